From an optimization exercise on the open Yosys and OpenROAD flow, aimed at small area, a short achievable clock period and few clock cycles per item; shortcuts taken in it are not production practice. Where RTL was checked, it was by simulation tests only, not by an equivalence proof against the original. Order is by start time. A run may have started before the one above it ended, and the first run may already hold edits. Not every run is shown, and edits may drop behaviour that the tests do not exercise. Function not checked in runs 3 to 6, 15 and 16: the RTL went through the layout flow alone.

`design/flow/run.sh`:
```
#!/bin/bash
# synth_recipe.tcl (not shown) runs the flow's synth.tcl, then flattens the netlist and writes it again
# the make line also repeats each setting of config.mk as NAME=value (left out here)
make -C /OpenROAD-flow-scripts/flow DESIGN_CONFIG=/design/flow/config.mk WORK_HOME=/design/flow/orfs CLKGATE_MAP_FILE= SYNTH_SCRIPT=/design/flow/synth_recipe.tcl finish
```
`design/flow/config.mk`:
```
export PLATFORM = sky130hd
export DESIGN_NAME = outlier_rejecting_moving_average_core
export DESIGN_NICKNAME = outlier_rejecting_moving_average_core
export VERILOG_FILES = /design/flow/design.v
export SDC_FILE = /design/flow/constraint.sdc
export NUM_CORES = 4
export LEC_CHECK = 0
export CAP_MARGIN = 20
export CORE_MARGIN = 2
export CORE_UTILIZATION = 40
export SLEW_MARGIN = 20
```
`design/flow/constraint.sdc`:
```
create_clock -name core_clock -period 8.0 [get_ports {clk}]
set_input_delay 1.6000 -clock core_clock [delete_from_list [all_inputs] [get_ports {clk}]]
set_output_delay 1.6000 -clock core_clock [all_outputs]
set_load 0.01 [all_outputs]
```
`design/flow/design.v`:
```
`timescale 1ns / 1ps
`default_nettype none
package orma_pkg;
	localparam int WINDOW      = 10;
	localparam int SAMPLE_BITS = 12;
	localparam int BAND_DIV    = 10;
	localparam int IDX_W  = $clog2(WINDOW);
	localparam int CNT_W  = $clog2(WINDOW + 1);
	localparam int SUM_W  = SAMPLE_BITS + $clog2(WINDOW);
	localparam int REM_W  = CNT_W + 1;
	localparam int STEP_W = $clog2(SAMPLE_BITS);
	localparam int BAND_W = SAMPLE_BITS + 1;
	localparam int AVG_SHIFT   = SUM_W + $clog2(WINDOW);
	localparam int AVG_RECIP_W = SUM_W + 1;
	localparam logic [AVG_RECIP_W-1:0] AVG_RECIP =
		AVG_RECIP_W'(((longint'(1) << AVG_SHIFT) + longint'(WINDOW) - 1) / longint'(WINDOW));
	localparam int BAND_SHIFT   = BAND_W + $clog2(BAND_DIV);
	localparam int BAND_RECIP_W = BAND_W + 1;
	localparam int BAND_Q_W     = BAND_W + BAND_RECIP_W - BAND_SHIFT;
	localparam logic [BAND_RECIP_W-1:0] BAND_RECIP =
		BAND_RECIP_W'(((longint'(1) << BAND_SHIFT) + longint'(BAND_DIV) - 1)
		/ longint'(BAND_DIV));
	typedef enum logic [2:0] {
		ST_IDLE,
		ST_AVG,
		ST_BAND,
		ST_SCAN,
		ST_CHECK,
		ST_DIV,
		ST_DONE
	} state_t;
	typedef struct packed {
		logic             take;
		logic             avg;
		logic             band;
		logic             scan;
		logic [IDX_W-1:0] idx;
		logic             div_init;
		logic             div_step;
		logic             out_load;
	} cmd_t;
	typedef struct packed {
		logic cnt_zero;
	} sts_t;
endpackage
`default_nettype wire
`timescale 1ns / 1ps
`default_nettype none
import orma_pkg::*;
module orma_ctrl (
	input  logic           clk,
	input  logic           arst_n,
	input  logic           in_valid,
	output logic           in_ready,
	output logic           out_valid,
	input  logic           out_ready,
	input  orma_pkg::sts_t sts,
	output orma_pkg::cmd_t cmd
);
	orma_pkg::state_t            state_q;
	orma_pkg::state_t            state_nxt;
	logic [IDX_W-1:0]  idx_q;
	logic [STEP_W-1:0] step_q;
	logic              out_vld_q;
	logic              scan_last;
	logic              step_last;
	assign scan_last = (idx_q == IDX_W'(WINDOW - 1));
	assign step_last = (step_q == STEP_W'(SAMPLE_BITS - 1));
	assign out_valid = out_vld_q;
	always_ff @(posedge clk or negedge arst_n) begin
		if (!arst_n) begin
			state_q   <= ST_IDLE;
			idx_q     <= '0;
			step_q    <= '0;
			out_vld_q <= 1'b0;
		end else begin
			state_q <= state_nxt;
			if (cmd.scan) begin
				idx_q <= scan_last ? '0 : idx_q + IDX_W'(1);
			end
			if (cmd.div_step) begin
				step_q <= step_last ? '0 : step_q + STEP_W'(1);
			end
			if (cmd.out_load) begin
				out_vld_q <= 1'b1;
			end else if (out_ready) begin
				out_vld_q <= 1'b0;
			end
		end
	end
	always_comb begin
		state_nxt = state_q;
		cmd       = '0;
		cmd.idx   = idx_q;
		in_ready  = 1'b0;
		unique case (state_q)
			ST_IDLE: begin
				in_ready = 1'b1;
				if (in_valid) begin
					cmd.take  = 1'b1;
					state_nxt = ST_AVG;
				end
			end
			ST_AVG: begin
				cmd.avg   = 1'b1;
				state_nxt = ST_BAND;
			end
			ST_BAND: begin
				cmd.band  = 1'b1;
				state_nxt = ST_SCAN;
			end
			ST_SCAN: begin
				cmd.scan = 1'b1;
				if (scan_last) begin
					state_nxt = ST_CHECK;
				end
			end
			ST_CHECK: begin
				if (sts.cnt_zero) begin
					state_nxt = ST_DONE;
				end else begin
					cmd.div_init = 1'b1;
					state_nxt    = ST_DIV;
				end
			end
			ST_DIV: begin
				cmd.div_step = 1'b1;
				if (step_last) begin
					state_nxt = ST_DONE;
				end
			end
			ST_DONE: begin
				if (!out_vld_q || out_ready) begin
					cmd.out_load = 1'b1;
					state_nxt    = ST_IDLE;
				end
			end
			default: begin
				state_nxt = ST_IDLE;
			end
		endcase
	end
endmodule
`default_nettype wire
`timescale 1ns / 1ps
`default_nettype none
import orma_pkg::*;
module orma_datapath (
	input  logic                            clk,
	input  logic                            arst_n,
	input  orma_pkg::cmd_t                  cmd,
	input  logic [orma_pkg::SAMPLE_BITS-1:0] sample,
	output orma_pkg::sts_t                  sts,
	output logic [orma_pkg::SAMPLE_BITS-1:0] filtered,
	output logic                            held
);
	logic [SAMPLE_BITS-1:0] win_q [WINDOW];
	logic [SUM_W-1:0]       sum_q;
	logic [SAMPLE_BITS-1:0] avg_q;
	logic [BAND_W-1:0]      hi_q;
	logic [SAMPLE_BITS-1:0] lo_q;
	logic [SUM_W-1:0]       acc_q;
	logic [CNT_W-1:0]       cnt_q;
	logic [REM_W-1:0]       rem_q;
	logic [SAMPLE_BITS-1:0] dvd_q;
	logic [SAMPLE_BITS-1:0] last_q;
	logic                   held_q;
	logic [SAMPLE_BITS-1:0] x;
	logic                   in_band;
	logic [BAND_W-1:0]      avg_ext;
	logic [REM_W-1:0]       trial;
	logic                   fits;
	function automatic logic [SAMPLE_BITS-1:0] avg_of(input logic [SUM_W-1:0] sum);
		logic [SUM_W+AVG_RECIP_W-1:0] prod;
		prod = {{AVG_RECIP_W{1'b0}}, sum} * {{SUM_W{1'b0}}, AVG_RECIP};
		avg_of = prod[AVG_SHIFT +: SAMPLE_BITS];
	endfunction
	function automatic logic [BAND_Q_W-1:0] band_div(input logic [BAND_W-1:0] v);
		logic [BAND_W+BAND_RECIP_W-1:0] prod;
		prod = {{BAND_RECIP_W{1'b0}}, v} * {{BAND_W{1'b0}}, BAND_RECIP};
		band_div = prod[BAND_W+BAND_RECIP_W-1:BAND_SHIFT];
	endfunction
	assign x       = win_q[cmd.idx];
	assign in_band = ({1'b0, x} < hi_q) && (x > lo_q);
	assign avg_ext = {1'b0, avg_q};
	assign trial   = {rem_q[REM_W-2:0], dvd_q[SAMPLE_BITS-1]};
	assign fits    = trial >= {1'b0, cnt_q};
	assign sts.cnt_zero = (cnt_q == '0);
	assign filtered     = last_q;
	assign held         = held_q;
	always_ff @(posedge clk or negedge arst_n) begin
		if (!arst_n) begin
			for (int i = 0; i < WINDOW; i++) begin
				win_q[i] <= '0;
			end
			sum_q  <= '0;
			last_q <= '0;
			held_q <= 1'b0;
		end else begin
			if (cmd.take) begin
				for (int i = 0; i < WINDOW - 1; i++) begin
					win_q[i] <= win_q[i+1];
				end
				win_q[WINDOW-1] <= sample;
				sum_q <= sum_q + {{(SUM_W-SAMPLE_BITS){1'b0}}, sample}
					- {{(SUM_W-SAMPLE_BITS){1'b0}}, win_q[0]};
			end
			if (cmd.out_load) begin
				held_q <= sts.cnt_zero;
				if (!sts.cnt_zero) begin
					last_q <= dvd_q;
				end
			end
		end
	end
	always_ff @(posedge clk) begin
		if (cmd.avg) begin
			avg_q <= avg_of(sum_q);
		end
		if (cmd.band) begin
			hi_q  <= avg_ext + BAND_W'(band_div(avg_ext));
			lo_q  <= avg_q - SAMPLE_BITS'(band_div(avg_ext + BAND_W'(BAND_DIV - 1)));
			acc_q <= '0;
			cnt_q <= '0;
		end else if (cmd.scan && in_band) begin
			acc_q <= acc_q + {{(SUM_W-SAMPLE_BITS){1'b0}}, x};
			cnt_q <= cnt_q + CNT_W'(1);
		end
		if (cmd.div_init) begin
			rem_q <= REM_W'(acc_q[SUM_W-1:SAMPLE_BITS]);
			dvd_q <= acc_q[SAMPLE_BITS-1:0];
		end else if (cmd.div_step) begin
			rem_q <= fits ? (trial - {1'b0, cnt_q}) : trial;
			dvd_q <= {dvd_q[SAMPLE_BITS-2:0], fits};
		end
	end
endmodule
`default_nettype wire
`timescale 1ns / 1ps
`default_nettype none
import orma_pkg::*;
module outlier_rejecting_moving_average_core (
	input  logic                            clk,
	input  logic                            arst_n,
	input  logic                            in_valid,
	output logic                            in_ready,
	input  logic [orma_pkg::SAMPLE_BITS-1:0] in_sample,
	output logic                            out_valid,
	input  logic                            out_ready,
	output logic [orma_pkg::SAMPLE_BITS-1:0] out_filtered,
	output logic                            out_held
);
	orma_pkg::cmd_t cmd;
	orma_pkg::sts_t sts;
	orma_ctrl u_ctrl (
		.clk       (clk),
		.arst_n    (arst_n),
		.in_valid  (in_valid),
		.in_ready  (in_ready),
		.out_valid (out_valid),
		.out_ready (out_ready),
		.sts       (sts),
		.cmd       (cmd)
	);
	orma_datapath u_datapath (
		.clk      (clk),
		.arst_n   (arst_n),
		.cmd      (cmd),
		.sample   (in_sample),
		.sts      (sts),
		.filtered (out_filtered),
		.held     (out_held)
	);
endmodule
`default_nettype wire
```
==> impl_metrics.tcl, run 1 <==
set metrics [dict create \
    nFillCells 5197 \
    slowest_stage "fa_1" \
    cts-htree-levels 1 \
    die_h_um 238.8 \
    syn_area_per_cell_um2 9.497 \
    die_area_mm2 0.05700 \
    coreArea_mm2 0.05477 \
    io_buffers 30 \
    synth_area_mm2 0.02204 \
    critPathLaunch "u_datapath.avg_q[3]$_DFFE_PP_" \
    synthTopCellsByArea "ha_1, dfrtp_1, fa_1" \
    slew_viol_final 0 \
    slowest_delay_ps 560 \
    crit_path_end "u_datapath.lo_q[10]$_DFFE_PP_" \
    setup_tns_ps 0 \
    n_antenna_cell 0 \
    hold_viol 0 \
    rows 86 \
    area_delta_synth_final_pct 10.01 \
    dr.pass1.iters 5 \
    worst_setup_path_start_kind "flip-flop" \
    cts_hold_buf 0 \
    grt_usage 0.1853 \
    cts.sinks 234 \
    yosysSeqAreaShare 0.2731 \
    post_drt_wl_per_cell_um 16.67 \
    fmax_mhz 132.1 \
    cts_buffers 28 \
    crit_type "reg -> reg" \
    period_needed_ps 7567 \
    finClkSkew_ps 11.50 \
    synth_cells 2321 \
    hpwlAfterDp_um 40270 \
    grt_pass1_vias 16120 \
    ios 31 \
    ys_ff_latch 234 \
    ctsLongestPathBuffers 3 \
    timing.rr.end "u_datapath.lo_q[10]$_DFFE_PP_" \
    slew-limit-headroom 0.3267 \
    wirelength_um 51340 \
    synth_warnings 3 \
    final-setup-viol-count 0 \
    synth.distinct_cells 79 \
    ctsRootBufferMaster "clkbuf_16" \
    clk_pin_slew_ps 60 \
    synth_top_cell_area_share 0.2151 \
    routed_via_density 5.164 \
    async_flop_share 0.6880 \
    post-route-period-util 0.9459 \
    tightest_slew_ps 1010 \
    min_path_type "reg -> reg" \
    tritoncts "built" \
    worstPathMaxFanout 6 \
    drt_iter0_markers 1074 \
    status "complete, no violations" \
    postRouteAntennaNets 0 \
    cp_data_required_time_ps 8360 \
    synth_fp_nets 2892 \
    drv_cap 0 \
    drive_gt1_frac 0.05305 \
    start_util 0.4025 \
    yosysTopAreaCell "ha_1" \
    worstSkewPairLatency_ps 550 \
    cp.arrival_ps 7930 \
    regToRegStartpoint "u_datapath.avg_q[3]$_DFFE_PP_" \
    grt_antenna_before_repair 0 \
    rr_worst_depth 30 \
    num_vias 15900 \
    synth_edf_count 53 \
    grt_pass1_wl_um 85230 \
    die_w_um 238.8 \
    grt_max_degree 104 \
    critPathCaptureType "flip-flop" \
    r2r_setup_slack_ps 430 \
    overflow 0 \
    nNetsFinal 2925 \
    mostFrequentLayoutCells "nand2_1, ha_1, inv_1" \
    rsz0062_at_grt "no" \
    routabilityCongestion 0.8882 \
    synth_flop_cell "dfrtp_1" \
    drc 0 \
    final_common_cell "nand2_1" \
]
==> per-layer routing <==
metal / GRT usage / vias up / share of wire
met5: 0 / - / 0
met4: 0.04148 / 0 / 0.020
met3: 0.01582 / 57 / 0.034
met2: 0.3218 / 305 / 0.49
met1: 0.2512 / 7776 / 0.46
li1: - / 7762 / -
==> cells by family (layout without fill, tap and decap cells) <==
group                    count (synthesis)  after routing  share of synthesized area
flip-flops                             234            234                     0.2731
buffers and inverters                  433            487                    0.07526
multiplexers                            31             31                    0.01498
AND/OR/NAND/NOR                        682            682                     0.1336
XOR/XNOR                                85             85                    0.03377
adder cells (fa/ha/maj)                555            555                     0.3750
AO/OA/AOI/OAI                          301            301                    0.09434
==> flip-flops by register name (all words and copies together) (netlist names), 12 cells and up <==
signal / count
u_datapath.win_q: 120
u_datapath.dvd_q: 12
u_datapath.acc_q: 16
u_datapath.lo_q: 12
u_datapath.last_q: 12
u_datapath.sum_q: 16
u_datapath.hi_q: 13
u_datapath.avg_q: 12
==> cells in the mapped netlist (32+ instances only) <==
master	count
nand2_1	446
nand3_1	32
inv_1	373
fa_1	176
ha_1	379
clkbuf_1	49
a21oi_1	71
o21ai_0	64
nor2_1	83
dfrtp_1	161
edfxtp_1	53
xnor2_1	55
==> worst min-delay path by stage <==
| stage | startpoint | end | slack [ps] | cells past startpoint |
|---|---|---|---|---|
| global route | u_datapath.win_q[1][9]$_DFFE_PN0P_ | u_datapath.win_q[0][9]$_DFFE_PN0P_ | 510 | 2 |
| detailed placement | u_datapath.win_q[2][3]$_DFFE_PN0P_ | u_datapath.win_q[1][3]$_DFFE_PN0P_ | 480 | 2 |
| floorplan | u_datapath.acc_q[14]$_SDFFE_PP0P_ | u_datapath.acc_q[14]$_SDFFE_PP0P_ | 450 | 1 |
| CTS | u_datapath.win_q[1][10]$_DFFE_PN0P_ | u_datapath.win_q[0][10]$_DFFE_PN0P_ | 480 | 2 |
| global placement | u_datapath.cnt_q[2]$_SDFFE_PP0P_ | u_datapath.cnt_q[2]$_SDFFE_PP0P_ | 470 | 1 |
| finish | u_datapath.cnt_q[2]$_SDFFE_PP0P_ | u_datapath.cnt_q[2]$_SDFFE_PP0P_ | 490 | 1 |
==> stage by stage <==
stage	instances	hold WS, ps	area, um^2	utilization	setup WS [ps]
floorplan	2321	446.1	22040	-	980.7
global placement	3025	467.9	23210	0.4238	364.0
detailed placement	3025	478.1	23210	0.4238	118.3
CTS	3076	484.5	24180	0.4415	72.49
global route	3079	512.3	24250	0.4428	14.63
finish	3079	486.7	24250	0.4428	432.6
==> worst max-delay path, delay by kind of cell (launching register included) <==
kind | cells | cell delay (ps)
adder cells (fa/ha/maj) | 8 | 3470
XOR/XNOR | 1 | 120
flip-flops | 1 | 490
AND/OR/NAND/NOR | 6 | 890
AO/OA/AOI/OAI | 10 | 2000
buffers and inverters | 5 | 420
==> repair_timing <==
item,CTS,global route
endpoints found under the hold margin,0,0
resized for setup,0,6
endpoints found under the setup margin,0,6
setup buffers,0,3
==> area by class of cell <==
cell class / count / area [um^2] / share of cell area
well taps: 704 / 880.8 / 0.03632
clock inverters: 13 / 148.9 / 0.006140
multi-input cells: 1654 / 14440 / 0.5954
repair buffers: 61 / 534.3 / 0.02203
clock buffers: 38 / 819.5 / 0.03380
inverters: 375 / 1408 / 0.05805
flip-flops and latches: 234 / 6021 / 0.2483
Testbench counts, summed over its fixed seeds: cycles 190,580, items 8,000.
Power of run 1 is left out: the tool's default activity adds up to more than one toggle a clock period on the data nets, which glitch-free logic cannot reach.
==> run 2, diff against run 1 <==
==> design/flow/design.v (replaced) <==
`timescale 1ns / 1ps
`default_nettype none
package orma_pkg;
	localparam int WINDOW      = 10;
	localparam int SAMPLE_BITS = 12;
endpackage
`default_nettype wire
`timescale 1ns / 1ps
`default_nettype none
module outlier_rejecting_moving_average_core (
	input  logic        clk,
	input  logic        arst_n,
	input  logic        in_valid,
	output logic        in_ready,
	input  logic [11:0] in_sample,
	output logic        out_valid,
	input  logic        out_ready,
	output logic [11:0] out_filtered,
	output logic        out_held
);
	localparam int WIN = 10;
	logic adv;
	assign adv      = !out_valid || out_ready;
	assign in_ready = adv;
	logic v0, v1, v2, v3, v4, v5, v6, v7;
	logic [11:0]    h_q [WIN];
	logic [WIN-1:0] hv_q;
	logic [11:0] s0_q, s1_q, s2_q, s3_q;
	logic [15:0] sum_q;
	logic [11:0] a_q;
	logic [12:0] u_q;
	logic [11:0] l_q;
	logic [WIN-1:0] f_q;
	logic [15:0] t_q;
	logic [3:0]  c5_q, c6_q, c7_q;
	logic [3:0]  r6_q, r7_q;
	logic [11:0] d6_q, d7_q;
	always_ff @(posedge clk or negedge arst_n) begin
		if (!arst_n) begin
			v0 <= 1'b0; v1 <= 1'b0; v2 <= 1'b0; v3 <= 1'b0;
			v4 <= 1'b0; v5 <= 1'b0; v6 <= 1'b0; v7 <= 1'b0;
		end else if (adv) begin
			v0 <= in_valid; v1 <= v0; v2 <= v1; v3 <= v2;
			v4 <= v3; v5 <= v4; v6 <= v5; v7 <= v6;
		end
	end
	logic [1:0]  m;
	logic [11:0] old_s;
	assign m = 2'(v1) + 2'(v2) + 2'(v3);
	always_comb begin
		case (m)
			2'd0: old_s = hv_q[0] ? h_q[0] : 12'd0;
			2'd1: old_s = hv_q[1] ? h_q[1] : 12'd0;
			2'd2: old_s = hv_q[2] ? h_q[2] : 12'd0;
			default: old_s = hv_q[3] ? h_q[3] : 12'd0;
		endcase
	end
	always_ff @(posedge clk or negedge arst_n) begin
		if (!arst_n) begin
			sum_q <= '0;
			hv_q  <= '0;
		end else if (adv) begin
			if (v0) begin
				sum_q <= sum_q + {4'd0, s0_q} - {4'd0, old_s};
			end
			if (v3) begin
				hv_q <= {1'b1, hv_q[WIN-1:1]};
			end
		end
	end
	logic [35:0] a_prod;
	assign a_prod = {20'd0, sum_q} * 36'd52429;
	logic [27:0] ad_prod, ac_prod;
	assign ad_prod = {16'd0, a_q} * 28'd6554;
	assign ac_prod = ({16'd0, a_q} + 28'd9) * 28'd6554;
	logic [WIN-1:0] f_d;
	always_comb begin
		for (int i = 0; i < WIN - 1; i++) begin
			f_d[i] = hv_q[i+1] && ({1'b0, h_q[i+1]} < u_q) && (h_q[i+1] > l_q);
		end
		f_d[WIN-1] = ({1'b0, s3_q} < u_q) && (s3_q > l_q);
	end
	logic [15:0] t_d;
	logic [3:0]  c_d;
	always_comb begin
		t_d = '0;
		c_d = '0;
		for (int i = 0; i < WIN; i++) begin
			t_d = t_d + (f_q[i] ? {4'd0, h_q[i]} : 16'd0);
			c_d = c_d + 4'(f_q[i]);
		end
	end
	function automatic logic [15:0] div4(input logic [15:0] rd, input logic [3:0] c);
		logic [3:0]  r;
		logic [11:0] d;
		logic [4:0]  t;
		r = rd[15:12];
		d = rd[11:0];
		for (int k = 0; k < 4; k++) begin
			t = {r, d[11]};
			if (t >= {1'b0, c}) begin
				r = 4'(t - {1'b0, c});
				d = {d[10:0], 1'b1};
			end else begin
				r = t[3:0];
				d = {d[10:0], 1'b0};
			end
		end
		div4 = {r, d};
	endfunction
	logic [15:0] q5_d, q6_d, q7_d;
	assign q5_d = div4(t_q, c5_q);
	assign q6_d = div4({r6_q, d6_q}, c6_q);
	assign q7_d = div4({r7_q, d7_q}, c7_q);
	always_ff @(posedge clk) begin
		if (adv) begin
			s0_q <= in_sample;
			s1_q <= s0_q;
			s2_q <= s1_q;
			s3_q <= s2_q;
			a_q  <= a_prod[30:19];
			u_q  <= {1'b0, a_q} + 13'(ad_prod[27:16]);
			l_q  <= a_q - 12'(ac_prod[27:16]);
			f_q  <= f_d;
			t_q  <= t_d;
			c5_q <= c_d;
			{r6_q, d6_q} <= q5_d;
			c6_q <= c5_q;
			{r7_q, d7_q} <= q6_d;
			c7_q <= c6_q;
		end
	end
	always_ff @(posedge clk) begin
		if (adv && v3) begin
			for (int i = 0; i < WIN - 1; i++) begin
				h_q[i] <= h_q[i+1];
			end
			h_q[WIN-1] <= s3_q;
		end
	end
	always_ff @(posedge clk or negedge arst_n) begin
		if (!arst_n) begin
			out_valid    <= 1'b0;
			out_filtered <= '0;
			out_held     <= 1'b0;
		end else if (adv) begin
			out_valid <= v7;
			if (v7) begin
				out_held <= (c7_q == 4'd0);
				if (c7_q != 4'd0) begin
					out_filtered <= q7_d[11:0];
				end
			end
		end
	end
endmodule
`default_nettype wire
==> run 2 against run 1 <==
Critical path depth did not move. Register-to-register slack improved by 130 ps. Area after synthesis rose by 48%. Flip-flop and latch count rose by 89. Clock-buffer cell count rose by 21. Fmax rose by 1.8%. Via count rose by 36%. Final area rose by 47%. Critical endpoint is now l_q[11]$_DFFE_PN_.
==> impl_metrics.tcl, run 2 <==
set metrics [dict create \
    drv_cap 0 \
    drt_iter0_markers 1393 \
    cp_data_required_time_ps 8310 \
    clk_pin_slew_ps 60 \
    drc 0 \
    grtUsageMet1 0.2790 \
    ios 31 \
    synth_compound_area_frac 0.1073 \
    whs_ps 412.8 \
    cts_buffers 41 \
    synth_area_mm2 0.03253 \
    slowest_stage "fa_1" \
    worstPathMaxFanout 8 \
    synth_cells 2934 \
    die_w_um 289.2 \
    top_register "h_q" \
    yosysSeqAreaShare 0.2908 \
    timing.rr.end "l_q[11]$_DFFE_PN_" \
    routabilityCongestion 0.8963 \
    synth_warnings 2 \
    yosysTopAreaCell "edfxtp_1" \
    crit_type "reg -> reg" \
    grt_pass1_wl_um 126300 \
    area_delta_synth_final_pct 9.397 \
    die_h_um 289.2 \
    coreArea_mm2 0.08055 \
    hpwlAfterDp_um 63580 \
    grt_max_degree 92 \
    postRouteAntennaNets 0 \
    rows 104 \
    synthAdderAreaFrac 0.4221 \
    final_common_cell "ha_1" \
    synth_fp_nets 3877 \
    worstSkewPairLatency_ps 590 \
    synth-simple-area-share 0.07724 \
    critPathCaptureType "flip-flop" \
    fin_area_mm2 0.03559 \
    synth.distinct_cells 71 \
    period_needed_ps 7433 \
    synth_most_common_cell "ha_1" \
    ctsRootBufferMaster "clkbuf_16" \
    status "complete, no violations" \
    synth_flop_cell "edfxtp_1" \
    r2r_setup_slack_ps 570 \
    overflow 0 \
    synth-xor-area-share 0.02989 \
    regToRegStartpoint "a_q[1]$_DFFE_PN_" \
    nFillCells 7583 \
    start_util 0.4038 \
    n_antenna_cell 0 \
    tightest_slew_ps 928.1 \
    final-setup-viol-count 0 \
    cts_hold_buf 0 \
    num_vias 21560 \
    slew_viol_final 0 \
    wirelength_um 80030 \
    largestRegisters "h_q: 120 flops, sum_q: 16 flops, t_q: 16 flops" \
    die_area_mm2 0.08362 \
    drive_gt1_frac 0.04876 \
    slew-limit-headroom 0.3771 \
    rsz0062_at_grt "no" \
    rr_worst_depth 30 \
    grt_antenna_before_repair 1 \
    min_from "s2_q[4]$_DFFE_PN_" \
    synthTopCellsByArea "edfxtp_1, ha_1, fa_1" \
    grt_pass1_vias 22030 \
    grt_util_met2 0.3148 \
    cp.arrival_ps 7750 \
    min_path_type "reg -> reg" \
    post_cts_buffers 0 \
    syn_area_per_cell_um2 11.09 \
    slowest_delay_ps 560 \
    synthMuxAreaShare 0.01650 \
    ys_top_cells_by_count "ha_1, inv_1, fa_1, edfxtp_1, nand2_1" \
    cts_resized 0 \
    io_buffers 30 \
    post_drt_wl_per_cell_um 19.54 \
    grt_use_met3 0.03528 \
    cts.sinks 323 \
    placedInstanceArea_mm2 0.03424 \
    dr.pass1.iters 8 \
    finClkSkew_ps 29.63 \
    fmax_mhz 134.5 \
    routed_via_density 5.265 \
    synth_top_cell_area_share 0.2539 \
    grt_usage 0.1984 \
    mostFrequentLayoutCells "ha_1, inv_1, fa_1" \
    hold_viol 0 \
    synth_comb_area_leader "adder cells" \
    largest_register_ffs 120 \
    async_flop_share 0.1486 \
    ys_ff_latch 323 \
    holdPathStages 0 \
    worst_setup_path_start_kind "flip-flop" \
    cts-htree-levels 2 \
    ctsLongestPathBuffers 3 \
    setup_tns_ps 0 \
    post-route-period-util 0.9291 \
    synth_edf_count 275 \
    gr-max-usage-layer "met2" \
    hold-path-endpoint "s3_q[4]$_DFFE_PN_" \
    tritoncts "built" \
    nNetsFinal 3945 \
]
==> run 2: cell types whose count changed after synthesis, moves of 80 or more <==
| cell | previous run | this run |
|---|---|---|
| nand2_1 | 446 | 170 |
| ha_1 | 379 | 643 |
| edfxtp_1 | 53 | 275 |
| dfrtp_1 | 161 | 48 |
| fa_1 | 176 | 284 |
| a21o_1 | 31 | 126 |
| a21oi_1 | 71 | 159 |
| inv_1 | 373 | 453 |
==> run 2: cell type report <==
type	count	area [um^2]	share of cell area
multi-input combinational	2125	21270	0.5977
clock inverter	17	165.2	0.004641
inverter	455	1710	0.04806
sequential	323	9459	0.2658
tap	1060	1326	0.03727
timing repair buffer	56	510.5	0.01435
clock buffer	59	1144	0.03214
==> run 2: how the worst max path moves through the flow <==
stage / start / endpoint / slack [ps] / depth (start not counted)
floorplan: a_q[1]$_DFFE_PN_ / l_q[11]$_DFFE_PN_ / 840 / 29
global placement: a_q[1]$_DFFE_PN_ / l_q[11]$_DFFE_PN_ / 620 / 30
detailed placement: c5_q[1]$_DFFE_PN_ / r6_q[1]$_DFFE_PN_ / 430 / 31
CTS: c5_q[1]$_DFFE_PN_ / r6_q[0]$_DFFE_PN_ / 400 / 31
global route: c5_q[1]$_DFFE_PN_ / r6_q[1]$_DFFE_PN_ / 9 / 31
finish: a_q[1]$_DFFE_PN_ / l_q[11]$_DFFE_PN_ / 570 / 30
==> run 2: critical path, delay by kind of cell, from the launching register on <==
family                   cells  cell delay [ps]
buffers and inverters        7              810
adder cells (fa/ha/maj)      8             3360
XOR/XNOR                     2              400
AO/OA/AOI/OAI                7             1420
flip-flops                   1              380
AND/OR/NAND/NOR              6              800
==> run 2: kinds of logic after synthesis <==
| family | after synthesis |
|---|---|
| AO/OA/AOI/OAI | 533 |
| XOR/XNOR | 111 |
| adder cells (fa/ha/maj) | 927 |
| buffers and inverters | 486 |
| flip-flops | 323 |
| multiplexers | 49 |
| AND/OR/NAND/NOR | 505 |
==> run 2: through the flow <==
stage / setup slack, ps / instances / util
floorplan: 843.3 / 2934 / -
global placement: 620.6 / 4018 / 0.4251
detailed placement: 428.5 / 4018 / 0.4251
CTS: 404.2 / 4094 / 0.4414
global route: 8.966 / 4095 / 0.4418
finish: 567.5 / 4095 / 0.4418
==> run 2: metal layers <==
| metal | part of all wire | routed length, um |
|---|---|---|
| met1 | 0.46 | 37010 |
| met4 | 0.028 | 2256 |
| met3 | 0.059 | 4720 |
| met2 | 0.45 | 36050 |
| met5 | 0 | 0 |
Testbench counts for the RTL of run 2, summed over its fixed seeds: cycles 8,072, items 8,000.
Power of run 2 is left out for the same reason.
==> run 3, diff against run 2 <==
==> design/flow/design.v (replaced) <==
`timescale 1ns / 1ps
`default_nettype none
package orma_pkg;
	localparam int WINDOW      = 10;
	localparam int SAMPLE_BITS = 12;
endpackage
`default_nettype wire
`timescale 1ns / 1ps
`default_nettype none
module outlier_rejecting_moving_average_core (
	input  logic        clk,
	input  logic        arst_n,
	input  logic        in_valid,
	output logic        in_ready,
	input  logic [11:0] in_sample,
	output logic        out_valid,
	input  logic        out_ready,
	output logic [11:0] out_filtered,
	output logic        out_held
);
	localparam int WIN = 10;
	logic adv;
	assign adv      = !out_valid || out_ready;
	assign in_ready = adv;
	logic [9:0] v;
	always_ff @(posedge clk or negedge arst_n) begin
		if (!arst_n) begin
			v <= '0;
		end else if (adv) begin
			v <= {v[8:0], in_valid};
		end
	end
	logic [11:0]    h_q [WIN];
	logic [WIN-1:0] hv_q;
	logic [11:0] s0_q, s1_q, s2_q, s3_q, s4_q;
	logic [15:0] sum_q;
	logic [2:0]  m;
	logic [11:0] old_s;
	assign m = 3'(v[1]) + 3'(v[2]) + 3'(v[3]) + 3'(v[4]);
	always_comb begin
		case (m)
			3'd0:    old_s = hv_q[0] ? h_q[0] : 12'd0;
			3'd1:    old_s = hv_q[1] ? h_q[1] : 12'd0;
			3'd2:    old_s = hv_q[2] ? h_q[2] : 12'd0;
			3'd3:    old_s = hv_q[3] ? h_q[3] : 12'd0;
			default: old_s = hv_q[4] ? h_q[4] : 12'd0;
		endcase
	end
	always_ff @(posedge clk or negedge arst_n) begin
		if (!arst_n) begin
			sum_q <= '0;
			hv_q  <= '0;
		end else if (adv) begin
			if (v[0]) begin
				sum_q <= sum_q + {4'd0, s0_q} - {4'd0, old_s};
			end
			if (v[4]) begin
				hv_q <= {1'b1, hv_q[WIN-1:1]};
			end
		end
	end
	function automatic logic [4:0] div10_step(input logic [3:0] r, input logic b);
		logic [4:0] t;
		t = {r, b};
		if (t >= 5'd10) begin
			div10_step = {1'b1, 4'(t - 5'd10)};
		end else begin
			div10_step = {1'b0, t[3:0]};
		end
	endfunction
	logic [3:0] r2_d, r2_q;
	logic [6:0] aq2_d, aq2_q;
	logic [4:0] slo_q;
	always_comb begin
		logic [3:0] r;
		logic [4:0] st;
		r = sum_q[15:12];
		for (int k = 11; k >= 5; k--) begin
			st = div10_step(r, sum_q[k]);
			aq2_d[k-5] = st[4];
			r = st[3:0];
		end
		r2_d = r;
	end
	logic [11:0] a_d, a_q;
	logic [8:0]  ad_d, ad_q;
	logic        nz_d, nz_q;
	always_comb begin
		logic [3:0] r;
		logic [4:0] st;
		r = r2_q;
		a_d[11:5] = aq2_q;
		for (int k = 4; k >= 0; k--) begin
			st = div10_step(r, slo_q[k]);
			a_d[k] = st[4];
			r = st[3:0];
		end
		r = {1'b0, a_d[11:9]};
		for (int k = 8; k >= 0; k--) begin
			st = div10_step(r, a_d[k]);
			ad_d[k] = st[4];
			r = st[3:0];
		end
		nz_d = (r != 4'd0);
	end
	logic [12:0] u_q;
	logic [11:0] l_q;
	function automatic logic lt13(input logic [12:0] a, input logic [12:0] b);
		logic c;
		c = 1'b0;
		for (int i = 0; i < 13; i++) begin
			c = b[i] ? (~a[i] | c) : (~a[i] & c);
		end
		lt13 = c;
	endfunction
	function automatic logic in_band(input logic [11:0] x, input logic [12:0] u,
			input logic [11:0] l);
		in_band = lt13({1'b0, x}, u) && lt13({1'b0, l}, {1'b0, x});
	endfunction
	logic [WIN-1:0] f_d, f_q;
	always_comb begin
		for (int i = 0; i < WIN - 1; i++) begin
			f_d[i] = hv_q[i+1] && in_band(h_q[i+1], u_q, l_q);
		end
		f_d[WIN-1] = in_band(s4_q, u_q, l_q);
	end
	logic [14:0] ta_d, tb_d, ta_q, tb_q;
	logic [3:0]  c_d, c6_q;
	always_comb begin
		ta_d = '0;
		tb_d = '0;
		c_d  = '0;
		for (int i = 0; i < WIN / 2; i++) begin
			ta_d = ta_d + (f_q[i] ? {3'd0, h_q[i]} : 15'd0);
			tb_d = tb_d + (f_q[i+WIN/2] ? {3'd0, h_q[i+WIN/2]} : 15'd0);
		end
		for (int i = 0; i < WIN; i++) begin
			c_d = c_d + 4'(f_q[i]);
		end
	end
	function automatic logic [15:0] divn(input logic [15:0] rd, input logic [3:0] c,
			input int n);
		logic [3:0]  r;
		logic [11:0] d;
		logic [5:0]  t;
		r = rd[15:12];
		d = rd[11:0];
		for (int k = 0; k < n; k++) begin
			t = {1'b0, r, d[11]} - {2'b0, c};
			if (!t[5]) begin
				r = t[3:0];
				d = {d[10:0], 1'b1};
			end else begin
				r = {r[2:0], d[11]};
				d = {d[10:0], 1'b0};
			end
		end
		divn = {r, d};
	endfunction
	logic [15:0] t_d;
	logic [15:0] q7_d, q8_d, q9_d, q10_d;
	logic [15:0] x7_q, x8_q, x9_q;
	logic [3:0]  c7_q, c8_q, c9_q;
	assign t_d   = {1'b0, ta_q} + {1'b0, tb_q};
	assign q7_d  = divn(t_d, c6_q, 2);
	assign q8_d  = divn(x7_q, c7_q, 4);
	assign q9_d  = divn(x8_q, c8_q, 4);
	assign q10_d = divn(x9_q, c9_q, 2);
	always_ff @(posedge clk) begin
		if (adv) begin
			s0_q  <= in_sample;
			s1_q  <= s0_q;
			s2_q  <= s1_q;
			s3_q  <= s2_q;
			s4_q  <= s3_q;
			r2_q  <= r2_d;
			aq2_q <= aq2_d;
			slo_q <= sum_q[4:0];
			a_q   <= a_d;
			ad_q  <= ad_d;
			nz_q  <= nz_d;
			u_q   <= {1'b0, a_q} + {4'd0, ad_q};
			l_q   <= a_q - {3'd0, ad_q} - {11'd0, nz_q};
			f_q   <= f_d;
			ta_q  <= ta_d;
			tb_q  <= tb_d;
			c6_q  <= c_d;
			x7_q  <= q7_d;
			c7_q  <= c6_q;
			x8_q  <= q8_d;
			c8_q  <= c7_q;
			x9_q  <= q9_d;
			c9_q  <= c8_q;
		end
	end
	always_ff @(posedge clk) begin
		if (adv && v[4]) begin
			for (int i = 0; i < WIN - 1; i++) begin
				h_q[i] <= h_q[i+1];
			end
			h_q[WIN-1] <= s4_q;
		end
	end
	always_ff @(posedge clk or negedge arst_n) begin
		if (!arst_n) begin
			out_valid    <= 1'b0;
			out_filtered <= '0;
			out_held     <= 1'b0;
		end else if (adv) begin
			out_valid <= v[9];
			if (v[9]) begin
				out_held <= (c9_q == 4'd0);
				if (c9_q != 4'd0) begin
					out_filtered <= q10_d[11:0];
				end
			end
		end
	end
endmodule
`default_nettype wire
==> run 3 against run 2 <==
Final area is 19% lower. Via count is 24% lower. Global-route usage fell by 3.4 points. Routed wire length fell by 33%. First-iteration DRC count fell by 25%. Final cell count down 22%. Non-clock buffer count increased by 21. Critical path type unchanged.
==> impl_metrics.tcl, run 3 <==
set metrics [dict create \
    nNetsFinal 2600 \
    min_path_type "reg -> reg" \
    yosysTopAreaCell "edfxtp_1" \
    routabilityCongestion 0.8301 \
    synth_edf_count 346 \
    dr.pass1.iters 8 \
    coreArea_mm2 0.06297 \
    hold_viol 0 \
    die_w_um 256.0 \
    cts.sinks 396 \
    area_delta_synth_final_pct 13.08 \
    worstPathMaxFanout 8 \
    tightest_slew_ps 956.3 \
    top_register "h_q" \
    status "complete, no violations" \
    period_needed_ps 7751 \
    slowest_delay_ps 530 \
    synth_most_common_cell "inv_1" \
    syn_area_per_cell_um2 11.30 \
    synth_fp_nets 2528 \
    yosysSeqAreaShare 0.4582 \
    synthTopCellsByArea "edfxtp_1, fa_1, ha_1" \
    critPathMostFrequentCell "a21oi_4" \
    pre_cts_slack_ps -392.0 \
    grt_antenna_before_repair 0 \
    synth_area_mm2 0.02541 \
    setup_slack_ps 248.9 \
    worst_setup_path_start_kind "flip-flop" \
    clk_pin_slew_ps 60 \
    num_vias 16490 \
    ctsLongestPathBuffers 3 \
    grt_usage 0.1640 \
    die_h_um 256.0 \
    slew-limit-headroom 0.3625 \
    finClkSkew_ps 21.23 \
    slowest_stage "or4_4" \
    synth.distinct_cells 96 \
    ios 31 \
    slew_viol_final 0 \
    critical-path-top-delay-family "compound AO/OA/AOI/OAI gates" \
    fmax_mhz 129.0 \
    drc 0 \
    layout.cells.non_filler 3204 \
    wl_met1_um 23200 \
    grt_pass1_vias 17210 \
    cts_buffers 46 \
    synth_cells 2248 \
    cp_num_buf_inv 6 \
    drt_iter0_markers 1047 \
    cts-htree-levels 2 \
    postRouteAntennaNets 0 \
    grt_pass1_wl_um 86670 \
    ys_top_cells_by_count "inv_1, edfxtp_1, nand2_1, ha_1, maj3_1" \
    worstSkewPairLatency_ps 590 \
    overflow 0 \
    rows 92 \
    cp.arrival_ps 8060 \
    routed.top_layer "met4" \
    whs_ps 416.1 \
    mostFrequentLayoutCells "inv_1, edfxtp_1, nand2_1" \
    drive_gt1_frac 0.1179 \
    placedInstanceArea_mm2 0.02680 \
    critPathCaptureType "flip-flop" \
    final-setup-viol-count 0 \
    largest_register_ffs 120 \
    drv_cap 0 \
    nFillCells 5776 \
    synth_top_cell_area_share 0.4089 \
    synth_warnings 2 \
    routed_via_density 5.147 \
    io_buffers 30 \
    async_flop_share 0.1263 \
    n_antenna_cell 0 \
    grt_max_degree 76 \
    fin_area_mm2 0.02873 \
    die_area_mm2 0.06555 \
    wl_met2_um 26820 \
    placed_cells_incl_taps 3098 \
    post-route-period-util 0.9689 \
    crit_type "reg -> reg" \
    tritoncts "built" \
    cts_hold_buf 0 \
    start_util 0.4035 \
    wirelength_um 53530 \
    post_drt_wl_per_cell_um 16.71 \
    met3_wirelength_um 2070 \
    hpwlAfterDp_um 39960 \
    synth_flop_cell "edfxtp_1" \
    r2r_setup_slack_ps 250 \
    ctsRootBufferMaster "clkbuf_16" \
    ys_ff_latch 396 \
    cp_data_required_time_ps 8310 \
]
run 3: logic make-up after synthesis:
logic type	after synthesis	share of synthesized area
AND/OR/NAND/NOR	441	0.08130
AO/OA/AOI/OAI	416	0.1098
multiplexers	53	0.02285
flip-flops	396	0.4582
buffers and inverters	403	0.06023
adder cells (fa/ha/maj)	450	0.2367
XOR/XNOR	89	0.03097
run 3: repair_timing:
action                                  4_1_cts  5_1_grt
endpoints found under the setup margin        2        2
pin swaps                                     8       13
gates resized for setup                      17       23
setup buffers                                13        7
run 3: per-stage QoR:
step,util,setup TNS (ps)
floorplan,-,0
global placement,0.4257,0
detailed placement,0.4257,-478.3
CTS,0.4536,0
global route,0.4563,-88.13
finish,0.4563,0
run 3: final cells by class:
class                   instances  area, um^2  share of cell area
multi-input cells            1449       12490              0.4346
flip-flops and latches        396       11640              0.4052
clock buffers                  69        1361             0.04738
inverters                     350        1316             0.04581
well taps                     846        1059             0.03684
repair buffers                 77       648.1             0.02256
clock inverters                17       219.0            0.007621
run 3: path summary, 6_finish.rpt:
check                                   start  cells after the start                           to
hold reg to reg             s2_q[8]$_DFFE_PN_                      0            s3_q[8]$_DFFE_PN_
min in group asynchronous              arst_n                      2  out_filtered[0]$_DFFE_PN0P_
setup / recovery           aq2_q[4]$_DFFE_PN_                     40               nz_q$_DFFE_PN_
max in group asynchronous              arst_n                      2        sum_q[10]$_DFFE_PN0P_
setup reg to reg           aq2_q[4]$_DFFE_PN_                     40               nz_q$_DFFE_PN_
hold / removal              s2_q[8]$_DFFE_PN_                      0            s3_q[8]$_DFFE_PN_
run 3: worst register-to-register path, delay by kind of cell (launching register included):
kind | cells | cell delay, ps
buf+inv | 6 | 600
simple gates | 9 | 2180
mux | 2 | 400
flops | 1 | 340
xor+xnor | 1 | 170
fa+ha+maj | 8 | 1550
compound gates | 14 | 2210
run 3: metal layers:
metal,vias to the layer above,track usage
li1,8036,-
met1,8074,0.2035
met2,295,0.2922
met3,86,0.02367
met4,0,0.05539
met5,-,0
Power of run 3 is left out for the same reason.
==> run 4, diff against run 3 <==
--- a/design/flow/config.mk
+++ b/design/flow/config.mk
@@ -7,5 +7,6 @@
 export LEC_CHECK = 0
 export CAP_MARGIN = 20
 export CORE_MARGIN = 2
-export CORE_UTILIZATION = 40
+export CORE_UTILIZATION = 60
+export SETUP_SLACK_MARGIN = 3.5
 export SLEW_MARGIN = 20
==> run 4 against run 3 <==
Global-route usage is 12 points higher. Clock-buffer cell count down 5. First-iteration DRC count increased by 32%. Core utilization is 32 points higher. Final cell count fell by 1.4%. Routed wire length rose by 18%. Critical path depth fell by 2. Clock skew decreased by 4.0 ps. Final area up 13%. Non-clock buffer count grew 262. Largest cell class unchanged.
==> impl_metrics.tcl, run 4 <==
set metrics [dict create \
    die_area_mm2 0.04401 \
    area_delta_synth_final_pct 28.01 \
    yosysSeqAreaShare 0.4582 \
    pre_cts_slack_ps -15.49 \
    grt_pass1_vias 19300 \
    whs_ps 415.6 \
    cts_hold_buf 0 \
    finClkSkew_ps 17.20 \
    drv_cap 0 \
    overflow 0 \
    fmax_mhz 133.8 \
    synth_most_common_cell "inv_1" \
    async_flop_share 0.1263 \
    critPathMostFrequentCell "ha_4" \
    crit_type "reg -> reg" \
    ctsRootBufferMaster "clkbuf_16" \
    synth_cells 2248 \
    postRouteAntennaNets 0 \
    placedInstanceArea_mm2 0.02687 \
    worstSkewPairLatency_ps 580 \
    post_drt_wl_per_cell_um 20.04 \
    worst_setup_path_start_kind "flip-flop" \
    routabilityCongestion 0.8976 \
    slowest_delay_ps 540 \
    holdPathStages 0 \
    tritoncts "built" \
    worstPathMaxFanout 8 \
    io_buffers 30 \
    slowest_stage "or4_4" \
    synth_top_cell_area_share 0.4089 \
    rsz0062_at_grt "yes" \
    min_path_type "reg -> reg" \
    final_common_cell "edfxtp_1" \
    synth_edf_count 346 \
    min_from "s2_q[1]$_DFFE_PN_" \
    grt_pass1_wl_um 98720 \
    cp.depth 38 \
    clk_pin_slew_ps 60 \
    tightest_slew_ps 876.3 \
    drive_gt1_frac 0.3575 \
    post-route-period-util 0.9344 \
    synth_warnings 2 \
    ios 31 \
    cts.sinks 396 \
    critPathCaptureType "flip-flop" \
    rr_worst_depth 38 \
    hold_viol 0 \
    top_register "h_q" \
    yosysTopAreaCell "edfxtp_1" \
    setup_slack_ps 525.2 \
    slew_viol_final 0 \
    grt_usage 0.2866 \
    grt_antenna_before_repair 0 \
    slew-limit-headroom 0.4158 \
    critical-path-top-delay-family "simple AND/OR/NAND/NOR gates" \
    synth_area_mm2 0.02541 \
    grt_max_degree 68 \
    hold-path-endpoint "s3_q[1]$_DFFE_PN_" \
    largest_register_ffs 120 \
    dr.pass1.iters 5 \
    routed_via_density 5.798 \
    nNetsFinal 2865 \
    cts_buffers 45 \
    drt_iter0_markers 1378 \
    cp_num_buf_inv 5 \
    start_util 0.6071 \
    ys_top_cells_by_count "inv_1, edfxtp_1, nand2_1, ha_1, maj3_1" \
    drc 0 \
    die_h_um 209.8 \
    regToRegStartpoint "aq2_q[5]$_DFFE_PN_" \
    final-setup-viol-count 0 \
    cp_data_required_time_ps 8320 \
    syn_area_per_cell_um2 11.30 \
    timing.rr.end "nz_q$_DFFE_PN_" \
    die_w_um 209.8 \
    synth_fp_nets 2528 \
    coreArea_mm2 0.04185 \
    wirelength_um 63340 \
    synth_flop_cell "edfxtp_1" \
    fin_area_mm2 0.03253 \
    n_antenna_cell 0 \
    ctsLongestPathBuffers 3 \
    rows 75 \
    ys_ff_latch 396 \
    mostFrequentLayoutCells "edfxtp_1, inv_1, buf_4" \
    num_vias 18320 \
    r2r_setup_slack_ps 530 \
    fin_util 0.7772 \
    status "complete, no violations" \
    synthTopCellsByArea "edfxtp_1, fa_1, ha_1" \
    cts-htree-levels 2 \
    cp.arrival_ps 7790 \
    hpwlAfterDp_um 40370 \
    period_needed_ps 7475 \
    synth.distinct_cells 96 \
]
[run 4: logic make-up after synthesis]
group,share of synthesized area
DFF,0.4582
and+or+nand+nor,0.08130
adders and majority gates,0.2367
xor gates and xnor gates,0.03097
AOI/OAI and AO/OA,0.1098
buffers and inverters,0.06023
muxes,0.02285
[run 4: per-stage QoR]
step                      std cells  setup TNS [ps]
after floorplan                2248               0
after global placement         2777               0
after detailed placement       2777          -15.49
after CTS                      3079               0
after global routing           3160               0
final                          3160               0
[run 4: routing by layer]
layer	wire, um	part of all wire	up-vias	track usage
met1	24260	0.38	9111	0.3332
met4	2731	0.043	0	0.1140
met5	0	0	-	0
li1	-	-	8572	-
met2	33630	0.53	491	0.5333
met3	2708	0.043	148	0.03980
[run 4: how the worst max path moves through the flow]
stage               slack [ps]        endpoint                from
floorplan                  700  nz_q$_DFFE_PN_  aq2_q[4]$_DFFE_PN_
global placement           270  nz_q$_DFFE_PN_  aq2_q[5]$_DFFE_PN_
detailed placement         -20  nz_q$_DFFE_PN_  aq2_q[4]$_DFFE_PN_
CTS                        660  nz_q$_DFFE_PN_  aq2_q[5]$_DFFE_PN_
global route               270  nz_q$_DFFE_PN_  aq2_q[5]$_DFFE_PN_
finish                     530  nz_q$_DFFE_PN_  aq2_q[5]$_DFFE_PN_
[run 4: area by class of cell]
class | count | area (um^2)
clock inverters | 19 | 285.3
inverters | 350 | 1338
well taps | 539 | 674.4
repair buffers | 339 | 2870
flip-flops and latches | 396 | 11650
fillers | 2623 | 9326
clock buffers | 64 | 1310
multi-input cells | 1453 | 14400
[run 4: repair_timing]
item,CTS,global route
gates cloned,4,2
endpoints found under the setup margin,62,62
endpoints found under the hold margin,0,0
setup buffers,215,79
resized for setup,284,195
pin swaps,267,248
Power of run 4 is left out for the same reason.
==> run 5, diff against run 4 <==
--- a/design/flow/config.mk
+++ b/design/flow/config.mk
@@ -8,5 +8,5 @@
 export CAP_MARGIN = 20
 export CORE_MARGIN = 2
 export CORE_UTILIZATION = 60
-export SETUP_SLACK_MARGIN = 3.5
+export SETUP_SLACK_MARGIN = 4.5
 export SLEW_MARGIN = 20
==> run 5 against run 4 <==
Still clean. Fmax increased by 0.69%. Sequential share of layout area decreased by 0.17 points. Non-clock buffer count decreased by 8. Core utilization increased by 0.37 points. Critical path type unchanged.
==> impl_metrics.tcl, run 5 <==
set metrics [dict create \
    final_common_cell "edfxtp_1" \
    routed.top_layer "met4" \
    min_path_type "reg -> reg" \
    coreArea_mm2 0.04185 \
    worstSkewPairLatency_ps 580 \
    largest_register_ffs 120 \
    post-route-period-util 0.9279 \
    rows 75 \
    die_area_mm2 0.04401 \
    slowest_delay_ps 550 \
    slew_viol_final 0 \
    drc 0 \
    fmax_mhz 134.7 \
    worstPathMaxFanout 6 \
    ctsRootBufferMaster "clkbuf_16" \
    synth_fp_nets 2528 \
    cts.sinks 396 \
    drive_gt1_frac 0.3592 \
    crit_type "reg -> reg" \
    drv_cap 0 \
    final-setup-viol-count 0 \
    clk_pin_slew_ps 60 \
    area_delta_synth_final_pct 28.63 \
    regToRegStartpoint "aq2_q[4]$_DFFE_PN_" \
    overflow 0 \
    die_w_um 209.8 \
    finClkSkew_ps 20.73 \
    grt_max_degree 66 \
    async_flop_share 0.1263 \
    post_drt_wl_per_cell_um 19.42 \
    io_buffers 30 \
    n_antenna_cell 0 \
    cp.arrival_ps 7730 \
    synth_flop_cell "edfxtp_1" \
    syn_area_per_cell_um2 11.30 \
    ys_ff_latch 396 \
    slowest_stage "or4_4" \
    synth_cells 2248 \
    synth_edf_count 346 \
    synth_most_common_cell "inv_1" \
    die_h_um 209.8 \
    critPathLaunch "aq2_q[4]$_DFFE_PN_" \
    tightest_slew_ps 738.7 \
    wl_met2_um 32790 \
    period_needed_ps 7423 \
    postRouteAntennaNets 0 \
    ys_top_cells_by_count "inv_1, edfxtp_1, nand2_1, ha_1, maj3_1" \
    grt_pass1_wl_um 95250 \
    setup_tns_ps 0 \
    start_util 0.6071 \
    cp_data_required_time_ps 8310 \
    top_register "h_q" \
    tritoncts "built" \
    critPathCaptureType "flip-flop" \
    cts_hold_buf 0 \
    crit_path_end "nz_q$_DFFE_PN_" \
    hpwlAfterDp_um 40300 \
    yosysTopAreaCell "edfxtp_1" \
    hold_viol 0 \
    synthTopCellsByArea "edfxtp_1, fa_1, ha_1" \
    grt_usage 0.2738 \
    timing.rr.end "nz_q$_DFFE_PN_" \
    cts_buffers 47 \
    grt_antenna_before_repair 0 \
    critPathMostFrequentCell "ha_4" \
    yosysSeqAreaShare 0.4582 \
    wl_met1_um 23560 \
    synth_warnings 2 \
    worst_setup_path_start_kind "flip-flop" \
    synth.distinct_cells 96 \
    rr_worst_depth 38 \
    dr.pass1.iters 6 \
    routabilityCongestion 0.8488 \
    synth_area_mm2 0.02541 \
    cts-htree-levels 2 \
    routed_via_density 5.763 \
    drt_iter0_markers 1128 \
    met3_wirelength_um 2301 \
    ios 31 \
    num_vias 18170 \
    slew-limit-headroom 0.5060 \
    mostFrequentLayoutCells "edfxtp_1, inv_1, buf_4" \
    wirelength_um 61250 \
    ctsLongestPathBuffers 3 \
    grt_pass1_vias 18890 \
    rsz0062_at_grt "yes" \
    r2r_setup_slack_ps 580 \
    status "complete, no violations" \
    synth_top_cell_area_share 0.4089 \
    nNetsFinal 2857 \
]
run 5: cell count changes in the layout (fill, tap and decap cells not counted), sizes merged:
cell           previous run  this run
nand2                   180       179
nand2b                   24        23
bufinv                    7         4
clkbuf                   64        63
buf                     310       302
clkdlybuf4s50            28        27
clkinv                    8        16
clkdlybuf4s15             1         0
bufbuf                    0         1
run 5: cells by family (layout without fill, tap and decap cells):
family | after synthesis | after routing | synth area share
and+or+nand+nor | 441 | 443 | 0.08130
buffers and inverters | 403 | 767 | 0.06023
AOI/OAI and AO/OA | 416 | 416 | 0.1098
DFF | 396 | 396 | 0.4582
xor gates and xnor gates | 89 | 89 | 0.03097
adders and majority gates | 450 | 450 | 0.2367
muxes | 53 | 53 | 0.02285
run 5: timing repair:
item,in CTS,in global routing
cloned,3,2
pin swaps,242,189
gates resized for setup,238,152
endpoints found under the setup margin,317,258
setup buffers,207,78
run 5: worst max-delay path: cells and delay by family (launching register included):
family / cells / cell delay [ps]
AO/OA/AOI/OAI: 13 / 2080
XOR/XNOR: 1 / 190
adder cells (fa/ha/maj): 8 / 1620
buffers and inverters: 5 / 400
flip-flops: 1 / 390
multiplexers: 2 / 520
AND/OR/NAND/NOR: 9 / 1950
run 5: per-stage QoR:
| stage | cells | instance area [um^2] | worst slack (ps) | hold WS [ps] | util |
|---|---|---|---|---|---|
| detailed placement | 2777 | 27130 | 8.617 | 404.5 | 0.6483 |
| global placement | 2777 | 27130 | 257.8 | 400.2 | 0.6483 |
| global route | 3153 | 32680 | 313.0 | 419.8 | 0.7809 |
| floorplan | 2248 | 26410 | 697.3 | 400.3 | - |
| CTS | 3073 | 31420 | 777.9 | 415.3 | 0.7508 |
| finish | 3153 | 32680 | 576.6 | 413.7 | 0.7809 |
run 5: layout make-up:
class                      count  area (um^2)
clock buffer                  62         1325
clock inverter                24        227.7
fill                        2558         9171
inverter                     350         1333
multi-input combinational   1451        14530
sequential                   396        11650
tap                          539        674.4
timing repair buffer         331         2949
run 5: per-layer routing:
metal  track usage  vias to the layer above
met2        0.5154                      476
met5             0                        -
li1              -                     8549
met1        0.3181                     8993
met4        0.1110                        0
met3       0.02903                      154
run 5: worst min path at each step:
stage | from | to | cells after the start
2_1_floorplan | s1_q[0]$_DFFE_PN_ | s2_q[0]$_DFFE_PN_ | 0
3_3_place_gp | s1_q[8]$_DFFE_PN_ | s2_q[8]$_DFFE_PN_ | 0
3_5_place_dp | s1_q[2]$_DFFE_PN_ | s2_q[2]$_DFFE_PN_ | 0
4_1_cts | s1_q[2]$_DFFE_PN_ | s2_q[2]$_DFFE_PN_ | 0
5_1_grt | s1_q[4]$_DFFE_PN_ | s2_q[4]$_DFFE_PN_ | 0
6_report | s1_q[2]$_DFFE_PN_ | s2_q[2]$_DFFE_PN_ | 0
Power of run 5 is left out for the same reason.
==> run 6, diff against run 5 <==
==> design/flow/design.v (replaced) <==
`timescale 1ns / 1ps
`default_nettype none
package orma_pkg;
	localparam int WINDOW      = 10;
	localparam int SAMPLE_BITS = 12;
endpackage
`default_nettype wire
`timescale 1ns / 1ps
`default_nettype none
module outlier_rejecting_moving_average_core (
	input  logic        clk,
	input  logic        arst_n,
	input  logic        in_valid,
	output logic        in_ready,
	input  logic [11:0] in_sample,
	output logic        out_valid,
	input  logic        out_ready,
	output logic [11:0] out_filtered,
	output logic        out_held
);
	localparam int WIN = 10;
	logic adv;
	assign adv      = !out_valid || out_ready;
	assign in_ready = adv;
	logic [8:0] v;
	always_ff @(posedge clk or negedge arst_n) begin
		if (!arst_n) begin
			v <= '0;
		end else if (adv) begin
			v <= {v[7:0], in_valid};
		end
	end
	logic [11:0]    h_q [WIN];
	logic [WIN-1:0] hv_q;
	logic [11:0] s0_q, s1_q, s2_q, old_q, old_d;
	always_comb begin
		logic [11:0] o;
		logic        ov;
		case ({v[2], v[1], v[0]})
			3'b000:                 begin o = h_q[0]; ov = hv_q[0]; end
			3'b001, 3'b010, 3'b100: begin o = h_q[1]; ov = hv_q[1]; end
			3'b011, 3'b101, 3'b110: begin o = h_q[2]; ov = hv_q[2]; end
			default:                begin o = h_q[3]; ov = hv_q[3]; end
		endcase
		if (v[2]) begin
			case ({v[1], v[0]})
				2'b00:          begin o = h_q[1]; ov = hv_q[1]; end
				2'b01, 2'b10:   begin o = h_q[2]; ov = hv_q[2]; end
				default:        begin o = h_q[3]; ov = hv_q[3]; end
			endcase
		end
		old_d = ov ? o : 12'd0;
	end
	logic [15:0] sum_q;
	always_ff @(posedge clk or negedge arst_n) begin
		if (!arst_n) begin
			sum_q <= '0;
			hv_q  <= '0;
		end else if (adv) begin
			if (v[0]) begin
				sum_q <= sum_q + {4'd0, s0_q} - {4'd0, old_q};
			end
			if (v[2]) begin
				hv_q <= {1'b1, hv_q[WIN-1:1]};
			end
		end
	end
	function automatic logic [4:0] div10_step(input logic [3:0] r, input logic b);
		case ({r, b})
			5'd0: div10_step = {1'b0, 4'd0};
			5'd1: div10_step = {1'b0, 4'd1};
			5'd2: div10_step = {1'b0, 4'd2};
			5'd3: div10_step = {1'b0, 4'd3};
			5'd4: div10_step = {1'b0, 4'd4};
			5'd5: div10_step = {1'b0, 4'd5};
			5'd6: div10_step = {1'b0, 4'd6};
			5'd7: div10_step = {1'b0, 4'd7};
			5'd8: div10_step = {1'b0, 4'd8};
			5'd9: div10_step = {1'b0, 4'd9};
			5'd10: div10_step = {1'b1, 4'd0};
			5'd11: div10_step = {1'b1, 4'd1};
			5'd12: div10_step = {1'b1, 4'd2};
			5'd13: div10_step = {1'b1, 4'd3};
			5'd14: div10_step = {1'b1, 4'd4};
			5'd15: div10_step = {1'b1, 4'd5};
			5'd16: div10_step = {1'b1, 4'd6};
			5'd17: div10_step = {1'b1, 4'd7};
			5'd18: div10_step = {1'b1, 4'd8};
			5'd19: div10_step = {1'b1, 4'd9};
			default: div10_step = 5'bx;
		endcase
	endfunction
	logic [11:0] a_d, a_q;
	always_comb begin
		logic [3:0] r;
		logic [4:0] st;
		r = sum_q[15:12];
		for (int k = 11; k >= 0; k--) begin
			st = div10_step(r, sum_q[k]);
			a_d[k] = st[4];
			r = st[3:0];
		end
	end
	logic [8:0]  ad;
	logic        nz;
	logic [12:0] u;
	logic [11:0] l;
	always_comb begin
		logic [3:0] r;
		logic [4:0] st;
		r = {1'b0, a_q[11:9]};
		for (int k = 8; k >= 0; k--) begin
			st = div10_step(r, a_q[k]);
			ad[k] = st[4];
			r = st[3:0];
		end
		nz = (r != 4'd0);
		u  = {1'b0, a_q} + {4'd0, ad};
		l  = a_q - {3'd0, ad} - {11'd0, nz};
	end
	function automatic logic lt13(input logic [12:0] a, input logic [12:0] b);
		logic c;
		c = 1'b0;
		for (int i = 0; i < 13; i++) begin
			c = b[i] ? (~a[i] | c) : (~a[i] & c);
		end
		lt13 = c;
	endfunction
	function automatic logic in_band(input logic [11:0] x, input logic [12:0] ub,
			input logic [11:0] lb);
		in_band = lt13({1'b0, x}, ub) && lt13({1'b0, lb}, {1'b0, x});
	endfunction
	logic [WIN-1:0] f_d, f_q;
	always_comb begin
		for (int i = 0; i < WIN - 1; i++) begin
			f_d[i] = hv_q[i+1] && in_band(h_q[i+1], u, l);
		end
		f_d[WIN-1] = in_band(s2_q, u, l);
	end
	function automatic logic [31:0] csa(input logic [15:0] a, input logic [15:0] b,
			input logic [15:0] c);
		logic [15:0] s, k;
		s = a ^ b ^ c;
		k = (a & b) | (a & c) | (b & c);
		csa = {k[14:0], 1'b0, s};
	endfunction
	logic [15:0] ps_d, pc_d, ps_q, pc_q;
	logic [3:0]  c_d, c4_q;
	always_comb begin
		logic [15:0] m [WIN];
		logic [31:0] a1, a2, a3, b1, b2, c1, d1, e1;
		for (int i = 0; i < WIN; i++) begin
			m[i] = f_q[i] ? {4'd0, h_q[i]} : 16'd0;
		end
		a1 = csa(m[0], m[1], m[2]);
		a2 = csa(m[3], m[4], m[5]);
		a3 = csa(m[6], m[7], m[8]);
		b1 = csa(a1[15:0], a1[31:16], a2[15:0]);
		b2 = csa(a2[31:16], a3[15:0], a3[31:16]);
		c1 = csa(b1[15:0], b1[31:16], b2[15:0]);
		d1 = csa(c1[15:0], c1[31:16], b2[31:16]);
		e1 = csa(d1[15:0], d1[31:16], m[9]);
		ps_d = e1[15:0];
		pc_d = e1[31:16];
		c_d = '0;
		for (int i = 0; i < WIN; i++) begin
			c_d = c_d + 4'(f_q[i]);
		end
	end
	function automatic logic [15:0] divn(input logic [15:0] rd, input logic [3:0] c,
			input int n);
		logic [3:0]  r;
		logic [11:0] d;
		logic [5:0]  t;
		r = rd[15:12];
		d = rd[11:0];
		for (int k = 0; k < n; k++) begin
			t = {1'b0, r, d[11]} - {2'b0, c};
			if (!t[5]) begin
				r = t[3:0];
				d = {d[10:0], 1'b1};
			end else begin
				r = {r[2:0], d[11]};
				d = {d[10:0], 1'b0};
			end
		end
		divn = {r, d};
	endfunction
	logic [15:0] t_d;
	logic [15:0] q5_d, q6_d, q7_d, q8_d, q9_d;
	logic [15:0] x5_q, x6_q, x7_q, x8_q;
	logic [3:0]  c5_q, c6_q, c7_q, c8_q;
	assign t_d  = ps_q + pc_q;
	assign q5_d = divn(t_d, c4_q, 2);
	assign q6_d = divn(x5_q, c5_q, 3);
	assign q7_d = divn(x6_q, c6_q, 3);
	assign q8_d = divn(x7_q, c7_q, 3);
	assign q9_d = divn(x8_q, c8_q, 1);
	always_ff @(posedge clk) begin
		if (adv) begin
			s0_q  <= in_sample;
			old_q <= old_d;
			s1_q  <= s0_q;
			s2_q  <= s1_q;
			a_q   <= a_d;
			f_q   <= f_d;
			ps_q  <= ps_d;
			pc_q  <= pc_d;
			c4_q  <= c_d;
			x5_q  <= q5_d;
			c5_q  <= c4_q;
			x6_q  <= q6_d;
			c6_q  <= c5_q;
			x7_q  <= q7_d;
			c7_q  <= c6_q;
			x8_q  <= q8_d;
			c8_q  <= c7_q;
		end
	end
	always_ff @(posedge clk) begin
		if (adv && v[2]) begin
			for (int i = 0; i < WIN - 1; i++) begin
				h_q[i] <= h_q[i+1];
			end
			h_q[WIN-1] <= s2_q;
		end
	end
	always_ff @(posedge clk or negedge arst_n) begin
		if (!arst_n) begin
			out_valid    <= 1'b0;
			out_filtered <= '0;
			out_held     <= 1'b0;
		end else if (adv) begin
			out_valid <= v[8];
			if (v[8]) begin
				out_held <= (c8_q == 4'd0);
				if (c8_q != 4'd0) begin
					out_filtered <= q9_d[11:0];
				end
			end
		end
	end
endmodule
`default_nettype wire
--- a/design/flow/config.mk
+++ b/design/flow/config.mk
@@ -8,5 +8,4 @@
 export CAP_MARGIN = 20
 export CORE_MARGIN = 2
 export CORE_UTILIZATION = 60
-export SETUP_SLACK_MARGIN = 4.5
 export SLEW_MARGIN = 20
==> run 6 against run 5 <==
Still clean on timing, DRC and antenna. Final cell count is 7.1% lower. Non-clock buffer count shrank 263. Die area is 2.1% lower. Worst setup slack got worse by 110 ps. Clock-buffer cell count is 11 lower. Via count up 1.2%. Worst hold slack got worse by 6.2 ps. Critical path depth down 12. Sequential share of layout area increased by 2.7 points. Final area shrank 17%. Fmax fell by 1.5%. Critical endpoint is now f_q[7]$_DFFE_PN_. Largest cell class unchanged.
==> impl_metrics.tcl, run 6 <==
set metrics [dict create \
    cts-htree-levels 2 \
    r2r_setup_slack_ps 470 \
    hold_viol 0 \
    grt_usage 0.2982 \
    drt_iter0_markers 1640 \
    ys_ff_latch 357 \
    synth_flop_cell "edfxtp_1" \
    clk_pin_slew_ps 60 \
    grt_max_degree 76 \
    cts.sinks 357 \
    synth_edf_count 303 \
    post-route-period-util 0.9418 \
    slew-limit-headroom 0.3212 \
    coreArea_mm2 0.04083 \
    nNetsFinal 2627 \
    nFillCells 3172 \
    largest_register_ffs 120 \
    routabilityCongestion 0.8928 \
    worstSkewPairLatency_ps 570 \
    cts_buffers 41 \
    worstPathMaxFanout 19 \
    synth_fp_nets 2625 \
    io_buffers 30 \
    synth_cells 2362 \
    n_antenna_cell 0 \
    worst_setup_path_start_kind "flip-flop" \
    crit_type "reg -> reg" \
    setup_tns_ps 0 \
    final-setup-viol-count 0 \
    final_common_cell "edfxtp_1" \
    async_flop_share 0.1373 \
    synth_area_mm2 0.02487 \
    fin_area_mm2 0.02723 \
    min_path_type "reg -> reg" \
    die_area_mm2 0.04310 \
    start_util 0.6091 \
    tightest_slew_ps 1005 \
    critPathCaptureType "flip-flop" \
    dr.pass1.iters 7 \
    drc 0 \
    post_drt_wl_per_cell_um 21.76 \
    timing.rr.end "f_q[7]$_DFFE_PN_" \
    min_from "s1_q[8]$_DFFE_PN_" \
    period_needed_ps 7535 \
    ctsLongestPathBuffers 3 \
    register_area_mm2 0.01043 \
    rr_worst_depth 26 \
    synth_most_common_cell "edfxtp_1" \
    slew_viol_final 0 \
    ios 31 \
    top_register "h_q" \
    holdPathStages 0 \
    mostFrequentLayoutCells "edfxtp_1, inv_1, nand2_1" \
    wirelength_um 63700 \
    num_vias 18390 \
    die_w_um 207.6 \
    fmax_mhz 132.7 \
    rows 74 \
    yosysTopAreaCell "edfxtp_1" \
    rsz0062_at_grt "no" \
    routed_via_density 6.282 \
    grt_pass1_wl_um 101400 \
    die_h_um 207.6 \
    postRouteAntennaNets 0 \
    synth_warnings 3 \
    tritoncts "built" \
    synth_top_cell_area_share 0.3658 \
    hpwlAfterDp_um 47320 \
    ys_top_cells_by_count "edfxtp_1, inv_1, nand2_1, o21ai_0, nor2_1" \
    grt_pass1_vias 18430 \
    synth.distinct_cells 91 \
    drv_cap 0 \
    hold-path-endpoint "s2_q[8]$_DFFE_PN_" \
    status "complete, no violations" \
    cp_data_required_time_ps 8300 \
    multi_input_area_mm2 0.01312 \
    placedInstanceArea_mm2 0.02571 \
    finClkSkew_ps 18.59 \
    area_delta_synth_final_pct 9.493 \
    ctsRootBufferMaster "clkbuf_16" \
    yosysSeqAreaShare 0.4192 \
    drive_gt1_frac 0.08932 \
    cp.arrival_ps 7840 \
    overflow 0 \
    grt_antenna_before_repair 0 \
    syn_area_per_cell_um2 10.53 \
    synthTopCellsByArea "edfxtp_1, fa_1, ha_1" \
]
## run 6: what timing repair did
action,CTS,global route
setup buffers,0,4
hold buffers,0,0
endpoints found under the setup margin,0,6
gates resized for setup,0,4
endpoints found under the hold margin,0,0
## run 6: layer usage
layer | share of wire | global-route usage
met1 | 0.41 | 0.3852
met2 | 0.50 | 0.5134
met3 | 0.061 | 0.04009
met4 | 0.037 | 0.1135
met5 | 0 | 0
## run 6: cell families after synthesis
family	Yosys count	share of synthesized area
AOI/OAI and AO/OA	608	0.1646
and+or+nand+nor	588	0.1173
buffers and inverters	363	0.05579
DFF	357	0.4192
adders and majority gates	335	0.1985
xor gates and xnor gates	56	0.02078
muxes	55	0.02395
## run 6: through the flow
step | setup WS [ps] | hold slack [ps] | utilization | std cells
2_1_floorplan | 725.7 | 400.3 | - | 2362
3_3_place_gp | 427.6 | 400.6 | 0.6294 | 2849
3_5_place_dp | 266.5 | 404.5 | 0.6296 | 2849
4_1_cts | 272.9 | 407.4 | 0.6658 | 2924
5_1_grt | 2.583 | 409.4 | 0.6669 | 2928
6_report | 465.2 | 407.5 | 0.6669 | 2928
## run 6: worst max-delay path by stage
stage / end / slack (ps) / startpoint / cells past startpoint
3_3_place_gp: f_q[1]$_DFFE_PN_ / 430 / flip-flop / 26
3_5_place_dp: f_q[7]$_DFFE_PN_ / 270 / flip-flop / 26
5_1_grt: f_q[1]$_DFFE_PN_ / 3 / a_q[7]$_SDFFCE_PP1N_ / 27
6_report: f_q[7]$_DFFE_PN_ / 470 / flip-flop / 26
4_1_cts: f_q[7]$_DFFE_PN_ / 270 / flip-flop / 26
2_1_floorplan: f_q[7]$_DFFE_PN_ / 730 / flip-flop / 27
## run 6: layout make-up
cell class                 instances  share of cell area
inverter                         254             0.03510
clock buffer                      51             0.04094
clock inverter                    24             0.01337
multi-input combinational       1642              0.4818
sequential                       357              0.3830
tap                              532             0.02444
timing repair buffer              68             0.02132
## run 6: worst max-delay path, cell delays in order (launching register included)
cell and delay (ps):
dfxtp_4 460, nand2b_1 230, mux2i_1 220, o21ai_0 90, o21ai_0 230, o221a_4 350
or2_2 150, a21oi_1 40, a31oi_1 150, o22ai_1 110, or4b_2 700, o21ai_0 280
a21oi_1 90, fa_1 420, inv_1 90, fa_1 610, a31oi_1 290, o31ai_1 100
maj3_2 310, maj3_2 310, maj3_2 330, maj3_2 320, maj3_2 310, maj3_2 360
maj3_2 340, a221oi_2 260, a2111oi_0 100
Power of run 6 is left out for the same reason.
==> run 7, diff against run 6 <==
--- a/design/flow/design.v
+++ b/design/flow/design.v
@@ -91,6 +91,8 @@
 		endcase
 	endfunction
 	logic [11:0] a_d, a_q;
+	logic [8:0]  ad_d, ad_q;
+	logic        nz_d, nz_q;
 	always_comb begin
 		logic [3:0] r;
 		logic [4:0] st;
@@ -100,24 +102,18 @@
 			a_d[k] = st[4];
 			r = st[3:0];
 		end
-	end
-	logic [8:0]  ad;
-	logic        nz;
+		r = {1'b0, a_d[11:9]};
+		for (int k = 8; k >= 0; k--) begin
+			st = div10_step(r, a_d[k]);
+			ad_d[k] = st[4];
+			r = st[3:0];
+		end
+		nz_d = (r != 4'd0);
+	end
 	logic [12:0] u;
 	logic [11:0] l;
-	always_comb begin
-		logic [3:0] r;
-		logic [4:0] st;
-		r = {1'b0, a_q[11:9]};
-		for (int k = 8; k >= 0; k--) begin
-			st = div10_step(r, a_q[k]);
-			ad[k] = st[4];
-			r = st[3:0];
-		end
-		nz = (r != 4'd0);
-		u  = {1'b0, a_q} + {4'd0, ad};
-		l  = a_q - {3'd0, ad} - {11'd0, nz};
-	end
+	assign u = {1'b0, a_q} + {4'd0, ad_q};
+	assign l = a_q - {3'd0, ad_q} - {11'd0, nz_q};
 	function automatic logic lt13(input logic [12:0] a, input logic [12:0] b);
 		logic c;
 		c = 1'b0;
@@ -191,11 +187,11 @@
 	logic [15:0] x5_q, x6_q, x7_q, x8_q;
 	logic [3:0]  c5_q, c6_q, c7_q, c8_q;
 	assign t_d  = ps_q + pc_q;
-	assign q5_d = divn(t_d, c4_q, 2);
+	assign q5_d = divn(t_d, c4_q, 1);
 	assign q6_d = divn(x5_q, c5_q, 3);
 	assign q7_d = divn(x6_q, c6_q, 3);
 	assign q8_d = divn(x7_q, c7_q, 3);
-	assign q9_d = divn(x8_q, c8_q, 1);
+	assign q9_d = divn(x8_q, c8_q, 2);
 	always_ff @(posedge clk) begin
 		if (adv) begin
 			s0_q  <= in_sample;
@@ -203,6 +199,8 @@
 			s1_q  <= s0_q;
 			s2_q  <= s1_q;
 			a_q   <= a_d;
+			ad_q  <= ad_d;
+			nz_q  <= nz_d;
 			f_q   <= f_d;
 			ps_q  <= ps_d;
 			pc_q  <= pc_d;
==> run 7 against run 6 <==
Critical path depth is 9 lower. Final cell count is 4.8% lower. Register-to-register slack better by 1600 ps. Fmax is 28% higher. Area after synthesis is 0.80% lower. Via count is 8.3% lower. Critical endpoint is now nz_q$_DFFE_PN_. Highest routed layer unchanged.
==> impl_metrics.tcl, run 7 <==
set metrics [dict create \
    overflow 0 \
    cp.depth 17 \
    cts-htree-levels 2 \
    post_drt_wl_per_cell_um 19.87 \
    cts_buffers 43 \
    synthTopCellsByArea "edfxtp_1, fa_1, ha_1" \
    die_w_um 206.8 \
    drv_cap 0 \
    dr.pass1.iters 5 \
    hpwlAfterDp_um 41210 \
    area_delta_synth_final_pct 8.845 \
    setup_tns_ps 0 \
    tritoncts "built" \
    cts.sinks 362 \
    grtUsageMet1 0.3395 \
    syn_area_per_cell_um2 11.21 \
    yosysSeqAreaShare 0.4307 \
    hold_viol 0 \
    synth_edf_count 313 \
    cp_data_required_time_ps 8300 \
    crit_type "reg -> reg" \
    io_buffers 30 \
    ys_top_cells_by_count "edfxtp_1, inv_1, nand2_1, a21oi_1, fa_1" \
    rr_worst_depth 17 \
    async_flop_share 0.1354 \
    synth_top_cell_area_share 0.3810 \
    critical-path-top-delay-family "compound AO/OA/AOI/OAI gates" \
    grt_util_met2 0.4698 \
    worstPathMaxFanout 14 \
    nFillCells 3198 \
    drc 0 \
    final_common_cell "edfxtp_1" \
    coreArea_mm2 0.04074 \
    fmax_mhz 169.7 \
    ios 31 \
    routabilityCongestion 0.8715 \
    drive_gt1_frac 0.1131 \
    rows 74 \
    grt_use_met3 0.03658 \
    grt_antenna_before_repair 0 \
    cp.arrival_ps 6200 \
    worst_setup_path_start_kind "flip-flop" \
    clk_pin_slew_ps 60 \
    routed_via_density 6.056 \
    slowest_delay_ps 790 \
    top_register "h_q" \
    final-setup-viol-count 0 \
    wirelength_um 55360 \
    die_area_mm2 0.04275 \
    die_h_um 206.8 \
    period_needed_ps 5894 \
    post-route-period-util 0.7368 \
    ys_ff_latch 362 \
    grt_pass1_vias 17020 \
    cts_hold_buf 0 \
    register_area_mm2 0.01063 \
    post_cts_buffers 0 \
    multi_input_area_mm2 0.01275 \
    min_path_type "reg -> reg" \
    synth_most_common_cell "edfxtp_1" \
    tightest_slew_ps 1032 \
    nNetsFinal 2482 \
    slew-limit-headroom 0.3120 \
    grt_usage 0.2658 \
    grt_max_degree 60 \
    cp_cell_sequence "inv_1 > ha_1 > and3b_1 > o31a_1 > o21ai_0 > o311a_1 > inv_1 > o311ai_1 > a211oi_1 > a221o_1 > nor4_2 > or4b_1 > o31a_1 > and2_1 > o221ai_1 > and4_1 > o21ai_1" \
    start_util 0.6056 \
    ctsLongestPathBuffers 3 \
    finClkSkew_ps 22.07 \
    drt_iter0_markers 1073 \
    n_antenna_cell 0 \
    yosysTopAreaCell "edfxtp_1" \
    cp_num_buf_inv 2 \
    largest_register_ffs 120 \
    synth_warnings 3 \
    gr-max-usage-layer "met2" \
    critPathCaptureType "flip-flop" \
    holdPathStages 0 \
    mostFrequentLayoutCells "edfxtp_1, inv_1, nand2_1" \
    grt_pass1_wl_um 88670 \
    status "complete, no violations" \
    worstSkewPairLatency_ps 570 \
    slew_viol_final 0 \
    synth_area_mm2 0.02467 \
    synth_cells 2200 \
    synth_fp_nets 2463 \
    cts_resized 0 \
    postRouteAntennaNets 0 \
    slowest_stage "nor4_2" \
    synth_flop_cell "edfxtp_1" \
    ctsRootBufferMaster "clkbuf_16" \
    synth.distinct_cells 107 \
    num_vias 16870 \
    rsz0062_at_grt "no" \
]
## run 7: worst paths after layout
| check | from | slack, ps | end |
|---|---|---|---|
| min in group asynchronous | arst_n | 1000 | out_filtered[1]$_DFFE_PN0P_ |
| min reg2reg | s1_q[4]$_DFFE_PN_ | 420 | s2_q[4]$_DFFE_PN_ |
| max reg2reg | sum_q[12]$_DFFE_PN0P_ | 2110 | nz_q$_DFFE_PN_ |
| max in group asynchronous | arst_n | 6040 | hv_q[0]$_DFFE_PN0P_ |
| min | s1_q[4]$_DFFE_PN_ | 420 | s2_q[4]$_DFFE_PN_ |
| max | sum_q[12]$_DFFE_PN0P_ | 2110 | nz_q$_DFFE_PN_ |
## run 7: area by class of cell
cell class | instances | share of cell area
Timing Repair Buffer | 54 | 0.01771
Sequential cell | 362 | 0.3957
Clock inverter | 18 | 0.005918
Tap cell | 532 | 0.02479
Clock buffer | 62 | 0.04501
Inverter | 256 | 0.03588
Multi-Input combinational cell | 1502 | 0.4750
## run 7: stage by stage
step	area, um^2	hold slack (ps)	std cells	utilization	setup WS (ps)
final	26850	417.9	2786	0.6591	2106
after global routing	26850	422.4	2786	0.6591	1469
after CTS	26840	418.6	2786	0.6589	2146
after detailed placement	25480	404.5	2706	0.6254	2168
after global placement	25480	400.9	2706	0.6254	2320
after floorplan	24680	400.3	2200	-	1639
## run 7: per-layer routing
| metal | routed length [um] | vias up | part of all wire |
|---|---|---|---|
| li1 | - | 7992 | - |
| met1 | 23060 | 8304 | 0.42 |
| met2 | 28150 | 475 | 0.51 |
| met3 | 2617 | 101 | 0.047 |
| met4 | 1533 | 0 | 0.028 |
| met5 | 0 | - | 0 |
## run 7: cell families (layout without fill, tap and decap cells)
logic type	count (synthesis)	count (layout)	synth area share
xor+xnor	57	57	0.02024
mux	45	45	0.02014
fa+ha+maj	405	405	0.2313
simple gates	488	488	0.1011
compound gates	507	507	0.1423
flops	362	362	0.4307
buf+inv	336	390	0.05427
Testbench counts for the RTL of run 7, summed over its fixed seeds: cycles 8,080, items 8,000.
Power of run 7 is left out for the same reason.
==> run 8, diff against run 7 <==
--- a/design/flow/config.mk
+++ b/design/flow/config.mk
@@ -8,4 +8,6 @@
 export CAP_MARGIN = 20
 export CORE_MARGIN = 2
 export CORE_UTILIZATION = 60
+export GPL_TIMING_DRIVEN = 1
+export SETUP_SLACK_MARGIN = 3.0
 export SLEW_MARGIN = 20
==> run 8 against run 7 <==
Flip-flop and latch count is the same. Fmax grew 12%. Via count increased by 3.5%. Final area increased by 4.1%. Die area did not move. Worst hold slack worse by 20 ps. Sequential share of layout area decreased by 1.5 points. Register-to-register slack better by 650 ps. Routed wire length rose by 5.5%. Final cell count increased by 1.9%. Global-route usage grew 1.2 points.
==> impl_metrics.tcl, run 8 <==
set metrics [dict create \
    slew-limit-headroom 0.3120 \
    post_drt_wl_per_cell_um 20.57 \
    grt_pass1_vias 17630 \
    die_h_um 206.8 \
    ctsRootBufferMaster "clkbuf_16" \
    cp.arrival_ps 5560 \
    synth_warnings 3 \
    async_flop_share 0.1354 \
    synth_most_common_cell "edfxtp_1" \
    postRouteAntennaNets 0 \
    regToRegStartpoint "a_q[0]$_DFFE_PN_" \
    fmax_mhz 190.5 \
    drive_gt1_frac 0.1769 \
    final-setup-viol-count 0 \
    area_delta_synth_final_pct 13.28 \
    cts_buffers 42 \
    worstSkewPairLatency_ps 570 \
    wirelength_um 58410 \
    worst_setup_path_start_kind "flip-flop" \
    rsz0062_at_grt "yes" \
    status "complete, no violations" \
    die_w_um 206.8 \
    largest_register_ffs 120 \
    tightest_slew_ps 1032 \
    synth_flop_cell "edfxtp_1" \
    cp_data_required_time_ps 8320 \
    drv_cap 0 \
    ys_top_cells_by_count "edfxtp_1, inv_1, nand2_1, a21oi_1, fa_1" \
    ctsLongestPathBuffers 3 \
    min_from "s1_q[7]$_DFFE_PN_" \
    yosysTopAreaCell "edfxtp_1" \
    start_util 0.6056 \
    cts-htree-levels 2 \
    dr.pass1.iters 6 \
    grt_antenna_before_repair 0 \
    synth_edf_count 313 \
    synth_compound_area_frac 0.1423 \
    synth_fp_nets 2463 \
    final_common_cell "edfxtp_1" \
    min_path_type "reg -> reg" \
    overflow 0 \
    crit_type "reg -> reg" \
    post-route-period-util 0.6561 \
    top_register "h_q" \
    io_buffers 30 \
    nNetsFinal 2537 \
    slew_viol_final 0 \
    routed_via_density 6.151 \
    drc 0 \
    synth-simple-area-share 0.1011 \
    grt_pass1_wl_um 92960 \
    worstPathMaxFanout 5 \
    synth-xor-area-share 0.02024 \
    drt_iter0_markers 1201 \
    finClkSkew_ps 20.23 \
    period_needed_ps 5249 \
    synth_comb_area_leader "adder cells" \
    mostFrequentLayoutCells "edfxtp_1, inv_1, nand2_1" \
    ys_ff_latch 362 \
    synth_area_mm2 0.02467 \
    setup_tns_ps 0 \
    rows 74 \
    yosysSeqAreaShare 0.4307 \
    hpwlAfterDp_um 41300 \
    coreArea_mm2 0.04074 \
    num_vias 17460 \
    synthAdderAreaFrac 0.2313 \
    synthMuxAreaShare 0.02013 \
    grt_max_degree 84 \
    synth_cells 2200 \
    grt_usage 0.2783 \
    tritoncts "built" \
    die_area_mm2 0.04275 \
    clk_pin_slew_ps 60 \
    syn_area_per_cell_um2 11.21 \
    critPathLaunch "a_q[0]$_DFFE_PN_" \
    n_antenna_cell 0 \
    synth_top_cell_area_share 0.3810 \
    synth.distinct_cells 107 \
    hold_viol 0 \
    ios 31 \
    critPathCaptureType "flip-flop" \
    synthTopCellsByArea "edfxtp_1, fa_1, ha_1" \
    cts.sinks 362 \
    routabilityCongestion 0.8817 \
]
## run 8: path summary, 6_finish.rpt
path	to	slack, ps	cells past startpoint
setup / recovery	f_q[0]$_DFFE_PN_	2750	17
hold / removal	s2_q[7]$_DFFE_PN_	400	0
setup reg to reg	f_q[0]$_DFFE_PN_	2750	17
hold reg to reg	s2_q[7]$_DFFE_PN_	400	0
max in group asynchronous	sum_q[13]$_DFFE_PN0P_	6220	2
min in group asynchronous	out_filtered[1]$_DFFE_PN0P_	1160	2
## run 8: repair_timing
item	CTS	global route
hold buffers	0	0
cloned	1	1
setup buffers	14	39
setup endpoints to repair	28	32
pin swaps	36	36
resized for setup	49	94
## run 8: kinds of logic (layout without fill, tap and decap cells)
logic type,Yosys count,count (layout)
DFF,362,362
and+or+nand+nor,488,489
adders and majority gates,405,405
muxes,45,45
buffers and inverters,336,441
AOI/OAI and AO/OA,507,508
xor gates and xnor gates,57,57
## run 8: per-stage QoR
| step | setup slack (ps) | hold slack [ps] | instances | instance area [um^2] | utilization |
|---|---|---|---|---|---|
| 2_1_floorplan | 2860 | 400.3 | 2200 | 24680 | - |
| 3_3_place_gp | 2189 | 401.1 | 2707 | 25490 | 0.6258 |
| 3_5_place_dp | 2049 | 404.5 | 2707 | 25490 | 0.6258 |
| 4_1_cts | 2727 | 394.6 | 2799 | 27230 | 0.6683 |
| 5_1_grt | 2649 | 408.4 | 2839 | 27950 | 0.6860 |
| 6_report | 2751 | 398.3 | 2839 | 27950 | 0.6860 |
## run 8: metal layers
metal / GRT usage / share of wire
met5: 0 / 0
met3: 0.03878 / 0.051
met2: 0.4965 / 0.52
met4: 0.07675 / 0.025
met1: 0.3555 / 0.40
## run 8: worst max-delay path: stages, from the launching register on
cell	delay [ps]
edfxtp_1	420
fa_2	590
ha_4	220
xnor2_4	170
nor2b_4	180
a21oi_2	130
a21oi_1	50
maj3_2	310
maj3_2	310
maj3_2	300
maj3_2	310
maj3_2	320
maj3_2	310
maj3_2	310
maj3_2	300
maj3_2	300
maj3_2	310
and3_4	170
## run 8: final cells by class
| type | count | area, um^2 |
|---|---|---|
| clock buffers | 55 | 1181 |
| flip-flops and latches | 362 | 10630 |
| repair buffers | 108 | 899.6 |
| fillers | 2995 | 12790 |
| well taps | 532 | 665.6 |
| inverters | 256 | 970.9 |
| multi-input cells | 1504 | 13340 |
| clock inverters | 22 | 254.0 |
Power of run 8 is left out for the same reason.
==> run 9, diff against run 8 <==
==> design/flow/design.v (replaced) <==
`timescale 1ns / 1ps
`default_nettype none
package orma_pkg;
	localparam int WINDOW      = 10;
	localparam int SAMPLE_BITS = 12;
endpackage
`default_nettype wire
`timescale 1ns / 1ps
`default_nettype none
module outlier_rejecting_moving_average_core (
	input  logic        clk,
	input  logic        arst_n,
	input  logic        in_valid,
	output logic        in_ready,
	input  logic [11:0] in_sample,
	output logic        out_valid,
	input  logic        out_ready,
	output logic [11:0] out_filtered,
	output logic        out_held
);
	localparam int WIN = 10;
	localparam int NV  = 12;
	logic en_q;
	logic adv;
	assign adv      = en_q;
	assign in_ready = en_q;
	logic [NV-1:0] v;
	always_ff @(posedge clk or negedge arst_n) begin
		if (!arst_n) begin
			v <= '0;
		end else if (adv) begin
			v <= {v[NV-2:0], in_valid};
		end
	end
	logic [11:0]    h_q [WIN];
	logic [WIN-1:0] hv_q;
	logic [11:0] s0_q, s1_q, s2_q, s3_q, old_q, old_d;
	always_comb begin
		logic [11:0] o;
		logic        ov;
		case ({v[3], v[2], v[1], v[0]})
			4'b0000: begin
				o = h_q[0]; ov = hv_q[0];
			end
			4'b0001, 4'b0010, 4'b0100, 4'b1000: begin
				o = h_q[1]; ov = hv_q[1];
			end
			4'b0011, 4'b0101, 4'b0110, 4'b1001, 4'b1010, 4'b1100: begin
				o = h_q[2]; ov = hv_q[2];
			end
			4'b1111: begin
				o = h_q[4]; ov = hv_q[4];
			end
			default: begin
				o = h_q[3]; ov = hv_q[3];
			end
		endcase
		old_d = ov ? o : 12'd0;
	end
	logic [15:0] sum_q;
	always_ff @(posedge clk or negedge arst_n) begin
		if (!arst_n) begin
			sum_q <= '0;
			hv_q  <= '0;
		end else if (adv) begin
			if (v[0]) begin
				sum_q <= sum_q + {4'd0, s0_q} - {4'd0, old_q};
			end
			if (v[3]) begin
				hv_q <= {1'b1, hv_q[WIN-1:1]};
			end
		end
	end
	function automatic logic [4:0] div10_step(input logic [3:0] r, input logic b);
		case ({r, b})
			5'd0: div10_step = {1'b0, 4'd0};
			5'd1: div10_step = {1'b0, 4'd1};
			5'd2: div10_step = {1'b0, 4'd2};
			5'd3: div10_step = {1'b0, 4'd3};
			5'd4: div10_step = {1'b0, 4'd4};
			5'd5: div10_step = {1'b0, 4'd5};
			5'd6: div10_step = {1'b0, 4'd6};
			5'd7: div10_step = {1'b0, 4'd7};
			5'd8: div10_step = {1'b0, 4'd8};
			5'd9: div10_step = {1'b0, 4'd9};
			5'd10: div10_step = {1'b1, 4'd0};
			5'd11: div10_step = {1'b1, 4'd1};
			5'd12: div10_step = {1'b1, 4'd2};
			5'd13: div10_step = {1'b1, 4'd3};
			5'd14: div10_step = {1'b1, 4'd4};
			5'd15: div10_step = {1'b1, 4'd5};
			5'd16: div10_step = {1'b1, 4'd6};
			5'd17: div10_step = {1'b1, 4'd7};
			5'd18: div10_step = {1'b1, 4'd8};
			5'd19: div10_step = {1'b1, 4'd9};
			default: div10_step = 5'bx;
		endcase
	endfunction
	logic [5:0] ahi_d, ahi_q;
	logic [3:0] ar_d, ar_q;
	logic [5:0] slo_q;
	always_comb begin
		logic [3:0] r;
		logic [4:0] st;
		r = sum_q[15:12];
		for (int k = 11; k >= 6; k--) begin
			st = div10_step(r, sum_q[k]);
			ahi_d[k-6] = st[4];
			r = st[3:0];
		end
		ar_d = r;
	end
	logic [11:0] a_d, a_q;
	logic [8:0]  ad_d, ad_q;
	logic        nz_d, nz_q;
	always_comb begin
		logic [3:0] r;
		logic [4:0] st;
		r = ar_q;
		a_d[11:6] = ahi_q;
		for (int k = 5; k >= 0; k--) begin
			st = div10_step(r, slo_q[k]);
			a_d[k] = st[4];
			r = st[3:0];
		end
		r = {1'b0, a_d[11:9]};
		for (int k = 8; k >= 0; k--) begin
			st = div10_step(r, a_d[k]);
			ad_d[k] = st[4];
			r = st[3:0];
		end
		nz_d = (r != 4'd0);
	end
	logic [12:0] u;
	logic [11:0] l;
	assign u = {1'b0, a_q} + {4'd0, ad_q};
	assign l = a_q - {3'd0, ad_q} - {11'd0, nz_q};
	function automatic logic [1:0] cmp4(input logic [3:0] a, input logic [3:0] b);
		logic lt, gt;
		lt = 1'b0;
		gt = 1'b0;
		for (int i = 0; i < 4; i++) begin
			lt = (~a[i] & b[i]) | (~(a[i] & ~b[i]) & lt);
			gt = (a[i] & ~b[i]) | (~(~a[i] & b[i]) & gt);
		end
		cmp4 = {lt, gt};
	endfunction
	function automatic logic lt16(input logic [15:0] a, input logic [15:0] b);
		logic [1:0] g0, g1, g2, g3;
		logic       c;
		g0 = cmp4(a[3:0], b[3:0]);
		g1 = cmp4(a[7:4], b[7:4]);
		g2 = cmp4(a[11:8], b[11:8]);
		g3 = cmp4(a[15:12], b[15:12]);
		c = g0[1];
		c = g1[1] | (~g1[0] & c);
		c = g2[1] | (~g2[0] & c);
		c = g3[1] | (~g3[0] & c);
		lt16 = c;
	endfunction
	function automatic logic in_band(input logic [11:0] x, input logic [12:0] ub,
			input logic [11:0] lb);
		in_band = lt16({4'd0, x}, {3'd0, ub}) && lt16({4'd0, lb}, {4'd0, x});
	endfunction
	logic [WIN-1:0] f_d, f_q;
	always_comb begin
		for (int i = 0; i < WIN - 1; i++) begin
			f_d[i] = hv_q[i+1] && in_band(h_q[i+1], u, l);
		end
		f_d[WIN-1] = in_band(s3_q, u, l);
	end
	function automatic logic [31:0] csa(input logic [15:0] a, input logic [15:0] b,
			input logic [15:0] c);
		logic [15:0] s, k;
		s = a ^ b ^ c;
		k = (a & b) | (a & c) | (b & c);
		csa = {k[14:0], 1'b0, s};
	endfunction
	logic [15:0] ps_d, pc_d, ps_q, pc_q;
	logic [3:0]  c_d, c5_q;
	always_comb begin
		logic [15:0] m [WIN];
		logic [31:0] a1, a2, a3, b1, b2, c1, d1, e1;
		for (int i = 0; i < WIN; i++) begin
			m[i] = f_q[i] ? {4'd0, h_q[i]} : 16'd0;
		end
		a1 = csa(m[0], m[1], m[2]);
		a2 = csa(m[3], m[4], m[5]);
		a3 = csa(m[6], m[7], m[8]);
		b1 = csa(a1[15:0], a1[31:16], a2[15:0]);
		b2 = csa(a2[31:16], a3[15:0], a3[31:16]);
		c1 = csa(b1[15:0], b1[31:16], b2[15:0]);
		d1 = csa(c1[15:0], c1[31:16], b2[31:16]);
		e1 = csa(d1[15:0], d1[31:16], m[9]);
		ps_d = e1[15:0];
		pc_d = e1[31:16];
		c_d = '0;
		for (int i = 0; i < WIN; i++) begin
			c_d = c_d + 4'(f_q[i]);
		end
	end
	function automatic logic [15:0] div2(input logic [15:0] rd, input logic [3:0] c);
		logic [3:0]  r;
		logic [11:0] d;
		logic [5:0]  t;
		r = rd[15:12];
		d = rd[11:0];
		for (int k = 0; k < 2; k++) begin
			t = {1'b0, r, d[11]} - {2'b0, c};
			if (!t[5]) begin
				r = t[3:0];
				d = {d[10:0], 1'b1};
			end else begin
				r = {r[2:0], d[11]};
				d = {d[10:0], 1'b0};
			end
		end
		div2 = {r, d};
	endfunction
	logic [15:0] t_q;
	logic [3:0]  c6_q;
	logic [15:0] x_q [7:11];
	logic [3:0]  cx_q [7:11];
	logic [15:0] q_last;
	assign q_last = div2(x_q[11], cx_q[11]);
	always_ff @(posedge clk) begin
		if (adv) begin
			s0_q  <= in_sample;
			old_q <= old_d;
			s1_q  <= s0_q;
			s2_q  <= s1_q;
			s3_q  <= s2_q;
			ahi_q <= ahi_d;
			ar_q  <= ar_d;
			slo_q <= sum_q[5:0];
			a_q   <= a_d;
			ad_q  <= ad_d;
			nz_q  <= nz_d;
			f_q   <= f_d;
			ps_q  <= ps_d;
			pc_q  <= pc_d;
			c5_q  <= c_d;
			t_q   <= ps_q + pc_q;
			c6_q  <= c5_q;
			x_q[7]  <= div2(t_q, c6_q);
			cx_q[7] <= c6_q;
			for (int k = 8; k <= 11; k++) begin
				x_q[k]  <= div2(x_q[k-1], cx_q[k-1]);
				cx_q[k] <= cx_q[k-1];
			end
		end
	end
	always_ff @(posedge clk) begin
		if (adv && v[3]) begin
			for (int i = 0; i < WIN - 1; i++) begin
				h_q[i] <= h_q[i+1];
			end
			h_q[WIN-1] <= s3_q;
		end
	end
	logic        sv_q;
	logic [11:0] sf_q;
	logic        sh_q;
	logic [11:0] lastm;
	logic        res_h;
	logic [11:0] res_f;
	logic        inc;
	logic        take;
	logic        sv_d;
	assign lastm = sv_q ? sf_q : out_filtered;
	assign res_h = (cx_q[11] == 4'd0);
	assign res_f = res_h ? lastm : q_last[11:0];
	assign inc   = adv && v[NV-1];
	assign take  = out_valid && out_ready;
	always_comb begin
		sv_d = sv_q;
		if (!out_valid || take) begin
			if (sv_q && !inc) begin
				sv_d = 1'b0;
			end
		end else if (inc) begin
			sv_d = 1'b1;
		end
	end
	always_ff @(posedge clk or negedge arst_n) begin
		if (!arst_n) begin
			out_valid    <= 1'b0;
			out_filtered <= '0;
			out_held     <= 1'b0;
			sv_q         <= 1'b0;
			en_q         <= 1'b1;
		end else begin
			sv_q <= sv_d;
			en_q <= !sv_d;
			if (!out_valid || take) begin
				if (sv_q) begin
					out_valid    <= 1'b1;
					out_filtered <= sf_q;
					out_held     <= sh_q;
				end else if (inc) begin
					out_valid    <= 1'b1;
					out_filtered <= res_f;
					out_held     <= res_h;
				end else begin
					out_valid <= 1'b0;
				end
			end
		end
	end
	always_ff @(posedge clk) begin
		if (inc && (sv_q || (out_valid && !take))) begin
			sf_q <= res_f;
			sh_q <= res_h;
		end
	end
endmodule
`default_nettype wire
--- a/design/flow/config.mk
+++ b/design/flow/config.mk
@@ -9,5 +9,5 @@
 export CORE_MARGIN = 2
 export CORE_UTILIZATION = 60
 export GPL_TIMING_DRIVEN = 1
-export SETUP_SLACK_MARGIN = 3.0
+export SETUP_SLACK_MARGIN = 4.0
 export SLEW_MARGIN = 20
==> run 9 against run 8 <==
Fmax is 29% higher. Register-to-register slack better by 1200 ps. Flip-flop and latch count is 90 higher. Die area is 12% higher. Worst setup slack better by 1200 ps. Area after synthesis is 12% higher. Worst hold slack better by 5.1 ps. Sequential share of layout area is 4.7 points higher. Clock skew is 7.2 ps higher. Highest routed layer unchanged.
==> impl_metrics.tcl, run 9 <==
set metrics [dict create \
    synth_most_common_cell "edfxtp_1" \
    post-route-period-util 0.5087 \
    top_register "h_q" \
    die_h_um 218.8 \
    clk_pin_slew_ps 60 \
    worstPathMaxFanout 8 \
    cp.arrival_ps 4420 \
    die_area_mm2 0.04787 \
    ctsRootBufferMaster "clkbuf_16" \
    grt_usage 0.2779 \
    ys_top_cells_by_count "edfxtp_1, inv_1, nand2_1, o21ai_0, nor2_1" \
    whs_ps 403.4 \
    fin_area_mm2 0.03102 \
    status "complete, no violations" \
    coreArea_mm2 0.04548 \
    cts_hold_buf 0 \
    ctsLongestPathBuffers 3 \
    grt_pass1_vias 18490 \
    synth_area_mm2 0.02768 \
    num_vias 19150 \
    tritoncts "built" \
    rsz0062_at_grt "yes" \
    n_antenna_cell 0 \
    drt_iter0_markers 1678 \
    final_common_cell "edfxtp_1" \
    routed_via_density 5.998 \
    synth_fp_nets 2765 \
    postRouteAntennaNets 0 \
    async_flop_share 0.1195 \
    largestRegisters "h_q: 120 flops, x_q: 80 flops, cx_q: 20 flops" \
    yosysTopAreaCell "edfxtp_1" \
    wirelength_um 65950 \
    drv_cap 0 \
    die_w_um 218.8 \
    synthTopCellsByArea "edfxtp_1, fa_1, ha_1" \
    cts_buffers 50 \
    io_buffers 30 \
    setup_tns_ps 0 \
    cts-htree-levels 2 \
    worst_setup_path_start_kind "flip-flop" \
    fin_util 0.6821 \
    yosysSeqAreaShare 0.4788 \
    synth_top_cell_area_share 0.4263 \
    routabilityCongestion 0.8920 \
    syn_area_per_cell_um2 11.04 \
    placedInstanceArea_mm2 0.02857 \
    cts.sinks 452 \
    ios 31 \
    hpwlAfterDp_um 46510 \
    crit_type "reg -> reg" \
    drc 0 \
    overflow 0 \
    finClkSkew_ps 27.44 \
    final-setup-viol-count 0 \
    synth_edf_count 393 \
    slew_viol_final 0 \
    min_path_type "reg -> reg" \
    area_delta_synth_final_pct 12.07 \
    cp_data_required_time_ps 8350 \
    synth_cells 2507 \
    rows 78 \
    mostFrequentLayoutCells "edfxtp_1, inv_1, nand2_1" \
    fmax_mhz 245.7 \
    grt_pass1_wl_um 103000 \
    grt_max_degree 169 \
    start_util 0.6086 \
    drive_gt1_frac 0.1142 \
    critPathCaptureType "flip-flop" \
    grt_antenna_before_repair 0 \
    nNetsFinal 2809 \
    worstSkewPairLatency_ps 610 \
    post_drt_wl_per_cell_um 20.66 \
    ys_ff_latch 452 \
    period_needed_ps 4070 \
    synth.distinct_cells 96 \
    dr.pass1.iters 6 \
    synth_warnings 5 \
    slew-limit-headroom 0.3111 \
    hold_viol 0 \
    largest_register_ffs 120 \
    tightest_slew_ps 1026 \
    synth_flop_cell "edfxtp_1" \
]
-- run 9: worst paths after layout --
path                               startpoint                     endpoint  slack (ps)  cells past startpoint
min in group asynchronous              arst_n  out_filtered[8]$_DFFE_PN0P_        1140                      2
max in group asynchronous              arst_n  out_filtered[4]$_DFFE_PN0P_        6340                      2
max                          a_q[0]$_DFFE_PP_             f_q[9]$_DFFE_PP_        3930                     14
min reg2reg                ad_d[8]$_SDFF_PN0_            ad_q[8]$_DFFE_PP_         400                      0
max reg2reg                  a_q[0]$_DFFE_PP_             f_q[9]$_DFFE_PP_        3930                     14
min                        ad_d[8]$_SDFF_PN0_            ad_q[8]$_DFFE_PP_         400                      0
-- run 9: metrics by stage --
step                      std cells  worst slack (ps)
after CTS                      3171              3984
after detailed placement       3063              3411
after global placement         3063              3490
after global routing           3192              3829
after floorplan                2507              3553
final                          3192              3930
-- run 9: final cells by class --
cell class | instances | area [um^2]
inverters | 271 | 1033
multi-input cells | 1687 | 13490
clock inverters | 34 | 397.9
well taps | 600 | 750.7
flip-flops and latches | 452 | 13260
repair inverters | 1 | 6.256
clock buffers | 59 | 1305
repair buffers | 88 | 784.5
fillers | 3416 | 14460
-- run 9: worst max-delay path, cell delays in order, from the launching register on --
cell       delay, ps
edfxtp_1         410
fa_2             390
fa_2             630
clkinv_4         120
buf_4            160
a31oi_1          130
nor3_1            60
a221oi_1         270
nor2_1           100
a2111oi_0        450
nor3_1           160
maj3_1           370
maj3_2           320
a211oi_2         180
nor4_2            70
-- run 9: cells by family after synthesis --
| kind of cell | count (synthesis) | synth area share |
|---|---|---|
| and+or+nand+nor | 660 | 0.1166 |
| DFF | 452 | 0.4788 |
| buffers and inverters | 370 | 0.05153 |
| AOI/OAI and AO/OA | 587 | 0.1394 |
| adders and majority gates | 305 | 0.1665 |
| muxes | 70 | 0.02662 |
| xor gates and xnor gates | 63 | 0.02048 |
-- run 9: repair_timing --
item,4_1_cts,5_1_grt
gates cloned,1,3
endpoints found under the setup margin,26,44
setup buffers,14,17
hold endpoints to repair,0,0
pin swaps,5,28
resized for setup,33,70
-- run 9: metal layers --
metal	part of all wire	vias to the layer above	GRT usage
met1	0.43	9319	0.3833
met2	0.49	650	0.4635
met5	0	-	0
li1	-	9077	-
met3	0.057	99	0.03756
met4	0.029	0	0.08131
Testbench counts for the RTL of run 9, summed over its fixed seeds: cycles 8,104, items 8,000.
Power of run 9 is left out for the same reason.
==> run 10, diff against run 9 <==
--- a/design/flow/config.mk
+++ b/design/flow/config.mk
@@ -7,7 +7,7 @@
 export LEC_CHECK = 0
 export CAP_MARGIN = 20
 export CORE_MARGIN = 2
-export CORE_UTILIZATION = 60
+export CORE_UTILIZATION = 70
 export GPL_TIMING_DRIVEN = 1
-export SETUP_SLACK_MARGIN = 4.0
+export SETUP_SLACK_MARGIN = 4.6
 export SLEW_MARGIN = 20
==> run 10 against run 9 <==
Global-route usage up 5.7 points. Synthesized cell count unchanged. Register-to-register slack about the same. Sequential share of layout area down 2.3 points. Worst setup slack better by 11 ps. Still clean on timing, DRC and antenna. Non-clock buffer count up 110. Flip-flop and latch count unchanged. Die area down 14%.
==> impl_metrics.tcl, run 10 <==
set metrics [dict create \
    io_buffers 30 \
    syn_area_per_cell_um2 11.04 \
    largest_register_ffs 120 \
    nNetsFinal 2919 \
    cts_buffers 48 \
    finClkSkew_ps 15.18 \
    tritoncts "built" \
    top_register "h_q" \
    die_h_um 202.9 \
    synth_comb_area_leader "adder cells" \
    rows 72 \
    grt_pass1_vias 20850 \
    cts.sinks 452 \
    synthAdderAreaFrac 0.1665 \
    synth_compound_area_frac 0.1394 \
    period_needed_ps 4059 \
    yosysTopAreaCell "edfxtp_1" \
    cts_hold_buf 0 \
    start_util 0.7129 \
    slew_viol_final 0 \
    ios 31 \
    cp_data_required_time_ps 8340 \
    synthTopCellsByArea "edfxtp_1, fa_1, ha_1" \
    hpwlAfterDp_um 44590 \
    die_area_mm2 0.04115 \
    dr.pass1.iters 9 \
    grt_pass1_wl_um 107700 \
    grt_antenna_before_repair 1 \
    rr_worst_depth 17 \
    synthMuxAreaShare 0.02662 \
    routed_via_density 6.414 \
    num_vias 20650 \
    synth_fp_nets 2765 \
    async_flop_share 0.1195 \
    placedInstanceArea_mm2 0.02877 \
    grt_usage 0.3352 \
    synth_area_mm2 0.02768 \
    synth_flop_cell "edfxtp_1" \
    ctsRootBufferMaster "clkbuf_16" \
    ctsLongestPathBuffers 3 \
    critPathLaunch "ad_q[0]$_SDFFCE_PP1P_" \
    min_path_type "reg -> reg" \
    clk_pin_slew_ps 70 \
    largestRegisters "h_q: 120 flops, x_q: 80 flops, cx_q: 20 flops" \
    synth_top_cell_area_share 0.4263 \
    drc 0 \
    final_common_cell "edfxtp_1" \
    area_delta_synth_final_pct 18.51 \
    yosysSeqAreaShare 0.4788 \
    setup_tns_ps 0 \
    overflow 0 \
    fmax_mhz 246.4 \
    timing.rr.end "f_q[1]$_DFFE_PP_" \
    post_drt_wl_per_cell_um 21.67 \
    drv_cap 0 \
    worstPathMaxFanout 6 \
    crit_path_end "f_q[1]$_DFFE_PP_" \
    ys_top_cells_by_count "edfxtp_1, inv_1, nand2_1, o21ai_0, nor2_1" \
    cp.arrival_ps 4400 \
    drive_gt1_frac 0.2344 \
    final-setup-viol-count 0 \
    cts-htree-levels 2 \
    synth-xor-area-share 0.02048 \
    wirelength_um 69760 \
    ys_ff_latch 452 \
    rsz0062_at_grt "yes" \
    drt_iter0_markers 1824 \
    r2r_setup_slack_ps 3940 \
    synth_most_common_cell "edfxtp_1" \
    n_antenna_cell 0 \
    crit_type "reg -> reg" \
    synth_warnings 5 \
    critPathCaptureType "flip-flop" \
    fin_area_mm2 0.03280 \
    synth_edf_count 393 \
    post-route-period-util 0.5074 \
    synth.distinct_cells 96 \
    regToRegStartpoint "ad_q[0]$_SDFFCE_PP1P_" \
    hold_viol 0 \
    grt_max_degree 83 \
    tightest_slew_ps 1029 \
    coreArea_mm2 0.03883 \
    worst_setup_path_start_kind "flip-flop" \
    synth_cells 2507 \
    status "complete, no violations" \
    routabilityCongestion 0.9211 \
    mostFrequentLayoutCells "edfxtp_1, inv_1, nand2_1" \
    whs_ps 413.6 \
    postRouteAntennaNets 0 \
    slew-limit-headroom 0.3123 \
    worstSkewPairLatency_ps 600 \
    die_w_um 202.9 \
    synth-simple-area-share 0.1166 \
]
run 10: how the worst min path moves through the flow:
stage	startpoint	depth (start not counted)	end
floorplan	ad_d[8]$_SDFF_PN0_	0	ad_q[8]$_DFFE_PP_
global route	x_q[10][8]$_DFFE_PP_	0	x_q[11][10]$_DFFE_PP_
CTS	x_q[9][4]$_DFFE_PP_	0	x_q[10][6]$_DFFE_PP_
global placement	ad_d[8]$_SDFF_PN0_	0	ad_q[8]$_DFFE_PP_
finish	x_q[9][4]$_DFFE_PP_	0	x_q[10][6]$_DFFE_PP_
detailed placement	s2_q[3]$_DFFE_PP_	0	s3_q[3]$_DFFE_PP_
run 10: cell type report:
cell class              count  area [um^2]
clock buffers              57         1319
flip-flops and latches    452        13260
repair inverters            1        8.758
multi-input cells        1689        14440
clock inverters            33        291.5
inverters                 271         1028
fillers                  2006         6025
well taps                 518        648.1
repair buffers            198         1805
run 10: routing by layer:
| layer | part of all wire | GRT usage | vias to the layer above |
|---|---|---|---|
| met1 | 0.36 | 0.4053 | 10170 |
| met3 | 0.072 | 0.05281 | 240 |
| met4 | 0.046 | 0.1439 | 0 |
| li1 | - | - | 9279 |
| met5 | 0 | 0 | - |
| met2 | 0.52 | 0.5981 | 954 |
run 10: cell families after synthesis:
logic type | count (synthesis)
AO/OA/AOI/OAI | 587
XOR/XNOR | 63
adder cells (fa/ha/maj) | 305
buffers and inverters | 370
flip-flops | 452
multiplexers | 70
AND/OR/NAND/NOR | 660
run 10: stage by stage:
step           utilization  setup WS, ps  cells
2_1_floorplan            -          3553   2507
3_3_place_gp        0.7409          3721   2981
3_5_place_dp        0.7409          3618   2981
4_1_cts             0.8241          4078   3171
6_report            0.8448          3941   3219
5_1_grt             0.8448          3853   3219
run 10: critical path: stages, from the launching register on:
cell      delay [ps]
edfxtp_1         380
inv_2             50
fa_2             390
fa_2             660
buf_6            120
buf_6            100
inv_6             40
buf_4            120
a21oi_2           90
nor2_1            50
maj3_2           310
maj3_2           300
maj3_2           340
maj3_2           340
a21oi_4          180
o31ai_2          100
o21ai_1          150
a22oi_1           80
run 10: repair_timing:
item	CTS	global route
setup buffers	93	48
gates cloned	7	0
setup endpoints to repair	148	144
resized for setup	190	117
pin swaps	73	96
Power of run 10 is left out for the same reason.
==> run 11, diff against run 10 <==
--- a/design/flow/design.v
+++ b/design/flow/design.v
@@ -19,11 +19,11 @@
 	output logic        out_held
 );
 	localparam int WIN = 10;
-	localparam int NV  = 12;
-	logic en_q;
+	localparam int NV  = 13;
+	logic en_q, rdy_q;
 	logic adv;
 	assign adv      = en_q;
-	assign in_ready = en_q;
+	assign in_ready = rdy_q;
 	logic [NV-1:0] v;
 	always_ff @(posedge clk or negedge arst_n) begin
 		if (!arst_n) begin
@@ -34,28 +34,18 @@
 	end
 	logic [11:0]    h_q [WIN];
 	logic [WIN-1:0] hv_q;
-	logic [11:0] s0_q, s1_q, s2_q, s3_q, old_q, old_d;
+	logic [11:0] s0_q, s1_q, s2_q, s3_q, s4_q, old_q, old_d;
 	always_comb begin
-		logic [11:0] o;
-		logic        ov;
-		case ({v[3], v[2], v[1], v[0]})
-			4'b0000: begin
-				o = h_q[0]; ov = hv_q[0];
-			end
-			4'b0001, 4'b0010, 4'b0100, 4'b1000: begin
-				o = h_q[1]; ov = hv_q[1];
-			end
-			4'b0011, 4'b0101, 4'b0110, 4'b1001, 4'b1010, 4'b1100: begin
-				o = h_q[2]; ov = hv_q[2];
-			end
-			4'b1111: begin
-				o = h_q[4]; ov = hv_q[4];
-			end
-			default: begin
-				o = h_q[3]; ov = hv_q[3];
-			end
+		logic [2:0] n;
+		n = 3'(v[0]) + 3'(v[1]) + 3'(v[2]) + 3'(v[3]) + 3'(v[4]);
+		case (n)
+			3'd0:    old_d = hv_q[0] ? h_q[0] : 12'd0;
+			3'd1:    old_d = hv_q[1] ? h_q[1] : 12'd0;
+			3'd2:    old_d = hv_q[2] ? h_q[2] : 12'd0;
+			3'd3:    old_d = hv_q[3] ? h_q[3] : 12'd0;
+			3'd4:    old_d = hv_q[4] ? h_q[4] : 12'd0;
+			default: old_d = hv_q[5] ? h_q[5] : 12'd0;
 		endcase
-		old_d = ov ? o : 12'd0;
 	end
 	logic [15:0] sum_q;
 	always_ff @(posedge clk or negedge arst_n) begin
@@ -66,7 +56,7 @@
 			if (v[0]) begin
 				sum_q <= sum_q + {4'd0, s0_q} - {4'd0, old_q};
 			end
-			if (v[3]) begin
+			if (v[4]) begin
 				hv_q <= {1'b1, hv_q[WIN-1:1]};
 			end
 		end
@@ -131,10 +121,8 @@
 		end
 		nz_d = (r != 4'd0);
 	end
-	logic [12:0] u;
-	logic [11:0] l;
-	assign u = {1'b0, a_q} + {4'd0, ad_q};
-	assign l = a_q - {3'd0, ad_q} - {11'd0, nz_q};
+	logic [12:0] u_q;
+	logic [11:0] l_q;
 	function automatic logic [1:0] cmp4(input logic [3:0] a, input logic [3:0] b);
 		logic lt, gt;
 		lt = 1'b0;
@@ -165,9 +153,9 @@
 	logic [WIN-1:0] f_d, f_q;
 	always_comb begin
 		for (int i = 0; i < WIN - 1; i++) begin
-			f_d[i] = hv_q[i+1] && in_band(h_q[i+1], u, l);
+			f_d[i] = hv_q[i+1] && in_band(h_q[i+1], u_q, l_q);
 		end
-		f_d[WIN-1] = in_band(s3_q, u, l);
+		f_d[WIN-1] = in_band(s4_q, u_q, l_q);
 	end
 	function automatic logic [31:0] csa(input logic [15:0] a, input logic [15:0] b,
 			input logic [15:0] c);
@@ -177,7 +165,7 @@
 		csa = {k[14:0], 1'b0, s};
 	endfunction
 	logic [15:0] ps_d, pc_d, ps_q, pc_q;
-	logic [3:0]  c_d, c5_q;
+	logic [3:0]  c_d, c6_q;
 	always_comb begin
 		logic [15:0] m [WIN];
 		logic [31:0] a1, a2, a3, b1, b2, c1, d1, e1;
@@ -218,11 +206,11 @@
 		div2 = {r, d};
 	endfunction
 	logic [15:0] t_q;
-	logic [3:0]  c6_q;
-	logic [15:0] x_q [7:11];
-	logic [3:0]  cx_q [7:11];
+	logic [3:0]  c7_q;
+	logic [15:0] x_q [8:12];
+	logic [3:0]  cx_q [8:12];
 	logic [15:0] q_last;
-	assign q_last = div2(x_q[11], cx_q[11]);
+	assign q_last = div2(x_q[12], cx_q[12]);
 	always_ff @(posedge clk) begin
 		if (adv) begin
 			s0_q  <= in_sample;
@@ -230,32 +218,35 @@
 			s1_q  <= s0_q;
 			s2_q  <= s1_q;
 			s3_q  <= s2_q;
+			s4_q  <= s3_q;
 			ahi_q <= ahi_d;
 			ar_q  <= ar_d;
 			slo_q <= sum_q[5:0];
 			a_q   <= a_d;
 			ad_q  <= ad_d;
 			nz_q  <= nz_d;
+			u_q   <= {1'b0, a_q} + {4'd0, ad_q};
+			l_q   <= a_q - {3'd0, ad_q} - {11'd0, nz_q};
 			f_q   <= f_d;
 			ps_q  <= ps_d;
 			pc_q  <= pc_d;
-			c5_q  <= c_d;
+			c6_q  <= c_d;
 			t_q   <= ps_q + pc_q;
-			c6_q  <= c5_q;
-			x_q[7]  <= div2(t_q, c6_q);
-			cx_q[7] <= c6_q;
-			for (int k = 8; k <= 11; k++) begin
+			c7_q  <= c6_q;
+			x_q[8]  <= div2(t_q, c7_q);
+			cx_q[8] <= c7_q;
+			for (int k = 9; k <= 12; k++) begin
 				x_q[k]  <= div2(x_q[k-1], cx_q[k-1]);
 				cx_q[k] <= cx_q[k-1];
 			end
 		end
 	end
 	always_ff @(posedge clk) begin
-		if (adv && v[3]) begin
+		if (adv && v[4]) begin
 			for (int i = 0; i < WIN - 1; i++) begin
 				h_q[i] <= h_q[i+1];
 			end
-			h_q[WIN-1] <= s3_q;
+			h_q[WIN-1] <= s4_q;
 		end
 	end
 	logic        sv_q;
@@ -268,7 +259,7 @@
 	logic        take;
 	logic        sv_d;
 	assign lastm = sv_q ? sf_q : out_filtered;
-	assign res_h = (cx_q[11] == 4'd0);
+	assign res_h = (cx_q[12] == 4'd0);
 	assign res_f = res_h ? lastm : q_last[11:0];
 	assign inc   = adv && v[NV-1];
 	assign take  = out_valid && out_ready;
@@ -289,9 +280,11 @@
 			out_held     <= 1'b0;
 			sv_q         <= 1'b0;
 			en_q         <= 1'b1;
+			rdy_q        <= 1'b1;
 		end else begin
 			sv_q <= sv_d;
 			en_q <= !sv_d;
+			rdy_q <= !sv_d;
 			if (!out_valid || take) begin
 				if (sv_q) begin
 					out_valid    <= 1'b1;
--- a/design/flow/config.mk
+++ b/design/flow/config.mk
@@ -7,7 +7,7 @@
 export LEC_CHECK = 0
 export CAP_MARGIN = 20
 export CORE_MARGIN = 2
-export CORE_UTILIZATION = 70
+export CORE_UTILIZATION = 60
 export GPL_TIMING_DRIVEN = 1
-export SETUP_SLACK_MARGIN = 4.6
+export SETUP_SLACK_MARGIN = 4.0
 export SLEW_MARGIN = 20
==> run 11 against run 10 <==
Final cell count about the same. Via count down 5.0%. Fmax up 4.3%. Largest cell class is now registers. Worst setup slack better by 170 ps. Clock skew up 4.3 ps. Die area up 21%. Critical path depth down 8. Register-to-register slack better by 170 ps. Clock-buffer cell count up 8. Final area down 4.0%. Synthesized cell count up 1.4%. First-iteration DRC count down 8.8%.
==> impl_metrics.tcl, run 11 <==
set metrics [dict create \
    cts-htree-levels 2 \
    synth.distinct_cells 83 \
    post_drt_wl_per_cell_um 21.75 \
    worst_setup_path_start_kind "flip-flop" \
    area_delta_synth_final_pct 9.470 \
    grt_pass1_vias 19760 \
    start_util 0.6049 \
    fin_util 0.6622 \
    final-setup-viol-count 0 \
    hpwlAfterDp_um 50710 \
    routabilityCongestion 0.9196 \
    synth_cells 2543 \
    tightest_slew_ps 1054 \
    nFillCells 3582 \
    period_needed_ps 3891 \
    cp.arrival_ps 4230 \
    rows 80 \
    synth_top_cell_area_share 0.4489 \
    yosysSeqAreaShare 0.5003 \
    cp_data_required_time_ps 8340 \
    slew_viol_final 0 \
    fmax_mhz 257.0 \
    drc 0 \
    grt_antenna_before_repair 2 \
    worstSkewPairLatency_ps 610 \
    synth_warnings 5 \
    overflow 0 \
    synth_most_common_cell "edfxtp_1" \
    top_register "h_q" \
    ctsRootBufferMaster "clkbuf_16" \
    async_flop_share 0.1122 \
    tritoncts "built" \
    synth_area_mm2 0.02876 \
    post-route-period-util 0.4864 \
    routed_via_density 6.089 \
    synthTopCellsByArea "edfxtp_1, fa_1, ha_1" \
    die_w_um 222.9 \
    grt_usage 0.2836 \
    slew-limit-headroom 0.2947 \
    cts_buffers 53 \
    setup_tns_ps 0 \
    crit_type "reg -> reg" \
    wirelength_um 70020 \
    finClkSkew_ps 19.46 \
    largest_register_ffs 120 \
    drt_iter0_markers 1664 \
    drv_cap 0 \
    syn_area_per_cell_um2 11.31 \
    coreArea_mm2 0.04755 \
    cts.sinks 490 \
    status "complete, no violations" \
    worstPathMaxFanout 5 \
    min_path_type "reg -> reg" \
    grt_max_degree 151 \
    ios 31 \
    synth_edf_count 430 \
    nNetsFinal 2821 \
    die_h_um 222.9 \
    ys_top_cells_by_count "edfxtp_1, inv_1, a21oi_1, nor2_1, o21ai_0" \
    largestRegisters "h_q: 120 flops, x_q: 80 flops, cx_q: 20 flops" \
    io_buffers 30 \
    synth_flop_cell "edfxtp_1" \
    hold_viol 0 \
    ys_ff_latch 490 \
    mostFrequentLayoutCells "edfxtp_1, inv_1, a21oi_1" \
    ctsLongestPathBuffers 3 \
    postRouteAntennaNets 0 \
    drive_gt1_frac 0.07104 \
    rsz0062_at_grt "no" \
    die_area_mm2 0.04970 \
    num_vias 19610 \
    grt_pass1_wl_um 108400 \
    dr.pass1.iters 9 \
    critPathCaptureType "flip-flop" \
    r2r_setup_slack_ps 4110 \
    clk_pin_slew_ps 70 \
    synth_fp_nets 2804 \
    final_common_cell "edfxtp_1" \
    yosysTopAreaCell "edfxtp_1" \
]
[run 11: critical path, stage by stage (launching register included)]
cell	delay (ps)
edfxtp_1	570
clkinvlp_2	330
nor2_1	240
fa_1	440
fa_1	520
inv_1	50
fa_1	470
inv_1	60
fa_1	550
fa_1	410
[run 11: kinds of logic (layout without fill, tap and decap cells)]
family	after synthesis	after routing	share of synthesized area
buffers and inverters	428	489	0.05655
and+or+nand+nor	547	547	0.09157
DFF	490	490	0.5003
other	0	1	0
adders and majority gates	329	329	0.1692
muxes	68	68	0.02497
xor gates and xnor gates	68	68	0.02071
AOI/OAI and AO/OA	613	613	0.1367
[run 11: layout make-up]
cell class | instances | area (um^2) | share of cell area
diodes | 1 | 2.502 | 0.00007948
inverters | 341 | 1287 | 0.04089
repair inverters | 1 | 5.005 | 0.0001590
repair buffers | 48 | 442.9 | 0.01407
clock buffers | 65 | 1475 | 0.04685
flip-flops and latches | 490 | 14390 | 0.4571
clock inverters | 34 | 309.0 | 0.009815
multi-input cells | 1625 | 12800 | 0.4066
well taps | 615 | 769.5 | 0.02444
[run 11: timing repair]
action / CTS / global route
endpoints found under the setup margin: 10 / 29
endpoints found under the hold margin: 0 / 0
resized for setup: 2 / 7
hold buffers: 0 / 0
setup buffers: 1 / 4
gates cloned: 0 / 1
pin swaps: 0 / 0
[run 11: metal layers]
layer  vias to the layer above  routed length, um  track usage
met1                      9689              27430       0.3459
li1                       9110                  -            -
met4                         4               3143       0.1271
met3                       176               3745      0.03977
met5                         -                 17            0
met2                       628              35680       0.5026
[run 11: path summary, 6_finish.rpt]
kind	startpoint	cells past startpoint	endpoint
min in group asynchronous	arst_n	2	out_filtered[2]$_DFFE_PN0P_
worst max-delay path	f_q[6]$_DFFE_PP_	9	ps_q[6]$_DFFE_PP_
max in group asynchronous	arst_n	2	sum_q[3]$_DFFE_PN0P_
worst min register to register	ad_d[8]$_SDFF_PN0_	0	ad_q[8]$_DFFE_PP_
worst min-delay path	ad_d[8]$_SDFF_PN0_	0	ad_q[8]$_DFFE_PP_
worst max register to register	f_q[6]$_DFFE_PP_	9	ps_q[6]$_DFFE_PP_
[run 11: per-stage QoR]
stage	cell area, um^2	hold slack, ps	std cells	setup WS (ps)
after detailed placement	29620	388.7	3114	3917
after global placement	29620	389.5	3114	3981
after floorplan	28770	385.5	2543	3448
after global routing	31480	421.3	3219	3979
final	31490	403.5	3220	4109
after CTS	31420	403.1	3214	4028
Testbench counts for the RTL of run 11, summed over its fixed seeds: cycles 8,112, items 8,000.
Power of run 11 is left out for the same reason.
==> run 12, diff against run 11 <==
--- a/design/flow/config.mk
+++ b/design/flow/config.mk
@@ -9,5 +9,5 @@
 export CORE_MARGIN = 2
 export CORE_UTILIZATION = 60
 export GPL_TIMING_DRIVEN = 1
-export SETUP_SLACK_MARGIN = 4.0
+export SETUP_SLACK_MARGIN = 4.4
 export SLEW_MARGIN = 20
==> run 12 against run 11 <==
Global-route usage rose by 0.46 points. Via count increased by 1.1%. Worst hold slack better by 3.2 ps. Synthesized cell count stayed put. Clock-buffer cell count up 6. Critical path depth down 1. Core utilization grew 1.3 points. Critical endpoint is now ps_q[10]$_DFFE_PP_. Worst setup slack better by 250 ps. Register-to-register slack better by 250 ps.
==> impl_metrics.tcl, run 12 <==
set metrics [dict create \
    register_area_mm2 0.01440 \
    yosysTopAreaCell "edfxtp_1" \
    grt_max_degree 91 \
    status "complete, no violations" \
    final-setup-viol-count 0 \
    grt_usage 0.2881 \
    synthTopCellsByArea "edfxtp_1, fa_1, ha_1" \
    overflow 0 \
    layout.cells.non_filler 3264 \
    period_needed_ps 3638 \
    n_antenna_cell 0 \
    ios 31 \
    finClkSkew_ps 36.30 \
    clk_pin_slew_ps 60 \
    area_delta_synth_final_pct 11.61 \
    synth_fp_nets 2804 \
    postRouteAntennaNets 0 \
    min_path_type "reg -> reg" \
    synth_edf_count 430 \
    worstPathMaxFanout 5 \
    cts.sinks 490 \
    rsz0062_at_grt "yes" \
    multi_input_area_mm2 0.01300 \
    ys_ff_latch 490 \
    ctsLongestPathBuffers 3 \
    mostFrequentLayoutCells "edfxtp_1, inv_1, a21oi_1" \
    worst_setup_path_start_kind "flip-flop" \
    slew-limit-headroom 0.2398 \
    hpwlAfterDp_um 51220 \
    hold_viol 0 \
    wirelength_um 71570 \
    drv_cap 0 \
    ys_top_cells_by_count "edfxtp_1, inv_1, a21oi_1, nor2_1, o21ai_0" \
    post-route-period-util 0.4548 \
    cp.arrival_ps 3970 \
    synth_warnings 5 \
    grt_pass1_vias 19750 \
    drc 0 \
    setup_tns_ps 0 \
    synth.distinct_cells 83 \
    start_util 0.6049 \
    synth_top_cell_area_share 0.4489 \
    cp_data_required_time_ps 8330 \
    yosysSeqAreaShare 0.5003 \
    dr.pass1.iters 6 \
    nFillCells 3560 \
    post_drt_wl_per_cell_um 21.93 \
    largestRegisters "h_q: 120 flops, x_q: 80 flops, cx_q: 20 flops" \
    critPathCaptureType "flip-flop" \
    top_register "h_q" \
    synth_most_common_cell "edfxtp_1" \
    tightest_slew_ps 1136 \
    cts_hold_buf 0 \
    rows 80 \
    async_flop_share 0.1122 \
    nNetsFinal 2866 \
    syn_area_per_cell_um2 11.31 \
    tritoncts "built" \
    die_w_um 222.9 \
    die_area_mm2 0.04970 \
    slew_viol_final 0 \
    largest_register_ffs 120 \
    routed_via_density 6.073 \
    grt_antenna_before_repair 2 \
    io_buffers 30 \
    drt_iter0_markers 1788 \
    grt_pass1_wl_um 109200 \
    final_common_cell "edfxtp_1" \
    ctsRootBufferMaster "clkbuf_16" \
    die_h_um 222.9 \
    cts-htree-levels 2 \
    routabilityCongestion 0.9366 \
    worstSkewPairLatency_ps 620 \
    drive_gt1_frac 0.1117 \
    num_vias 19820 \
    crit_type "reg -> reg" \
    fmax_mhz 274.9 \
    placed_cells_incl_taps 3113 \
    synth_flop_cell "edfxtp_1" \
    synth_cells 2543 \
    synth_area_mm2 0.02876 \
    coreArea_mm2 0.04755 \
    cts_buffers 53 \
]
==> run 12: cell counts after synthesis <==
No cell type changed its count.
==> run 12: final timing paths <==
kind	startpoint	end	slack, ps	depth (start not counted)
min in group asynchronous	arst_n	out_filtered[2]$_DFFE_PN0P_	1170	2
worst max register to register	f_q[3]$_DFFE_PP_	ps_q[10]$_DFFE_PP_	4360	8
worst min-delay path	ad_d[8]$_SDFF_PN0_	ad_q[8]$_DFFE_PP_	410	0
max in group asynchronous	arst_n	sum_q[3]$_DFFE_PN0P_	6220	2
worst max-delay path	f_q[3]$_DFFE_PP_	ps_q[10]$_DFFE_PP_	4360	8
worst min register to register	ad_d[8]$_SDFF_PN0_	ad_q[8]$_DFFE_PP_	410	0
==> run 12: cell type report <==
cell class | count | area share
well taps | 615 | 0.02397
flip-flops and latches | 490 | 0.4484
inverters | 341 | 0.04053
multi-input cells | 1625 | 0.4051
clock inverters | 28 | 0.009315
clock buffers | 71 | 0.04669
repair inverters | 1 | 0.0002728
repair buffers | 93 | 0.02572
==> run 12: worst max-delay path, stage by stage (launching register included) <==
cell,delay (ps)
edfxtp_1,480
and2_1,230
fa_1,540
inv_1,50
fa_1,510
fa_1,560
inv_1,60
fa_1,520
fa_2,420
==> run 12: through the flow <==
| step | instance area [um^2] | hold slack [ps] | setup WS [ps] | utilization |
|---|---|---|---|---|
| 3_3_place_gp | 29600 | 386.7 | 4097 | 0.6226 |
| 2_1_floorplan | 28800 | 385.5 | 3448 | - |
| 5_1_grt | 32100 | 421.4 | 4294 | 0.6752 |
| 3_5_place_dp | 29620 | 396.7 | 4007 | 0.6229 |
| 6_report | 32100 | 406.7 | 4362 | 0.6752 |
| 4_1_cts | 31760 | 410.5 | 4340 | 0.6679 |
==> run 12: cells by family (layout without fill, tap and decap cells) <==
family / Yosys count / count (layout) / synth area share
and+or+nand+nor: 547 / 547 / 0.09157
buffers and inverters: 428 / 534 / 0.05655
muxes: 68 / 68 / 0.02497
adders and majority gates: 329 / 329 / 0.1692
DFF: 490 / 490 / 0.5003
AOI/OAI and AO/OA: 613 / 613 / 0.1367
xor gates and xnor gates: 68 / 68 / 0.02071
==> run 12: per-layer routing <==
layer | routed length [um] | part of all wire | track usage | up-vias
met5 | 28 | 0.00039 | 0 | -
met2 | 36410 | 0.51 | 0.5086 | 711
met3 | 4091 | 0.057 | 0.04228 | 191
li1 | - | - | - | 9189
met1 | 27670 | 0.39 | 0.3517 | 9726
met4 | 3365 | 0.047 | 0.1299 | 4
==> run 12: repair_timing <==
action	CTS	global route
endpoints found under the setup margin	46	57
setup buffers	33	18
gates cloned	1	0
hold endpoints to repair	0	0
pin swaps	26	39
gates resized for setup	31	78
Power of run 12 is left out for the same reason.
==> run 13, diff against run 12 <==
--- a/design/flow/config.mk
+++ b/design/flow/config.mk
@@ -8,6 +8,7 @@
 export CAP_MARGIN = 20
 export CORE_MARGIN = 2
 export CORE_UTILIZATION = 60
+export CTS_BUF_LIST = sky130_fd_sc_hd__clkbuf_4 sky130_fd_sc_hd__clkbuf_8
 export GPL_TIMING_DRIVEN = 1
 export SETUP_SLACK_MARGIN = 4.4
 export SLEW_MARGIN = 20
==> run 13 against run 12 <==
Final cell count is 2.1% higher. Critical path depth rose by 1. Routed wire length grew 1.0%. Register-to-register slack worse by 30 ps. First-iteration DRC count is 2.1% higher. Critical path type unchanged. Critical endpoint is now ps_q[11]$_DFFE_PP_. Largest cell class unchanged.
==> impl_metrics.tcl, run 13 <==
set metrics [dict create \
    clk_pin_slew_ps 60 \
    hold_viol 0 \
    worstPathMaxFanout 5 \
    final_common_cell "edfxtp_1" \
    tritoncts "built" \
    synth_top_cell_area_share 0.4489 \
    synth_flop_cell "edfxtp_1" \
    grt_antenna_before_repair 1 \
    tightest_slew_ps 1143 \
    cp_data_required_time_ps 8420 \
    die_area_mm2 0.04970 \
    die_w_um 222.9 \
    io_buffers 30 \
    regToRegStartpoint "f_q[3]$_DFFE_PP_" \
    cp.arrival_ps 4080 \
    post_drt_wl_per_cell_um 21.68 \
    ctsLongestPathBuffers 3 \
    min_path_type "reg -> reg" \
    synth.distinct_cells 83 \
    synth_cells 2543 \
    rr_worst_depth 9 \
    coreArea_mm2 0.04755 \
    critPathCaptureType "flip-flop" \
    worst_setup_path_start_kind "flip-flop" \
    top_register "h_q" \
    mostFrequentLayoutCells "edfxtp_1, inv_1, a21oi_1" \
    worstSkewPairLatency_ps 690 \
    nFillCells 3566 \
    synthTopCellsByArea "edfxtp_1, fa_1, ha_1" \
    cts_buffers 85 \
    wirelength_um 72290 \
    largestRegisters "h_q: 120 flops, x_q: 80 flops, cx_q: 20 flops" \
    routabilityCongestion 0.9366 \
    nNetsFinal 2907 \
    dr.pass1.iters 5 \
    slew_viol_final 0 \
    yosysTopAreaCell "edfxtp_1" \
    ys_top_cells_by_count "edfxtp_1, inv_1, a21oi_1, nor2_1, o21ai_0" \
    min_from "ad_d[8]$_SDFF_PN0_" \
    synth_edf_count 430 \
    post-route-period-util 0.4584 \
    synth_warnings 5 \
    routed_via_density 6.002 \
    drv_cap 0 \
    drive_gt1_frac 0.1387 \
    syn_area_per_cell_um2 11.31 \
    cts_hold_buf 0 \
    final-setup-viol-count 0 \
    cts-htree-levels 3 \
    async_flop_share 0.1122 \
    crit_type "reg -> reg" \
    synth_area_mm2 0.02876 \
    synth_most_common_cell "edfxtp_1" \
    grt_pass1_wl_um 110400 \
    grt_usage 0.2918 \
    start_util 0.6049 \
    drc 0 \
    yosysSeqAreaShare 0.5003 \
    period_needed_ps 3667 \
    n_antenna_cell 0 \
    synth_fp_nets 2804 \
    overflow 0 \
    largest_register_ffs 120 \
    ios 31 \
    finClkSkew_ps 29.64 \
    grt_max_degree 91 \
    rows 80 \
    setup_tns_ps 0 \
    drt_iter0_markers 1826 \
    status "complete, no violations" \
    num_vias 20010 \
    grt_pass1_vias 19990 \
    rsz0062_at_grt "yes" \
    fmax_mhz 272.7 \
    cts.sinks 490 \
    critPathLaunch "f_q[3]$_DFFE_PP_" \
    ys_ff_latch 490 \
    die_h_um 222.9 \
    ctsRootBufferMaster "clkbuf_8" \
    area_delta_synth_final_pct 12.15 \
    holdPathStages 0 \
    slew-limit-headroom 0.2352 \
    hpwlAfterDp_um 51220 \
    postRouteAntennaNets 0 \
]
==> run 13: cell types whose count changed in the layout (fill, tap and decap cells not counted), moves of 2 or more <==
cell and change:
inv_2 +4, fa_2 +3, buf_4 +10, nor2_2 -2, clkbuf_4 +28, buf_6 -2, clkinv_1 +8, clkbuf_1 -12
fa_1 -3, clkinv_4 -2, clkbuf_16 -57, inv_1 -5, clkbuf_8 +97
==> run 13: critical path, stage by stage (launching register included) <==
cell,delay (ps)
edfxtp_1,460
buf_4,150
buf_4,110
nand2_2,60
fa_1,520
fa_1,580
inv_2,60
fa_1,550
fa_1,450
fa_2,460
==> run 13: cell families (layout without fill, tap and decap cells) <==
family          Yosys count  in the layout  share of synthesized area
flops                   490            490                     0.5003
buf+inv                 428            604                    0.05655
xor+xnor                 68             68                    0.02071
compound gates          613            613                     0.1367
simple gates            547            547                    0.09157
mux                      68             68                    0.02497
fa+ha+maj               329            329                     0.1692
==> run 13: final cells by class <==
type,instances,area [um^2],area share
multi-input cells,1625,13030,0.4039
flip-flops and latches,490,14400,0.4463
clock inverters,33,284.0,0.008805
repair buffers,102,883.3,0.02738
clock buffers,127,1573,0.04876
inverters,341,1306,0.04049
repair inverters,1,16.27,0.0005042
well taps,615,769.5,0.02385
==> run 13: path summary, 6_finish.rpt <==
check / end / slack, ps
max: ps_q[11]$_DFFE_PP_ / 4330
min: ad_q[8]$_DFFE_PP_ / 410
max reg2reg: ps_q[11]$_DFFE_PP_ / 4330
min reg2reg: ad_q[8]$_DFFE_PP_ / 410
max in group asynchronous: sum_q[3]$_DFFE_PN0P_ / 6270
min in group asynchronous: out_filtered[4]$_DFFE_PN0P_ / 1100
==> run 13: what timing repair did <==
item / in CTS / in global routing
setup buffers: 34 / 26
pin swaps: 32 / 39
gates resized for setup: 36 / 84
endpoints found under the setup margin: 46 / 57
gates cloned: 1 / 0
==> run 13: metrics by stage <==
stage	std cells	utilization	instance area, um^2	hold WS (ps)	setup WS, ps
after floorplan	2543	-	28800	385.5	3448
after detailed placement	3113	0.6229	29620	396.7	4007
after global routing	3334	0.6785	32260	415.1	4301
after CTS	3308	0.6696	31840	409.2	4308
after global placement	3112	0.6226	29600	386.7	4097
final	3334	0.6785	32260	406.1	4333
==> run 13: per-layer routing <==
| metal | up-vias | part of all wire | track usage |
|---|---|---|---|
| li1 | 9288 | - | - |
| met1 | 9867 | 0.40 | 0.3540 |
| met2 | 643 | 0.51 | 0.5117 |
| met3 | 211 | 0.047 | 0.04596 |
| met4 | 2 | 0.049 | 0.1388 |
| met5 | - | 0.00012 | 0 |
Power of run 13 is left out for the same reason.
==> run 14, diff against run 13 <==
--- a/design/flow/config.mk
+++ b/design/flow/config.mk
@@ -8,7 +8,6 @@
 export CAP_MARGIN = 20
 export CORE_MARGIN = 2
 export CORE_UTILIZATION = 60
-export CTS_BUF_LIST = sky130_fd_sc_hd__clkbuf_4 sky130_fd_sc_hd__clkbuf_8
 export GPL_TIMING_DRIVEN = 1
-export SETUP_SLACK_MARGIN = 4.4
+export SETUP_SLACK_MARGIN = 4.8
 export SLEW_MARGIN = 20
==> run 14 against run 13 <==
Fmax increased by 0.36%. Die area unchanged. Critical path depth increased by 1. Global-route usage increased by 0.67 points. Area after synthesis unchanged. Flip-flop and latch count unchanged. First-iteration DRC count increased by 3.5%. Routed wire length increased by 4.6%. Worst hold slack improved by 1.5 ps. Clock skew decreased by 14 ps. Critical endpoint unchanged. Largest cell class unchanged. Highest routed layer unchanged.
==> impl_metrics.tcl, run 14 <==
set metrics [dict create \
    die_area_mm2 0.04970 \
    slew-limit-headroom 0.3242 \
    wirelength_um 75630 \
    n_antenna_cell 0 \
    yosysTopAreaCell "edfxtp_1" \
    slew_viol_final 0 \
    grt_pass1_vias 19610 \
    cp_num_buf_inv 4 \
    synth_flop_cell "edfxtp_1" \
    cp_cell_sequence "clkinv_4 > buf_6 > nor2_4 > fa_1 > inv_1 > fa_1 > inv_2 > fa_1 > fa_1 > fa_2" \
    post_drt_wl_per_cell_um 22.48 \
    synth_cells 2543 \
    ys_ff_latch 490 \
    cts_buffers 52 \
    yosysSeqAreaShare 0.5003 \
    placed_cells_incl_taps 3112 \
    cts_hold_buf 0 \
    tightest_slew_ps 1010 \
    min_path_type "reg -> reg" \
    postRouteAntennaNets 0 \
    coreArea_mm2 0.04755 \
    top_register "h_q" \
    async_flop_share 0.1122 \
    final_common_cell "edfxtp_1" \
    hold_viol 0 \
    tritoncts "built" \
    nNetsFinal 2970 \
    synth_most_common_cell "edfxtp_1" \
    area_delta_synth_final_pct 16.46 \
    final-setup-viol-count 0 \
    worstPathMaxFanout 5 \
    slowest_delay_ps 550 \
    overflow 0 \
    cts-htree-levels 2 \
    rows 80 \
    io_buffers 30 \
    layout.cells.non_filler 3365 \
    worstSkewPairLatency_ps 600 \
    synthTopCellsByArea "edfxtp_1, fa_1, ha_1" \
    crit_type "reg -> reg" \
    setup_tns_ps 0 \
    cts.sinks 490 \
    ys_top_cells_by_count "edfxtp_1, inv_1, a21oi_1, nor2_1, o21ai_0" \
    grt_use_met3 0.04570 \
    synth.distinct_cells 83 \
    ctsRootBufferMaster "clkbuf_16" \
    grt_antenna_before_repair 1 \
    rsz0062_at_grt "yes" \
    synth_area_mm2 0.02876 \
    grtUsageMet1 0.3869 \
    largestRegisters "h_q: 120 flops, x_q: 80 flops, cx_q: 20 flops" \
    drv_cap 0 \
    gr-max-usage-layer "met2" \
    worst_setup_path_start_kind "flip-flop" \
    die_w_um 222.9 \
    critPathCaptureType "flip-flop" \
    ios 31 \
    fin_util 0.7045 \
    drc 0 \
    synth_fp_nets 2804 \
    hpwlAfterDp_um 52050 \
    syn_area_per_cell_um2 11.31 \
    post-route-period-util 0.4568 \
    grt_usage 0.2985 \
    grt_max_degree 170 \
    mostFrequentLayoutCells "edfxtp_1, inv_1, a21oi_1" \
    dr.pass1.iters 7 \
    routed_via_density 6.081 \
    fmax_mhz 273.7 \
    drt_iter0_markers 1889 \
    drive_gt1_frac 0.1949 \
    num_vias 20460 \
    cp_data_required_time_ps 8330 \
    routabilityCongestion 0.9342 \
    synth_edf_count 430 \
    grt_pass1_wl_um 113100 \
    critPathMostFrequentCell "fa_1" \
    synth_top_cell_area_share 0.4489 \
    die_h_um 222.9 \
    largest_register_ffs 120 \
    slowest_stage "fa_1" \
    finClkSkew_ps 16.12 \
    critical-path-top-delay-family "adder cells" \
    period_needed_ps 3654 \
    status "complete, no violations" \
    grt_util_met2 0.5108 \
    cp.arrival_ps 3980 \
    ctsLongestPathBuffers 3 \
    clk_pin_slew_ps 60 \
    start_util 0.6049 \
    synth_warnings 5 \
]
==> run 14: changes by cell type in the layout (fill, tap and decap cells not counted), sizes merged <==
| cell | before | now |
|---|---|---|
| clkinv | 27 | 21 |
| buf | 72 | 168 |
| clkbuf | 128 | 75 |
| clkinvlp | 6 | 5 |
| clkdlybuf4s50 | 29 | 24 |
| inv | 338 | 336 |
| dlygate4sd2 | 0 | 1 |
| dlymetal6s2s | 0 | 4 |
| bufinv | 4 | 1 |
==> run 14: timing repair <==
item,in CTS,in global routing
pin swaps,18,103
gates cloned,0,1
setup buffers,71,86
endpoints found under the setup margin,157,148
resized for setup,88,177
==> run 14: worst paths after layout <==
path / startpoint / to / slack [ps] / cells past startpoint
min: ad_d[8]$_SDFF_PN0_ / ad_q[8]$_DFFE_PP_ / 410 / 0
max reg2reg: f_q[6]$_DFFE_PP_ / ps_q[11]$_DFFE_PP_ / 4350 / 10
min reg2reg: ad_d[8]$_SDFF_PN0_ / ad_q[8]$_DFFE_PP_ / 410 / 0
max: f_q[6]$_DFFE_PP_ / ps_q[11]$_DFFE_PP_ / 4350 / 10
min in group asynchronous: arst_n / out_filtered[0]$_DFFE_PN0P_ / 1170 / 2
max in group asynchronous: arst_n / sum_q[9]$_DFFE_PN0P_ / 6200 / 2
==> run 14: per-layer routing <==
layer  up-vias  part of all wire
li1       9403                 -
met1     10110              0.40
met2       785              0.50
met3       163             0.063
met4         2             0.038
met5         -           0.00017
==> run 14: per-stage QoR <==
| stage | hold WS (ps) | setup slack [ps] | instance area (um^2) |
|---|---|---|---|
| after detailed placement | 389.6 | 4210 | 29810 |
| after CTS | 410.2 | 4346 | 32280 |
| after floorplan | 385.5 | 3448 | 29070 |
| after global placement | 389.5 | 4197 | 29810 |
| after global routing | 411.4 | 4256 | 33500 |
| final | 407.6 | 4346 | 33500 |
==> run 14: kinds of logic (layout without fill, tap and decap cells) <==
kind of cell             count (synthesis)  count (layout)  share of synthesized area
buffers and inverters                  428             635                    0.05655
flip-flops                             490             490                     0.5003
XOR/XNOR                                68              68                    0.02071
AND/OR/NAND/NOR                        547             547                    0.09157
adder cells (fa/ha/maj)                329             329                     0.1692
AO/OA/AOI/OAI                          613             613                     0.1367
multiplexers                            68              68                    0.02497
==> run 14: area by class of cell <==
type | count | area, um^2
clock inverters | 21 | 142.6
clock buffers | 74 | 1425
inverters | 341 | 1319
flip-flops and latches | 490 | 14410
multi-input cells | 1625 | 13700
repair buffers | 198 | 1729
well taps | 615 | 769.5
fillers | 3347 | 14050
repair inverters | 1 | 6.256
==> run 14: worst reg2reg max path, cell delays in order, from the launching register on <==
cell	delay (ps)
edfxtp_1	530
clkinv_4	170
buf_6	120
nor2_4	30
fa_1	500
inv_1	50
fa_1	490
inv_2	40
fa_1	460
fa_1	550
fa_2	440
Power of run 14 is left out for the same reason.
==> run 15, diff against run 14 <==
--- a/design/flow/design.v
+++ b/design/flow/design.v
@@ -36,15 +36,19 @@
 	logic [WIN-1:0] hv_q;
 	logic [11:0] s0_q, s1_q, s2_q, s3_q, s4_q, old_q, old_d;
 	always_comb begin
-		logic [2:0] n;
-		n = 3'(v[0]) + 3'(v[1]) + 3'(v[2]) + 3'(v[3]) + 3'(v[4]);
-		case (n)
-			3'd0:    old_d = hv_q[0] ? h_q[0] : 12'd0;
-			3'd1:    old_d = hv_q[1] ? h_q[1] : 12'd0;
-			3'd2:    old_d = hv_q[2] ? h_q[2] : 12'd0;
-			3'd3:    old_d = hv_q[3] ? h_q[3] : 12'd0;
-			3'd4:    old_d = hv_q[4] ? h_q[4] : 12'd0;
-			default: old_d = hv_q[5] ? h_q[5] : 12'd0;
+		case (v[4:0])
+			5'b00000:
+				old_d = hv_q[0] ? h_q[0] : 12'd0;
+			5'b00001, 5'b00010, 5'b00100, 5'b01000, 5'b10000:
+				old_d = hv_q[1] ? h_q[1] : 12'd0;
+			5'b00011, 5'b00101, 5'b00110, 5'b01001, 5'b01010, 5'b01100, 5'b10001, 5'b10010, 5'b10100, 5'b11000:
+				old_d = hv_q[2] ? h_q[2] : 12'd0;
+			5'b00111, 5'b01011, 5'b01101, 5'b01110, 5'b10011, 5'b10101, 5'b10110, 5'b11001, 5'b11010, 5'b11100:
+				old_d = hv_q[3] ? h_q[3] : 12'd0;
+			5'b01111, 5'b10111, 5'b11011, 5'b11101, 5'b11110:
+				old_d = hv_q[4] ? h_q[4] : 12'd0;
+			default:
+				old_d = hv_q[5] ? h_q[5] : 12'd0;
 		endcase
 	end
 	logic [15:0] sum_q;
--- a/design/flow/config.mk
+++ b/design/flow/config.mk
@@ -8,6 +8,8 @@
 export CAP_MARGIN = 20
 export CORE_MARGIN = 2
 export CORE_UTILIZATION = 60
+export CTS_CLUSTER_DIAMETER = 60
+export CTS_CLUSTER_SIZE = 30
 export GPL_TIMING_DRIVEN = 1
-export SETUP_SLACK_MARGIN = 4.8
+export SETUP_SLACK_MARGIN = 4.4
 export SLEW_MARGIN = 20
==> run 15 against run 14 <==
Fmax up 0.43%. Via count fell by 3.0%. Register-to-register slack improved by 20 ps. Worst hold slack improved by 1.2 ps. Final area shrank 4.3%. Die area up 0.62%. Sequential share of layout area grew 1.9 points. Worst setup slack improved by 16 ps. Final cell count down 3.0%. Flip-flop and latch count is the same. Critical path depth shrank 1. Largest cell class unchanged. Highest routed layer is now met4.
==> impl_metrics.tcl, run 15 <==
set metrics [dict create \
    tritoncts "built" \
    final-setup-viol-count 0 \
    final_common_cell "edfxtp_1" \
    largest_register_ffs 120 \
    ys_top_cells_by_count "edfxtp_1, inv_1, nand2_1, o21ai_0, a21oi_1" \
    start_util 0.6075 \
    num_vias 19850 \
    grt_pass1_wl_um 107600 \
    grt_usage 0.2770 \
    synth_fp_nets 2820 \
    multi_input_area_mm2 0.01321 \
    worstPathMaxFanout 7 \
    nNetsFinal 2876 \
    grt_max_degree 170 \
    r2r_setup_slack_ps 4360 \
    cp.arrival_ps 3970 \
    placedInstanceArea_mm2 0.02980 \
    ios 31 \
    routabilityCongestion 0.9070 \
    synthTopCellsByArea "edfxtp_1, fa_1, ha_1" \
    fin_area_mm2 0.03207 \
    die_w_um 223.6 \
    cts.sinks 490 \
    area_delta_synth_final_pct 10.79 \
    post-route-period-util 0.4548 \
    io_buffers 30 \
    drv_cap 0 \
    nFillCells 3637 \
    fmax_mhz 274.9 \
    grtUsageMet1 0.3556 \
    slew-limit-headroom 0.2254 \
    status "complete, no violations" \
    yosysTopAreaCell "edfxtp_1" \
    clk_pin_slew_ps 80 \
    dr.pass1.iters 7 \
    synth_edf_count 430 \
    mostFrequentLayoutCells "edfxtp_1, inv_1, nand2_1" \
    grt_use_met3 0.04079 \
    post_drt_wl_per_cell_um 21.00 \
    cts-htree-levels 2 \
    register_area_mm2 0.01440 \
    rows 80 \
    ctsRootBufferMaster "clkbuf_16" \
    setup_tns_ps 0 \
    top_register "h_q" \
    grt_pass1_vias 19690 \
    worst_setup_path_start_kind "flip-flop" \
    synth_top_cell_area_share 0.4461 \
    period_needed_ps 3638 \
    tightest_slew_ps 1162 \
    die_h_um 223.6 \
    grt_antenna_before_repair 0 \
    drive_gt1_frac 0.09434 \
    worstSkewPairLatency_ps 590 \
    async_flop_share 0.1122 \
    routed_via_density 6.078 \
    cts_hold_buf 0 \
    crit_type "reg -> reg" \
    wirelength_um 68560 \
    cp_data_required_time_ps 8340 \
    yosysSeqAreaShare 0.4971 \
    largestRegisters "h_q: 120 flops, x_q: 80 flops, cx_q: 20 flops" \
    grt_util_met2 0.4763 \
    drc 0 \
    drt_iter0_markers 1739 \
    synth_warnings 5 \
    synth_cells 2562 \
    cts_buffers 40 \
    finClkSkew_ps 22.32 \
    hold_viol 0 \
    synth.distinct_cells 85 \
    gr-max-usage-layer "met2" \
    die_area_mm2 0.05001 \
    coreArea_mm2 0.04765 \
    synth_area_mm2 0.02895 \
    ctsLongestPathBuffers 3 \
    synth_flop_cell "edfxtp_1" \
    n_antenna_cell 0 \
    rsz0062_at_grt "yes" \
    min_path_type "reg -> reg" \
    ys_ff_latch 490 \
    critPathCaptureType "flip-flop" \
    syn_area_per_cell_um2 11.30 \
    hpwlAfterDp_um 48890 \
    overflow 0 \
    slew_viol_final 0 \
    synth_most_common_cell "edfxtp_1" \
    postRouteAntennaNets 0 \
]
-- run 15: cell count changes in the layout (fill, tap and decap cells not counted), moves of 19 or more --
cell,change
and2_4,-26
o21ai_0,+34
and2_1,+54
nor2_1,-24
nand2_1,+67
a22oi_1,-31
o21ai_1,-19
inv_2,-27
buf_4,-81
maj3_2,-21
maj3_1,+34
-- run 15: kinds of logic after synthesis --
| kind of cell | share of synthesized area |
|---|---|
| XOR/XNOR | 0.02179 |
| AO/OA/AOI/OAI | 0.1347 |
| multiplexers | 0.02403 |
| buffers and inverters | 0.05408 |
| AND/OR/NAND/NOR | 0.09774 |
| adder cells (fa/ha/maj) | 0.1706 |
| flip-flops | 0.4971 |
-- run 15: layout make-up --
cell class / instances / share of cell area
clock buffer: 43 / 0.03254
clock inverter: 31 / 0.01330
inverter: 322 / 0.03788
multi-input combinational: 1660 / 0.4119
sequential: 490 / 0.4489
tap: 615 / 0.02399
timing repair buffer: 104 / 0.03145
-- run 15: critical path, stage by stage (launching register included) --
cell      delay (ps)
edfxtp_1         450
buf_6            180
and2_1           180
fa_1             490
inv_1             50
fa_1             510
fa_1             550
inv_1             50
fa_1             480
fa_1             470
-- run 15: routing by layer --
metal / vias up / share of wire
met5: - / 0
met4: 0 / 0.043
met3: 147 / 0.059
met2: 648 / 0.50
met1: 9781 / 0.40
li1: 9270 / -
-- run 15: worst paths after layout --
kind / start / to / cells after the start
hold / removal: ad_d[8]$_SDFF_PN0_ / ad_q[8]$_DFFE_PP_ / 0
hold reg to reg: ad_d[8]$_SDFF_PN0_ / ad_q[8]$_DFFE_PP_ / 0
setup reg to reg: f_q[2]$_DFFE_PP_ / ps_q[4]$_DFFE_PP_ / 9
setup / recovery: f_q[2]$_DFFE_PP_ / ps_q[4]$_DFFE_PP_ / 9
max in group asynchronous: arst_n / sum_q[9]$_DFFE_PN0P_ / 2
min in group asynchronous: arst_n / out_filtered[5]$_DFFE_PN0P_ / 1
-- run 15: repair_timing --
item,in CTS,in global routing
gates resized for setup,33,48
setup endpoints to repair,128,63
pin swaps,15,18
cloned,1,1
setup buffers,26,33
-- run 15: through the flow --
stage	util	setup WS (ps)	cells	hold slack, ps
4_1_cts	0.6653	4359	3231	411.4
6_report	0.6731	4362	3265	408.8
2_1_floorplan	-	3300	2562	385.5
5_1_grt	0.6731	4286	3265	415.4
3_5_place_dp	0.6255	3795	3130	395.9
3_3_place_gp	0.6252	3872	3129	392.6
Power of run 15 is left out for the same reason.
==> run 16, diff against run 15 <==
--- a/design/flow/config.mk
+++ b/design/flow/config.mk
@@ -11,5 +11,6 @@
 export CTS_CLUSTER_DIAMETER = 60
 export CTS_CLUSTER_SIZE = 30
 export GPL_TIMING_DRIVEN = 1
+export PLACE_DENSITY = 0.7
 export SETUP_SLACK_MARGIN = 4.4
 export SLEW_MARGIN = 20
==> run 16 against run 15 <==
Critical path depth is 1 higher. Via count is 0.78% higher. Register-to-register slack worse by 40 ps. Still clean on timing, DRC and antenna. Flip-flop and latch count stayed put. Sequential share of layout area hardly changed. Area after synthesis stayed put. Global-route usage hardly changed. Core utilization hardly changed. Synthesized cell count stayed put. Clock-buffer cell count is 1 lower. Clock skew is 6.9 ps higher.
==> impl_metrics.tcl, run 16 <==
set metrics [dict create \
    status "complete, no violations" \
    slew_viol_final 0 \
    fmax_mhz 272.1 \
    tightest_slew_ps 1197 \
    crit_type "reg -> reg" \
    io_buffers 30 \
    final-setup-viol-count 0 \
    regToRegStartpoint "f_q[6]$_DFFE_PP_" \
    grt_pass1_wl_um 108100 \
    setup_tns_ps 0 \
    drive_gt1_frac 0.1043 \
    cp_cell_sequence "buf_6 > buf_6 > and2_4 > fa_1 > fa_1 > inv_2 > fa_1 > inv_1 > fa_1 > fa_2" \
    cp.arrival_ps 4010 \
    n_antenna_cell 0 \
    hold-path-endpoint "s3_q[6]$_DFFE_PP_" \
    coreArea_mm2 0.04765 \
    rr_worst_depth 10 \
    yosysTopAreaCell "edfxtp_1" \
    finClkSkew_ps 29.17 \
    wirelength_um 68500 \
    drc 0 \
    largestRegisters "h_q: 120 flops, x_q: 80 flops, cx_q: 20 flops" \
    ctsLongestPathBuffers 3 \
    ys_ff_latch 490 \
    cp_num_buf_inv 4 \
    timing.rr.end "ps_q[5]$_DFFE_PP_" \
    worstSkewPairLatency_ps 590 \
    synth_top_cell_area_share 0.4461 \
    synth_area_mm2 0.02895 \
    rsz0062_at_grt "yes" \
    critical-path-top-delay-family "adder cells" \
    synth_warnings 5 \
    rows 80 \
    async_flop_share 0.1122 \
    grt_max_degree 176 \
    multi_input_area_mm2 0.01323 \
    whs_ps 405.0 \
    synth_comb_area_leader "adder cells" \
    tritoncts "built" \
    cts.sinks 490 \
    yosysSeqAreaShare 0.4971 \
    setup_slack_ps 4325 \
    post-route-period-util 0.4594 \
    cts_buffers 39 \
    worstPathMaxFanout 4 \
    hpwlAfterDp_um 48810 \
    cts-htree-levels 2 \
    cts_hold_buf 0 \
    grt_usage 0.2767 \
    synth_compound_area_frac 0.1347 \
    start_util 0.6075 \
    nFillCells 3566 \
    ys_top_cells_by_count "edfxtp_1, inv_1, nand2_1, o21ai_0, a21oi_1" \
    synth_cells 2562 \
    synth_edf_count 430 \
    synth_fp_nets 2820 \
    post_drt_wl_per_cell_um 20.95 \
    syn_area_per_cell_um2 11.30 \
    synthAdderAreaFrac 0.1706 \
    grt_pass1_vias 20230 \
    synth.distinct_cells 85 \
    clk_pin_slew_ps 100 \
    slowest_delay_ps 540 \
    top_register "h_q" \
    die_w_um 223.6 \
    area_delta_synth_final_pct 10.82 \
    routed_via_density 6.116 \
    synthTopCellsByArea "edfxtp_1, fa_1, ha_1" \
    critPathMostFrequentCell "fa_1" \
    die_area_mm2 0.05001 \
    pre_cts_slack_ps 3874 \
    die_h_um 223.6 \
    ios 31 \
    ctsRootBufferMaster "clkbuf_16" \
    critPathCaptureType "flip-flop" \
    hold_viol 0 \
    period_needed_ps 3675 \
    r2r_setup_slack_ps 4320 \
    largest_register_ffs 120 \
    drv_cap 0 \
    synthMuxAreaShare 0.02403 \
    slowest_stage "fa_1" \
    postRouteAntennaNets 0 \
    worst_setup_path_start_kind "flip-flop" \
    mostFrequentLayoutCells "edfxtp_1, inv_1, nand2_1" \
    grt_antenna_before_repair 0 \
    register_area_mm2 0.01440 \
    synth-simple-area-share 0.09773 \
    final_common_cell "edfxtp_1" \
    min_path_type "reg -> reg" \
    num_vias 20000 \
    fin_util 0.6732 \
    nNetsFinal 2883 \
    cp_data_required_time_ps 8340 \
    drt_iter0_markers 1700 \
    routabilityCongestion 0.9437 \
    min_from "s2_q[6]$_DFFE_PP_" \
    overflow 0 \
    synth_flop_cell "edfxtp_1" \
    slew-limit-headroom 0.2004 \
    holdPathStages 0 \
    dr.pass1.iters 8 \
    synth-xor-area-share 0.02179 \
    synth_most_common_cell "edfxtp_1" \
]
-- run 16: metrics by stage --
step | instance area (um^2) | cells
after floorplan | 29000 | 2562
after global placement | 29800 | 3131
after detailed placement | 29800 | 3131
after CTS | 31620 | 3229
after global routing | 32080 | 3270
final | 32080 | 3270
-- run 16: layout make-up --
cell class / instances / area share
Inverter: 322 / 0.03799
Sequential cell: 490 / 0.4488
Tap cell: 615 / 0.02399
Multi-Input combinational cell: 1660 / 0.4123
Clock inverter: 29 / 0.01233
Clock buffer: 42 / 0.03210
Timing Repair Buffer: 112 / 0.03249
-- run 16: kinds of logic after synthesis --
kind of cell / Yosys count
xor+xnor: 72
mux: 66
fa+ha+maj: 339
compound gates: 596
flops: 490
buf+inv: 412
simple gates: 587
-- run 16: per-layer routing --
metal / share of wire / vias to the layer above / track usage
met1: 0.39 / 9878 / 0.3427
met2: 0.51 / 690 / 0.4950
li1: - / 9281 / -
met5: 0 / - / 0
met3: 0.057 / 151 / 0.04014
met4: 0.037 / 0 / 0.09978
-- run 16: timing repair --
action,CTS,global route
gates resized for setup,40,60
gates cloned,1,0
endpoints found under the setup margin,48,61
setup buffers,26,41
pin swaps,17,37
-- run 16: worst max path at each step --
stage                      startpoint              endpoint  cells after the start
floorplan              en_q$_DFF_PN1_   h_q[0][0]$_DFFE_PP_                      4
global placement    c7_q[1]$_DFFE_PP_  x_q[8][14]$_DFFE_PP_                     15
detailed placement  c7_q[1]$_DFFE_PP_  x_q[8][14]$_DFFE_PP_                     15
CTS                  f_q[0]$_DFFE_PP_     ps_q[9]$_DFFE_PP_                      9
global route         f_q[2]$_DFFE_PP_     ps_q[3]$_DFFE_PP_                     10
finish               f_q[6]$_DFFE_PP_     ps_q[5]$_DFFE_PP_                     10
-- run 16: worst reg2reg max path: cells and delay by family (launching register included) --
family                   cells  cell delay [ps]
adder cells (fa/ha/maj)      5             2450
buffers and inverters        4              410
flip-flops                   1              450
AND/OR/NAND/NOR              1              140
Power of run 16 is left out for the same reason.
==> run 17, diff against run 16 <==
--- a/design/flow/design.v
+++ b/design/flow/design.v
@@ -36,19 +36,15 @@
 	logic [WIN-1:0] hv_q;
 	logic [11:0] s0_q, s1_q, s2_q, s3_q, s4_q, old_q, old_d;
 	always_comb begin
-		case (v[4:0])
-			5'b00000:
-				old_d = hv_q[0] ? h_q[0] : 12'd0;
-			5'b00001, 5'b00010, 5'b00100, 5'b01000, 5'b10000:
-				old_d = hv_q[1] ? h_q[1] : 12'd0;
-			5'b00011, 5'b00101, 5'b00110, 5'b01001, 5'b01010, 5'b01100, 5'b10001, 5'b10010, 5'b10100, 5'b11000:
-				old_d = hv_q[2] ? h_q[2] : 12'd0;
-			5'b00111, 5'b01011, 5'b01101, 5'b01110, 5'b10011, 5'b10101, 5'b10110, 5'b11001, 5'b11010, 5'b11100:
-				old_d = hv_q[3] ? h_q[3] : 12'd0;
-			5'b01111, 5'b10111, 5'b11011, 5'b11101, 5'b11110:
-				old_d = hv_q[4] ? h_q[4] : 12'd0;
-			default:
-				old_d = hv_q[5] ? h_q[5] : 12'd0;
+		logic [2:0] n;
+		n = 3'(v[0]) + 3'(v[1]) + 3'(v[2]) + 3'(v[3]) + 3'(v[4]);
+		case (n)
+			3'd0:    old_d = hv_q[0] ? h_q[0] : 12'd0;
+			3'd1:    old_d = hv_q[1] ? h_q[1] : 12'd0;
+			3'd2:    old_d = hv_q[2] ? h_q[2] : 12'd0;
+			3'd3:    old_d = hv_q[3] ? h_q[3] : 12'd0;
+			3'd4:    old_d = hv_q[4] ? h_q[4] : 12'd0;
+			default: old_d = hv_q[5] ? h_q[5] : 12'd0;
 		endcase
 	end
 	logic [15:0] sum_q;
--- a/design/flow/config.mk
+++ b/design/flow/config.mk
@@ -8,9 +8,8 @@
 export CAP_MARGIN = 20
 export CORE_MARGIN = 2
 export CORE_UTILIZATION = 60
-export CTS_CLUSTER_DIAMETER = 60
-export CTS_CLUSTER_SIZE = 30
+export CTS_CLUSTER_DIAMETER = 80
+export CTS_CLUSTER_SIZE = 40
 export GPL_TIMING_DRIVEN = 1
-export PLACE_DENSITY = 0.7
 export SETUP_SLACK_MARGIN = 4.4
 export SLEW_MARGIN = 20
==> run 17 against run 16 <==
Die area down 0.62%. Final area shrank 1.7%. Via count is 2.1% lower. Non-clock buffer count decreased by 17. Still clean. Core utilization decreased by 1.0 points. First-iteration DRC count is 8.3% higher. Routed wire length is 3.1% higher. Area after synthesis shrank 0.63%. Final cell count is 1.4% lower. Clock-buffer cell count fell by 9. Register-to-register slack improved by 50 ps.
==> impl_metrics.tcl, run 17 <==
set metrics [dict create \
    worstSkewPairLatency_ps 630 \
    synth_edf_count 430 \
    final_common_cell "edfxtp_1" \
    yosysSeqAreaShare 0.5003 \
    crit_type "reg -> reg" \
    post-route-period-util 0.4538 \
    grt_max_degree 91 \
    postRouteAntennaNets 0 \
    drv_cap 0 \
    die_h_um 222.9 \
    synth_most_common_cell "edfxtp_1" \
    synth_fp_nets 2804 \
    mostFrequentLayoutCells "edfxtp_1, inv_1, a21oi_1" \
    dr.pass1.iters 9 \
    io_buffers 30 \
    drive_gt1_frac 0.1020 \
    tightest_slew_ps 1140 \
    final-setup-viol-count 0 \
    synth_cells 2543 \
    cp_data_required_time_ps 8380 \
    overflow 0 \
    fmax_mhz 275.5 \
    synth.distinct_cells 83 \
    tritoncts "built" \
    worst_setup_path_start_kind "flip-flop" \
    die_area_mm2 0.04970 \
    synth_area_mm2 0.02876 \
    grt_usage 0.2832 \
    min_path_type "reg -> reg" \
    grt_pass1_wl_um 107900 \
    rsz0062_at_grt "yes" \
    ios 31 \
    n_antenna_cell 0 \
    die_w_um 222.9 \
    slew_viol_final 0 \
    top_register "h_q" \
    nNetsFinal 2845 \
    rows 80 \
    largestRegisters "h_q: 120 flops, x_q: 80 flops, cx_q: 20 flops" \
    period_needed_ps 3630 \
    routed_via_density 6.075 \
    drc 0 \
    post_drt_wl_per_cell_um 21.91 \
    cts_hold_buf 0 \
    routabilityCongestion 0.9366 \
    area_delta_synth_final_pct 9.596 \
    ys_top_cells_by_count "edfxtp_1, inv_1, a21oi_1, nor2_1, o21ai_0" \
    wirelength_um 70620 \
    syn_area_per_cell_um2 11.31 \
    setup_tns_ps 0 \
    drt_iter0_markers 1841 \
    synth_flop_cell "edfxtp_1" \
    critPathCaptureType "flip-flop" \
    finClkSkew_ps 37.60 \
    largest_register_ffs 120 \
    ctsRootBufferMaster "clkbuf_16" \
    hpwlAfterDp_um 51220 \
    cts_buffers 30 \
    num_vias 19580 \
    ctsLongestPathBuffers 3 \
    status "complete, no violations" \
    cp.arrival_ps 4010 \
    async_flop_share 0.1122 \
    clk_pin_slew_ps 110 \
    synthTopCellsByArea "edfxtp_1, fa_1, ha_1" \
    cts-htree-levels 1 \
    slew-limit-headroom 0.2364 \
    synth_warnings 5 \
    hold_viol 0 \
    ys_ff_latch 490 \
    worstPathMaxFanout 5 \
    yosysTopAreaCell "edfxtp_1" \
    start_util 0.6049 \
    synth_top_cell_area_share 0.4489 \
    grt_pass1_vias 19290 \
    coreArea_mm2 0.04755 \
    cts.sinks 490 \
    grt_antenna_before_repair 0 \
]
[run 17: critical path, stage by stage (launching register included)]
cell	delay, ps
edfxtp_1	550
and2_4	230
fa_1	530
inv_1	50
fa_1	470
fa_1	570
inv_2	40
fa_2	550
fa_1	400
[run 17: cell families (layout without fill, tap and decap cells)]
group	count (synthesis)	count (layout)	synth area share
and+or+nand+nor	547	547	0.09157
xor gates and xnor gates	68	68	0.02071
adders and majority gates	329	329	0.1692
muxes	68	68	0.02497
DFF	490	490	0.5003
AOI/OAI and AO/OA	613	613	0.1367
buffers and inverters	428	493	0.05655
[run 17: final cells by class]
class	count	area, um^2
Timing Repair inverter	1	8.758
Tap cell	615	769.5
Clock inverter	23	385.4
Inverter	341	1305
Multi-Input combinational cell	1625	13020
Clock buffer	33	804.5
Sequential cell	490	14400
Fill cell	3591	16020
Timing Repair Buffer	95	833.3
[run 17: per-stage QoR]
step           hold slack [ps]  cell area [um^2]  std cells    util  setup slack (ps)
2_1_floorplan            385.5             28800       2543       -              3448
3_3_place_gp             386.7             29600       3112  0.6226              4097
3_5_place_dp             396.7             29620       3113  0.6229              4007
4_1_cts                  419.1             31160       3204  0.6554              4346
5_1_grt                  425.5             31520       3223  0.6630              4304
6_report                 414.8             31520       3223  0.6630              4370
[run 17: metal layers]
layer | track usage | vias to the layer above | wire length (um)
li1 | - | 9135 | -
met1 | 0.3530 | 9608 | 27650
met2 | 0.5071 | 658 | 36000
met3 | 0.02674 | 180 | 3698
met4 | 0.1186 | 0 | 3271
met5 | 0 | - | 0
[run 17: worst paths after layout]
check / from / endpoint / slack [ps] / depth (start not counted)
worst max-delay path: h_q[8][9]$_DFFE_PP_ / ps_q[9]$_DFFE_PP_ / 4370 / 8
worst min-delay path: x_q[9][8]$_DFFE_PP_ / x_q[10][10]$_DFFE_PP_ / 410 / 0
worst max register to register: h_q[8][9]$_DFFE_PP_ / ps_q[9]$_DFFE_PP_ / 4370 / 8
worst min register to register: x_q[9][8]$_DFFE_PP_ / x_q[10][10]$_DFFE_PP_ / 410 / 0
max in group asynchronous: arst_n / sum_q[9]$_DFFE_PN0P_ / 6230 / 2
min in group asynchronous: arst_n / out_filtered[2]$_DFFE_PN0P_ / 1150 / 2
[run 17: repair_timing]
action | in CTS | in global routing
setup buffers | 34 | 19
resized for setup | 29 | 77
cloned | 1 | 0
endpoints found under the setup margin | 47 | 56
pin swaps | 26 | 37
Testbench counts for the RTL of run 17, summed over its fixed seeds: cycles 8,112, items 8,000.
Power of run 17 is left out for the same reason.
==> run 18, diff against run 17 <==
--- a/design/flow/config.mk
+++ b/design/flow/config.mk
@@ -8,8 +8,8 @@
 export CAP_MARGIN = 20
 export CORE_MARGIN = 2
 export CORE_UTILIZATION = 60
-export CTS_CLUSTER_DIAMETER = 80
-export CTS_CLUSTER_SIZE = 40
+export CTS_CLUSTER_DIAMETER = 60
+export CTS_CLUSTER_SIZE = 30
 export GPL_TIMING_DRIVEN = 1
 export SETUP_SLACK_MARGIN = 4.4
 export SLEW_MARGIN = 20
==> run 18 against run 17 <==
Register-to-register slack worse by 30 ps. Final cell count about the same. First-iteration DRC count down 9.5%. Via count up 0.55%. Global-route usage up 0.40 points. Critical path depth up 1. Non-clock buffer count down 11. Worst hold slack worse by 5.2 ps. Critical endpoint is now ps_q[8]$_DFFE_PP_.
==> impl_metrics.tcl, run 18 <==
set metrics [dict create \
    crit_type "reg -> reg" \
    async_flop_share 0.1122 \
    grt_max_degree 91 \
    hpwlAfterDp_um 51220 \
    status "complete, no violations" \
    cts.sinks 490 \
    synth-xor-area-share 0.02071 \
    yosysTopAreaCell "edfxtp_1" \
    tritoncts "built" \
    worst_setup_path_start_kind "flip-flop" \
    rsz0062_at_grt "yes" \
    fmax_mhz 272.9 \
    routabilityCongestion 0.9366 \
    slew-limit-headroom 0.2511 \
    nFillCells 3594 \
    synth_flop_cell "edfxtp_1" \
    syn_area_per_cell_um2 11.31 \
    grt_usage 0.2871 \
    slew_viol_final 0 \
    n_antenna_cell 0 \
    min_path_type "reg -> reg" \
    ctsRootBufferMaster "clkbuf_16" \
    coreArea_mm2 0.04755 \
    drt_iter0_markers 1666 \
    cts_buffers 38 \
    cp_data_required_time_ps 8320 \
    finClkSkew_ps 23.54 \
    critPathCaptureType "flip-flop" \
    ios 31 \
    synth_warnings 5 \
    drc 0 \
    start_util 0.6049 \
    dr.pass1.iters 6 \
    synth-simple-area-share 0.09157 \
    grt_pass1_wl_um 108600 \
    wirelength_um 71200 \
    ys_top_cells_by_count "edfxtp_1, inv_1, a21oi_1, nor2_1, o21ai_0" \
    largestRegisters "h_q: 120 flops, x_q: 80 flops, cx_q: 20 flops" \
    final-setup-viol-count 0 \
    synth_fp_nets 2804 \
    drv_cap 0 \
    final_common_cell "edfxtp_1" \
    synthTopCellsByArea "edfxtp_1, fa_1, ha_1" \
    synth_top_cell_area_share 0.4489 \
    die_w_um 222.9 \
    die_h_um 222.9 \
    post-route-period-util 0.4581 \
    synth_area_mm2 0.02876 \
    synth.distinct_cells 83 \
    worstSkewPairLatency_ps 590 \
    synth_most_common_cell "edfxtp_1" \
    ys_ff_latch 490 \
    cts_hold_buf 0 \
    grt_antenna_before_repair 0 \
    area_delta_synth_final_pct 9.748 \
    rows 80 \
    worstPathMaxFanout 5 \
    num_vias 19690 \
    top_register "h_q" \
    synth_cells 2543 \
    setup_tns_ps 0 \
    cts-htree-levels 2 \
    nNetsFinal 2842 \
    post_drt_wl_per_cell_um 22.07 \
    clk_pin_slew_ps 90 \
    synth_edf_count 430 \
    synthAdderAreaFrac 0.1692 \
    hold_viol 0 \
    cp.arrival_ps 3990 \
    yosysSeqAreaShare 0.5003 \
    ctsLongestPathBuffers 3 \
    synthMuxAreaShare 0.02497 \
    grt_pass1_vias 19480 \
    postRouteAntennaNets 0 \
    period_needed_ps 3664 \
    tightest_slew_ps 1119 \
    die_area_mm2 0.04970 \
    largest_register_ffs 120 \
    overflow 0 \
    io_buffers 30 \
    drive_gt1_frac 0.09651 \
    synth_comb_area_leader "adder cells" \
    synth_compound_area_frac 0.1367 \
    mostFrequentLayoutCells "edfxtp_1, inv_1, a21oi_1" \
    routed_via_density 6.103 \
]
==> run 18: cell count changes in the layout (fill, tap and decap cells not counted), moves of 2 or more <==
cell,delta
inv_2,-7
fa_1,+2
clkinvlp_4,+4
fa_2,-2
buf_4,-8
inv_1,+8
nor2_1,+3
inv_6,+5
nor2_4,-3
inv_8,+2
buf_6,-2
clkbuf_16,+9
inv_16,-6
==> run 18: critical path, stage by stage, from the launching register on <==
cell and delay, ps:
edfxtp_1 550, clkinv_4 160, nor2_2 160, fa_1 420, fa_1 520, inv_1 50
fa_1 530, inv_1 60, fa_1 520, fa_1 430
==> run 18: final timing paths <==
check,cells past startpoint,end,start,slack (ps)
worst min-delay path,0,ad_q[8]$_DFFE_PP_,ad_d[8]$_SDFF_PN0_,410
min in group asynchronous,2,out_filtered[7]$_DFFE_PN0P_,arst_n,1190
worst max-delay path,9,ps_q[8]$_DFFE_PP_,f_q[6]$_DFFE_PP_,4340
max in group asynchronous,2,sum_q[3]$_DFFE_PN0P_,arst_n,6210
worst max register to register,9,ps_q[8]$_DFFE_PP_,f_q[6]$_DFFE_PP_,4340
worst min register to register,0,ad_q[8]$_DFFE_PP_,ad_d[8]$_SDFF_PN0_,410
==> run 18: routing by layer <==
metal	share of wire	vias up	track usage
met5	0	-	0
met4	0.051	0	0.1442
met3	0.048	197	0.03095
met2	0.51	670	0.5061
met1	0.39	9682	0.3526
li1	-	9139	-
==> run 18: per-stage QoR <==
| stage | std cells | worst slack (ps) | utilization | instance area [um^2] | hold slack, ps |
|---|---|---|---|---|---|
| after floorplan | 2543 | 3448 | - | 28800 | 385.5 |
| after global placement | 3112 | 4097 | 0.6226 | 29600 | 386.7 |
| after global routing | 3226 | 4219 | 0.6639 | 31570 | 425.0 |
| after detailed placement | 3113 | 4007 | 0.6229 | 29620 | 396.7 |
| final | 3226 | 4336 | 0.6639 | 31570 | 409.5 |
| after CTS | 3212 | 4299 | 0.6584 | 31310 | 413.9 |
==> run 18: layout make-up <==
| cell class | count | area [um^2] | area share |
|---|---|---|---|
| flip-flops and latches | 490 | 14400 | 0.4561 |
| multi-input cells | 1625 | 12970 | 0.4108 |
| inverters | 341 | 1291 | 0.04091 |
| clock buffers | 41 | 1026 | 0.03250 |
| well taps | 615 | 769.5 | 0.02438 |
| repair buffers | 84 | 730.7 | 0.02315 |
| clock inverters | 29 | 380.4 | 0.01205 |
| repair inverters | 1 | 5.005 | 0.0001585 |
==> run 18: timing repair <==
item	in CTS	in global routing
cloned	0	1
gates resized for setup	25	54
setup endpoints to repair	45	57
hold endpoints to repair	0	0
setup buffers	29	13
pin swaps	15	12
==> run 18: kinds of logic (layout without fill, tap and decap cells) <==
kind of cell / Yosys count / after routing
compound gates: 613 / 613
xor+xnor: 68 / 68
fa+ha+maj: 329 / 329
buf+inv: 428 / 496
flops: 490 / 490
mux: 68 / 68
simple gates: 547 / 547
Power of run 18 is left out for the same reason.
==> run 19, diff against run 18 <==
--- a/design/flow/config.mk
+++ b/design/flow/config.mk
@@ -13,3 +13,4 @@
 export GPL_TIMING_DRIVEN = 1
 export SETUP_SLACK_MARGIN = 4.4
 export SLEW_MARGIN = 20
+export TNS_END_PERCENT = 10
==> run 19 against run 18 <==
Worst setup slack lost 34 ps. Non-clock buffer count increased by 14. Still clean. Flip-flop and latch count did not move. Final cell count grew 0.50%. First-iteration DRC count up 4.7%. Synthesized cell count unchanged.
==> impl_metrics.tcl, run 19 <==
set metrics [dict create \
    status "complete, no violations" \
    tritoncts "built" \
    slowest_stage "fa_1" \
    die_area_mm2 0.04970 \
    multi_input_area_mm2 0.01287 \
    crit_path_end "ps_q[6]$_DFFE_PP_" \
    yosysSeqAreaShare 0.5003 \
    cts.sinks 490 \
    mostFrequentLayoutCells "edfxtp_1, inv_1, a21oi_1" \
    finClkSkew_ps 25.81 \
    critical-path-top-delay-family "adder cells" \
    n_antenna_cell 0 \
    rr_worst_depth 9 \
    crit_type "reg -> reg" \
    ys_ff_latch 490 \
    drc 0 \
    min_path_type "reg -> reg" \
    slew-limit-headroom 0.2892 \
    top_register "h_q" \
    routed.top_layer "met4" \
    area_delta_synth_final_pct 9.631 \
    rows 80 \
    synth.distinct_cells 83 \
    critPathCaptureType "flip-flop" \
    slew_viol_final 0 \
    wirelength_um 71140 \
    largestRegisters "h_q: 120 flops, x_q: 80 flops, cx_q: 20 flops" \
    placedInstanceArea_mm2 0.02962 \
    routed_via_density 6.124 \
    num_vias 19850 \
    timing.rr.end "ps_q[6]$_DFFE_PP_" \
    wl_met1_um 27760 \
    grt_antenna_before_repair 0 \
    die_w_um 222.9 \
    ctsRootBufferMaster "clkbuf_16" \
    synth_flop_cell "edfxtp_1" \
    fmax_mhz 270.4 \
    grt_pass1_vias 19830 \
    rsz0062_at_grt "yes" \
    routabilityCongestion 0.9196 \
    worst_setup_path_start_kind "flip-flop" \
    ys_top_cells_by_count "edfxtp_1, inv_1, a21oi_1, nor2_1, o21ai_0" \
    wl_met2_um 36510 \
    worstPathMaxFanout 8 \
    nFillCells 3546 \
    io_buffers 30 \
    post_drt_wl_per_cell_um 21.94 \
    cts_buffers 39 \
    met3_wirelength_um 3728 \
    fin_area_mm2 0.03153 \
    grt_pass1_wl_um 109300 \
    synthTopCellsByArea "edfxtp_1, fa_1, ha_1" \
    final_common_cell "edfxtp_1" \
    synth_edf_count 430 \
    postRouteAntennaNets 0 \
    register_area_mm2 0.01440 \
    synth_warnings 5 \
    grt_max_degree 151 \
    hpwlAfterDp_um 50710 \
    hold_viol 0 \
    tightest_slew_ps 1062 \
    dr.pass1.iters 8 \
    cp.arrival_ps 4020 \
    nNetsFinal 2858 \
    cp_data_required_time_ps 8320 \
    regToRegStartpoint "f_q[0]$_DFFE_PP_" \
    syn_area_per_cell_um2 11.31 \
    synth_most_common_cell "edfxtp_1" \
    final-setup-viol-count 0 \
    start_util 0.6049 \
    ios 31 \
    worstSkewPairLatency_ps 590 \
    setup_tns_ps 0 \
    drt_iter0_markers 1745 \
    critPathMostFrequentCell "fa_1" \
    yosysTopAreaCell "edfxtp_1" \
    ctsLongestPathBuffers 3 \
    drv_cap 0 \
    async_flop_share 0.1122 \
    clk_pin_slew_ps 80 \
    post-route-period-util 0.4623 \
    synth_area_mm2 0.02876 \
    critPathLaunch "f_q[0]$_DFFE_PP_" \
    r2r_setup_slack_ps 4300 \
    grt_usage 0.2865 \
    drive_gt1_frac 0.09250 \
    coreArea_mm2 0.04755 \
    synth_fp_nets 2804 \
    overflow 0 \
    cp_num_buf_inv 3 \
    synth_top_cell_area_share 0.4489 \
    cts-htree-levels 2 \
    largest_register_ffs 120 \
    die_h_um 222.9 \
    cts_hold_buf 0 \
    period_needed_ps 3698 \
    cp.depth 9 \
    slowest_delay_ps 550 \
    synth_cells 2543 \
    cp_cell_sequence "buf_4 > and2_1 > fa_1 > inv_1 > fa_1 > fa_1 > inv_1 > fa_1 > fa_1" \
]
-- run 19: final cells by class --
class                           count  area share
Clock buffer                       43     0.03278
Clock inverter                     28     0.01055
Inverter                          341     0.04111
Multi-Input combinational cell   1625      0.4080
Sequential cell                   490      0.4566
Tap cell                          615     0.02440
Timing Repair Buffer               98     0.02623
Timing Repair inverter              2   0.0003174
-- run 19: kinds of logic after synthesis --
logic type      synth area share
buf+inv                  0.05655
xor+xnor                 0.02071
simple gates             0.09157
compound gates            0.1367
flops                     0.5003
mux                      0.02497
fa+ha+maj                 0.1692
-- run 19: worst min-delay path by stage --
stage | endpoint | cells past startpoint | startpoint | slack (ps)
CTS | ad_q[8]$_DFFE_PP_ | 0 | ad_d[8]$_SDFF_PN0_ | 410
floorplan | ad_q[8]$_DFFE_PP_ | 0 | ad_d[8]$_SDFF_PN0_ | 390
detailed placement | ad_q[8]$_DFFE_PP_ | 0 | ad_d[8]$_SDFF_PN0_ | 390
global route | s2_q[8]$_DFFE_PP_ | 0 | s1_q[8]$_DFFE_PP_ | 420
finish | ad_q[8]$_DFFE_PP_ | 0 | ad_d[8]$_SDFF_PN0_ | 410
global placement | ad_q[8]$_DFFE_PP_ | 0 | ad_d[8]$_SDFF_PN0_ | 390
-- run 19: metrics by stage --
stage               utilization  worst slack (ps)  instances  hold WS, ps
floorplan                     -              3448       2543        385.5
global placement         0.6230              3981       3114        389.5
detailed placement       0.6230              3917       3114        388.7
CTS                      0.6592              4307       3223        407.9
global route             0.6632              4172       3242        421.8
finish                   0.6632              4302       3242        409.1
-- run 19: repair_timing --
action,in CTS,in global routing
gates resized for setup,32,17
setup endpoints to repair,96,118
pin swaps,14,3
setup buffers,37,18
gates cloned,1,1
-- run 19: per-layer routing --
| metal | vias to the layer above | GRT usage |
|---|---|---|
| li1 | 9187 | - |
| met1 | 9775 | 0.3474 |
| met2 | 724 | 0.5140 |
| met3 | 168 | 0.03701 |
| met4 | 0 | 0.1256 |
| met5 | - | 0 |
Power of run 19 is left out for the same reason.
==> run 20, diff against run 19 <==
--- a/design/flow/config.mk
+++ b/design/flow/config.mk
@@ -11,6 +11,6 @@
 export CTS_CLUSTER_DIAMETER = 60
 export CTS_CLUSTER_SIZE = 30
 export GPL_TIMING_DRIVEN = 1
-export SETUP_SLACK_MARGIN = 4.4
+export SETUP_SLACK_MARGIN = 4.6
 export SLEW_MARGIN = 20
 export TNS_END_PERCENT = 10
==> run 20 against run 19 <==
Register-to-register slack better by 20 ps. Non-clock buffer count rose by 18. Still clean on timing, DRC and antenna. Flip-flop and latch count is the same. Fmax rose by 0.51%. Clock-buffer cell count unchanged. Core utilization rose by 0.49 points. Die area did not move. Highest routed layer unchanged.
==> impl_metrics.tcl, run 20 <==
set metrics [dict create \
    multi_input_area_mm2 0.01295 \
    status "complete, no violations" \
    io_buffers 30 \
    nFillCells 3520 \
    slew-limit-headroom 0.3137 \
    register_area_mm2 0.01440 \
    rsz0062_at_grt "yes" \
    cts-htree-levels 2 \
    grt_pass1_wl_um 109300 \
    cp.arrival_ps 4000 \
    drt_iter0_markers 1683 \
    critPathCaptureType "flip-flop" \
    nNetsFinal 2875 \
    grt_pass1_vias 19910 \
    postRouteAntennaNets 0 \
    n_antenna_cell 0 \
    tightest_slew_ps 1026 \
    synth_cells 2543 \
    grt_max_degree 151 \
    grt_antenna_before_repair 0 \
    period_needed_ps 3679 \
    routabilityCongestion 0.9196 \
    worstSkewPairLatency_ps 590 \
    top_register "h_q" \
    post-route-period-util 0.4599 \
    ys_top_cells_by_count "edfxtp_1, inv_1, a21oi_1, nor2_1, o21ai_0" \
    mostFrequentLayoutCells "edfxtp_1, inv_1, a21oi_1" \
    die_h_um 222.9 \
    ys_ff_latch 490 \
    drive_gt1_frac 0.1067 \
    rows 80 \
    drc 0 \
    coreArea_mm2 0.04755 \
    grt_usage 0.2866 \
    ios 31 \
    die_w_um 222.9 \
    dr.pass1.iters 7 \
    start_util 0.6049 \
    finClkSkew_ps 25.19 \
    area_delta_synth_final_pct 10.44 \
    yosysTopAreaCell "edfxtp_1" \
    hold_viol 0 \
    synth_top_cell_area_share 0.4489 \
    crit_type "reg -> reg" \
    cts_buffers 39 \
    synth_flop_cell "edfxtp_1" \
    synth.distinct_cells 83 \
    num_vias 19800 \
    synthTopCellsByArea "edfxtp_1, fa_1, ha_1" \
    hpwlAfterDp_um 50710 \
    setup_tns_ps 0 \
    synth_edf_count 430 \
    die_area_mm2 0.04970 \
    post_drt_wl_per_cell_um 21.87 \
    synth_area_mm2 0.02876 \
    ctsRootBufferMaster "clkbuf_16" \
    clk_pin_slew_ps 80 \
    fmax_mhz 271.8 \
    syn_area_per_cell_um2 11.31 \
    cts.sinks 490 \
    wirelength_um 71260 \
    drv_cap 0 \
    worst_setup_path_start_kind "flip-flop" \
    min_path_type "reg -> reg" \
    cp_data_required_time_ps 8320 \
    cts_hold_buf 0 \
    pre_cts_slack_ps 3917 \
    synth_fp_nets 2804 \
    setup_slack_ps 4321 \
    overflow 0 \
    synth_most_common_cell "edfxtp_1" \
    final-setup-viol-count 0 \
    worstPathMaxFanout 6 \
    slew_viol_final 0 \
    tritoncts "built" \
    async_flop_share 0.1122 \
    final_common_cell "edfxtp_1" \
    routed_via_density 6.074 \
    largestRegisters "h_q: 120 flops, x_q: 80 flops, cx_q: 20 flops" \
    largest_register_ffs 120 \
    ctsLongestPathBuffers 3 \
    synth_warnings 5 \
    yosysSeqAreaShare 0.5003 \
]
run 20: cell counts after synthesis:
No cell type changed its count.
run 20: area by class of cell:
class                      count  area share
timing repair buffer         116     0.03080
tap                          615     0.02423
clock buffer                  43     0.03254
sequential                   490      0.4533
inverter                     341     0.04073
multi-input combinational   1625      0.4077
clock inverter                28     0.01048
timing repair inverter         1   0.0001576
run 20: per-layer routing:
metal / GRT usage / up-vias / share of wire / wire [um]
met3: 0.03648 / 182 / 0.049 / 3523
met1: 0.3482 / 9741 / 0.40 / 28150
met2: 0.5149 / 655 / 0.51 / 36220
met5: 0 / - / 0 / 0
li1: - / 9217 / - / -
met4: 0.1232 / 0 / 0.047 / 3369
run 20: what timing repair did:
item	in CTS	in global routing
pin swaps	37	11
resized for setup	50	34
setup endpoints to repair	119	139
setup buffers	46	27
cloned	1	0
run 20: final timing paths:
check | depth (start not counted) | slack [ps] | start | end
setup / recovery | 9 | 4320 | f_q[0]$_DFFE_PP_ | ps_q[6]$_DFFE_PP_
hold / removal | 0 | 410 | ad_d[8]$_SDFF_PN0_ | ad_q[8]$_DFFE_PP_
setup reg to reg | 9 | 4320 | f_q[0]$_DFFE_PP_ | ps_q[6]$_DFFE_PP_
hold reg to reg | 0 | 410 | ad_d[8]$_SDFF_PN0_ | ad_q[8]$_DFFE_PP_
max in group asynchronous | 2 | 6190 | arst_n | sum_q[2]$_DFFE_PN0P_
min in group asynchronous | 2 | 1170 | arst_n | out_filtered[5]$_DFFE_PN0P_
run 20: metrics by stage:
| stage | hold slack, ps | area [um^2] | std cells | utilization |
|---|---|---|---|---|
| 6_report | 408.9 | 31760 | 3259 | 0.6681 |
| 5_1_grt | 421.8 | 31760 | 3259 | 0.6681 |
| 4_1_cts | 407.9 | 31450 | 3232 | 0.6615 |
| 3_5_place_dp | 388.7 | 29620 | 3114 | 0.6230 |
| 3_3_place_gp | 389.5 | 29620 | 3114 | 0.6230 |
| 2_1_floorplan | 385.5 | 28770 | 2543 | - |
run 20: critical path: stages (launching register included):
cell	delay, ps
edfxtp_1	440
buf_6	160
and2_1	170
fa_1	540
inv_1	50
fa_1	500
fa_1	560
inv_1	60
fa_1	550
fa_1	410
run 20: kinds of logic (layout without fill, tap and decap cells):
group | Yosys count | count (layout) | share of synthesized area
AO/OA/AOI/OAI | 613 | 613 | 0.1367
AND/OR/NAND/NOR | 547 | 547 | 0.09157
flip-flops | 490 | 490 | 0.5003
buffers and inverters | 428 | 529 | 0.05655
adder cells (fa/ha/maj) | 329 | 329 | 0.1692
XOR/XNOR | 68 | 68 | 0.02071
multiplexers | 68 | 68 | 0.02497
Power of run 20 is left out for the same reason.

==> static timing again, ports no longer ideal <==
How much do the figures lean on ideal ports? The routed layouts below were timed once more, with nothing changed but the port constraints. Step 1: set_driving_cell puts a clkbuf_16 on clk and a buf_2 on each other input, an assumption about the parent block. Step 2 also shifts input and output timing later by t, the mid clock arrival at the registers, as if the neighbouring blocks saw the same clock. Slacks: no drivers / after step 1 / after step 2; pairs: no drivers / after step 1.
run | t (ns) | setup WS [ns] | worst setup path after step 2 | clock arrival spread, ns | worst slew at a driven data input, ns
run 1 | 0.593 | 0.433 / 0.433 / 0.433 | register to register | 0.012 / 0.012 | 0.04
run 2 | 0.641 | 0.567 / 0.567 / 0.567 | register to register | 0.030 / 0.029 | 0.06
run 3 | 0.630 | 0.249 / 0.249 / 0.249 | register to register | 0.021 / 0.022 | 0.04
run 4 | 0.635 | 0.525 / 0.525 / 0.525 | register to register | 0.019 / 0.019 | 0.04
run 5 | 0.621 | 0.577 / 0.577 / 0.577 | register to register | 0.021 / 0.021 | 0.05
run 6 | 0.619 | 0.465 / 0.465 / 0.465 | register to register | 0.019 / 0.019 | 0.05
run 7 | 0.610 | 2.106 / 2.106 / 2.106 | register to register | 0.022 / 0.022 | 0.05
run 8 | 0.611 | 2.751 / 2.751 / 2.751 | register to register | 0.020 / 0.020 | 0.04
run 9 | 0.652 | 3.930 / 3.930 / 3.930 | register to register | 0.028 / 0.028 | 0.03
run 10 | 0.647 | 3.941 / 3.941 / 3.941 | register to register | 0.019 / 0.019 | 0.04
run 11 | 0.663 | 4.109 / 4.109 / 4.109 | register to register | 0.020 / 0.019 | 0.04
run 12 | 0.662 | 4.362 / 4.362 / 4.362 | register to register | 0.038 / 0.038 | 0.05
run 13 | 0.727 | 4.333 / 4.333 / 4.333 | register to register | 0.036 / 0.036 | 0.05
run 14 | 0.655 | 4.346 / 4.346 / 4.346 | register to register | 0.019 / 0.018 | 0.04
run 15 | 0.638 | 4.362 / 4.362 / 4.362 | register to register | 0.023 / 0.024 | 0.04
run 16 | 0.629 | 4.325 / 4.325 / 4.325 | register to register | 0.029 / 0.029 | 0.03
run 17 | 0.675 | 4.370 / 4.370 / 4.370 | register to register | 0.043 / 0.043 | 0.05
run 18 | 0.640 | 4.336 / 4.336 / 4.336 | register to register | 0.024 / 0.024 | 0.05
run 19 | 0.642 | 4.302 / 4.282 / 4.302 | register to register | 0.027 / 0.028 | 0.04
run 20 | 0.641 | 4.321 / 4.321 / 4.321 | register to register | 0.027 / 0.027 | 0.04
After both steps every run listed still meets setup and hold.
